This is an optimization exercise on Yosys and OpenROAD, whose aim is small area and few clock cycles, not a production implementation.
Where RTL was checked, it was by simulation tests only, not by an equivalence proof against the original.
The runs stand in the order in which they began. Some may have run side by side, so a run need not build on the results above it, and the first need not be the original design.
Not every run is shown, and edits may drop behaviour that the tests do not exercise.
No functional check of the RTL was part of run 9.

### design/flow/design.v
`default_nettype none
module mta_front (
  input  wire        in_valid,
  output wire        in_ready,
  input  wire [1:0]  in_command,
  input  wire [10:0] in_frame_id,
  input  wire [1:0]  in_frame_status,
  input  wire [15:0] in_word_one,
  input  wire [15:0] in_word_two,
  input  wire [15:0] in_word_three,
  input  wire [15:0] in_word_four,
  input  wire [10:0] cfg_unit_one_id,
  input  wire [10:0] cfg_unit_two_id,
  input  wire        push_ready,
  output wire        push_valid,
  output wire [66:0] push_job
);
  localparam [1:0] CMD_FRAME  = 2'd0;
  localparam [1:0] CMD_POLL   = 2'd1;
  localparam [1:0] CMD_REPORT = 2'd2;
  localparam [1:0] OP_FRAME   = 2'd0;
  localparam [1:0] OP_POLL    = 2'd1;
  localparam [1:0] OP_REPORT  = 2'd2;
  localparam [1:0] StatusOk   = 2'd0;
  reg       keep;
  reg [1:0] op;
  reg       unit;
  always @(*) begin
    keep = 1'b0;
    op   = OP_FRAME;
    unit = 1'b0;
    case (in_command)
      CMD_FRAME: begin
        if (in_frame_status == StatusOk) begin
          if (in_frame_id == cfg_unit_one_id) begin
            keep = 1'b1;
          end else if (in_frame_id == cfg_unit_two_id) begin
            keep = 1'b1;
            unit = 1'b1;
          end
        end
      end
      CMD_POLL: begin
        keep = 1'b1;
        op   = OP_POLL;
      end
      CMD_REPORT: begin
        keep = 1'b1;
        op   = OP_REPORT;
      end
      default: begin
        keep = 1'b0;
      end
    endcase
  end
  assign in_ready   = push_ready;
  assign push_valid = in_valid && keep;
  assign push_job   = {op, unit, in_word_one, in_word_two, in_word_three, in_word_four};
endmodule
`default_nettype wire
`default_nettype none
module mta_queue #(
  parameter integer Depth = 4,
  parameter integer JobW  = 67
) (
  input  wire            clk,
  input  wire            rst_n,
  input  wire            push_valid,
  input  wire [JobW-1:0] push_job,
  output wire            push_ready,
  output wire            head_valid,
  output wire [JobW-1:0] head_job,
  input  wire            pop
);
  localparam integer PtrW = (Depth > 1) ? $clog2(Depth) : 1;
  localparam integer CntW = $clog2(Depth + 1);
  reg  [JobW-1:0] mem_r [0:Depth-1];
  reg  [PtrW-1:0] wr_ptr_r, wr_ptr_nxt;
  reg  [PtrW-1:0] rd_ptr_r, rd_ptr_nxt;
  reg  [CntW-1:0] count_r, count_nxt;
  wire            do_push, do_pop;
  assign push_ready = (count_r != Depth[CntW-1:0]);
  assign do_push    = push_valid && push_ready;
  assign do_pop     = pop && (count_r != {CntW{1'b0}});
  assign head_valid = (count_r != {CntW{1'b0}});
  assign head_job   = mem_r[rd_ptr_r];
  always @(*) begin
    wr_ptr_nxt = wr_ptr_r;
    rd_ptr_nxt = rd_ptr_r;
    count_nxt  = count_r;
    if (do_push) begin
      wr_ptr_nxt = (wr_ptr_r == Depth - 1) ? {PtrW{1'b0}} : wr_ptr_r + 1'b1;
    end
    if (do_pop) begin
      rd_ptr_nxt = (rd_ptr_r == Depth - 1) ? {PtrW{1'b0}} : rd_ptr_r + 1'b1;
    end
    case ({do_push, do_pop})
      2'b10:   count_nxt = count_r + 1'b1;
      2'b01:   count_nxt = count_r - 1'b1;
      default: count_nxt = count_r;
    endcase
  end
  always @(posedge clk) begin
    if (!rst_n) begin
      wr_ptr_r <= {PtrW{1'b0}};
      rd_ptr_r <= {PtrW{1'b0}};
      count_r  <= {CntW{1'b0}};
    end else begin
      wr_ptr_r <= wr_ptr_nxt;
      rd_ptr_r <= rd_ptr_nxt;
      count_r  <= count_nxt;
    end
  end
  always @(posedge clk) begin
    if (do_push) begin
      mem_r[wr_ptr_r] <= push_job;
    end
  end
endmodule
`default_nettype wire
`default_nettype none
module mta_back (
  input  wire        clk,
  input  wire        rst_n,
  input  wire [10:0] cfg_unit_one_id,
  input  wire [10:0] cfg_unit_two_id,
  input  wire [15:0] cfg_temp_limit,
  input  wire [31:0] cfg_serial_no,
  input  wire        head_valid,
  input  wire [66:0] head_job,
  output reg         pop,
  output wire        out_valid,
  input  wire        out_ready,
  output wire [2:0]  out_kind,
  output wire [31:0] out_value_high,
  output wire [31:0] out_value_low,
  output wire        out_last,
  output wire [4:0]  out_status_one,
  output wire [4:0]  out_status_two
);
  localparam [31:0] IdentText    = 32'h4143_7631;
  localparam [4:0]  FlagPending  = 5'h02;
  localparam [4:0]  FlagOvertemp = 5'h10;
  localparam [3:0]  PhaseLast    = 4'd9;
  localparam [2:0] KIND_POLL      = 3'd0;
  localparam [2:0] KIND_SUM       = 3'd1;
  localparam [2:0] KIND_AVG_ONE   = 3'd2;
  localparam [2:0] KIND_AVG_TWO   = 3'd3;
  localparam [2:0] KIND_MAX_TEMP  = 3'd4;
  localparam [2:0] KIND_CHARGE_ID = 3'd5;
  localparam [2:0] KIND_TEMP_PAIR = 3'd6;
  localparam [2:0] KIND_BOARD_ID  = 3'd7;
  localparam [1:0] OP_FRAME  = 2'd0;
  localparam [1:0] OP_POLL   = 2'd1;
  localparam [1:0] OP_REPORT = 2'd2;
  localparam [2:0] GRP_AVG   = 3'd0;
  localparam [2:0] GRP_TEMP  = 3'd1;
  localparam [2:0] GRP_PAIR  = 3'd2;
  localparam [2:0] GRP_IDENT = 3'd3;
  localparam [2:0] GRP_NONE  = 3'd4;
  wire [1:0]  job_op   = head_job[66:65];
  wire        job_unit = head_job[64];
  wire [15:0] job_volt = head_job[63:48];
  wire [15:0] job_curr = head_job[47:32];
  wire [15:0] job_bus  = head_job[31:16];
  wire [15:0] job_temp = head_job[15:0];
  reg  [15:0] avg_v0_r, avg_v1_r, avg_v0_nxt, avg_v1_nxt;
  reg  [15:0] avg_c0_r, avg_c1_r, avg_c0_nxt, avg_c1_nxt;
  reg  [15:0] bus0_r, bus1_r, bus0_nxt, bus1_nxt;
  reg  [15:0] temp0_r, temp1_r, temp0_nxt, temp1_nxt;
  reg  [4:0]  flags0_r, flags1_r, flags0_nxt, flags1_nxt;
  reg         poll_sel_r, poll_sel_nxt;
  reg  [3:0]  phase_r, phase_nxt;
  reg  [1:0]  step_r, step_nxt;
  reg         out_valid_r, out_valid_nxt;
  reg  [2:0]  ow_kind_r;
  reg  [31:0] ow_high_r;
  reg  [31:0] ow_low_r;
  reg         ow_last_r;
  reg  [4:0]  ow_stat1_r;
  reg  [4:0]  ow_stat2_r;
  reg  [2:0]  w_kind;
  reg  [31:0] w_high;
  reg  [31:0] w_low;
  reg         w_last;
  reg         emit;
  reg         finish;
  wire        slot_free;
  reg  [2:0]  grp;
  wire [16:0] bus_sum;
  wire [15:0] temp_max;
  wire [10:0] poll_id;
  wire [4:0]  over_flag;
  function [15:0] smooth;
    input [15:0] avg;
    input [15:0] sample;
    reg   [19:0] t;
    begin
      t = {avg, 4'b0000} - {4'b0000, avg} + {4'b0000, sample};
      smooth = t[19:4];
    end
  endfunction
  always @(*) begin
    case (phase_r)
      4'd0, 4'd3, 4'd6: grp = GRP_AVG;
      4'd1, 4'd4, 4'd7: grp = GRP_TEMP;
      4'd2, 4'd5, 4'd8: grp = GRP_PAIR;
      4'd9:             grp = GRP_IDENT;
      default:          grp = GRP_NONE;
    endcase
  end
  assign slot_free = !out_valid_r || out_ready;
  assign bus_sum   = {1'b0, bus0_r} + {1'b0, bus1_r};
  assign temp_max  = (temp1_r >= temp0_r) ? temp1_r : temp0_r;
  assign poll_id   = poll_sel_r ? cfg_unit_two_id : cfg_unit_one_id;
  assign over_flag = (job_temp > cfg_temp_limit) ? FlagOvertemp : 5'd0;
  always @(*) begin
    avg_v0_nxt   = avg_v0_r;
    avg_v1_nxt   = avg_v1_r;
    avg_c0_nxt   = avg_c0_r;
    avg_c1_nxt   = avg_c1_r;
    bus0_nxt     = bus0_r;
    bus1_nxt     = bus1_r;
    temp0_nxt    = temp0_r;
    temp1_nxt    = temp1_r;
    flags0_nxt   = flags0_r;
    flags1_nxt   = flags1_r;
    poll_sel_nxt = poll_sel_r;
    phase_nxt    = phase_r;
    step_nxt     = step_r;
    emit         = 1'b0;
    finish       = 1'b0;
    pop          = 1'b0;
    w_kind       = 3'd0;
    w_high       = 32'd0;
    w_low        = 32'd0;
    w_last       = 1'b0;
    if (head_valid) begin
      case (job_op)
        OP_FRAME: begin
          pop = 1'b1;
          if (!job_unit) begin
            bus0_nxt   = job_bus;
            temp0_nxt  = job_temp;
            avg_v0_nxt = smooth(avg_v0_r, job_volt);
            avg_c0_nxt = smooth(avg_c0_r, job_curr);
            flags0_nxt = (flags0_r | over_flag) & ~FlagPending;
          end else begin
            bus1_nxt   = job_bus;
            temp1_nxt  = job_temp;
            avg_v1_nxt = smooth(avg_v1_r, job_volt);
            avg_c1_nxt = smooth(avg_c1_r, job_curr);
            flags1_nxt = (flags1_r | over_flag) & ~FlagPending;
          end
        end
        OP_POLL: begin
          if (slot_free) begin
            emit = 1'b1;
            pop  = 1'b1;
            if (!poll_sel_r) begin
              flags0_nxt = flags0_r | FlagPending;
            end else begin
              flags1_nxt = flags1_r | FlagPending;
            end
            poll_sel_nxt = ~poll_sel_r;
            w_kind       = KIND_POLL;
            w_low        = {21'd0, poll_id};
            w_last       = 1'b1;
          end
        end
        OP_REPORT: begin
          if (slot_free) begin
            emit = 1'b1;
            case (step_r)
              2'd0: begin
                w_kind = KIND_SUM;
                w_low  = {15'd0, bus_sum};
                w_last = (grp == GRP_NONE);
              end
              2'd1: begin
                case (grp)
                  GRP_AVG: begin
                    w_kind = KIND_AVG_ONE;
                    w_high = {16'd0, avg_v0_r};
                    w_low  = {16'd0, avg_c0_r};
                  end
                  GRP_TEMP: begin
                    w_kind = KIND_MAX_TEMP;
                    w_low  = {16'd0, temp_max};
                  end
                  GRP_PAIR: begin
                    w_kind = KIND_TEMP_PAIR;
                    w_high = {16'd0, temp0_r};
                    w_low  = {16'd0, temp1_r};
                    w_last = 1'b1;
                  end
                  GRP_IDENT: begin
                    w_kind = KIND_BOARD_ID;
                    w_high = IdentText;
                    w_low  = cfg_serial_no;
                    w_last = 1'b1;
                  end
                  default: begin
                    w_kind = KIND_SUM;
                    w_low  = {15'd0, bus_sum};
                    w_last = 1'b1;
                  end
                endcase
              end
              default: begin
                if (grp == GRP_AVG) begin
                  w_kind = KIND_AVG_TWO;
                  w_high = {16'd0, avg_v1_r};
                  w_low  = {16'd0, avg_c1_r};
                end else begin
                  w_kind = KIND_CHARGE_ID;
                  w_high = IdentText;
                  w_low  = cfg_serial_no;
                end
                w_last = 1'b1;
              end
            endcase
            finish = w_last;
            if (finish) begin
              pop       = 1'b1;
              step_nxt  = 2'd0;
              phase_nxt = (phase_r >= PhaseLast) ? 4'd0 : phase_r + 1'b1;
            end else begin
              step_nxt = step_r + 1'b1;
            end
          end
        end
        default: begin
          pop = 1'b1;
        end
      endcase
    end
    if (emit) begin
      out_valid_nxt = 1'b1;
    end else if (out_ready) begin
      out_valid_nxt = 1'b0;
    end else begin
      out_valid_nxt = out_valid_r;
    end
  end
  always @(posedge clk) begin
    if (!rst_n) begin
      avg_v0_r    <= 16'd0;
      avg_v1_r    <= 16'd0;
      avg_c0_r    <= 16'd0;
      avg_c1_r    <= 16'd0;
      bus0_r      <= 16'd0;
      bus1_r      <= 16'd0;
      temp0_r     <= 16'd0;
      temp1_r     <= 16'd0;
      flags0_r    <= 5'd0;
      flags1_r    <= 5'd0;
      poll_sel_r  <= 1'b0;
      phase_r     <= 4'd0;
      step_r      <= 2'd0;
      out_valid_r <= 1'b0;
    end else begin
      avg_v0_r    <= avg_v0_nxt;
      avg_v1_r    <= avg_v1_nxt;
      avg_c0_r    <= avg_c0_nxt;
      avg_c1_r    <= avg_c1_nxt;
      bus0_r      <= bus0_nxt;
      bus1_r      <= bus1_nxt;
      temp0_r     <= temp0_nxt;
      temp1_r     <= temp1_nxt;
      flags0_r    <= flags0_nxt;
      flags1_r    <= flags1_nxt;
      poll_sel_r  <= poll_sel_nxt;
      phase_r     <= phase_nxt;
      step_r      <= step_nxt;
      out_valid_r <= out_valid_nxt;
    end
  end
  always @(posedge clk) begin
    if (emit) begin
      ow_kind_r  <= w_kind;
      ow_high_r  <= w_high;
      ow_low_r   <= w_low;
      ow_last_r  <= w_last;
      ow_stat1_r <= flags0_nxt;
      ow_stat2_r <= flags1_nxt;
    end
  end
  assign out_valid      = out_valid_r;
  assign out_kind       = ow_kind_r;
  assign out_value_high = ow_high_r;
  assign out_value_low  = ow_low_r;
  assign out_last       = ow_last_r;
  assign out_status_one = ow_stat1_r;
  assign out_status_two = ow_stat2_r;
endmodule
`default_nettype wire
`default_nettype none
module mppt_telemetry_aggregator_top #(
  parameter integer QueueDepth = 4
) (
  input  wire        clk,
  input  wire        rst_n,
  input  wire        in_valid,
  output wire        in_ready,
  input  wire [1:0]  in_command,
  input  wire [10:0] in_frame_id,
  input  wire [1:0]  in_frame_status,
  input  wire [15:0] in_word_one,
  input  wire [15:0] in_word_two,
  input  wire [15:0] in_word_three,
  input  wire [15:0] in_word_four,
  output wire        out_valid,
  input  wire        out_ready,
  output wire [2:0]  out_kind,
  output wire [31:0] out_value_high,
  output wire [31:0] out_value_low,
  output wire        out_last,
  output wire [4:0]  out_status_one,
  output wire [4:0]  out_status_two,
  input  wire        cfg_valid,
  output wire        cfg_ready,
  input  wire [1:0]  cfg_index,
  input  wire [31:0] cfg_data
);
  localparam [1:0] CFG_UNIT_ONE_ID = 2'd0;
  localparam [1:0] CFG_UNIT_TWO_ID = 2'd1;
  localparam [1:0] CFG_TEMP_LIMIT  = 2'd2;
  localparam [1:0] CFG_SERIAL      = 2'd3;
  reg  [10:0] unit_one_id_r;
  reg  [10:0] unit_two_id_r;
  reg  [15:0] temp_limit_r;
  reg  [31:0] serial_no_r;
  wire        q_push_valid;
  wire [66:0] q_push_job;
  wire        q_push_ready;
  wire        q_head_valid;
  wire [66:0] q_head_job;
  wire        q_pop;
  assign cfg_ready = 1'b1;
  always @(posedge clk) begin
    if (!rst_n) begin
      unit_one_id_r <= 11'd0;
      unit_two_id_r <= 11'd1;
      temp_limit_r  <= 16'd7000;
      serial_no_r   <= 32'd0;
    end else if (cfg_valid) begin
      case (cfg_index)
        CFG_UNIT_ONE_ID: unit_one_id_r <= cfg_data[10:0];
        CFG_UNIT_TWO_ID: unit_two_id_r <= cfg_data[10:0];
        CFG_TEMP_LIMIT:  temp_limit_r  <= cfg_data[15:0];
        default:         serial_no_r   <= cfg_data;
      endcase
    end
  end
  mta_front u_front (
    .in_valid        (in_valid),
    .in_ready        (in_ready),
    .in_command      (in_command),
    .in_frame_id     (in_frame_id),
    .in_frame_status (in_frame_status),
    .in_word_one     (in_word_one),
    .in_word_two     (in_word_two),
    .in_word_three   (in_word_three),
    .in_word_four    (in_word_four),
    .cfg_unit_one_id (unit_one_id_r),
    .cfg_unit_two_id (unit_two_id_r),
    .push_ready      (q_push_ready),
    .push_valid      (q_push_valid),
    .push_job        (q_push_job)
  );
  mta_queue #(
    .Depth (QueueDepth),
    .JobW  (67)
  ) u_queue (
    .clk        (clk),
    .rst_n      (rst_n),
    .push_valid (q_push_valid),
    .push_job   (q_push_job),
    .push_ready (q_push_ready),
    .head_valid (q_head_valid),
    .head_job   (q_head_job),
    .pop        (q_pop)
  );
  mta_back u_back (
    .clk             (clk),
    .rst_n           (rst_n),
    .cfg_unit_one_id (unit_one_id_r),
    .cfg_unit_two_id (unit_two_id_r),
    .cfg_temp_limit  (temp_limit_r),
    .cfg_serial_no   (serial_no_r),
    .head_valid      (q_head_valid),
    .head_job        (q_head_job),
    .pop             (q_pop),
    .out_valid       (out_valid),
    .out_ready       (out_ready),
    .out_kind        (out_kind),
    .out_value_high  (out_value_high),
    .out_value_low   (out_value_low),
    .out_last        (out_last),
    .out_status_one  (out_status_one),
    .out_status_two  (out_status_two)
  );
endmodule
`default_nettype wire
### design/flow/run.sh
#!/bin/bash
# synth_recipe.tcl (not shown) runs the flow's synth.tcl, then flattens the netlist and writes it again
# the make line also repeats each setting of config.mk as NAME=value (left out here)
make -C /OpenROAD-flow-scripts/flow DESIGN_CONFIG=/design/flow/config.mk WORK_HOME=/design/flow/orfs CLKGATE_MAP_FILE= SYNTH_SCRIPT=/design/flow/synth_recipe.tcl finish
### design/flow/config.mk
export PLATFORM = sky130hd
export DESIGN_NAME = mppt_telemetry_aggregator_top
export DESIGN_NICKNAME = mppt_telemetry_aggregator_top
export VERILOG_FILES = /design/flow/design.v
export SDC_FILE = /design/flow/constraint.sdc
export NUM_CORES = 4
export LEC_CHECK = 0
export CAP_MARGIN = 20
export CORE_MARGIN = 2
export CORE_UTILIZATION = 40
export SLEW_MARGIN = 20
### design/flow/constraint.sdc
create_clock -name core_clock -period 5.0 [get_ports {clk}]
set_input_delay 1.0000 -clock core_clock [delete_from_list [all_inputs] [get_ports {clk}]]
set_output_delay 1.0000 -clock core_clock [all_outputs]
set_load 0.01 [all_outputs]
==> results of run 1 <==
critical path, cell delays in order, from the launching register on:
cell and delay (ns):
dfxtp_4 0.67, mux4_2 0.57, inv_1 0.14, fa_1 0.42, inv_1 0.08, ha_1 0.18
or3_1 0.11, o21ai_0 0.13, a31oi_4 0.25, nand3_2 0.14, a222oi_1 0.68, a311oi_2 0.23
xnor2_1 0.18, or3_1 0.31, a21boi_1 0.13
layout make-up:
cell class                      count  share of cell area
Clock inverter                     40             0.01481
Sequential cell                   547              0.4278
Timing Repair Buffer              224             0.06713
Clock buffer                       70             0.04600
Inverter                          259             0.02927
Multi-Input combinational cell   1651              0.3796
Tap cell                          940             0.03541
cell families after synthesis:
| logic type | synth area share |
|---|---|
| other cells | 0.0002654 |
| buf+inv | 0.05570 |
| xor+xnor | 0.02909 |
| flops | 0.5019 |
| simple gates | 0.1088 |
| mux | 0.07671 |
| fa+ha+maj | 0.1008 |
| compound gates | 0.1267 |
placed cells by master (no fill, tap or decap), types with 12 or more instances in the layout:
master             n
nand2_1          378
edfxtp_1         325
inv_1            259
dfxtp_1          220
clkdlybuf4s50_1  179
ha_1             148
a21boi_0         125
a21oi_1          103
o21ai_0          103
nor2_1            83
mux4_2            67
and2_1            60
clkbuf_16         59
xnor2_1           57
mux2i_1           56
fa_1              50
xor2_1            37
buf_4             37
nand3_1           36
a21o_1            35
nor2b_1           25
nand2b_1          18
conb_1            18
o211ai_1          17
o221ai_1          16
nor3_1            14
nand4_1           13
o22ai_1           13
a211oi_1          12
per-stage QoR:
| step | utilization | cell area (um^2) | hold WS [ns] |
|---|---|---|---|
| final | 0.4743 | 33210 | 0.4608 |
| after detailed placement | 0.4454 | 31190 | 0.4560 |
| after global placement | 0.4454 | 31190 | 0.4488 |
| after global routing | 0.4743 | 33210 | 0.4819 |
| after CTS | 0.4743 | 33210 | 0.4643 |
| after floorplan | - | 28360 | 0.4388 |
final timing paths:
path / slack (ns) / end / startpoint / cells after the start
worst max-delay path: 0.70 / u_back.avg_v0_r[15] / flip-flop / 14
worst min-delay path: 0.46 / serial_no_r[27] / serial_no_r[27] / 2
worst max register to register: 0.70 / u_back.avg_v0_r[15] / flip-flop / 14
worst min register to register: 0.46 / serial_no_r[27] / serial_no_r[27] / 2
flip-flops by register name, summed over array words and instances (netlist names), 17 cells and up, named ones only:
register and count:
u_queue.mem_r 268, serial_no_r 32, u_back.ow_low_r 32, u_back.ow_high_r 17
metal layers:
layer	GRT usage	wire length (um)	vias up
met4	0.06506	2268	2
met5	0	9	-
met2	0.3362	35600	561
li1	-	-	9328
met3	0.03192	4124	103
met1	0.2780	33620	9629
==> impl_metrics.toml, run 1 <==
[logic_synthesis]
synth_top_area_share = 0.3448
ys.warnings.count = 4
ys_top_cells_by_area = "edfxtp_1, dfxtp_1, ha_1"
synth_edf_count = 325
yosysTopAreaCell = "edfxtp_1"
ys.flop_type = "edfxtp_1"
synthDistinctLibCells = 78
synth.most_common_cell = "nand2_1"
synthesis.area_um2 = 28300
postSynthCellCount = 2577
synth.top_cells.by_count = "nand2_1, edfxtp_1, inv_1"
yosysSeqAreaShare = 0.5019
synthArstFlopShare = 0
syn-mean-instance-area_um2 = 10.98
synth-seq-cells = 547

[finish]
drive_gt1_frac = 0.08922
antennaDiodeCount = 0
fillCellCount = 6268
final-instance-count-excl-fill = 3731
areaGrowthSynthToFinish_pct = 17.35
register_area_um2 = 14210
multi_input_area_um2 = 12610
fin_nets = 3058

[drt]
routed_wl_um = 75620
viasPerCell = 5.259
drc = 0
drtIter0Drc = 1685
wl_per_cell_um = 20.27
ant_nets = 0
drt_pass1_iterations = 8
vias = 19623

[sta]
fin_ws_ns = 0.6953
max_slew_margin = 0.3142
fin_tns_setup_ns = 0
setup_violations = 0
rsz0062_at_grt = "no"
period_needed_ns = 4.305
period_share = 0.8609
finalClockSkew_ns = 0.03887
hold_viol_final = 0
maxSlewViolCount = 0
max_freq_ghz = 0.2323
worstMarginPinSlew_ns = 1.026

[flow_run]
maxCapViolations = 0

[floorplanning]
fp.coreArea_um2 = 70030
dieArea_um2 = 72890
fp.dieW_um = 270.0
fp.dieH_um = 270.0
ios = 199
num_rows = 97
initial_core_util = 0.4041

[clock_tree]
tritoncts = "built"
cts_setup_buffers = 0
worst_skew_pair.late_latency_ns = 0.65
htreeDepth = 2
clkTransAtPathRegs_ns = 0.06
cts.repair.resized = 0
clock_sinks = 547
clockBufferDepth = 3
cts_hold_buf = 0
cts_buffers = 59
cts-root-buf = "clkbuf_16"

[placement]
gp_congestion = 0.9097
dp_hpwl_um = 55640
io_buffer_count = 180
dp.cells = 3621
pre_cts_ws_ns = 0.4928

[grt]
grt_pass1_vias = 19692
grt_overflow = 0
track_usage = 0.2048
antenna_found_initial = 2
grt_pass1_wl_um = 116000
grt_max_degree = 109

[critical_path]
crit_path_start_kind = "flip-flop"
crit_fanout = 23
cp.arrival_ns = 4.87
crit_type = "reg -> reg"
endpoint_kind = "flip-flop"
worst_ep_required_time_ns = 5.56

[min_path]
hp-class = "reg -> reg"

[status]
status = "complete, no violations"
Testbench counts, summed over its fixed seeds: cycles 19,319.
Power of run 1 is not shown: the default activity estimate is doubtful for this run.
==> run 2, diff against run 1 <==
==> design/flow/design.v (replaced) <==
`default_nettype none
module mppt_telemetry_aggregator_top (
  input  wire        clk,
  input  wire        rst_n,
  input  wire        in_valid,
  output wire        in_ready,
  input  wire [1:0]  in_command,
  input  wire [10:0] in_frame_id,
  input  wire [1:0]  in_frame_status,
  input  wire [15:0] in_word_one,
  input  wire [15:0] in_word_two,
  input  wire [15:0] in_word_three,
  input  wire [15:0] in_word_four,
  output wire        out_valid,
  input  wire        out_ready,
  output wire [2:0]  out_kind,
  output wire [31:0] out_value_high,
  output wire [31:0] out_value_low,
  output wire        out_last,
  output wire [4:0]  out_status_one,
  output wire [4:0]  out_status_two,
  input  wire        cfg_valid,
  output wire        cfg_ready,
  input  wire [1:0]  cfg_index,
  input  wire [31:0] cfg_data
);
  localparam [31:0] IdentText = 32'h4143_7631;
  localparam [1:0] CMD_FRAME  = 2'd0;
  localparam [1:0] CMD_POLL   = 2'd1;
  localparam [1:0] CMD_REPORT = 2'd2;
  localparam [1:0] GRP_AVG   = 2'd0;
  localparam [1:0] GRP_TEMP  = 2'd1;
  localparam [1:0] GRP_PAIR  = 2'd2;
  localparam [1:0] GRP_IDENT = 2'd3;
  reg  [10:0] unit_one_id_r;
  reg  [10:0] unit_two_id_r;
  reg  [15:0] temp_limit_r;
  reg  [31:0] serial_no_r;
  assign cfg_ready = 1'b1;
  always @(posedge clk) begin
    if (!rst_n) begin
      unit_one_id_r <= 11'd0;
      unit_two_id_r <= 11'd1;
      temp_limit_r  <= 16'd7000;
      serial_no_r   <= 32'd0;
    end else if (cfg_valid) begin
      case (cfg_index)
        2'd0:    unit_one_id_r <= cfg_data[10:0];
        2'd1:    unit_two_id_r <= cfg_data[10:0];
        2'd2:    temp_limit_r  <= cfg_data[15:0];
        default: serial_no_r   <= cfg_data;
      endcase
    end
  end
  reg  [15:0] avg_v0_r, avg_v1_r, avg_c0_r, avg_c1_r;
  reg  [15:0] bus0_r, bus1_r, temp0_r, temp1_r;
  reg         ot0_r, ot1_r;         
  reg         pd0_r, pd1_r;         
  reg         poll_sel_r;
  reg  [3:0]  phase_r;
  reg         s0_valid_r;           
  reg  [2:0]  s0_kind_r;
  reg         s0_unit_r;            
  reg  [1:0]  s0_grp_r;             
  reg  [3:0]  s0_st_r;              
  reg         s1_valid_r;           
  reg         s1_report_r;
  reg         s1_unit_r;
  reg  [1:0]  s1_grp_r;
  reg  [3:0]  s1_st_r;
  reg         s0_more;
  reg  [2:0]  s0_next_kind;
  always @(*) begin
    s0_more      = 1'b0;
    s0_next_kind = 3'd0;
    case (s0_kind_r)
      3'd1: begin
        s0_more = 1'b1;
        case (s0_grp_r)
          GRP_AVG:  s0_next_kind = 3'd2;
          GRP_TEMP: s0_next_kind = 3'd4;
          GRP_PAIR: s0_next_kind = 3'd6;
          default:  s0_next_kind = 3'd7;
        endcase
      end
      3'd2: begin s0_more = 1'b1; s0_next_kind = 3'd3; end
      3'd4: begin s0_more = 1'b1; s0_next_kind = 3'd5; end
      default: ;
    endcase
  end
  wire        take    = s0_valid_r && out_ready;
  wire        adv     = take && !s0_more;    
  wire        a_valid = adv ? s1_valid_r : s0_valid_r;
  wire        a_kind1 = adv ? 1'b1 : (take ? 1'b0 : (s0_kind_r == 3'd1));
  wire [2:0]  a_kind  = adv ? (s1_report_r ? 3'd1 : 3'd0) : (take ? s0_next_kind : s0_kind_r);
  wire        a_s1    = adv ? 1'b0 : s1_valid_r;
  reg dep0, dep1;
  always @(*) begin
    dep0 = 1'b0;
    dep1 = 1'b0;
    if (a_valid) begin
      case (a_kind)
        3'd1, 3'd2, 3'd4, 3'd6: begin dep0 = 1'b1; dep1 = 1'b1; end
        3'd3:                   dep1 = 1'b1;
        default: ;
      endcase
    end
    if (a_s1 && s1_report_r) begin
      dep0 = 1'b1;
      dep1 = 1'b1;
    end
  end
  wire is_frame  = (in_command == CMD_FRAME) && (in_frame_status == 2'd0);
  wire hit_one   = (in_frame_id == unit_one_id_r);
  wire hit_two   = (in_frame_id == unit_two_id_r);
  wire upd0      = is_frame && hit_one;
  wire upd1      = is_frame && !hit_one && hit_two;
  wire is_poll   = (in_command == CMD_POLL);
  wire is_report = (in_command == CMD_REPORT);
  wire gives     = is_poll || is_report;
  assign in_ready = !((upd0 && dep0) || (upd1 && dep1) || (gives && a_s1));
  wire acc     = rst_n && in_valid && in_ready;
  wire acc_f0  = acc && upd0;
  wire acc_f1  = acc && upd1;
  wire acc_msg = acc && gives;
  wire [15:0] sm_v_avg = upd1 ? avg_v1_r : avg_v0_r;
  wire [15:0] sm_c_avg = upd1 ? avg_c1_r : avg_c0_r;
  wire [16:0] sm_v_d   = {1'b0, in_word_one} - {1'b0, sm_v_avg};
  wire [16:0] sm_c_d   = {1'b0, in_word_two} - {1'b0, sm_c_avg};
  wire [15:0] sm_v     = sm_v_avg + {{3{sm_v_d[16]}}, sm_v_d[16:4]};
  wire [15:0] sm_c     = sm_c_avg + {{3{sm_c_d[16]}}, sm_c_d[16:4]};
  wire        over     = (in_word_four > temp_limit_r);
  wire        poll_u   = poll_sel_r;
  wire [3:0]  msg_st   = {ot1_r, pd1_r | (is_poll & poll_u), ot0_r, pd0_r | (is_poll & ~poll_u)};
  reg  [1:0]  msg_grp;
  always @(*) begin
    case (phase_r)
      4'd0, 4'd3, 4'd6: msg_grp = GRP_AVG;
      4'd1, 4'd4, 4'd7: msg_grp = GRP_TEMP;
      4'd2, 4'd5, 4'd8: msg_grp = GRP_PAIR;
      default:          msg_grp = GRP_IDENT;
    endcase
  end
  always @(posedge clk) begin
    if (!rst_n) begin
      avg_v0_r <= 16'd0; avg_v1_r <= 16'd0; avg_c0_r <= 16'd0; avg_c1_r <= 16'd0;
      bus0_r   <= 16'd0; bus1_r   <= 16'd0; temp0_r  <= 16'd0; temp1_r  <= 16'd0;
      ot0_r <= 1'b0; ot1_r <= 1'b0; pd0_r <= 1'b0; pd1_r <= 1'b0;
      poll_sel_r <= 1'b0;
      phase_r    <= 4'd0;
    end else begin
      if (acc_f0) begin
        avg_v0_r <= sm_v; avg_c0_r <= sm_c; bus0_r <= in_word_three; temp0_r <= in_word_four;
        ot0_r <= ot0_r | over; pd0_r <= 1'b0;
      end
      if (acc_f1) begin
        avg_v1_r <= sm_v; avg_c1_r <= sm_c; bus1_r <= in_word_three; temp1_r <= in_word_four;
        ot1_r <= ot1_r | over; pd1_r <= 1'b0;
      end
      if (acc_msg && is_poll) begin
        poll_sel_r <= ~poll_sel_r;
        if (poll_u) pd1_r <= 1'b1;
        else        pd0_r <= 1'b1;
      end
      if (acc_msg && is_report) begin
        phase_r <= (phase_r == 4'd9) ? 4'd0 : phase_r + 4'd1;
      end
    end
  end
  always @(posedge clk) begin
    if (!rst_n) begin
      s0_valid_r <= 1'b0;
      s1_valid_r <= 1'b0;
    end else begin
      s0_valid_r <= a_valid || acc_msg;
      s1_valid_r <= a_s1 || (acc_msg && a_valid);
    end
  end
  always @(posedge clk) begin
    if (acc_msg && !a_valid) begin
      s0_kind_r <= is_report ? 3'd1 : 3'd0;
      s0_unit_r <= poll_u;
      s0_grp_r  <= msg_grp;
      s0_st_r   <= msg_st;
    end else if (adv) begin
      s0_kind_r <= s1_report_r ? 3'd1 : 3'd0;
      s0_unit_r <= s1_unit_r;
      s0_grp_r  <= s1_grp_r;
      s0_st_r   <= s1_st_r;
    end else if (take) begin
      s0_kind_r <= s0_next_kind;
    end
    if (acc_msg && a_valid) begin
      s1_report_r <= is_report;
      s1_unit_r   <= poll_u;
      s1_grp_r    <= msg_grp;
      s1_st_r     <= msg_st;
    end
  end
  reg  [31:0] hi, lo;
  wire [16:0] bus_sum  = {1'b0, bus0_r} + {1'b0, bus1_r};
  wire [15:0] temp_max = (temp1_r >= temp0_r) ? temp1_r : temp0_r;
  always @(*) begin
    hi = 32'd0;
    lo = 32'd0;
    case (s0_kind_r)
      3'd0: lo = {21'd0, s0_unit_r ? unit_two_id_r : unit_one_id_r};
      3'd1: lo = {15'd0, bus_sum};
      3'd2: begin hi = {16'd0, avg_v0_r}; lo = {16'd0, avg_c0_r}; end
      3'd3: begin hi = {16'd0, avg_v1_r}; lo = {16'd0, avg_c1_r}; end
      3'd4: lo = {16'd0, temp_max};
      3'd6: begin hi = {16'd0, temp0_r}; lo = {16'd0, temp1_r}; end
      default: begin hi = IdentText; lo = serial_no_r; end
    endcase
  end
  assign out_valid      = s0_valid_r;
  assign out_kind       = s0_kind_r;
  assign out_value_high = hi;
  assign out_value_low  = lo;
  assign out_last       = !s0_more;
  assign out_status_one = {s0_st_r[1], 2'b00, s0_st_r[0], 1'b0};
  assign out_status_two = {s0_st_r[3], 2'b00, s0_st_r[2], 1'b0};
endmodule
`default_nettype wire
==> run 2 against run 1 <==
Against the previous run:
- the layout now fails its checks (setup timing)
- critical path depth increased by 6
- clock skew is 0.0067 ns lower
- critical endpoint is now out_value_low[13]
- area after synthesis down 44%
- flip-flop and latch count fell by 318
- synthesized cell count fell by 22%
==> impl_metrics.toml, run 2 <==
[status]
status = "failed layout checks"
failed_checks = "setup timing"

[placement]
dp_hpwl_um = 40340
gp_congestion = 0.9154
io_buffer_count = 180
place_area_um2 = 20280

[floorplanning]
dieArea_um2 = 41490
fp.coreArea_um2 = 39550
fp.dieH_um = 203.7
initial_core_util = 0.4033
num_rows = 73
ios = 199
fp.dieW_um = 203.7

[critical_path]
crit_fanout = 4
crit_slowest_cell = "mux4_2"
crit_path_frequent_cell = "a21o_1"
cp_top_family = "compound AO/OA/AOI/OAI gates"
cp.depth = 20
r2r_start = "unit_two_id_r[4]"
crit_path_start_kind = "flip-flop"
worst_ep_required_time_ns = 4.00
max_stage_delay_ns = 0.52
cp.arrival_ns = 4.64
path_buf_inv = 3
r2r_cells = 24
endpoint_kind = "primary output"
crit_path_cell_trace = "inv_2 > ha_4 > nand2b_4 > a21o_1 > a21o_1 > a21o_1 > a21o_1 > a21o_1 > a21o_1 > a21o_1 > a21o_1 > a21o_1 > a21o_1 > a2111oi_4 > o21ai_2 > buf_4 > nor2_4 > mux2_4 > mux4_2 > buf_6"
r2r_slack_ns = 0.14
r2r-end = "avg_v0_r[14]"
crit_start = "temp1_r[0]"
crit_type = "reg -> out"

[clock_tree]
htreeDepth = 1
clkTransAtPathRegs_ns = 0.06
clock_sinks = 229
clockBufferDepth = 3
tritoncts = "built"
cts_buffers = 28
worst_skew_pair.late_latency_ns = 0.57
cts_hold_buf = 0
cts-root-buf = "clkbuf_16"

[sta]
max_slew_margin = 0.2499
maxSlewViolCount = 0
setup_violations = 36
worstMarginPinSlew_ns = 1.121
hold_viol_final = 0
period_needed_ns = 5.644
rsz0062_at_grt = "yes"
finalClockSkew_ns = 0.03216
max_freq_ghz = 0.1772
fin_ws_ns = -0.6443
period_share = 1.129

[grt]
antenna_found_initial = 1
grt_pass1_vias = 15801
grt_overflow = 0
grt_pass1_wl_um = 86110
track_usage = 0.2606
grt_max_degree = 228

[finish]
fin_nets = 2661
largest_reg_flops = 32
drive_gt1_frac = 0.2777
layout.cells.most_common = "nand2_1"
areaGrowthSynthToFinish_pct = 45.07
regMostFlops = "serial_no_r"
layout.cells.most_common_list = "nand2_1, buf_4, dfxtp_1"
final_area_um2 = 23140

[drt]
drtIter0Drc = 1025
ant_nets = 0
viasPerCell = 5.403
wl_per_cell_um = 18.52
vias = 16209
drt_pass1_iterations = 7
routed_wl_um = 55560
drc = 0

[logic_synthesis]
synth-seq-cells = 229
synth.most_common_cell = "nand2_1"
synthArstFlopShare = 0
synthesis.area_um2 = 15950
yosysTopAreaCell = "dfxtp_1"
synth.top_cells.by_count = "nand2_1, dfxtp_1, a21boi_0"
postSynthCellCount = 2001
ys.flop_type = "dfxtp_1"
synth_top_area_share = 0.2686
synth_edf_count = 15
syn-mean-instance-area_um2 = 7.971
synthDistinctLibCells = 95
ys_top_cells_by_area = "dfxtp_1, nand2_1, ha_1"
ys.warnings.count = 1
yosysSeqAreaShare = 0.2968

[min_path]
min_path_cells = 0
hp-class = "reg -> reg"
hold_path.startpoint = "msg_grp[1]"
worst_hold_path.endpoint = "s1_grp_r[1]"

[flow_run]
maxCapViolations = 0
## run 2: cell count changes after synthesis, sizes merged, moves of 18 or more
cell,previous run,this run
fa,50,1
nor2b,25,45
ha,148,88
a21oi,105,83
edfxtp,325,15
inv,259,88
and3,10,28
a21boi,127,146
and2,65,22
mux2,9,28
o21ai,107,55
nand2,378,410
mux4,67,5
## run 2: cell type report
cell class | instances | area, um^2
well taps | 525 | 656.9
fillers | 3510 | 16410
clock inverters | 14 | 185.2
repair buffers | 548 | 4771
flip-flops and latches | 229 | 4740
clock buffers | 36 | 760.7
diodes | 1 | 2.502
multi-input cells | 1557 | 11670
inverters | 90 | 355.3
## run 2: worst max path at each step
stage                             end  slack [ns]
finish              out_value_low[13]       -0.64
global route        out_value_low[13]       -0.77
CTS                 out_value_low[13]       -0.63
detailed placement       avg_c0_r[12]       -1.44
global placement         avg_c0_r[12]       -1.25
floorplan                avg_c0_r[14]       -0.52
## run 2: logic make-up after synthesis
kind of cell    Yosys count  share of synthesized area
simple gates            739                     0.2141
compound gates          500                     0.2247
buf+inv                 232                    0.06079
flops                   229                     0.2968
fa+ha+maj               101                    0.07790
xor+xnor                101                    0.05679
mux                      97                    0.06848
other cells               2                  0.0004708
## run 2: through the flow
| step | TNS (ns) | cells | hold WS (ns) | utilization | worst slack (ns) |
|---|---|---|---|---|---|
| 2_1_floorplan | -3.470 | 2017 | 0.4044 | - | -0.5212 |
| 3_3_place_gp | -57.40 | 2861 | 0.4179 | 0.5127 | -1.252 |
| 3_5_place_dp | -63.64 | 2861 | 0.4215 | 0.5127 | -1.436 |
| 4_1_cts | -9.617 | 2982 | 0.4370 | 0.5691 | -0.6346 |
| 5_1_grt | -16.74 | 2999 | 0.4490 | 0.5850 | -0.7661 |
| 6_report | -9.196 | 3000 | 0.4335 | 0.5851 | -0.6443 |
## run 2: repair_timing
item,4_1_cts,5_1_grt
endpoints found under the setup margin,65,61
pin swaps,119,122
setup buffers,77,25
gates cloned,1,0
gates resized for setup,262,107
## run 2: layer usage
layer | track usage | vias up | wire, um
met5 | 0 | - | 0
met2 | 0.4346 | 460 | 25930
li1 | - | 7877 | -
met3 | 0.03036 | 95 | 3066
met4 | 0.08472 | 0 | 1762
met1 | 0.3499 | 7777 | 24800
Testbench counts for the RTL of run 2, summed over its fixed seeds: cycles 17,837.
Power of run 2 is not shown: the default activity estimate is doubtful for this run.
==> run 3, diff against run 2 <==
==> design/flow/design.v (replaced) <==
`default_nettype none
module mppt_telemetry_aggregator_top (
  input  wire        clk,
  input  wire        rst_n,
  input  wire        in_valid,
  output wire        in_ready,
  input  wire [1:0]  in_command,
  input  wire [10:0] in_frame_id,
  input  wire [1:0]  in_frame_status,
  input  wire [15:0] in_word_one,
  input  wire [15:0] in_word_two,
  input  wire [15:0] in_word_three,
  input  wire [15:0] in_word_four,
  output wire        out_valid,
  input  wire        out_ready,
  output wire [2:0]  out_kind,
  output wire [31:0] out_value_high,
  output wire [31:0] out_value_low,
  output wire        out_last,
  output wire [4:0]  out_status_one,
  output wire [4:0]  out_status_two,
  input  wire        cfg_valid,
  output wire        cfg_ready,
  input  wire [1:0]  cfg_index,
  input  wire [31:0] cfg_data
);
  localparam [31:0] IdentText = 32'h4143_7631;
  localparam [1:0] CMD_FRAME  = 2'd0;
  localparam [1:0] CMD_POLL   = 2'd1;
  localparam [1:0] CMD_REPORT = 2'd2;
  localparam [1:0] GRP_AVG   = 2'd0;
  localparam [1:0] GRP_TEMP  = 2'd1;
  localparam [1:0] GRP_PAIR  = 2'd2;
  localparam [1:0] GRP_IDENT = 2'd3;
  reg  [10:0] unit_one_id_r;
  reg  [10:0] unit_two_id_r;
  reg  [15:0] temp_limit_r;
  reg  [31:0] serial_no_r;
  assign cfg_ready = 1'b1;
  wire [31:0] cfg_z = cfg_data & {32{rst_n}};            
  wire [31:0] cfg_o = cfg_data | {32{~rst_n}};           
  wire        cfg_w = cfg_valid && rst_n;
  always @(posedge clk) begin
    if (!rst_n || (cfg_w && cfg_index == 2'd0)) unit_one_id_r <= cfg_z[10:0];
    if (!rst_n || (cfg_w && cfg_index == 2'd1)) unit_two_id_r <= {cfg_z[10:1], cfg_o[0]};
    if (!rst_n || (cfg_w && cfg_index == 2'd2))
      temp_limit_r <= {cfg_z[15:13], cfg_o[12:11], cfg_z[10], cfg_o[9:8], cfg_z[7],
                       cfg_o[6], cfg_z[5], cfg_o[4:3], cfg_z[2:0]};
    if (!rst_n || (cfg_w && cfg_index == 2'd3)) serial_no_r <= cfg_z;
  end
  reg  [15:0] avg_v0_r, avg_v1_r, avg_c0_r, avg_c1_r;
  reg  [15:0] bus0_r, bus1_r, temp0_r, temp1_r;
  reg         ot0_r, ot1_r;         
  reg         pd0_r, pd1_r;         
  reg         poll_sel_r;
  reg  [3:0]  phase_r;
  reg         s0_valid_r;           
  reg  [2:0]  s0_kind_r;
  reg  [1:0]  s0_grp_r;             
  reg  [3:0]  s0_st_r;              
  reg  [15:0] s0_hi_r;
  reg  [16:0] s0_lo_r;
  reg         s1_valid_r;           
  reg         s1_report_r;
  reg         s1_unit_r;            
  reg  [1:0]  s1_grp_r;
  reg  [3:0]  s1_st_r;
  reg         s0_more;
  reg  [2:0]  s0_next_kind;
  always @(*) begin
    s0_more      = 1'b0;
    s0_next_kind = 3'd0;
    case (s0_kind_r)
      3'd1: begin
        s0_more = 1'b1;
        case (s0_grp_r)
          GRP_AVG:  s0_next_kind = 3'd2;
          GRP_TEMP: s0_next_kind = 3'd4;
          GRP_PAIR: s0_next_kind = 3'd6;
          default:  s0_next_kind = 3'd7;
        endcase
      end
      3'd2: begin s0_more = 1'b1; s0_next_kind = 3'd3; end
      3'd4: begin s0_more = 1'b1; s0_next_kind = 3'd5; end
      default: ;
    endcase
  end
  wire        take    = s0_valid_r && out_ready;
  wire        adv     = take && !s0_more;    
  wire        a_valid = adv ? s1_valid_r : s0_valid_r;
  wire        a_s1    = !adv && s1_valid_r;
  reg dep0, dep1;
  always @(*) begin
    dep0 = 1'b0;
    dep1 = 1'b0;
    if (adv) begin
      if (s1_valid_r && s1_report_r && s1_grp_r != GRP_IDENT) begin
        dep0 = 1'b1; dep1 = 1'b1;
      end
    end else if (take) begin
      if (s0_kind_r == 3'd1 && s0_grp_r == GRP_AVG) dep1 = 1'b1;
    end else if (s0_valid_r) begin
      if (s0_kind_r == 3'd1 && s0_grp_r != GRP_IDENT) begin
        dep0 = 1'b1; dep1 = 1'b1;
      end
      if (s0_kind_r == 3'd2) dep1 = 1'b1;
    end
    if (a_s1 && s1_report_r) begin
      dep0 = 1'b1; dep1 = 1'b1;
    end
  end
  wire is_frame  = (in_command == CMD_FRAME) && (in_frame_status == 2'd0);
  wire hit_one   = (in_frame_id == unit_one_id_r);
  wire hit_two   = (in_frame_id == unit_two_id_r);
  wire upd0      = is_frame && hit_one;
  wire upd1      = is_frame && !hit_one && hit_two;
  wire is_poll   = (in_command == CMD_POLL);
  wire is_report = (in_command == CMD_REPORT);
  wire gives     = is_poll || is_report;
  assign in_ready = !((upd0 && dep0) || (upd1 && dep1) || (gives && a_s1));
  wire acc     = rst_n && in_valid && in_ready;
  wire acc_f0  = acc && upd0;
  wire acc_f1  = acc && upd1;
  wire acc_msg = acc && gives;
  wire [15:0] sm_v_avg = hit_one ? avg_v0_r : avg_v1_r;
  wire [15:0] sm_c_avg = hit_one ? avg_c0_r : avg_c1_r;
  wire [19:0] sm_v_t   = {sm_v_avg, 4'b0000} - {4'b0000, sm_v_avg} + {4'b0000, in_word_one};
  wire [19:0] sm_c_t   = {sm_c_avg, 4'b0000} - {4'b0000, sm_c_avg} + {4'b0000, in_word_two};
  wire        over     = (in_word_four > temp_limit_r);
  wire        poll_u   = poll_sel_r;
  wire [3:0]  msg_st   = {ot1_r, pd1_r | (is_poll & poll_u), ot0_r, pd0_r | (is_poll & ~poll_u)};
  reg  [1:0]  msg_grp;
  always @(*) begin
    case (phase_r)
      4'd0, 4'd3, 4'd6: msg_grp = GRP_AVG;
      4'd1, 4'd4, 4'd7: msg_grp = GRP_TEMP;
      4'd2, 4'd5, 4'd8: msg_grp = GRP_PAIR;
      default:          msg_grp = GRP_IDENT;
    endcase
  end
  wire        en0     = !rst_n || acc_f0;
  wire        en1     = !rst_n || acc_f1;
  wire [15:0] u_avg_v = sm_v_t[19:4] & {16{rst_n}};
  wire [15:0] u_avg_c = sm_c_t[19:4] & {16{rst_n}};
  wire [15:0] u_bus   = in_word_three & {16{rst_n}};
  wire [15:0] u_temp  = in_word_four & {16{rst_n}};
  always @(posedge clk) begin
    if (en0) begin
      avg_v0_r <= u_avg_v; avg_c0_r <= u_avg_c; bus0_r <= u_bus; temp0_r <= u_temp;
    end
    if (en1) begin
      avg_v1_r <= u_avg_v; avg_c1_r <= u_avg_c; bus1_r <= u_bus; temp1_r <= u_temp;
    end
  end
  always @(posedge clk) begin
    if (!rst_n) begin
      ot0_r <= 1'b0; ot1_r <= 1'b0; pd0_r <= 1'b0; pd1_r <= 1'b0;
      poll_sel_r <= 1'b0;
      phase_r    <= 4'd0;
    end else begin
      if (acc_f0) begin
        ot0_r <= ot0_r | over; pd0_r <= 1'b0;
      end
      if (acc_f1) begin
        ot1_r <= ot1_r | over; pd1_r <= 1'b0;
      end
      if (acc_msg && is_poll) begin
        poll_sel_r <= ~poll_sel_r;
        if (poll_u) pd1_r <= 1'b1;
        else        pd0_r <= 1'b1;
      end
      if (acc_msg && is_report) begin
        phase_r <= (phase_r == 4'd9) ? 4'd0 : phase_r + 4'd1;
      end
    end
  end
  wire        ld_new  = acc_msg && !a_valid;    
  wire        ld_s1   = adv && s1_valid_r;      
  wire        ld_next = take && s0_more;        
  reg  [2:0]  ld_kind;
  reg         ld_unit;
  always @(*) begin
    if (ld_next) begin
      ld_kind = s0_next_kind;
      ld_unit = 1'b0;
    end else if (ld_s1) begin
      ld_kind = s1_report_r ? 3'd1 : 3'd0;
      ld_unit = s1_unit_r;
    end else begin
      ld_kind = is_report ? 3'd1 : 3'd0;
      ld_unit = poll_u;
    end
  end
  wire [16:0] bus_sum  = {1'b0, bus0_r} + {1'b0, bus1_r};
  wire [15:0] temp_max = (temp1_r >= temp0_r) ? temp1_r : temp0_r;
  reg  [15:0] ld_hi;
  reg  [16:0] ld_lo;
  always @(*) begin
    ld_hi = 16'd0;
    ld_lo = 17'd0;
    case (ld_kind)
      3'd0: ld_lo = {6'd0, ld_unit ? unit_two_id_r : unit_one_id_r};
      3'd1: ld_lo = bus_sum;
      3'd2: begin ld_hi = avg_v0_r; ld_lo = {1'b0, avg_c0_r}; end
      3'd3: begin ld_hi = avg_v1_r; ld_lo = {1'b0, avg_c1_r}; end
      3'd4: ld_lo = {1'b0, temp_max};
      3'd6: begin ld_hi = temp0_r; ld_lo = {1'b0, temp1_r}; end
      default: ;
    endcase
  end
  always @(posedge clk) begin
    if (!rst_n) begin
      s0_valid_r <= 1'b0;
      s1_valid_r <= 1'b0;
    end else begin
      s0_valid_r <= a_valid || acc_msg;
      s1_valid_r <= a_s1 || (acc_msg && a_valid);
    end
  end
  always @(posedge clk) begin
    if (ld_new || ld_s1 || ld_next) begin
      s0_kind_r <= ld_kind;
      s0_hi_r   <= ld_hi;
      s0_lo_r   <= ld_lo;
    end
    if (ld_new) begin
      s0_grp_r <= msg_grp;
      s0_st_r  <= msg_st;
    end else if (ld_s1) begin
      s0_grp_r <= s1_grp_r;
      s0_st_r  <= s1_st_r;
    end
    if (acc_msg && a_valid) begin
      s1_report_r <= is_report;
      s1_unit_r   <= poll_u;
      s1_grp_r    <= msg_grp;
      s1_st_r     <= msg_st;
    end
  end
  wire ident = (s0_kind_r == 3'd5) || (s0_kind_r == 3'd7);
  assign out_valid      = s0_valid_r;
  assign out_kind       = s0_kind_r;
  assign out_value_high = ident ? IdentText : {16'd0, s0_hi_r};
  assign out_value_low  = ident ? serial_no_r : {15'd0, s0_lo_r};
  assign out_last       = !s0_more;
  assign out_status_one = {s0_st_r[1], 2'b00, s0_st_r[0], 1'b0};
  assign out_status_two = {s0_st_r[3], 2'b00, s0_st_r[2], 1'b0};
endmodule
`default_nettype wire
==> run 3 against run 2 <==
Against the previous run:
- the run now finishes clean
- routed wire length down 28%
- sequential share of layout area is 19 points higher
- clock skew down 0.024 ns
- utilization fell by 5.7 points
- cell count shrank 33%
- design area down 16%
- critical path depth decreased by 1
- worst hold slack got worse by 0.0011 ns
- critical endpoint is now avg_c0_r[13]
- largest cell class is now registers
- highest routed layer unchanged
==> impl_metrics.toml, run 3 <==
[status]
status = "complete, no violations"

[critical_path]
crit_path_start_kind = "input pin"
crit_fanout = 7
endpoint_kind = "flip-flop"
cp_top_family = "simple AND/OR/NAND/NOR gates"
max_stage_delay_ns = 0.45
crit_slowest_cell = "a2111o_1"
crit_path_cell_trace = "clkbuf_2 > xnor2_2 > nand4_1 > nor3_4 > buf_12 > buf_12 > mux2i_4 > xor2_2 > ha_4 > ha_4 > a2111o_1 > a21oi_1 > nor3_1 > and4_4 > a2111oi_4 > nor4b_2 > o21a_1 > or3_1 > and3_1"
r2r_cells = 18
crit_type = "in -> reg"
r2r-end = "avg_c0_r[13]"
r2r_slack_ns = 0.36
cp.arrival_ns = 5.04
worst_ep_required_time_ns = 5.29
r2r_start = "unit_one_id_r[9]"
path_buf_inv = 3

[sta]
finalClockSkew_ns = 0.008580
rsz0062_at_grt = "no"
max_freq_ghz = 0.2107
max_slew_margin = 0.4755
hold_viol_final = 0
maxSlewViolCount = 0
period_needed_ns = 4.747
worstMarginPinSlew_ns = 0.7868
setup_violations = 0
period_share = 0.9494

[min_path]
worst_hold_path.endpoint = "s1_grp_r[0]"
hold_path.startpoint = "msg_grp[0]"
min_path_cells = 0
hp-class = "reg -> reg"

[logic_synthesis]
ys.flop_type = "edfxtp_1"
yosysSeqAreaShare = 0.5148
synth.most_common_cell = "edfxtp_1"
synthArstFlopShare = 0
synth_edf_count = 248
ys.warnings.count = 1
synth-seq-cells = 261
ys_top_cells_by_area = "edfxtp_1, ha_1, and2_1"
syn-mean-instance-area_um2 = 12.19
synthesis.area_um2 = 14970
synth_top_area_share = 0.4974
synthDistinctLibCells = 74
yosysTopAreaCell = "edfxtp_1"
postSynthCellCount = 1228
synth.top_cells.by_count = "edfxtp_1, ha_1, and2_1"

[placement]
dp.cells = 1948
dp_hpwl_um = 30230
gp_congestion = 0.8528
io_buffer_count = 180

[finish]
fin_nets = 1755
regMostFlops = "serial_no_r"
drive_gt1_frac = 0.1734
largest_reg_flops = 32
layout.cells.most_common_list = "edfxtp_1, clkdlybuf4s50_1, buf_4"
largestRegisters = "serial_no_r (32), s0_lo_r (17)"
areaGrowthSynthToFinish_pct = 29.33
final-instance-count-excl-fill = 2010
layout.cells.most_common = "edfxtp_1"

[floorplanning]
fp.coreArea_um2 = 36700
ios = 199
fp.dieH_um = 197.5
fp.dieW_um = 197.5
num_rows = 70
dieArea_um2 = 38990
initial_core_util = 0.4080

[drt]
routed_wl_um = 40190
drt_pass1_iterations = 5
wl_per_cell_um = 19.99
ant_nets = 0
vias = 10578
drtIter0Drc = 869
viasPerCell = 5.263
drc = 0

[clock_tree]
cts_hold_buf = 0
clock_sinks = 261
clkTransAtPathRegs_ns = 0.06
cts_buffers = 29
clockBufferDepth = 3
tritoncts = "built"
worst_skew_pair.late_latency_ns = 0.54
cts-root-buf = "clkbuf_16"
htreeDepth = 1

[grt]
antenna_found_initial = 3
grt_pass1_wl_um = 60780
track_usage = 0.2054
grt_pass1_vias = 10734
grt_max_degree = 79
grt_overflow = 0

[flow_run]
maxCapViolations = 0
-- run 3: cell types whose count changed in the layout (fill, tap and decap cells not counted), moves of 82 or more --
cell / previous run / this run
edfxtp_1: 15 / 248
buf_4: 324 / 122
a21boi_0: 126 / 2
nand2_1: 401 / 40
and2_1: 18 / 100
dfxtp_1: 210 / 13
-- run 3: what timing repair did --
item | CTS | global route
pin swaps | 5 | 16
setup endpoints to repair | 8 | 19
setup buffers | 5 | 1
cloned | 1 | 0
resized for setup | 12 | 26
-- run 3: kinds of logic (layout without fill, tap and decap cells) --
logic type,count (synthesis),in the layout,synth area share
AOI/OAI and AO/OA,222,222,0.1100
xor gates and xnor gates,80,80,0.04730
adders and majority gates,119,119,0.1040
and+or+nand+nor,300,300,0.1162
muxes,87,87,0.06076
other,2,20,0.0005016
DFF,261,261,0.5148
buffers and inverters,157,453,0.04646
-- run 3: final cells by class --
| class | count | area (um^2) |
|---|---|---|
| Antenna cell | 2 | 5.005 |
| Clock buffer | 41 | 780.7 |
| Clock inverter | 12 | 183.9 |
| Fill cell | 3195 | 17330 |
| Inverter | 93 | 349.1 |
| Multi-Input combinational cell | 826 | 6942 |
| Sequential cell | 261 | 7707 |
| Tap cell | 468 | 585.6 |
| Timing Repair Buffer | 307 | 2810 |
-- run 3: routing by layer --
layer / share of wire / routed length, um / global-route usage
met3: 0.061 / 2438 / 0.03056
met1: 0.42 / 16750 / 0.2642
met5: 0 / 0 / 0
met4: 0.033 / 1344 / 0.06683
met2: 0.49 / 19650 / 0.3554
-- run 3: worst max-delay path by stage --
stage               depth (start not counted)           end  slack, ns      startpoint
global placement                           18  avg_v0_r[15]      -0.60  in_frame_id[9]
finish                                     19  avg_c0_r[13]       0.25  in_frame_id[0]
CTS                                        21  avg_c1_r[15]      0.002  in_frame_id[5]
detailed placement                         17  avg_c0_r[13]      -0.69  in_frame_id[9]
global route                               20  avg_c1_r[14]       0.02  in_frame_id[0]
floorplan                                   6   avg_c0_r[0]      -0.57  in_frame_id[9]
-- run 3: stage by stage --
stage / TNS [ns] / hold WS (ns) / util / setup WS [ns] / area [um^2]
final: 0 / 0.4324 / 0.5277 / 0.2528 / 19360
after global routing: 0 / 0.4428 / 0.5275 / 0.01626 / 19360
after CTS: 0 / 0.4347 / 0.5267 / 0.001593 / 19330
after detailed placement: -17.75 / 0.4200 / 0.4979 / -0.6893 / 18270
after global placement: -15.48 / 0.4197 / 0.4978 / -0.5963 / 18270
after floorplan: -74.78 / 0.4044 / - / -0.5734 / 15250
Testbench counts for the RTL of run 3, summed over its fixed seeds: cycles 17,161.
Power of run 3 is not shown: the default activity estimate is doubtful for this run.
==> run 4, diff against run 3 <==
--- a/design/flow/config.mk
+++ b/design/flow/config.mk
@@ -5,6 +5,7 @@
 export SDC_FILE = /design/flow/constraint.sdc
 export NUM_CORES = 4
 export LEC_CHECK = 0
+export ABC_AREA = 1
 export CAP_MARGIN = 20
 export CORE_MARGIN = 2
 export CORE_UTILIZATION = 40
==> run 4 against run 3 <==
Against the previous run:
- still clean
- flip-flop and latch count did not move
- first-iteration DRC count rose by 16%
- utilization fell by 2.9 points
- clock-buffer cell count fell by 9
- clock skew rose by 0.0014 ns
- largest cell class unchanged
==> impl_metrics.toml, run 4 <==
[sta]
finalClockSkew_ns = 0.009999
hold_viol_final = 0
worstMarginPinSlew_ns = 1.049
setup_violations = 0
holdWs_ns = 0.4367
rsz0062_at_grt = "no"
max_freq_ghz = 0.2202
maxSlewViolCount = 0
period_needed_ns = 4.541
max_slew_margin = 0.3006
period_share = 0.9082

[logic_synthesis]
synth.most_common_cell = "nand2_1"
synth_simple_gate_area_frac = 0.1795
synth_comb_area_leader = "simple AND/OR/NAND/NOR gates"
synthDistinctLibCells = 55
ys_top_cells_by_area = "edfxtp_1, nand2_1, ha_1"
synth_xor_area_frac = 0.02594
syn-mean-instance-area_um2 = 8.961
synthArstFlopShare = 0
synth_adder_area_share = 0.09808
postSynthCellCount = 1771
muxShareOfSynthArea = 0.003311
ys.flop_type = "edfxtp_1"
synth.top_cells.by_count = "nand2_1, inv_1, edfxtp_1"
synth-seq-cells = 261
synth_compound_area_frac = 0.1115
synthesis.area_um2 = 15870
synth_edf_count = 248
yosysTopAreaCell = "edfxtp_1"
synth_top_area_share = 0.4693
yosysSeqAreaShare = 0.4857
ys.warnings.count = 1

[finish]
areaGrowthSynthToFinish_pct = 22.23
layout.cells.most_common = "nand2_1"
largest_reg_flops = 32
drive_gt1_frac = 0.07646
layout.cells.most_common_list = "nand2_1, inv_1, edfxtp_1"
fin_nets = 2216
fillCellCount = 3656
regMostFlops = "serial_no_r"
final-instance-count-excl-fill = 2520
final_util = 0.4984
largestRegisters = "serial_no_r (32), s0_lo_r (17)"

[floorplanning]
num_rows = 72
ios = 199
dieArea_um2 = 41280
fp.coreArea_um2 = 38920
fp.dieH_um = 203.2
initial_core_util = 0.4078
fp.dieW_um = 203.2

[critical_path]
worst_ep_required_time_ns = 5.28
r2r_start = "unit_one_id_r[8]"
endpoint_kind = "flip-flop"
crit_type = "in -> reg"
max_stage_delay_ns = 0.51
cp.arrival_ns = 4.82
crit_start = "in_frame_id[8]"
crit_path_start_kind = "input pin"
crit_fanout = 41
crit_slowest_cell = "clkdlybuf4s50_1"
crit_path_frequent_cell = "a21oi_1"
crit_path_cell_trace = "clkdlybuf4s50_1 > xnor2_1 > nand2_1 > nor2_1 > nand3_2 > buf_12 > inv_1 > or2_2 > o21ai_0 > ha_1 > xor2_1 > inv_1 > ha_1 > a21oi_1 > o21ai_0 > a21oi_1 > nand2_1 > a21oi_1 > xor2_1 > nor2_1"

[drt]
ant_nets = 0
vias = 12751
routed_wl_um = 45120
drt_pass1_iterations = 6
viasPerCell = 5.060
wl_per_cell_um = 17.90
drtIter0Drc = 1008
drc = 0

[flow_run]
maxCapViolations = 0

[placement]
dp_hpwl_um = 34670
gp_congestion = 0.9247
dp.cells = 2466
io_buffer_count = 180

[clock_tree]
cts-root-buf = "clkbuf_16"
cts_hold_buf = 0
clockBufferDepth = 3
htreeDepth = 1
clkTransAtPathRegs_ns = 0.06
cts_setup_buffers = 0
worst_skew_pair.late_latency_ns = 0.54
clock_sinks = 261
tritoncts = "built"
cts.repair.resized = 0
cts_buffers = 29

[grt]
grt_overflow = 0
grt_max_degree = 66
grt_pass1_vias = 12282
track_usage = 0.2144
antenna_found_initial = 2
grt_pass1_wl_um = 68170

[status]
status = "complete, no violations"

[min_path]
hold_path.startpoint = "ot1_r"
hp-class = "reg -> reg"
==> run 4: cell type report <==
class                      instances  area (um^2)  share of cell area
tap                              518        648.1             0.03341
timing repair buffer             221         2145              0.1106
antenna                            1        2.502           0.0001290
clock buffer                      32        747.0             0.03851
clock inverter                    21        212.7             0.01097
inverter                         312         1172             0.06044
multi-input combinational       1154         6763              0.3486
sequential                       261         7707              0.3973
==> run 4: path summary, 6_finish.rpt <==
| check | end | cells past startpoint | slack [ns] |
|---|---|---|---|
| max reg2reg | avg_c1_r[11] | 19 | 0.96 |
| max | avg_c1_r[11] | 20 | 0.46 |
| min | s1_st_r[3] | 0 | 0.44 |
| min reg2reg | s1_st_r[3] | 0 | 0.44 |
==> run 4: per-layer routing <==
layer  track usage  share of wire
met5             0        0.00040
met1        0.2889           0.44
met3       0.02573          0.058
met2        0.3645           0.47
met4       0.06022          0.027
==> run 4: kinds of logic after synthesis <==
family	Yosys count
AND/OR/NAND/NOR	668
flip-flops	261
buffers and inverters	372
other	2
adder cells (fa/ha/maj)	119
multiplexers	5
XOR/XNOR	47
AO/OA/AOI/OAI	297
==> run 4: through the flow <==
step / setup slack (ns) / setup TNS, ns / instance area (um^2)
after floorplan: 0.8252 / 0 / 15930
after global placement: -0.1128 / -0.2458 / 18440
after detailed placement: -0.1092 / -0.3759 / 18440
after CTS: 0.4550 / 0 / 19390
after global routing: 0.08267 / 0 / 19390
final: 0.4590 / 0 / 19400
==> run 4: critical path: cells and delay by family <==
family	cells	cell delay [ns]
and+or+nand+nor	6	0.78
adders and majority gates	2	0.74
AOI/OAI and AO/OA	5	0.85
xor gates and xnor gates	3	0.46
buffers and inverters	4	0.93
Power of run 4 is not shown: the default activity estimate is doubtful for this run.
==> run 5, diff against run 4 <==
--- a/design/flow/config.mk
+++ b/design/flow/config.mk
@@ -5,8 +5,8 @@
 export SDC_FILE = /design/flow/constraint.sdc
 export NUM_CORES = 4
 export LEC_CHECK = 0
-export ABC_AREA = 1
 export CAP_MARGIN = 20
 export CORE_MARGIN = 2
 export CORE_UTILIZATION = 40
+export GPL_TIMING_DRIVEN = 0
 export SLEW_MARGIN = 20
==> run 5 against run 4 <==
Against the previous run:
- still clean
- via count down 17%
- routed wire length decreased by 4.2%
- sequential share of layout area hardly changed
- cell count decreased by 21%
- flip-flop and latch count unchanged
- critical path depth shrank 1
- critical path type unchanged
- register-to-register slack worse by 0.82 ns
- clock skew is 0.00077 ns higher
- clock-buffer cell count up 2
==> impl_metrics.toml, run 5 <==
[sta]
rsz0062_at_grt = "yes"
setup_violations = 0
max_slew_margin = 0.2935
period_needed_ns = 4.895
max_freq_ghz = 0.2043
finalClockSkew_ns = 0.01077
worstMarginPinSlew_ns = 1.052
maxSlewViolCount = 0
period_share = 0.9791
holdWs_ns = 0.4485
hold_viol_final = 0

[drt]
drt_pass1_iterations = 9
routed_wl_um = 43240
drtIter0Drc = 850
wl_per_cell_um = 21.81
viasPerCell = 5.354
drc = 0
vias = 10616
ant_nets = 0

[logic_synthesis]
synthArstFlopShare = 0
synth.top_cells.by_count = "edfxtp_1, ha_1, and2_1"
syn-mean-instance-area_um2 = 12.19
synth.most_common_cell = "edfxtp_1"
synth_comb_area_leader = "simple AND/OR/NAND/NOR gates"
synth-seq-cells = 261
ys.flop_type = "edfxtp_1"
synth_simple_gate_area_frac = 0.1162
yosysTopAreaCell = "edfxtp_1"
synthesis.area_um2 = 14970
ys_top_cells_by_area = "edfxtp_1, ha_1, and2_1"
yosysSeqAreaShare = 0.5148
synth_edf_count = 248
synth_adder_area_share = 0.1040
postSynthCellCount = 1228
synth_xor_area_frac = 0.04730
synthDistinctLibCells = 74
synth_compound_area_frac = 0.1100
ys.warnings.count = 1
synth_top_area_share = 0.4974
muxShareOfSynthArea = 0.06076

[clock_tree]
cts_hold_buf = 0
clock_sinks = 261
cts_buffers = 29
clockBufferDepth = 3
clkTransAtPathRegs_ns = 0.06
htreeDepth = 1
worst_skew_pair.late_latency_ns = 0.54
tritoncts = "built"
cts-root-buf = "clkbuf_16"

[critical_path]
worst_ep_required_time_ns = 5.36
r2r-end = "avg_c0_r[14]"
max_stage_delay_ns = 0.47
r2r_cells = 18
crit_path_start_kind = "input pin"
crit_path_cell_trace = "buf_6 > xnor2_4 > nand4_1 > nor3_4 > buf_4 > buf_4 > clkbuf_8 > mux2_2 > inv_1 > fa_1 > ha_4 > and3_4 > a221o_1 > a2111oi_4 > nor4b_2 > o21a_1 > o21ai_2 > nor2b_2 > mux2i_1"
crit_path_frequent_cell = "buf_4"
crit_type = "in -> reg"
crit_slowest_cell = "fa_1"
crit_fanout = 10
endpoint_kind = "flip-flop"
path_buf_inv = 5
cp_top_family = "compound AO/OA/AOI/OAI gates"
r2r_slack_ns = 0.14
r2r_start = "unit_one_id_r[10]"
cp.arrival_ns = 5.26

[flow_run]
maxCapViolations = 0

[finish]
final_util = 0.5288
final-instance-count-excl-fill = 1983
largest_reg_flops = 32
regMostFlops = "serial_no_r"
drive_gt1_frac = 0.1604
antennaDiodeCount = 0
areaGrowthSynthToFinish_pct = 29.62
layout.cells.most_common = "edfxtp_1"
fin_nets = 1732
largestRegisters = "serial_no_r (32), s0_lo_r (17)"
layout.cells.most_common_list = "edfxtp_1, clkdlybuf4s50_1, ha_1"

[floorplanning]
dieArea_um2 = 38990
fp.dieH_um = 197.5
num_rows = 70
initial_core_util = 0.4080
ios = 199
fp.dieW_um = 197.5
fp.coreArea_um2 = 36700

[min_path]
min_path_cells = 0
hold_path.startpoint = "msg_grp[0]"
worst_hold_path.endpoint = "s1_grp_r[0]"
hp-class = "reg -> reg"

[grt]
track_usage = 0.2192
grt_overflow = 0
antenna_found_initial = 3
grt_pass1_wl_um = 63400
grt_pass1_vias = 10767
grt_max_degree = 24

[placement]
gp_congestion = 0.9090
io_buffer_count = 179
dp.cells = 1902
dp_hpwl_um = 33220

[status]
status = "complete, no violations"
## run 5: cell count changes in the layout (fill, tap and decap cells not counted), sizes merged, moves of 38 or more
cell    previous run  this run
clkbuf            32        70
inv              310        93
nor2             124        24
and2               3       100
o21ai             97        45
mux2i              3        56
nand2            427        41
a21oi             95        42
## run 5: layout make-up
cell class,instances,area (um^2)
Buffer,64,401.6
Clock buffer,34,754.5
Clock inverter,17,141.4
Fill cell,3198,17290
Inverter,93,349.1
Multi-Input combinational cell,826,7164
Sequential cell,261,7707
Tap cell,468,585.6
Timing Repair Buffer,220,2302
## run 5: worst max path at each step
stage,startpoint,to,slack (ns),depth (start not counted)
CTS,in_frame_id[7],avg_c1_r[14],0.0002,21
detailed placement,in_frame_id[8],avg_c0_r[14],-1.73,21
global route,unit_one_id_r[9],avg_c0_r[14],-0.03,20
global placement,in_frame_id[9],avg_v1_r[10],-3.95,7
finish,in_frame_id[8],avg_c0_r[14],0.10,19
floorplan,in_frame_id[9],avg_c0_r[0],-0.57,6
## run 5: cell families (layout without fill, tap and decap cells)
group,count (synthesis),count (layout)
compound gates,222,222
xor+xnor,80,80
fa+ha+maj,119,119
buf+inv,157,428
flops,261,261
mux,87,87
other cells,2,18
simple gates,300,300
## run 5: stage by stage
step / TNS, ns / setup slack (ns) / area, um^2
2_1_floorplan: -74.78 / -0.5734 / 15250
3_3_place_gp: -651.36 / -3.949 / 17630
3_5_place_dp: -69.80 / -1.729 / 17950
4_1_cts: 0 / 0.0002123 / 19310
5_1_grt: -0.06881 / -0.02893 / 19410
6_report: 0 / 0.1046 / 19410
## run 5: layer usage
| metal | part of all wire | wire length [um] | global-route usage | vias to the layer above |
|---|---|---|---|---|
| met2 | 0.48 | 20600 | 0.3657 | 345 |
| met1 | 0.43 | 18700 | 0.2934 | 5158 |
| li1 | - | - | - | 5042 |
| met5 | 0.00030 | 13 | 0 | - |
| met3 | 0.063 | 2720 | 0.03449 | 69 |
| met4 | 0.028 | 1205 | 0.06823 | 2 |
## run 5: repair_timing
item | CTS | global route
pin swaps | 29 | 26
setup buffers | 24 | 4
gates resized for setup | 86 | 18
setup endpoints to repair | 56 | 12
gates cloned | 2 | 0
Power of run 5 is not shown: the default activity estimate is doubtful for this run.
==> run 6, diff against run 5 <==
==> design/flow/flow/run.sh (new file) <==
#!/bin/bash
set -euo pipefail
export BUFFER_PORTS_ARGS="-buffer_cell sky130_fd_sc_hd__buf_1"
bash standard.sh finish > standard_flow.log 2>&1
==> design/flow/standard.sh (new file) <==
#!/bin/bash
# synth_recipe.tcl (not shown) runs the flow's synth.tcl, then flattens the netlist and writes it again
# the make line also repeats each setting of config.mk as NAME=value (left out here)
make -C /OpenROAD-flow-scripts/flow DESIGN_CONFIG=/design/flow/config.mk WORK_HOME=/design/flow/orfs CLKGATE_MAP_FILE= SYNTH_SCRIPT=/design/flow/synth_recipe.tcl "${@:-finish}"
--- a/design/flow/config.mk
+++ b/design/flow/config.mk
@@ -8,5 +8,4 @@
 export CAP_MARGIN = 20
 export CORE_MARGIN = 2
 export CORE_UTILIZATION = 40
-export GPL_TIMING_DRIVEN = 0
 export SLEW_MARGIN = 20
removed: design/flow/run.sh
==> run 6 against run 5 <==
Against the previous run:
- still clean
- synthesized cell count unchanged
- clock skew up 0.0030 ns
- worst hold slack worse by 0.016 ns
- via count down 1.7%
- die area unchanged
- area after synthesis unchanged
- largest cell class unchanged
- highest routed layer unchanged
==> impl_metrics.toml, run 6 <==
[floorplanning]
fp.dieH_um = 197.5
num_rows = 70
initial_core_util = 0.4080
dieArea_um2 = 38990
fp.coreArea_um2 = 36700
fp.dieW_um = 197.5
ios = 199

[drt]
drtIter0Drc = 821
vias = 10436
viasPerCell = 5.249
ant_nets = 0
drc = 0
routed_wl_um = 40300
drt_pass1_iterations = 6
wl_per_cell_um = 20.27

[clock_tree]
cts-root-buf = "clkbuf_16"
clkTransAtPathRegs_ns = 0.06
cts_hold_buf = 0
cts_buffers = 29
tritoncts = "built"
worst_skew_pair.late_latency_ns = 0.56
clockBufferDepth = 3
clock_sinks = 261
htreeDepth = 1

[logic_synthesis]
ys.warnings.count = 1
synth_compound_area_frac = 0.1100
synth_top_area_share = 0.4974
synth.top_cells.by_count = "edfxtp_1, ha_1, and2_1"
synthArstFlopShare = 0
synth_comb_area_leader = "simple AND/OR/NAND/NOR gates"
synthesis.area_um2 = 14970
ys_top_cells_by_area = "edfxtp_1, ha_1, and2_1"
synth-seq-cells = 261
synth_simple_gate_area_frac = 0.1162
yosysSeqAreaShare = 0.5148
postSynthCellCount = 1228
synth_xor_area_frac = 0.04730
yosysTopAreaCell = "edfxtp_1"
synth.most_common_cell = "edfxtp_1"
syn-mean-instance-area_um2 = 12.19
muxShareOfSynthArea = 0.06076
synth_adder_area_share = 0.1040
ys.flop_type = "edfxtp_1"
synth_edf_count = 248
synthDistinctLibCells = 74

[flow_run]
maxCapViolations = 0

[critical_path]
r2r_slack_ns = 0.39
crit_type = "in -> reg"
r2r_start = "unit_one_id_r[9]"
cp.depth = 19
path_buf_inv = 2
r2r_cells = 18
endpoint_kind = "flip-flop"
crit_path_start_kind = "input pin"
r2r-end = "avg_c0_r[14]"
cp.arrival_ns = 5.06
crit_slowest_cell = "a2111o_1"
worst_ep_required_time_ns = 5.38
crit_start = "in_frame_id[9]"
crit_path_end = "avg_c0_r[14]"
cp_top_family = "simple AND/OR/NAND/NOR gates"
crit_fanout = 16
max_stage_delay_ns = 0.42
crit_path_cell_trace = "clkbuf_2 > xnor2_4 > nand4_1 > nor3_4 > buf_12 > mux2i_2 > xor2_1 > ha_1 > ha_1 > a2111o_1 > nor3_1 > nor3_1 > and4_1 > a2111oi_4 > nor4b_2 > o21a_1 > o21ai_2 > nor2b_2 > mux2i_1"

[finish]
layout.cells.most_common_list = "edfxtp_1, buf_1, ha_1"
fin_nets = 1735
final-instance-count-excl-fill = 1988
regMostFlops = "serial_no_r"
drive_gt1_frac = 0.1526
layout.cells.most_common = "edfxtp_1"
fillCellCount = 3315
largestRegisters = "serial_no_r (32), s0_lo_r (17)"
largest_reg_flops = 32
antennaDiodeCount = 0
areaGrowthSynthToFinish_pct = 20.21

[sta]
max_slew_margin = 0.3442
setup_violations = 0
max_freq_ghz = 0.2139
maxSlewViolCount = 0
fin_tns_setup_ns = 0
period_needed_ns = 4.674
period_share = 0.9348
finalClockSkew_ns = 0.01380
rsz0062_at_grt = "no"
worstMarginPinSlew_ns = 0.9800
hold_viol_final = 0
fin_ws_ns = 0.3259

[grt]
grt_max_degree = 71
grt_pass1_vias = 10712
track_usage = 0.2061
antenna_found_initial = 2
grt_overflow = 0
grt_pass1_wl_um = 60800

[placement]
gp_congestion = 0.8760
pre_cts_ws_ns = -0.3530
dp_hpwl_um = 30670
dp.cells = 1935
io_buffer_count = 180

[status]
status = "complete, no violations"

[min_path]
hp-class = "reg -> reg"
hold_path.startpoint = "msg_grp[0]"
[run 6: cell count changes in the layout (fill, tap and decap cells not counted), moves of 4 or more]
cell,previous run,this run
buf_16,9,0
clkinv_2,10,2
buf_4,51,102
mux2i_4,9,2
clkdlybuf4s50_1,168,0
ha_1,103,107
buf_2,9,0
buf_1,0,178
mux2i_1,40,50
clkinv_1,2,8
xnor2_4,7,1
xnor2_1,36,40
clkbuf_1,36,8
buf_6,8,1
[run 6: cell families (layout without fill, tap and decap cells)]
group / Yosys count / count (layout)
other: 2 / 18
AO/OA/AOI/OAI: 222 / 222
AND/OR/NAND/NOR: 300 / 300
multiplexers: 87 / 87
adder cells (fa/ha/maj): 119 / 119
buffers and inverters: 157 / 433
XOR/XNOR: 80 / 80
flip-flops: 261 / 261
[run 6: stage by stage]
stage / util / hold WS, ns / area, um^2
6_report: 0.4904 / 0.4321 / 18000
5_1_grt: 0.4904 / 0.4555 / 18000
4_1_cts: 0.4901 / 0.4354 / 17990
3_5_place_dp: 0.4647 / 0.4210 / 17050
3_3_place_gp: 0.4644 / 0.4167 / 17040
2_1_floorplan: - / 0.4044 / 15250
[run 6: worst min-delay path by stage]
| stage | cells past startpoint | endpoint |
|---|---|---|
| after floorplan | 0 | s1_grp_r[0] |
| after global routing | 0 | s1_grp_r[0] |
| after detailed placement | 0 | s1_grp_r[0] |
| after CTS | 0 | s1_grp_r[0] |
| after global placement | 0 | s1_grp_r[0] |
| final | 0 | s1_grp_r[0] |
[run 6: worst register-to-register path: stages (launching register included)]
cell and delay, ns:
edfxtp_1 0.47, xnor2_4 0.21, nand4_1 0.22, nor3_4 0.28
buf_12 0.22, mux2i_2 0.29, xor2_1 0.19, ha_1 0.26
ha_1 0.22, a2111o_1 0.42, nor3_1 0.15, nor3_1 0.08
and4_1 0.19, a2111oi_4 0.38, nor4b_2 0.10, o21a_1 0.21
o21ai_2 0.16, nor2b_2 0.18, mux2i_1 0.23
[run 6: per-layer routing]
layer	GRT usage	vias to the layer above	wire length, um
li1	-	5036	-
met1	0.2696	5034	17310
met2	0.3551	305	19510
met3	0.02646	59	2160
met4	0.06572	2	1294
met5	0	-	12
[run 6: timing repair]
item                       CTS  global route
setup buffers                0             0
resized for setup            0             3
setup endpoints to repair    0             6
[run 6: layout make-up]
class	instances	area, um^2	share of cell area
inverters	93	349.1	0.01940
clock buffers	37	755.7	0.04199
flip-flops and latches	261	7707	0.4283
well taps	468	585.6	0.03254
clock inverters	16	176.4	0.009803
repair buffers	287	1538	0.08544
multi-input cells	826	6885	0.3826
Power of run 6 is not shown: the default activity estimate is doubtful for this run.
==> run 7, diff against run 6 <==
--- a/design/flow/config.mk
+++ b/design/flow/config.mk
@@ -5,7 +5,7 @@
 export SDC_FILE = /design/flow/constraint.sdc
 export NUM_CORES = 4
 export LEC_CHECK = 0
-export CAP_MARGIN = 20
+export CAP_MARGIN = 0
 export CORE_MARGIN = 2
-export CORE_UTILIZATION = 40
-export SLEW_MARGIN = 20
+export CORE_UTILIZATION = 65
+export SLEW_MARGIN = 0
==> run 7 against run 6 <==
Against the previous run:
- cell count fell by 9.4%
- critical path depth did not move
- design area fell by 1.2%
- clock skew fell by 0.0020 ns
- area after synthesis did not move
- sequential share of layout area rose by 0.54 points
- flip-flop and latch count did not move
- utilization rose by 29 points
- still clean on timing, DRC and antenna
==> impl_metrics.toml, run 7 <==
[floorplanning]
fp.dieW_um = 155.8
ios = 199
dieArea_um2 = 24260
num_rows = 55
fp.dieH_um = 155.8
initial_core_util = 0.6613
fp.coreArea_um2 = 22640

[sta]
fin_ws_ns = 0.2888
period_needed_ns = 4.711
max_slew_margin = 0.1743
setup_violations = 0
period_share = 0.9422
rsz0062_at_grt = "no"
holdWs_ns = 0.4504
worstMarginPinSlew_ns = 1.229
max_freq_ghz = 0.2123
hold_viol_final = 0
maxSlewViolCount = 0
finalClockSkew_ns = 0.01181

[critical_path]
crit_start = "in_frame_id[9]"
r2r_start = "unit_one_id_r[9]"
crit_path_start_kind = "input pin"
worst_ep_required_time_ns = 5.35
crit_path_cell_trace = "buf_1 > xnor2_4 > nand4_1 > nor3_4 > buf_12 > mux2i_4 > xor2_1 > ha_1 > ha_1 > a2111o_1 > nor3_1 > nor3_1 > and4_1 > a2111oi_4 > nor4b_2 > o21a_1 > o21ai_2 > nor2b_2 > mux2i_1"
crit_fanout = 15
crit_slowest_cell = "a2111o_1"
cp.arrival_ns = 5.06
max_stage_delay_ns = 0.44
endpoint_kind = "flip-flop"
crit_type = "in -> reg"

[min_path]
hold_path.startpoint = "msg_grp[0]"
hp-class = "reg -> reg"

[logic_synthesis]
synthArstFlopShare = 0
synth.most_common_cell = "edfxtp_1"
synth.top_cells.by_count = "edfxtp_1, ha_1, and2_1"
synthesis.area_um2 = 14970
synth-seq-cells = 261
synthDistinctLibCells = 74
ys.flop_type = "edfxtp_1"
yosysSeqAreaShare = 0.5148
ys_top_cells_by_area = "edfxtp_1, ha_1, and2_1"
synth_edf_count = 248
syn-mean-instance-area_um2 = 12.19
yosysTopAreaCell = "edfxtp_1"
synth_top_area_share = 0.4974
ys.warnings.count = 1
postSynthCellCount = 1228

[drt]
viasPerCell = 5.882
routed_wl_um = 36900
wl_per_cell_um = 20.48
drtIter0Drc = 804
drt_pass1_iterations = 9
drc = 0
ant_nets = 0
vias = 10600

[clock_tree]
cts_hold_buf = 0
cts_setup_buffers = 0
clkTransAtPathRegs_ns = 0.06
worst_skew_pair.late_latency_ns = 0.52
cts-root-buf = "clkbuf_16"
clockBufferDepth = 3
tritoncts = "built"
clock_sinks = 261
cts_buffers = 27
cts.repair.resized = 0
htreeDepth = 1

[status]
status = "complete, no violations"

[placement]
pre_cts_ws_ns = -0.2547
gp_congestion = 0.8940
io_buffer_count = 180
dp_hpwl_um = 26960
dp.cells = 1754
place_area_um2 = 16850

[grt]
antenna_found_initial = 2
grt_overflow = 0
grt_pass1_wl_um = 55900
grt_pass1_vias = 10790
track_usage = 0.3039
grt_max_degree = 80

[flow_run]
maxCapViolations = 0

[finish]
final-instance-count-excl-fill = 1802
layout.cells.most_common_list = "edfxtp_1, buf_1, ha_1"
areaGrowthSynthToFinish_pct = 18.72
largestRegisters = "serial_no_r (32), s0_lo_r (17)"
final_area_um2 = 17770
fin_nets = 1735
regMostFlops = "serial_no_r"
layout.cells.most_common = "edfxtp_1"
drive_gt1_frac = 0.1536
largest_reg_flops = 32
antennaDiodeCount = 0
[run 7: cell counts after synthesis]
Identical to the previous run, type by type.
[run 7: cell families (layout without fill, tap and decap cells)]
kind of cell,after synthesis,in the layout,synth area share
other,2,18,0.0005016
buffers and inverters,157,430,0.04646
and+or+nand+nor,300,300,0.1162
muxes,87,87,0.06076
DFF,261,261,0.5148
adders and majority gates,119,119,0.1040
AOI/OAI and AO/OA,222,222,0.1100
xor gates and xnor gates,80,80,0.04730
[run 7: final cells by class]
class,instances,area (um^2)
fillers,1409,4866
clock buffers,29,683.2
clock inverters,19,242.7
multi-input cells,826,6875
repair buffers,289,1560
well taps,285,356.6
flip-flops and latches,261,7707
inverters,93,349.1
[run 7: routing by layer]
metal	wire [um]	share of wire	GRT usage	vias to the layer above
met5	13	0.00035	0	-
met2	18230	0.49	0.5282	418
met3	2829	0.077	0.06056	101
met1	14110	0.38	0.3692	5041
li1	-	-	-	5038
met4	1721	0.047	0.1346	2
[run 7: final timing paths]
kind | endpoint | depth (start not counted) | slack [ns]
setup / recovery | avg_c0_r[14] | 19 | 0.29
hold / removal | s1_grp_r[0] | 0 | 0.45
setup reg to reg | avg_c0_r[14] | 18 | 0.45
hold reg to reg | s1_grp_r[0] | 0 | 0.45
[run 7: metrics by stage]
stage,setup TNS (ns),util
after floorplan,-74.78,-
after CTS,0,0.7851
after global placement,-1.738,0.7442
after global routing,0,0.7851
final,0,0.7851
after detailed placement,-2.876,0.7442
[run 7: critical path, delay by kind of cell]
kind,cells,cell delay (ns)
AOI/OAI and AO/OA,4,1.17
muxes,2,0.51
xor gates and xnor gates,2,0.31
adders and majority gates,2,0.46
buffers and inverters,2,0.44
and+or+nand+nor,7,1.15
Power of run 7 is not shown: the default activity estimate is doubtful for this run.
==> run 8, diff against run 7 <==
--- a/design/flow/design.v
+++ b/design/flow/design.v
@@ -56,15 +56,25 @@
   reg  [3:0]  phase_r;
   reg         s0_valid_r;           
   reg  [2:0]  s0_kind_r;
-  reg  [1:0]  s0_grp_r;             
   reg  [3:0]  s0_st_r;              
   reg  [15:0] s0_hi_r;
   reg  [16:0] s0_lo_r;
   reg         s1_valid_r;           
   reg         s1_report_r;
   reg         s1_unit_r;            
-  reg  [1:0]  s1_grp_r;
   reg  [3:0]  s1_st_r;
+  reg  [1:0]  grp_p1, grp_p2;       
+  always @(*) begin
+    case (phase_r)
+      4'd0:             begin grp_p1 = GRP_IDENT; grp_p2 = GRP_PAIR;  end
+      4'd1:             begin grp_p1 = GRP_AVG;   grp_p2 = GRP_IDENT; end
+      4'd2, 4'd5, 4'd8: begin grp_p1 = GRP_TEMP;  grp_p2 = GRP_AVG;   end
+      4'd3, 4'd6, 4'd9: begin grp_p1 = GRP_PAIR;  grp_p2 = GRP_TEMP;  end
+      default:          begin grp_p1 = GRP_AVG;   grp_p2 = GRP_PAIR;  end
+    endcase
+  end
+  wire [1:0]  s1_grp_r = grp_p1;
+  wire [1:0]  s0_grp_r = (s1_valid_r && s1_report_r) ? grp_p2 : grp_p1;
   reg         s0_more;
   reg  [2:0]  s0_next_kind;
   always @(*) begin
@@ -129,15 +139,6 @@
   wire        over     = (in_word_four > temp_limit_r);
   wire        poll_u   = poll_sel_r;
   wire [3:0]  msg_st   = {ot1_r, pd1_r | (is_poll & poll_u), ot0_r, pd0_r | (is_poll & ~poll_u)};
-  reg  [1:0]  msg_grp;
-  always @(*) begin
-    case (phase_r)
-      4'd0, 4'd3, 4'd6: msg_grp = GRP_AVG;
-      4'd1, 4'd4, 4'd7: msg_grp = GRP_TEMP;
-      4'd2, 4'd5, 4'd8: msg_grp = GRP_PAIR;
-      default:          msg_grp = GRP_IDENT;
-    endcase
-  end
   wire        en0     = !rst_n || acc_f0;
   wire        en1     = !rst_n || acc_f1;
   wire [15:0] u_avg_v = sm_v_t[19:4] & {16{rst_n}};
@@ -224,16 +225,13 @@
       s0_lo_r   <= ld_lo;
     end
     if (ld_new) begin
-      s0_grp_r <= msg_grp;
       s0_st_r  <= msg_st;
     end else if (ld_s1) begin
-      s0_grp_r <= s1_grp_r;
       s0_st_r  <= s1_st_r;
     end
     if (acc_msg && a_valid) begin
       s1_report_r <= is_report;
       s1_unit_r   <= poll_u;
-      s1_grp_r    <= msg_grp;
       s1_st_r     <= msg_st;
     end
   end
--- a/design/flow/config.mk
+++ b/design/flow/config.mk
@@ -5,7 +5,7 @@
 export SDC_FILE = /design/flow/constraint.sdc
 export NUM_CORES = 4
 export LEC_CHECK = 0
-export CAP_MARGIN = 0
+export CAP_MARGIN = 20
 export CORE_MARGIN = 2
-export CORE_UTILIZATION = 65
-export SLEW_MARGIN = 0
+export CORE_UTILIZATION = 40
+export SLEW_MARGIN = 20
==> run 8 against run 7 <==
Against the previous run:
- via count is 1.5% lower
- non-clock buffer count decreased by 60
- worst hold slack better by 0.021 ns
- global-route usage down 11 points
- synthesized cell count increased by 4.2%
- largest cell class unchanged
- flip-flop and latch count down 2
- area after synthesis grew 1.1%
==> impl_metrics.toml, run 8 <==
[logic_synthesis]
ys.warnings.count = 1
ys_top_cells_by_area = "edfxtp_1, ha_1, mux2i_1"
synth-seq-cells = 259
synth.top_cells.by_count = "edfxtp_1, ha_1, and2_1"
synthDistinctLibCells = 81
synth_top_area_share = 0.4840
syn-mean-instance-area_um2 = 11.84
postSynthCellCount = 1279
synth.most_common_cell = "edfxtp_1"
synthArstFlopShare = 0
ys.flop_type = "edfxtp_1"
yosysSeqAreaShare = 0.5038
synthesis.area_um2 = 15140
yosysTopAreaCell = "edfxtp_1"
synth_edf_count = 244

[drt]
routed_wl_um = 39400
viasPerCell = 5.161
wl_per_cell_um = 19.46
vias = 10445
ant_nets = 0
drtIter0Drc = 814
drt_pass1_iterations = 5
drc = 0

[clock_tree]
clock_sinks = 259
cts_hold_buf = 0
cts-root-buf = "clkbuf_16"
cts_setup_buffers = 0
clkTransAtPathRegs_ns = 0.06
worst_skew_pair.late_latency_ns = 0.55
tritoncts = "built"
cts.repair.resized = 0
htreeDepth = 1
cts_buffers = 30
clockBufferDepth = 3

[finish]
final_area_um2 = 17580
areaGrowthSynthToFinish_pct = 16.12
regMostFlops = "serial_no_r"
final-instance-count-excl-fill = 2024
final_util = 0.4690
largestRegisters = "serial_no_r (32), s0_lo_r (17)"
largest_reg_flops = 32
antennaDiodeCount = 0
layout.cells.most_common = "edfxtp_1"
layout.cells.most_common_list = "edfxtp_1, buf_1, ha_1"
fin_nets = 1727
drive_gt1_frac = 0.09782

[critical_path]
worst_ep_required_time_ns = 5.28
crit_fanout = 21
crit_type = "in -> reg"
endpoint_kind = "flip-flop"
crit_path_start_kind = "input pin"
cp.arrival_ns = 4.81
r2r_slack_ns = 0.55

[floorplanning]
initial_core_util = 0.4038
fp.dieH_um = 198.5
dieArea_um2 = 39420
fp.coreArea_um2 = 37490
fp.dieW_um = 198.5
ios = 199
num_rows = 71

[status]
status = "complete, no violations"

[sta]
period_share = 0.9073
hold_viol_final = 0
max_freq_ghz = 0.2204
max_slew_margin = 0.3559
finalClockSkew_ns = 0.01559
setup_violations = 0
worstMarginPinSlew_ns = 0.9627
period_needed_ns = 4.536
holdWs_ns = 0.4716
rsz0062_at_grt = "no"
maxSlewViolCount = 0

[placement]
dp.cells = 1968
io_buffer_count = 180
dp_hpwl_um = 29960
gp_congestion = 0.8885
place_area_um2 = 16650

[grt]
grt_pass1_wl_um = 59230
grt_overflow = 0
grt_max_degree = 52
track_usage = 0.1983
grt_pass1_vias = 10354
antenna_found_initial = 0

[min_path]
hp-class = "reg -> reg"

[flow_run]
maxCapViolations = 0
## run 8: cell type report
type | count | area [um^2]
clock buffers | 43 | 840.8
repair buffers | 229 | 1142
clock inverters | 12 | 62.56
multi-input cells | 890 | 6968
well taps | 511 | 639.4
inverters | 80 | 300.3
flip-flops and latches | 259 | 7627
fillers | 3485 | 19910
## run 8: cells by family (layout without fill, tap and decap cells)
kind of cell             count (synthesis)  after routing  synth area share
AND/OR/NAND/NOR                        344            344            0.1245
multiplexers                           103            103           0.07141
AO/OA/AOI/OAI                          225            225            0.1062
other                                    2             18         0.0004961
flip-flops                             259            259            0.5038
buffers and inverters                  146            364           0.04339
adder cells (fa/ha/maj)                119            119            0.1028
XOR/XNOR                                81             81           0.04736
## run 8: through the flow
step	setup WS (ns)	setup TNS [ns]
floorplan	-0.9393	-121.93
CTS	0.4742	0
global placement	-0.03758	-0.09950
finish	0.4635	0
global route	0.2406	0
detailed placement	-0.09241	-0.5881
## run 8: worst paths after layout
check | cells after the start | start | endpoint
worst max register to register | 16 | unit_one_id_r[6] | avg_v0_r[15]
worst min register to register | 2 | pd0_r | pd0_r
worst max-delay path | 17 | in_frame_id[3] | avg_v0_r[15]
worst min-delay path | 2 | pd0_r | pd0_r
## run 8: per-layer routing
layer  routed length (um)  global-route usage
met4                 1045             0.05362
met2                18740              0.3404
met5                    0                   0
met1                17640              0.2648
met3                 1975             0.02526
## run 8: critical path, cell delays in order
cell and delay, ns:
buf_1 0.10, xor2_1 0.16, nor4_2 0.34, and3_2 0.26, buf_12 0.20, buf_4 0.24
mux2i_1 0.28, ha_1 0.30, xnor2_1 0.14, ha_1 0.33, or3_1 0.35, o21ai_0 0.09
a31oi_1 0.10, a211o_1 0.39, a311oi_2 0.29, xnor2_1 0.14, nor2_1 0.07
Testbench counts for the RTL of run 8, summed over its fixed seeds: cycles 17,161.
Power of run 8 is not shown: the default activity estimate is doubtful for this run.
==> run 9, diff against run 8 <==
--- a/design/flow/design.v
+++ b/design/flow/design.v
@@ -134,8 +134,8 @@
   wire acc_msg = acc && gives;
   wire [15:0] sm_v_avg = hit_one ? avg_v0_r : avg_v1_r;
   wire [15:0] sm_c_avg = hit_one ? avg_c0_r : avg_c1_r;
-  wire [19:0] sm_v_t   = {sm_v_avg, 4'b0000} - {4'b0000, sm_v_avg} + {4'b0000, in_word_one};
-  wire [19:0] sm_c_t   = {sm_c_avg, 4'b0000} - {4'b0000, sm_c_avg} + {4'b0000, in_word_two};
+  wire [19:0] sm_v_t   = {sm_v_avg, 4'b0000} + {4'b0000, in_word_one} + {4'b1111, ~sm_v_avg} + 20'd1;
+  wire [19:0] sm_c_t   = {sm_c_avg, 4'b0000} + {4'b0000, in_word_two} + {4'b1111, ~sm_c_avg} + 20'd1;
   wire        over     = (in_word_four > temp_limit_r);
   wire        poll_u   = poll_sel_r;
   wire [3:0]  msg_st   = {ot1_r, pd1_r | (is_poll & poll_u), ot0_r, pd0_r | (is_poll & ~poll_u)};
==> run 9 against run 8 <==
Against the previous run:
- worst setup slack hardly changed
- design area about the same
- cell count grew 2.5%
- utilization about the same
- critical endpoint is now avg_c0_r[15]
==> impl_metrics.toml, run 9 <==
[status]
status = "complete, no violations"

[floorplanning]
initial_core_util = 0.4043
fp.dieW_um = 198.7
ios = 199
dieArea_um2 = 39470
num_rows = 71
fp.coreArea_um2 = 37490
fp.dieH_um = 198.7

[sta]
worstMarginPinSlew_ns = 0.8669
rsz0062_at_grt = "no"
period_share = 0.9074
hold_viol_final = 0
setup_violations = 0
holdWs_ns = 0.4866
max_freq_ghz = 0.2204
period_needed_ns = 4.537
maxSlewViolCount = 0
fin_ws_ns = 0.4630
max_slew_margin = 0.4221
finalClockSkew_ns = 0.01818
fin_tns_setup_ns = 0

[clock_tree]
htreeDepth = 1
clock_sinks = 259
cts-root-buf = "clkbuf_16"
tritoncts = "built"
cts_hold_buf = 0
cts_setup_buffers = 0
clockBufferDepth = 3
cts.repair.resized = 0
worst_skew_pair.late_latency_ns = 0.55
cts_buffers = 29
clkTransAtPathRegs_ns = 0.06

[logic_synthesis]
ys_top_cells_by_area = "edfxtp_1, ha_1, mux2i_1"
synth.most_common_cell = "edfxtp_1"
postSynthCellCount = 1328
ys.warnings.count = 1
syn-mean-instance-area_um2 = 11.41
synth.top_cells.by_count = "edfxtp_1, inv_1, ha_1"
synthDistinctLibCells = 78
yosysSeqAreaShare = 0.5032
synthArstFlopShare = 0
synth_edf_count = 244
yosysTopAreaCell = "edfxtp_1"
ys.flop_type = "edfxtp_1"
synth-seq-cells = 259
synth_top_area_share = 0.4834
synthesis.area_um2 = 15160

[finish]
drive_gt1_frac = 0.08957
final_util = 0.4693
layout.cells.most_common_list = "edfxtp_1, buf_1, inv_1"
layout.cells.most_common = "edfxtp_1"
fin_nets = 1775
antennaDiodeCount = 0
regMostFlops = "serial_no_r"
largest_reg_flops = 32
fillCellCount = 3591
areaGrowthSynthToFinish_pct = 16.06
largestRegisters = "serial_no_r (32), s0_lo_r (17)"

[placement]
dp_hpwl_um = 31000
gp_congestion = 0.8910
io_buffer_count = 180
pre_cts_ws_ns = -0.08491

[min_path]
hp-class = "reg -> reg"

[drt]
drt_pass1_iterations = 5
ant_nets = 0
wl_per_cell_um = 19.44
drc = 0
vias = 10789
viasPerCell = 5.202
routed_wl_um = 40320
drtIter0Drc = 613

[critical_path]
crit_type = "in -> reg"
worst_ep_required_time_ns = 5.28
endpoint_kind = "flip-flop"
cp.arrival_ns = 4.82
crit_fanout = 15
crit_path_start_kind = "input pin"

[grt]
grt_max_degree = 48
antenna_found_initial = 1
grt_overflow = 0
grt_pass1_vias = 10778
track_usage = 0.2042
grt_pass1_wl_um = 60850

[flow_run]
maxCapViolations = 0
[run 9: worst paths after layout]
| kind | endpoint | slack, ns | cells past startpoint | startpoint |
|---|---|---|---|---|
| max | avg_c0_r[15] | 0.46 | 19 | in_frame_id[9] |
| min | pd1_r | 0.49 | 2 | pd1_r |
| max reg2reg | avg_c0_r[15] | 0.56 | 18 | unit_one_id_r[4] |
| min reg2reg | pd1_r | 0.49 | 2 | pd1_r |
[run 9: layout make-up]
cell class,instances,area (um^2),area share
inverters,128,480.5,0.02731
well taps,511,639.4,0.03634
clock inverters,10,75.07,0.004267
multi-input cells,894,6843,0.3889
clock buffers,42,825.8,0.04694
repair buffers,230,1102,0.06266
flip-flops and latches,259,7627,0.4335
[run 9: cell families after synthesis]
group,Yosys count,share of synthesized area
simple gates,357,0.1263
flops,259,0.5032
compound gates,232,0.1015
buf+inv,191,0.05349
fa+ha+maj,115,0.1033
mux,101,0.07016
xor+xnor,71,0.04152
other cells,2,0.0004954
[run 9: through the flow]
stage | cell area (um^2) | cells
2_1_floorplan | 15240 | 1344
3_3_place_gp | 16680 | 2022
3_5_place_dp | 16680 | 2022
4_1_cts | 17590 | 2074
5_1_grt | 17590 | 2074
6_report | 17590 | 2074
[run 9: critical path, stage by stage]
cell	delay, ns
buf_1	0.11
xnor2_1	0.24
nand3_1	0.19
nor3_4	0.25
buf_12	0.19
buf_4	0.16
mux2i_1	0.32
inv_1	0.12
fa_1	0.50
inv_1	0.05
ha_1	0.28
nand3_1	0.09
nor4b_1	0.32
nor2_1	0.09
o31ai_1	0.11
o221ai_1	0.27
o21ai_0	0.30
xnor2_1	0.15
nor2_1	0.07
[run 9: routing by layer]
metal	global-route usage	vias up	share of wire
met1	0.2740	5222	0.44
met4	0.06329	0	0.030
met2	0.3423	341	0.47
met5	0	-	0
met3	0.02882	62	0.061
li1	-	5164	-
Power of run 9 is not shown: the default activity estimate is doubtful for this run.
==> run 10, diff against run 9 <==
--- a/design/flow/design.v
+++ b/design/flow/design.v
@@ -134,8 +134,8 @@
   wire acc_msg = acc && gives;
   wire [15:0] sm_v_avg = hit_one ? avg_v0_r : avg_v1_r;
   wire [15:0] sm_c_avg = hit_one ? avg_c0_r : avg_c1_r;
-  wire [19:0] sm_v_t   = {sm_v_avg, 4'b0000} + {4'b0000, in_word_one} + {4'b1111, ~sm_v_avg} + 20'd1;
-  wire [19:0] sm_c_t   = {sm_c_avg, 4'b0000} + {4'b0000, in_word_two} + {4'b1111, ~sm_c_avg} + 20'd1;
+  wire [19:0] sm_v_t   = {sm_v_avg, 4'b0000} - {4'b0000, sm_v_avg} + {4'b0000, in_word_one};
+  wire [19:0] sm_c_t   = {sm_c_avg, 4'b0000} - {4'b0000, sm_c_avg} + {4'b0000, in_word_two};
   wire        over     = (in_word_four > temp_limit_r);
   wire        poll_u   = poll_sel_r;
   wire [3:0]  msg_st   = {ot1_r, pd1_r | (is_poll & poll_u), ot0_r, pd0_r | (is_poll & ~poll_u)};
--- a/design/flow/config.mk
+++ b/design/flow/config.mk
@@ -8,4 +8,6 @@
 export CAP_MARGIN = 20
 export CORE_MARGIN = 2
 export CORE_UTILIZATION = 40
+export CTS_BUF_LIST = sky130_fd_sc_hd__clkbuf_8
+export CTS_CLUSTER_SIZE = 20
 export SLEW_MARGIN = 20
==> run 10 against run 9 <==
Against the previous run:
- clock-buffer cell count grew 4
- routed wire length shrank 1.7%
- cell count shrank 1.1%
- register-to-register slack is essentially flat
- global-route usage shrank 0.39 points
- area after synthesis shrank 0.12%
- die area shrank 0.13%
- synthesized cell count shrank 3.7%
- worst hold slack lost 0.017 ns
- fmax grew 0.28%
- flip-flop and latch count is the same
- largest cell class unchanged
- worst setup slack gained 0.013 ns
==> impl_metrics.toml, run 10 <==
[finish]
areaGrowthSynthToFinish_pct = 15.51
largest_reg_flops = 32
largestRegisters = "serial_no_r (32), s0_lo_r (17)"
regMostFlops = "serial_no_r"
drive_gt1_frac = 0.1058
layout.cells.most_common = "edfxtp_1"
layout.cells.most_common_list = "edfxtp_1, buf_1, ha_1"
fin_nets = 1742
antennaDiodeCount = 0
final-instance-count-excl-fill = 2051

[logic_synthesis]
synth.top_cells.by_count = "edfxtp_1, ha_1, and2_1"
ys_top_cells_by_area = "edfxtp_1, ha_1, mux2i_1"
synth_edf_count = 244
yosysTopAreaCell = "edfxtp_1"
syn-mean-instance-area_um2 = 11.84
synthDistinctLibCells = 81
synthArstFlopShare = 0
synth.most_common_cell = "edfxtp_1"
synth_top_area_share = 0.4840
yosysSeqAreaShare = 0.5038
ys.flop_type = "edfxtp_1"
synthesis.area_um2 = 15140
synth-seq-cells = 259
postSynthCellCount = 1279
ys.warnings.count = 1

[status]
status = "complete, no violations"

[sta]
worstMarginPinSlew_ns = 0.9686
max_slew_margin = 0.3519
period_needed_ns = 4.524
max_freq_ghz = 0.2210
rsz0062_at_grt = "no"
setup_violations = 0
period_share = 0.9049
hold_viol_final = 0
finalClockSkew_ns = 0.02461
maxSlewViolCount = 0

[floorplanning]
initial_core_util = 0.4038
fp.dieH_um = 198.5
dieArea_um2 = 39420
fp.dieW_um = 198.5
ios = 199
fp.coreArea_um2 = 37490
num_rows = 71

[placement]
dp_hpwl_um = 29960
gp_congestion = 0.8885
dp.cells = 1968
io_buffer_count = 180

[drt]
ant_nets = 0
drt_pass1_iterations = 5
viasPerCell = 5.160
drc = 0
vias = 10583
routed_wl_um = 39630
wl_per_cell_um = 19.32
drtIter0Drc = 735

[clock_tree]
clockBufferDepth = 3
cts_setup_buffers = 0
tritoncts = "built"
cts_hold_buf = 0
cts-root-buf = "clkbuf_8"
clock_sinks = 259
cts_buffers = 45
worst_skew_pair.late_latency_ns = 0.56
clkTransAtPathRegs_ns = 0.07
htreeDepth = 2
cts.repair.resized = 0

[critical_path]
crit_path_start_kind = "input pin"
crit_fanout = 21
crit_slowest_cell = "a211o_1"
endpoint_kind = "flip-flop"
worst_ep_required_time_ns = 5.28
cp.arrival_ns = 4.80
max_stage_delay_ns = 0.39
crit_path_cell_trace = "buf_1 > xor2_1 > nor4_2 > and3_2 > buf_12 > buf_4 > mux2i_1 > ha_1 > xnor2_1 > ha_1 > or3_1 > o21ai_0 > a31oi_1 > a211o_1 > a311oi_2 > xnor2_1 > nor2_1"
path_buf_inv = 3
crit_type = "in -> reg"
cp_top_family = "simple AND/OR/NAND/NOR gates"

[flow_run]
maxCapViolations = 0

[grt]
grt_max_degree = 52
grt_pass1_wl_um = 59480
antenna_found_initial = 0
grt_pass1_vias = 10527
grt_overflow = 0
track_usage = 0.2002

[min_path]
hp-class = "reg -> reg"
## run 10: changes by cell type after synthesis, moves of 9 or more
cell	delta
nand3_1	-13
o21a_1	+9
nor2_1	-9
a221oi_1	-10
a21oi_1	-16
xor2_1	+19
xnor2_1	-9
o221ai_1	+9
inv_1	-48
a221o_1	+16
o22ai_1	-10
ha_1	+12
## run 10: final cells by class
class,count,area [um^2]
fillers,3503,20000
flip-flops and latches,259,7627
multi-input cells,890,6968
repair buffers,229,1142
well taps,511,639.4
clock buffers,46,633.1
inverters,80,300.3
clock inverters,36,177.7
## run 10: worst paths after layout
check,start,end,slack [ns],depth (start not counted)
worst max-delay path,in_frame_id[6],avg_v1_r[15],0.48,17
worst min-delay path,ot1_r,s1_st_r[3],0.47,0
worst max register to register,unit_one_id_r[6],avg_v1_r[15],0.55,16
worst min register to register,ot1_r,s1_st_r[3],0.47,0
## run 10: worst reg2reg max path: cells and delay by family, from the launching register on
kind | cells | cell delay (ns)
adder cells (fa/ha/maj) | 2 | 0.64
multiplexers | 1 | 0.28
AND/OR/NAND/NOR | 4 | 1.03
flip-flops | 1 | 0.43
AO/OA/AOI/OAI | 4 | 0.87
XOR/XNOR | 3 | 0.47
buffers and inverters | 2 | 0.47
## run 10: cell families after synthesis
| logic type | count (synthesis) | synth area share |
|---|---|---|
| fa+ha+maj | 119 | 0.1028 |
| simple gates | 344 | 0.1245 |
| other cells | 2 | 0.0004961 |
| flops | 259 | 0.5038 |
| buf+inv | 146 | 0.04339 |
| compound gates | 225 | 0.1062 |
| xor+xnor | 81 | 0.04736 |
| mux | 103 | 0.07141 |
## run 10: layer usage
| layer | up-vias | share of wire | global-route usage | routed length [um] |
|---|---|---|---|---|
| li1 | 5104 | - | - | - |
| met1 | 5120 | 0.44 | 0.2614 | 17390 |
| met2 | 298 | 0.48 | 0.3455 | 19150 |
| met3 | 61 | 0.054 | 0.03001 | 2132 |
| met4 | 0 | 0.024 | 0.05749 | 957 |
| met5 | - | 0 | 0 | 0 |
## run 10: stage by stage
step / hold slack, ns / TNS (ns) / worst slack, ns / area (um^2) / util
floorplan: 0.4302 / -121.93 / -0.9393 / 15230 / -
global placement: 0.4547 / -0.09950 / -0.03758 / 16650 / 0.4441
detailed placement: 0.4542 / -0.5881 / -0.09241 / 16650 / 0.4441
CTS: 0.4711 / 0 / 0.4859 / 17460 / 0.4658
global route: 0.4806 / 0 / 0.2431 / 17490 / 0.4665
finish: 0.4696 / 0 / 0.4755 / 17490 / 0.4665
Testbench counts for the RTL of run 10, summed over its fixed seeds: cycles 17,161.
Power of run 10 is not shown: the default activity estimate is doubtful for this run.
==> run 11, diff against run 10 <==
--- a/design/flow/config.mk
+++ b/design/flow/config.mk
@@ -8,6 +8,5 @@
 export CAP_MARGIN = 20
 export CORE_MARGIN = 2
 export CORE_UTILIZATION = 40
-export CTS_BUF_LIST = sky130_fd_sc_hd__clkbuf_8
-export CTS_CLUSTER_SIZE = 20
+export CTS_BUF_LIST = sky130_fd_sc_hd__clkbuf_4 sky130_fd_sc_hd__clkbuf_8
 export SLEW_MARGIN = 20
==> run 11 against run 10 <==
Against the previous run:
- still clean
- utilization grew 0.090 points
- design area grew 0.19%
- fmax shrank 0.35%
- non-clock buffer count is the same
- critical path depth is the same
==> impl_metrics.toml, run 11 <==
[status]
status = "complete, no violations"

[finish]
regMostFlops = "serial_no_r"
fin_nets = 1742
areaGrowthSynthToFinish_pct = 15.74
register_area_um2 = 7627
antennaDiodeCount = 0
fillCellCount = 3503
drive_gt1_frac = 0.1117
largest_reg_flops = 32
largestRegisters = "serial_no_r (32), s0_lo_r (17)"
multi_input_area_um2 = 6968
final-instance-count-excl-fill = 2051
final_util = 0.4674
layout.cells.most_common = "edfxtp_1"
layout.cells.most_common_list = "edfxtp_1, buf_1, ha_1"

[floorplanning]
fp.dieW_um = 198.5
ios = 199
fp.coreArea_um2 = 37490
initial_core_util = 0.4038
num_rows = 71
fp.dieH_um = 198.5
dieArea_um2 = 39420

[min_path]
hp-class = "reg -> reg"

[sta]
period_needed_ns = 4.541
holdWs_ns = 0.4734
finalClockSkew_ns = 0.02049
rsz0062_at_grt = "no"
setup_violations = 0
fin_ws_ns = 0.4594
maxSlewViolCount = 0
worstMarginPinSlew_ns = 0.9628
hold_viol_final = 0
max_freq_ghz = 0.2202
period_share = 0.9081
max_slew_margin = 0.3558

[clock_tree]
clkTransAtPathRegs_ns = 0.06
cts_setup_buffers = 0
cts.repair.resized = 0
clockBufferDepth = 3
htreeDepth = 2
clock_sinks = 259
cts_buffers = 45
cts_hold_buf = 0
worst_skew_pair.late_latency_ns = 0.56
cts-root-buf = "clkbuf_8"
tritoncts = "built"

[drt]
ant_nets = 0
vias = 10609
drtIter0Drc = 730
routed_wl_um = 39700
viasPerCell = 5.173
wl_per_cell_um = 19.36
drc = 0
drt_pass1_iterations = 4

[logic_synthesis]
ys_top_cells_by_area = "edfxtp_1, ha_1, mux2i_1"
postSynthCellCount = 1279
syn-mean-instance-area_um2 = 11.84
synth.most_common_cell = "edfxtp_1"
synthArstFlopShare = 0
synth-seq-cells = 259
synth.top_cells.by_count = "edfxtp_1, ha_1, and2_1"
synth_top_area_share = 0.4840
yosysSeqAreaShare = 0.5038
ys.warnings.count = 1
yosysTopAreaCell = "edfxtp_1"
synthDistinctLibCells = 81
synth_edf_count = 244
ys.flop_type = "edfxtp_1"
synthesis.area_um2 = 15140

[placement]
pre_cts_ws_ns = -0.09241
io_buffer_count = 180
dp_hpwl_um = 29960
gp_congestion = 0.8885
dp.cells = 1968

[grt]
grt_pass1_vias = 10524
grt_pass1_wl_um = 59470
grt_max_degree = 52
track_usage = 0.2003
grt_overflow = 0
antenna_found_initial = 0

[critical_path]
crit_path_start_kind = "input pin"
worst_ep_required_time_ns = 5.28
cp.arrival_ns = 4.82
endpoint_kind = "flip-flop"
crit_fanout = 21
crit_type = "in -> reg"

[flow_run]
maxCapViolations = 0
[run 11: worst max-delay path, cell delays in order]
cell	delay, ns
buf_1	0.09
xor2_1	0.15
nor4_2	0.35
and3_2	0.26
buf_12	0.21
buf_4	0.24
mux2i_1	0.28
ha_1	0.30
xnor2_1	0.14
ha_1	0.33
or3_1	0.35
o21ai_0	0.09
a31oi_1	0.10
a211o_1	0.39
a41oi_1	0.28
xor2_1	0.17
nor2_1	0.06
[run 11: worst paths after layout]
kind                     from            to  slack, ns  cells past startpoint
max            in_frame_id[6]  avg_v1_r[13]       0.46                     17
max reg2reg  unit_one_id_r[6]  avg_v1_r[13]       0.54                     16
min                     pd0_r         pd0_r       0.47                      2
min reg2reg             pd0_r         pd0_r       0.47                      2
[run 11: final cells by class]
type / instances / area share
Multi-Input combinational cell: 890 / 0.3977
Clock buffer: 55 / 0.03999
Timing Repair Buffer: 229 / 0.06520
Clock inverter: 27 / 0.008212
Inverter: 80 / 0.01714
Sequential cell: 259 / 0.4353
Tap cell: 511 / 0.03649
[run 11: cell families after synthesis]
family,share of synthesized area
xor gates and xnor gates,0.04736
other,0.0004961
muxes,0.07141
DFF,0.5038
adders and majority gates,0.1028
and+or+nand+nor,0.1245
AOI/OAI and AO/OA,0.1062
buffers and inverters,0.04339
[run 11: per-layer routing]
layer  part of all wire  global-route usage  vias to the layer above
met5                  0                   0                        -
met4              0.024             0.05749                        0
met3              0.050             0.03018                       63
met2               0.48              0.3457                      300
met1               0.44              0.2614                     5139
li1                   -                   -                     5107
[run 11: per-stage QoR]
stage	area, um^2	setup TNS [ns]
floorplan	15230	-121.93
global placement	16650	-0.09950
detailed placement	16650	-0.5881
CTS	17490	0
global route	17520	0
finish	17520	0
Power of run 11 is not shown: the default activity estimate is doubtful for this run.
==> run 12, diff against run 11 <==
--- a/design/flow/config.mk
+++ b/design/flow/config.mk
@@ -8,5 +8,6 @@
 export CAP_MARGIN = 20
 export CORE_MARGIN = 2
 export CORE_UTILIZATION = 40
-export CTS_BUF_LIST = sky130_fd_sc_hd__clkbuf_4 sky130_fd_sc_hd__clkbuf_8
+export CTS_CLUSTER_DIAMETER = 100
+export CTS_CLUSTER_SIZE = 24
 export SLEW_MARGIN = 20
==> run 12 against run 11 <==
Against the previous run:
- synthesized cell count unchanged
- fmax decreased by 1.0%
- area after synthesis unchanged
- still clean on timing, DRC and antenna
- global-route usage decreased by 0.42 points
- utilization decreased by 1.1 points
- first-iteration DRC count increased by 6.7%
- cell count decreased by 2.7%
- via count decreased by 2.7%
- worst hold slack improved by 0.0016 ns
- critical path depth unchanged
- critical path type unchanged
- die area unchanged
- register-to-register slack about the same
==> impl_metrics.toml, run 12 <==
[grt]
grt_pass1_wl_um = 58570
grt_pass1_vias = 10224
grt-busiest-layer = "met2"
grt_use_met1 = 0.2622
met2_usage = 0.3388
grt_max_degree = 52
track_usage = 0.1961
antenna_found_initial = 0
met3_usage = 0.02136
grt_overflow = 0

[sta]
setup_violations = 0
period_needed_ns = 4.587
max_slew_margin = 0.3486
finalClockSkew_ns = 0.02491
rsz0062_at_grt = "no"
fin_tns_setup_ns = 0
hold_viol_final = 0
maxSlewViolCount = 0
period_share = 0.9174
max_freq_ghz = 0.2180
fin_ws_ns = 0.4129
worstMarginPinSlew_ns = 0.9736

[logic_synthesis]
synth_edf_count = 244
synth.top_cells.by_count = "edfxtp_1, ha_1, and2_1"
synth.most_common_cell = "edfxtp_1"
postSynthCellCount = 1279
synthArstFlopShare = 0
synthesis.area_um2 = 15140
synth_top_area_share = 0.4840
ys_top_cells_by_area = "edfxtp_1, ha_1, mux2i_1"
yosysSeqAreaShare = 0.5038
ys.flop_type = "edfxtp_1"
yosysTopAreaCell = "edfxtp_1"
synth-seq-cells = 259
syn-mean-instance-area_um2 = 11.84
synthDistinctLibCells = 81
ys.warnings.count = 1

[clock_tree]
clockBufferDepth = 3
cts-root-buf = "clkbuf_16"
tritoncts = "built"
worst_skew_pair.late_latency_ns = 0.50
clock_sinks = 259
htreeDepth = 1
clkTransAtPathRegs_ns = 0.09
cts_hold_buf = 0
cts_buffers = 15
cts_setup_buffers = 0
cts.repair.resized = 0

[critical_path]
crit_fanout = 21
cp_top_family = "simple AND/OR/NAND/NOR gates"
crit_slowest_cell = "a211o_1"
crit_type = "in -> reg"
max_stage_delay_ns = 0.39
crit_path_cell_trace = "buf_1 > xor2_1 > nor4_2 > and3_2 > buf_12 > buf_4 > mux2i_1 > ha_1 > xnor2_1 > ha_1 > or3_1 > o21ai_0 > a31oi_1 > a211o_1 > a311oi_2 > xnor2_1 > nor2_1"
crit_path_start_kind = "input pin"
r2r_slack_ns = 0.53
worst_ep_required_time_ns = 5.22
endpoint_kind = "flip-flop"
path_buf_inv = 3
cp.depth = 17
r2r_cells = 16
cp.arrival_ns = 4.81

[drt]
drtIter0Drc = 779
vias = 10327
wl_per_cell_um = 19.55
drt_pass1_iterations = 5
ant_nets = 0
routed_wl_um = 38990
viasPerCell = 5.176
drc = 0

[floorplanning]
fp.dieH_um = 198.5
initial_core_util = 0.4038
num_rows = 71
fp.coreArea_um2 = 37490
dieArea_um2 = 39420
fp.dieW_um = 198.5
ios = 199

[finish]
largest_reg_flops = 32
multi_input_area_um2 = 6968
drive_gt1_frac = 0.08491
antennaDiodeCount = 0
largestRegisters = "serial_no_r (32), s0_lo_r (17)"
final_area_um2 = 17120
regMostFlops = "serial_no_r"
register_area_um2 = 7627
layout.cells.most_common_list = "edfxtp_1, buf_1, ha_1"
areaGrowthSynthToFinish_pct = 13.11
fin_nets = 1712
fillCellCount = 3524
layout.cells.most_common = "edfxtp_1"

[placement]
dp_hpwl_um = 29960
place_area_um2 = 16650
pre_cts_ws_ns = -0.09241
io_buffer_count = 180
gp_congestion = 0.8885

[min_path]
min_path_cells = 2
hp-class = "reg -> reg"

[status]
status = "complete, no violations"

[flow_run]
maxCapViolations = 0
[run 12: cell count changes in the layout (fill, tap and decap cells not counted), sizes merged]
cell / before / now
inv: 80 / 81
bufinv: 1 / 0
clkinv: 25 / 2
clkinvlp: 1 / 0
clkbuf: 56 / 24
[run 12: final timing paths]
check / end / startpoint
worst min-delay path: pd0_r / pd0_r
worst max register to register: avg_v0_r[15] / unit_one_id_r[6]
worst max-delay path: avg_v0_r[15] / in_frame_id[6]
worst min register to register: pd0_r / pd0_r
[run 12: worst reg2reg max path, delay by kind of cell, from the launching register on]
family	cells	cell delay, ns
flip-flops	1	0.44
adder cells (fa/ha/maj)	2	0.63
multiplexers	1	0.28
AO/OA/AOI/OAI	4	0.87
buffers and inverters	2	0.47
XOR/XNOR	3	0.47
AND/OR/NAND/NOR	4	1.03
[run 12: area by class of cell]
type,count,area share
timing repair buffer,229,0.06671
tap,511,0.03734
inverter,80,0.01754
sequential,259,0.4454
clock inverter,3,0.002411
clock buffer,23,0.02367
multi-input combinational,890,0.4069
[run 12: stage by stage]
step	hold slack [ns]	util	instances
after floorplan	0.4302	-	1295
after global placement	0.4547	0.4441	1968
after detailed placement	0.4542	0.4441	1968
after CTS	0.4779	0.4560	1994
after global routing	0.4904	0.4568	1995
final	0.4750	0.4568	1995
[run 12: cells by family (layout without fill, tap and decap cells)]
logic type               count (synthesis)  in the layout  synth area share
XOR/XNOR                                81             81           0.04736
multiplexers                           103            103           0.07141
AND/OR/NAND/NOR                        344            344            0.1245
buffers and inverters                  146            335           0.04339
other                                    2             18         0.0004961
flip-flops                             259            259            0.5038
adder cells (fa/ha/maj)                119            119            0.1028
AO/OA/AOI/OAI                          225            225            0.1062
[run 12: per-layer routing]
metal,routed length [um],vias up
met1,17540,5014
met2,18880,245
met3,1509,46
met4,1062,0
met5,0,-
li1,-,5022
Power of run 12 is not shown: the default activity estimate is doubtful for this run.
==> run 13, diff against run 12 <==
--- a/design/flow/config.mk
+++ b/design/flow/config.mk
@@ -9,5 +9,5 @@
 export CORE_MARGIN = 2
 export CORE_UTILIZATION = 40
 export CTS_CLUSTER_DIAMETER = 100
-export CTS_CLUSTER_SIZE = 24
+export CTS_CLUSTER_SIZE = 30
 export SLEW_MARGIN = 20
==> run 13 against run 12 <==
Against the previous run:
- flip-flop and latch count is the same
- routed wire length shrank 0.42%
- via count grew 0.37%
- worst hold slack gained 0.0066 ns
- highest routed layer unchanged
- utilization shrank 0.053 points
- first-iteration DRC count shrank 3.6%
- synthesized cell count is the same
- sequential share of layout area grew 0.052 points
- global-route usage shrank 0.083 points
- cell count shrank 0.20%
- worst setup slack gained 0.0086 ns
- design area shrank 0.12%
==> impl_metrics.toml, run 13 <==
[critical_path]
crit_path_cell_trace = "buf_1 > xor2_1 > nor4_2 > and3_2 > buf_12 > buf_4 > mux2i_1 > ha_1 > xnor2_1 > ha_1 > or3_1 > o21ai_0 > a31oi_1 > a211o_1 > a311oi_2 > xnor2_1 > nor2_1"
endpoint_kind = "flip-flop"
cp_top_family = "simple AND/OR/NAND/NOR gates"
worst_ep_required_time_ns = 5.23
crit_slowest_cell = "a211o_1"
crit_path_start_kind = "input pin"
path_buf_inv = 3
crit_fanout = 21
max_stage_delay_ns = 0.38
crit_type = "in -> reg"
cp.arrival_ns = 4.81

[logic_synthesis]
synth.top_cells.by_count = "edfxtp_1, ha_1, and2_1"
synth_top_area_share = 0.4840
syn-mean-instance-area_um2 = 11.84
synth_simple_gate_area_frac = 0.1245
synth_edf_count = 244
synthDistinctLibCells = 81
yosysTopAreaCell = "edfxtp_1"
synthesis.area_um2 = 15140
ys.flop_type = "edfxtp_1"
synth-seq-cells = 259
synth_compound_area_frac = 0.1062
muxShareOfSynthArea = 0.07140
postSynthCellCount = 1279
synthArstFlopShare = 0
synth.most_common_cell = "edfxtp_1"
synth_xor_area_frac = 0.04736
synth_comb_area_leader = "simple AND/OR/NAND/NOR gates"
ys.warnings.count = 1
ys_top_cells_by_area = "edfxtp_1, ha_1, mux2i_1"
synth_adder_area_share = 0.1028
yosysSeqAreaShare = 0.5038

[grt]
antenna_found_initial = 0
grt_pass1_vias = 10192
grt_overflow = 0
track_usage = 0.1953
grt_max_degree = 52
grt_pass1_wl_um = 58270

[drt]
drt_pass1_iterations = 5
drc = 0
wl_per_cell_um = 19.50
ant_nets = 0
viasPerCell = 5.206
drtIter0Drc = 751
vias = 10365
routed_wl_um = 38830

[floorplanning]
initial_core_util = 0.4038
fp.dieH_um = 198.5
fp.dieW_um = 198.5
dieArea_um2 = 39420
fp.coreArea_um2 = 37490
num_rows = 71
ios = 199

[sta]
setup_violations = 0
worstMarginPinSlew_ns = 0.9845
maxSlewViolCount = 0
period_share = 0.9157
max_slew_margin = 0.3413
hold_viol_final = 0
max_freq_ghz = 0.2184
rsz0062_at_grt = "no"
holdWs_ns = 0.4816
period_needed_ns = 4.579
finalClockSkew_ns = 0.01529
fin_ws_ns = 0.4215

[clock_tree]
cts_buffers = 13
cts_setup_buffers = 0
cts.repair.resized = 0
clkTransAtPathRegs_ns = 0.12
cts_hold_buf = 0
cts-root-buf = "clkbuf_16"
clock_sinks = 259
worst_skew_pair.late_latency_ns = 0.50
tritoncts = "built"
htreeDepth = 1
clockBufferDepth = 3

[flow_run]
maxCapViolations = 0

[placement]
gp_congestion = 0.8885
pre_cts_ws_ns = -0.09241
io_buffer_count = 180
dp_hpwl_um = 29960

[finish]
areaGrowthSynthToFinish_pct = 12.98
drive_gt1_frac = 0.08649
multi_input_area_um2 = 6968
fin_nets = 1710
register_area_um2 = 7627
layout.cells.most_common = "edfxtp_1"
largest_reg_flops = 32
layout.cells.most_common_list = "edfxtp_1, buf_1, ha_1"
regMostFlops = "serial_no_r"
largestRegisters = "serial_no_r (32), s0_lo_r (17)"
antennaDiodeCount = 0
fillCellCount = 3518

[status]
status = "complete, no violations"

[min_path]
hp-class = "reg -> reg"
## run 13: path summary, 6_finish.rpt
check | end | slack (ns) | from | depth (start not counted)
worst max register to register | avg_v0_r[15] | 0.53 | unit_one_id_r[6] | 16
worst min register to register | pd0_r | 0.48 | pd0_r | 2
worst max-delay path | avg_v0_r[15] | 0.42 | in_frame_id[6] | 17
worst min-delay path | pd0_r | 0.48 | pd0_r | 2
## run 13: cell families after synthesis
family	after synthesis
AND/OR/NAND/NOR	344
adder cells (fa/ha/maj)	119
XOR/XNOR	81
other	2
multiplexers	103
buffers and inverters	146
flip-flops	259
AO/OA/AOI/OAI	225
## run 13: per-layer routing
layer  vias to the layer above  wire length (um)  track usage
met5                         -                 0            0
met4                         0               946      0.04782
met3                        43              1696      0.02119
met2                       287             18860       0.3394
met1                      5028             17330       0.2614
li1                       5007                 -            -
## run 13: layout make-up
cell class                      count  share of cell area
Clock buffer                       16             0.02026
Clock inverter                      6            0.004682
Inverter                           80             0.01756
Multi-Input combinational cell    890              0.4074
Sequential cell                   259              0.4459
Tap cell                          511             0.03738
Timing Repair Buffer              229             0.06679
## run 13: tightest hold or removal path, delay by kind of cell (launching register included)
kind / cells / cell delay, ns
compound gates: 1 / 0.07
buf+inv: 1 / 0.05
flops: 1 / 0.33
## run 13: through the flow
stage               TNS (ns)  area (um^2)  utilization  std cells
floorplan            -121.93        15230            -       1295
global placement    -0.09950        16650       0.4441       1968
detailed placement   -0.5881        16650       0.4441       1968
CTS                        0        17080       0.4555       1990
global route               0        17100       0.4562       1991
finish                     0        17100       0.4562       1991
Power of run 13 is not shown: the default activity estimate is doubtful for this run.
==> run 14, diff against run 13 <==
--- a/design/flow/config.mk
+++ b/design/flow/config.mk
@@ -7,7 +7,7 @@
 export LEC_CHECK = 0
 export CAP_MARGIN = 20
 export CORE_MARGIN = 2
-export CORE_UTILIZATION = 40
-export CTS_CLUSTER_DIAMETER = 100
+export CORE_UTILIZATION = 60
+export CTS_CLUSTER_DIAMETER = 80
 export CTS_CLUSTER_SIZE = 30
 export SLEW_MARGIN = 20
==> run 14 against run 13 <==
Against the previous run:
- design area shrank 0.88%
- flip-flop and latch count is the same
- die area shrank 33%
- still clean on timing, DRC and antenna
- largest cell class unchanged
- via count grew 1.7%
- worst setup slack gained 0.014 ns
- global-route usage grew 9.0 points
- first-iteration DRC count grew 46%
- highest routed layer unchanged
- area after synthesis is the same
- critical path type unchanged
- routed wire length shrank 3.3%
- critical path depth is the same
- clock-buffer cell count is the same
==> impl_metrics.toml, run 14 <==
[status]
status = "complete, no violations"

[finish]
areaGrowthSynthToFinish_pct = 11.98
fillCellCount = 1964
layout.cells.most_common_list = "edfxtp_1, buf_1, ha_1"
largest_reg_flops = 32
regMostFlops = "serial_no_r"
layout.cells.most_common = "edfxtp_1"
antennaDiodeCount = 0
fin_nets = 1719
drive_gt1_frac = 0.09268
largestRegisters = "serial_no_r (32), s0_lo_r (17)"

[floorplanning]
num_rows = 58
dieArea_um2 = 26520
fp.coreArea_um2 = 24960
initial_core_util = 0.6065
fp.dieH_um = 162.8
ios = 199
fp.dieW_um = 162.8

[logic_synthesis]
synth-seq-cells = 259
synthesis.area_um2 = 15140
synth.top_cells.by_count = "edfxtp_1, ha_1, and2_1"
postSynthCellCount = 1279
ys_top_cells_by_area = "edfxtp_1, ha_1, mux2i_1"
synth_top_area_share = 0.4840
yosysTopAreaCell = "edfxtp_1"
synthArstFlopShare = 0
synth.most_common_cell = "edfxtp_1"
synthDistinctLibCells = 81
syn-mean-instance-area_um2 = 11.84
yosysSeqAreaShare = 0.5038
ys.flop_type = "edfxtp_1"
synth_edf_count = 244
ys.warnings.count = 1

[drt]
routed_wl_um = 37550
drt_pass1_iterations = 8
wl_per_cell_um = 20.64
vias = 10542
drc = 0
viasPerCell = 5.795
drtIter0Drc = 1098
ant_nets = 0

[critical_path]
r2r_slack_ns = 0.58
cp.arrival_ns = 4.80
crit_path_start_kind = "input pin"
crit_fanout = 24
endpoint_kind = "flip-flop"
worst_ep_required_time_ns = 5.23
r2r-end = "avg_v0_r[13]"
crit_start = "in_frame_id[1]"
crit_type = "in -> reg"
r2r_start = "unit_one_id_r[1]"
r2r_cells = 16

[sta]
fin_tns_setup_ns = 0
max_freq_ghz = 0.2191
period_share = 0.9129
rsz0062_at_grt = "no"
maxSlewViolCount = 0
finalClockSkew_ns = 0.01938
worstMarginPinSlew_ns = 1.050
max_slew_margin = 0.2972
setup_violations = 0
period_needed_ns = 4.565
hold_viol_final = 0

[clock_tree]
clockBufferDepth = 3
cts_buffers = 14
clock_sinks = 259
cts_hold_buf = 0
worst_skew_pair.late_latency_ns = 0.50
cts.repair.resized = 0
tritoncts = "built"
clkTransAtPathRegs_ns = 0.10
cts_setup_buffers = 0
cts-root-buf = "clkbuf_16"
htreeDepth = 1

[flow_run]
maxCapViolations = 0

[min_path]
worst_hold_path.endpoint = "pd0_r"
min_path_cells = 2
hold_path.startpoint = "pd0_r"
hp-class = "reg -> reg"

[grt]
grt_overflow = 0
grt_pass1_vias = 10570
track_usage = 0.2848
antenna_found_initial = 1
grt_max_degree = 86
grt_pass1_wl_um = 57440

[placement]
gp_congestion = 0.9056
dp_hpwl_um = 28540
io_buffer_count = 180
run 14: how the worst max path moves through the flow:
stage              endpoint  slack, ns  cells past startpoint
2_1_floorplan   avg_c1_r[0]      -0.94                      9
3_3_place_gp   avg_v0_r[15]       0.08                     18
3_5_place_dp   avg_v1_r[13]      -0.02                     17
4_1_cts        avg_v0_r[13]       0.50                     17
5_1_grt        avg_c0_r[15]       0.14                     21
6_report       avg_v0_r[13]       0.44                     17
run 14: final cells by class:
class | count | area (um^2) | share of cell area
multi-input cells | 890 | 6968 | 0.4110
inverters | 80 | 300.3 | 0.01771
repair buffers | 237 | 1167 | 0.06886
clock buffers | 16 | 379.1 | 0.02236
well taps | 330 | 412.9 | 0.02435
clock inverters | 7 | 98.84 | 0.005830
flip-flops and latches | 259 | 7627 | 0.4499
run 14: routing by layer:
metal	global-route usage	part of all wire	vias up
li1	-	-	5042
met1	0.3780	0.42	5091
met2	0.4811	0.48	340
met3	0.04074	0.063	69
met4	0.09936	0.038	0
met5	0	0	-
run 14: per-stage QoR:
stage               setup slack [ns]  instances  hold slack [ns]  instance area [um^2]  utilization
floorplan                    -0.9393       1295           0.4302                 15230            -
global placement             0.07554       1796           0.4601                 16480       0.6600
detailed placement          -0.01751       1796           0.4707                 16480       0.6600
CTS                           0.4996       1819           0.4904                 16950       0.6791
global route                  0.1411       1819           0.5133                 16950       0.6791
finish                        0.4355       1819           0.4879                 16950       0.6791
run 14: critical path, stage by stage:
cell     delay, ns
buf_1         0.11
xor2_1        0.16
nor4_2        0.33
and3_2        0.26
buf_12        0.20
buf_4         0.22
mux2i_1       0.36
ha_1          0.32
xnor2_1       0.14
ha_1          0.31
a21o_1        0.19
a21oi_1       0.17
nor2b_1       0.08
a211o_1       0.37
a41oi_1       0.29
xor2_1        0.17
nor2_1        0.07
run 14: kinds of logic (layout without fill, tap and decap cells):
kind of cell               count (synthesis)  count (layout)  synth area share
muxes                                    103             103           0.07141
xor gates and xnor gates                  81              81           0.04736
buffers and inverters                    146             340           0.04339
DFF                                      259             259            0.5038
other                                      2              18         0.0004961
adders and majority gates                119             119            0.1028
and+or+nand+nor                          344             344            0.1245
AOI/OAI and AO/OA                        225             225            0.1062
Power of run 14 is not shown: the default activity estimate is doubtful for this run.
==> run 15, diff against run 14 <==
--- a/design/flow/config.mk
+++ b/design/flow/config.mk
@@ -8,6 +8,6 @@
 export CAP_MARGIN = 20
 export CORE_MARGIN = 2
 export CORE_UTILIZATION = 60
-export CTS_CLUSTER_DIAMETER = 80
-export CTS_CLUSTER_SIZE = 30
+export CTS_CLUSTER_DIAMETER = 100
+export CTS_CLUSTER_SIZE = 24
 export SLEW_MARGIN = 20
==> run 15 against run 14 <==
Against the previous run:
- still clean
- clock-buffer cell count increased by 2
- first-iteration DRC count decreased by 13%
- non-clock buffer count unchanged
- register-to-register slack improved by 0.03 ns
- critical path type unchanged
- largest cell class unchanged
==> impl_metrics.toml, run 15 <==
[logic_synthesis]
synthDistinctLibCells = 81
synth_edf_count = 244
yosysTopAreaCell = "edfxtp_1"
synth.top_cells.by_count = "edfxtp_1, ha_1, and2_1"
synth-seq-cells = 259
syn-mean-instance-area_um2 = 11.84
ys_top_cells_by_area = "edfxtp_1, ha_1, mux2i_1"
postSynthCellCount = 1279
synthesis.area_um2 = 15140
synth.most_common_cell = "edfxtp_1"
yosysSeqAreaShare = 0.5038
synthArstFlopShare = 0
ys.flop_type = "edfxtp_1"
synth_top_area_share = 0.4840
ys.warnings.count = 1

[clock_tree]
worst_skew_pair.late_latency_ns = 0.50
cts.repair.resized = 0
cts_setup_buffers = 0
clkTransAtPathRegs_ns = 0.10
cts_hold_buf = 0
cts_buffers = 14
tritoncts = "built"
clockBufferDepth = 3
clock_sinks = 259
cts-root-buf = "clkbuf_16"
htreeDepth = 1

[placement]
dp.cells = 1796
io_buffer_count = 180
dp_hpwl_um = 28540
place_area_um2 = 16480
gp_congestion = 0.9056

[finish]
final_area_um2 = 16870
regMostFlops = "serial_no_r"
drive_gt1_frac = 0.08889
layout.cells.most_common_list = "edfxtp_1, buf_1, ha_1"
largestRegisters = "serial_no_r (32), s0_lo_r (17)"
final-instance-count-excl-fill = 1815
fin_nets = 1719
largest_reg_flops = 32
layout.cells.most_common = "edfxtp_1"
areaGrowthSynthToFinish_pct = 11.42
antennaDiodeCount = 0

[sta]
rsz0062_at_grt = "no"
worstMarginPinSlew_ns = 1.039
period_share = 0.9097
setup_violations = 0
finalClockSkew_ns = 0.01822
maxSlewViolCount = 0
fin_tns_setup_ns = 0
hold_viol_final = 0
max_freq_ghz = 0.2198
max_slew_margin = 0.3045
period_needed_ns = 4.549

[critical_path]
crit_type = "in -> reg"
path_buf_inv = 3
crit_start = "in_frame_id[1]"
worst_ep_required_time_ns = 5.23
crit_fanout = 24
cp_top_family = "compound AO/OA/AOI/OAI gates"
crit_path_cell_trace = "buf_1 > xor2_1 > nor4_2 > and3_2 > buf_12 > buf_4 > mux2i_1 > ha_1 > xnor2_1 > ha_1 > a21o_1 > a21oi_1 > nor2b_1 > a211o_1 > a41oi_1 > xor2_1 > nor2_1"
r2r_slack_ns = 0.61
cp.arrival_ns = 4.78
r2r_cells = 16
crit_path_start_kind = "input pin"
max_stage_delay_ns = 0.37
crit_slowest_cell = "a211o_1"
r2r-end = "avg_v1_r[13]"
endpoint_kind = "flip-flop"
r2r_start = "unit_one_id_r[1]"

[floorplanning]
fp.dieH_um = 162.8
initial_core_util = 0.6065
dieArea_um2 = 26520
fp.coreArea_um2 = 24960
ios = 199
fp.dieW_um = 162.8
num_rows = 58

[drt]
ant_nets = 0
drt_pass1_iterations = 5
drc = 0
wl_per_cell_um = 20.72
vias = 10543
drtIter0Drc = 951
viasPerCell = 5.809
routed_wl_um = 37600

[grt]
track_usage = 0.2838
grt_pass1_vias = 10555
grt_overflow = 0
grt_max_degree = 86
antenna_found_initial = 0
grt_pass1_wl_um = 57190

[min_path]
hold_path.startpoint = "ot1_r"
min_path_cells = 0
worst_hold_path.endpoint = "s1_st_r[3]"
hp-class = "reg -> reg"

[status]
status = "complete, no violations"

[flow_run]
maxCapViolations = 0
-- run 15: layer usage --
metal / vias up / wire length, um / track usage / share of wire
li1: 5036 / - / - / -
met1: 5094 / 15920 / 0.3748 / 0.42
met2: 342 / 17950 / 0.4767 / 0.48
met3: 71 / 2203 / 0.04074 / 0.059
met4: 0 / 1537 / 0.1086 / 0.041
met5: - / 0 / 0 / 0
-- run 15: layout make-up --
class,instances,area (um^2)
Fill cell,1978,8095
Sequential cell,259,7627
Multi-Input combinational cell,890,6968
Timing Repair Buffer,237,1167
Tap cell,330,412.9
Clock buffer,18,386.6
Inverter,80,300.3
Clock inverter,1,6.256
-- run 15: worst max path at each step --
| stage | end | cells after the start |
|---|---|---|
| final | avg_v1_r[13] | 17 |
| after global routing | avg_c0_r[15] | 21 |
| after CTS | avg_v1_r[13] | 17 |
| after detailed placement | avg_v1_r[13] | 17 |
| after global placement | avg_v0_r[15] | 18 |
| after floorplan | avg_c1_r[0] | 9 |
-- run 15: metrics by stage --
stage / util / hold slack (ns) / setup WS [ns]
6_report: 0.6757 / 0.4852 / 0.4513
5_1_grt: 0.6757 / 0.5132 / 0.1266
4_1_cts: 0.6757 / 0.4886 / 0.5032
3_5_place_dp: 0.6600 / 0.4707 / -0.01751
3_3_place_gp: 0.6600 / 0.4601 / 0.07554
2_1_floorplan: - / 0.4302 / -0.9393
-- run 15: kinds of logic after synthesis --
family	after synthesis	share of synthesized area
AO/OA/AOI/OAI	225	0.1062
buffers and inverters	146	0.04339
other	2	0.0004961
flip-flops	259	0.5038
multiplexers	103	0.07141
AND/OR/NAND/NOR	344	0.1245
adder cells (fa/ha/maj)	119	0.1028
XOR/XNOR	81	0.04736
Power of run 15 is not shown: the default activity estimate is doubtful for this run.
==> run 16, diff against run 15 <==
--- a/design/flow/design.v
+++ b/design/flow/design.v
@@ -57,7 +57,6 @@
   reg         s0_valid_r;           
   reg  [2:0]  s0_kind_r;
   reg  [3:0]  s0_st_r;              
-  reg  [15:0] s0_hi_r;
   reg  [16:0] s0_lo_r;
   reg         s1_valid_r;           
   reg         s1_report_r;
@@ -108,12 +107,15 @@
         dep0 = 1'b1; dep1 = 1'b1;
       end
     end else if (take) begin
+      if (s0_kind_r == 3'd1 && s0_grp_r != GRP_IDENT) dep0 = 1'b1;
       if (s0_kind_r == 3'd1 && s0_grp_r == GRP_AVG) dep1 = 1'b1;
+      if (s0_kind_r == 3'd2) dep1 = 1'b1;
     end else if (s0_valid_r) begin
       if (s0_kind_r == 3'd1 && s0_grp_r != GRP_IDENT) begin
         dep0 = 1'b1; dep1 = 1'b1;
       end
-      if (s0_kind_r == 3'd2) dep1 = 1'b1;
+      if (s0_kind_r == 3'd2 || s0_kind_r == 3'd6) dep0 = 1'b1;
+      if (s0_kind_r == 3'd2 || s0_kind_r == 3'd3) dep1 = 1'b1;
     end
     if (a_s1 && s1_report_r) begin
       dep0 = 1'b1; dep1 = 1'b1;
@@ -194,18 +196,16 @@
   end
   wire [16:0] bus_sum  = {1'b0, bus0_r} + {1'b0, bus1_r};
   wire [15:0] temp_max = (temp1_r >= temp0_r) ? temp1_r : temp0_r;
-  reg  [15:0] ld_hi;
   reg  [16:0] ld_lo;
   always @(*) begin
-    ld_hi = 16'd0;
     ld_lo = 17'd0;
     case (ld_kind)
       3'd0: ld_lo = {6'd0, ld_unit ? unit_two_id_r : unit_one_id_r};
       3'd1: ld_lo = bus_sum;
-      3'd2: begin ld_hi = avg_v0_r; ld_lo = {1'b0, avg_c0_r}; end
-      3'd3: begin ld_hi = avg_v1_r; ld_lo = {1'b0, avg_c1_r}; end
+      3'd2: ld_lo = {1'b0, avg_c0_r};
+      3'd3: ld_lo = {1'b0, avg_c1_r};
       3'd4: ld_lo = {1'b0, temp_max};
-      3'd6: begin ld_hi = temp0_r; ld_lo = {1'b0, temp1_r}; end
+      3'd6: ld_lo = {1'b0, temp1_r};
       default: ;
     endcase
   end
@@ -221,7 +221,6 @@
   always @(posedge clk) begin
     if (ld_new || ld_s1 || ld_next) begin
       s0_kind_r <= ld_kind;
-      s0_hi_r   <= ld_hi;
       s0_lo_r   <= ld_lo;
     end
     if (ld_new) begin
@@ -238,7 +237,16 @@
   wire ident = (s0_kind_r == 3'd5) || (s0_kind_r == 3'd7);
   assign out_valid      = s0_valid_r;
   assign out_kind       = s0_kind_r;
-  assign out_value_high = ident ? IdentText : {16'd0, s0_hi_r};
+  reg  [15:0] hi_live;
+  always @(*) begin
+    case (s0_kind_r)
+      3'd2:    hi_live = avg_v0_r;
+      3'd3:    hi_live = avg_v1_r;
+      3'd6:    hi_live = temp0_r;
+      default: hi_live = 16'd0;
+    endcase
+  end
+  assign out_value_high = ident ? IdentText : {16'd0, hi_live};
   assign out_value_low  = ident ? serial_no_r : {15'd0, s0_lo_r};
   assign out_last       = !s0_more;
   assign out_status_one = {s0_st_r[1], 2'b00, s0_st_r[0], 1'b0};
--- a/design/flow/config.mk
+++ b/design/flow/config.mk
@@ -7,7 +7,7 @@
 export LEC_CHECK = 0
 export CAP_MARGIN = 20
 export CORE_MARGIN = 2
-export CORE_UTILIZATION = 60
+export CORE_UTILIZATION = 40
 export CTS_CLUSTER_DIAMETER = 100
 export CTS_CLUSTER_SIZE = 24
 export SLEW_MARGIN = 20
==> run 16 against run 15 <==
Against the previous run:
- still clean on timing, DRC and antenna
- cell count increased by 7.2%
- utilization fell by 21 points
- worst hold slack got worse by 0.0097 ns
- routed wire length increased by 0.71%
- register-to-register slack got worse by 0.10 ns
- die area is 43% higher
- global-route usage decreased by 8.6 points
- area after synthesis is 3.6% lower
- clock-buffer cell count unchanged
- critical path depth grew 3
- critical endpoint is now avg_c0_r[13]
- largest cell class unchanged
- highest routed layer unchanged
==> impl_metrics.toml, run 16 <==
[drt]
wl_per_cell_um = 19.46
ant_nets = 0
drc = 0
drtIter0Drc = 595
viasPerCell = 5.264
drt_pass1_iterations = 5
routed_wl_um = 37870
vias = 10244

[critical_path]
crit_fanout = 16
worst_ep_required_time_ns = 5.25
r2r_start = "unit_one_id_r[10]"
cp.arrival_ns = 4.92
crit_type = "in -> reg"
endpoint_kind = "flip-flop"
crit_path_start_kind = "input pin"
crit_start = "in_frame_id[10]"

[sta]
hold_viol_final = 0
rsz0062_at_grt = "no"
holdWs_ns = 0.4756
max_slew_margin = 0.2910
worstMarginPinSlew_ns = 1.061
setup_violations = 0
fin_tns_setup_ns = 0
finalClockSkew_ns = 0.02168
period_needed_ns = 4.667
maxSlewViolCount = 0
max_freq_ghz = 0.2143
period_share = 0.9334

[logic_synthesis]
synth.top_cells.by_count = "edfxtp_1, ha_1, inv_1"
synthDistinctLibCells = 81
yosysTopAreaCell = "edfxtp_1"
ys_top_cells_by_area = "edfxtp_1, ha_1, mux2i_1"
synthArstFlopShare = 0
postSynthCellCount = 1253
ys.flop_type = "edfxtp_1"
synth-seq-cells = 243
synth_top_area_share = 0.4693
yosysSeqAreaShare = 0.4899
synth.most_common_cell = "edfxtp_1"
synth_edf_count = 228
ys.warnings.count = 1
synthesis.area_um2 = 14590
syn-mean-instance-area_um2 = 11.64

[placement]
dp.cells = 1925
dp_hpwl_um = 29330
gp_congestion = 0.8406
io_buffer_count = 180

[grt]
grt_overflow = 0
grt_pass1_wl_um = 57920
track_usage = 0.1973
grt_pass1_vias = 10166
antenna_found_initial = 0
grt_max_degree = 69

[floorplanning]
fp.dieH_um = 195.0
ios = 199
fp.coreArea_um2 = 35740
dieArea_um2 = 38020
num_rows = 69
initial_core_util = 0.4082
fp.dieW_um = 195.0

[finish]
largest_reg_flops = 32
final_util = 0.4663
layout.cells.most_common_list = "edfxtp_1, buf_1, ha_1"
largestRegisters = "serial_no_r (32), s0_lo_r (17)"
layout.cells.most_common = "edfxtp_1"
regMostFlops = "serial_no_r"
areaGrowthSynthToFinish_pct = 14.23
fin_nets = 1717
final-instance-count-excl-fill = 1946
drive_gt1_frac = 0.1017
antennaDiodeCount = 0

[clock_tree]
cts_hold_buf = 0
clockBufferDepth = 3
worst_skew_pair.late_latency_ns = 0.50
cts_buffers = 14
cts_setup_buffers = 0
htreeDepth = 1
cts-root-buf = "clkbuf_16"
cts.repair.resized = 0
clock_sinks = 243
tritoncts = "built"
clkTransAtPathRegs_ns = 0.09

[min_path]
hold_path.startpoint = "ot1_r"
hp-class = "reg -> reg"

[flow_run]
maxCapViolations = 0

[status]
status = "complete, no violations"
==> run 16: changes by cell type after synthesis, moves of 12 or more <==
cell      before  now
a21oi_1       32   63
a221o_1       17    0
edfxtp_1     244  228
nand2_1       65   48
nor2_1        70   58
xnor2_1       35   48
xor2_1        45   32
==> run 16: worst paths after layout <==
check	endpoint	slack (ns)	cells after the start
min	s1_st_r[3]	0.48	0
min reg2reg	s1_st_r[3]	0.48	0
max	avg_c0_r[13]	0.33	20
max reg2reg	avg_c0_r[13]	0.51	19
==> run 16: layer usage <==
layer	share of wire	global-route usage
met5	0	0
met3	0.038	0.02107
met1	0.46	0.2715
met2	0.48	0.3341
met4	0.025	0.04891
==> run 16: area by class of cell <==
cell class | instances | area [um^2]
clock buffer | 18 | 407.9
clock inverter | 3 | 22.52
fill | 3344 | 19080
inverter | 87 | 326.6
multi-input combinational | 875 | 6844
sequential | 243 | 7147
tap | 461 | 576.8
timing repair buffer | 259 | 1340
==> run 16: through the flow <==
stage | setup WS, ns | area [um^2]
after global routing | 0.04833 | 16660
after CTS | 0.2488 | 16650
after floorplan | 0.01738 | 14670
after detailed placement | -0.2549 | 16220
after global placement | -0.1507 | 16200
final | 0.3329 | 16660
==> run 16: kinds of logic (layout without fill, tap and decap cells) <==
| group | after synthesis | in the layout | share of synthesized area |
|---|---|---|---|
| compound gates | 247 | 247 | 0.1188 |
| xor+xnor | 80 | 80 | 0.04803 |
| fa+ha+maj | 119 | 119 | 0.1067 |
| buf+inv | 151 | 367 | 0.04700 |
| flops | 243 | 243 | 0.4899 |
| mux | 106 | 106 | 0.07496 |
| other cells | 2 | 18 | 0.0005148 |
| simple gates | 305 | 305 | 0.1142 |
==> run 16: critical path, cell delays in order <==
cell	delay (ns)
buf_1	0.11
xnor2_1	0.26
nand4_1	0.22
nor3_4	0.24
buf_12	0.20
buf_4	0.21
mux2i_1	0.20
buf_4	0.16
xor2_1	0.16
ha_1	0.26
ha_1	0.32
o21ai_0	0.09
o21bai_1	0.08
a21oi_1	0.20
o21a_1	0.16
o21ai_1	0.08
a31o_2	0.29
a21o_1	0.18
a211o_1	0.29
and3_1	0.19
Testbench counts for the RTL of run 16, summed over its fixed seeds: cycles 17,641.
Power of run 16 is not shown: the default activity estimate is doubtful for this run.

==> what the ideal ports hide <==
No port has a modelled driver above. Below, the same layouts with a new extraction and two added sets of constraints.
Step 1 assumes that a clkbuf_16 drives the clock port and a buf_2 every other input.
Step 2 times the ports against the registers' clock, not the clock port: input delays grow and output delays shrink by t, the midpoint of the rising clock arrivals with the driver on.
Slacks: ideal / step 1 / step 2; pairs: ideal / step 1.
run	t (ns)	setup WS [ns]	hold WS [ns]	worst data-port slew with drivers (ns)
run 1	0.698	0.695 / 0.695 / 0.403	0.461 / 0.461 / 0.461	0.08
run 2	0.614	-0.644 / -0.701 / -0.841	0.433 / 0.433 / 0.433	0.06
run 3	0.583	0.253 / 0.274 / -0.309	0.432 / 0.432 / 0.432	0.06
run 4	0.587	0.459 / 0.486 / -0.101	0.437 / 0.437 / 0.437	0.08
run 5	0.589	0.105 / 0.121 / -0.469	0.448 / 0.448 / 0.448	0.05
run 6	0.600	0.326 / 0.351 / -0.249	0.432 / 0.432 / 0.432	0.10
run 7	0.564	0.289 / 0.313 / -0.250	0.450 / 0.450 / 0.450	0.04
run 8	0.595	0.464 / 0.497 / -0.098	0.472 / 0.472 / 0.472	0.04
run 9	0.594	0.463 / 0.495 / -0.099	0.487 / 0.487 / 0.487	0.06
run 10	0.595	0.476 / 0.503 / -0.092	0.470 / 0.470 / 0.470	0.04
run 11	0.598	0.459 / 0.487 / -0.111	0.473 / 0.473 / 0.473	0.04
run 12	0.537	0.413 / 0.440 / -0.097	0.475 / 0.475 / 0.475	0.05
run 13	0.540	0.421 / 0.449 / -0.090	0.482 / 0.482 / 0.482	0.04
run 14	0.542	0.435 / 0.463 / -0.078	0.488 / 0.488 / 0.488	0.05
run 15	0.537	0.451 / 0.479 / -0.058	0.485 / 0.485 / 0.485	0.05
run 16	0.538	0.333 / 0.361 / -0.177	0.476 / 0.476 / 0.476	0.06
With both steps, setup timing fails in 14 of these runs, where it was met with ideal ports. For run 6, which loses most, drivers alone change the setup slack by +0.025 ns; drivers and shift together by -0.575 ns.
